Source: an optimization exercise on an open RTL-to-GDS flow (aim: small area, a short achievable clock period and few clock cycles). Production flows keep margins and buffers that such runs may drop. At most, simulation tests tie the RTL to the original design; equivalence was not proved. Runs are listed by start time; runs that overlapped did not see each other's results, and the first one shown may already differ from the original design. The series may have gaps, and a smaller design here may also do less where the tests do not look. Only the layout flow was run in runs 2 to 6 and 8 to 12; the RTL was not checked for function there. Power is estimated from default activity; no workload was simulated.

==> flow/design.v <==
module mdu_div_step #(
    parameter int XLEN = 64
) (
    input  logic [XLEN-1:0] rem_in,
    input  logic [XLEN-1:0] divisor,
    input  logic            bit_in,
    output logic [XLEN-1:0] rem_out,
    output logic            q_bit
);
    logic [XLEN:0] shifted;
    logic [XLEN:0] diff;
    always_comb begin
        shifted = {rem_in, bit_in};
        diff    = shifted - {1'b0, divisor};
        q_bit   = ~diff[XLEN];
        rem_out = q_bit ? diff[XLEN-1:0] : shifted[XLEN-1:0];
    end
endmodule
module mdu_seq #(
    parameter int XLEN = 64
) (
    input  logic            clk,
    input  logic            rst_n,
    input  logic            req_valid,
    output logic            req_ready,
    input  logic [4:0]      req_op,
    input  logic            req_word,
    input  logic [XLEN-1:0] req_src1,
    input  logic [XLEN-1:0] req_src2,
    input  logic [4:0]      req_rd,
    input  logic            flush,
    output logic            resp_valid,
    input  logic            resp_ready,
    output logic [XLEN-1:0] resp_data,
    output logic [4:0]      resp_rd,
    output logic            busy
);
    localparam int MDU_MUL  = 0;
    localparam int MDU_DIV  = 1;
    localparam int MDU_DIVU = 2;
    localparam int MDU_REM  = 3;
    localparam int MDU_REMU = 4;
    localparam logic [63:0] MDU_MIN64 = 64'h8000_0000_0000_0000;
    localparam logic [31:0] MDU_MIN32 = 32'h8000_0000;
    localparam logic [1:0] IDLE = 2'd0;
    localparam logic [1:0] CALC = 2'd1;
    localparam logic [1:0] FIX  = 2'd2;
    localparam logic [1:0] DONE = 2'd3;
    logic [1:0]      state_q, state_d;
    logic [6:0]      cnt_q, cnt_d;
    logic [4:0]      op_q, op_d;
    logic            word_q, word_d;
    logic [4:0]      rd_q, rd_d;
    logic [XLEN-1:0] ext1_q, ext1_d;
    logic [XLEN-1:0] ext2_q, ext2_d;
    logic [XLEN-1:0] a_q, a_d;
    logic [XLEN-1:0] b_q, b_d;
    logic [XLEN-1:0] acc_q, acc_d;
    logic [XLEN-1:0] resp_data_q, resp_data_d;
    logic [4:0]      resp_rd_q, resp_rd_d;
    logic            resp_valid_q, resp_valid_d;
    logic            accept;
    logic            in_sgn;
    logic [XLEN-1:0] in_ext1;
    logic [XLEN-1:0] in_ext2;
    logic [XLEN-1:0] in_mag1;
    logic [XLEN-1:0] in_mag2;
    logic [XLEN-1:0] step_rem;
    logic            step_q;
    logic            fx_onehot;
    logic            fx_sgn;
    logic            fx_s1;
    logic            fx_s2;
    logic            fx_ovf;
    logic [XLEN-1:0] fx_res;
    logic [XLEN-1:0] fx_out;
    assign req_ready  = (state_q == IDLE) & ~flush;
    assign busy       = (state_q != IDLE);
    assign resp_valid = resp_valid_q;
    assign resp_data  = resp_data_q;
    assign resp_rd    = resp_rd_q;
    mdu_div_step #(.XLEN(XLEN)) u_div_step (
        .rem_in  (acc_q),
        .divisor (a_q),
        .bit_in  (b_q[XLEN-1]),
        .rem_out (step_rem),
        .q_bit   (step_q)
    );
    always_comb begin
        in_sgn  = req_op[MDU_DIV] | req_op[MDU_REM];
        in_ext1 = req_word ? (in_sgn ? {{32{req_src1[31]}}, req_src1[31:0]}
                                     : {32'd0, req_src1[31:0]})
                           : req_src1;
        in_ext2 = req_word ? (in_sgn ? {{32{req_src2[31]}}, req_src2[31:0]}
                                     : {32'd0, req_src2[31:0]})
                           : req_src2;
        in_mag1 = (in_sgn && in_ext1[63]) ? (~in_ext1 + 64'd1) : in_ext1;
        in_mag2 = (in_sgn && in_ext2[63]) ? (~in_ext2 + 64'd1) : in_ext2;
    end
    always_comb begin
        fx_onehot = (op_q != 5'd0) && ((op_q & (op_q - 5'd1)) == 5'd0);
        fx_sgn    = op_q[MDU_DIV] | op_q[MDU_REM];
        fx_s1     = fx_sgn & ext1_q[63];
        fx_s2     = fx_sgn & ext2_q[63];
        fx_ovf    = (word_q ? (ext1_q == {32'hFFFF_FFFF, MDU_MIN32}) : (ext1_q == MDU_MIN64)) &&
                    (ext2_q == '1);
        fx_res    = '0;
        if (!fx_onehot) begin
            fx_res = '0;
        end else if (op_q[MDU_MUL]) begin
            fx_res = acc_q;
        end else if (op_q[MDU_DIV] || op_q[MDU_DIVU]) begin
            if (ext2_q == 64'd0)
                fx_res = '1;
            else if (op_q[MDU_DIV] && fx_ovf)
                fx_res = word_q ? {32'hFFFF_FFFF, MDU_MIN32} : MDU_MIN64;
            else
                fx_res = (fx_s1 ^ fx_s2) ? (~b_q + 64'd1) : b_q;
        end else begin
            if (ext2_q == 64'd0)
                fx_res = ext1_q;
            else if (op_q[MDU_REM] && fx_ovf)
                fx_res = 64'd0;
            else
                fx_res = fx_s1 ? (~acc_q + 64'd1) : acc_q;
        end
        fx_out = word_q ? {{32{fx_res[31]}}, fx_res[31:0]} : fx_res;
    end
    always_comb begin
        state_d      = state_q;
        cnt_d        = cnt_q;
        op_d         = op_q;
        word_d       = word_q;
        rd_d         = rd_q;
        ext1_d       = ext1_q;
        ext2_d       = ext2_q;
        a_d          = a_q;
        b_d          = b_q;
        acc_d        = acc_q;
        resp_data_d  = resp_data_q;
        resp_rd_d    = resp_rd_q;
        resp_valid_d = 1'b0;
        accept = req_valid & req_ready;
        case (state_q)
            IDLE: begin
                if (accept) begin
                    op_d   = req_op;
                    word_d = req_word;
                    rd_d   = req_rd;
                    ext1_d = in_ext1;
                    ext2_d = in_ext2;
                    cnt_d  = req_word ? 7'd32 : 7'd64;
                    acc_d  = '0;
                    if (req_op[MDU_MUL]) begin
                        a_d = in_ext1;
                        b_d = in_ext2;
                    end else begin
                        a_d = in_mag2;
                        b_d = req_word ? {in_mag1[31:0], 32'd0} : in_mag1;
                    end
                    state_d = CALC;
                end
            end
            CALC: begin
                if (op_q[MDU_MUL]) begin
                    acc_d = acc_q + (b_q[0] ? a_q : '0);
                    a_d   = a_q << 1;
                    b_d   = b_q >> 1;
                end else begin
                    acc_d = step_rem;
                    b_d   = {b_q[XLEN-2:0], step_q};
                end
                cnt_d = cnt_q - 7'd1;
                if (cnt_q == 7'd1) state_d = FIX;
            end
            FIX: begin
                resp_data_d  = fx_out;
                resp_rd_d    = rd_q;
                resp_valid_d = 1'b1;
                state_d      = DONE;
            end
            DONE: begin
                if (resp_ready) state_d = IDLE;
                else            resp_valid_d = 1'b1;
            end
            default: state_d = IDLE;
        endcase
        if (flush) begin
            state_d      = IDLE;
            resp_valid_d = 1'b0;
        end
    end
    always_ff @(posedge clk or negedge rst_n) begin
        if (!rst_n) begin
            state_q      <= IDLE;
            cnt_q        <= '0;
            op_q         <= '0;
            word_q       <= 1'b0;
            rd_q         <= '0;
            ext1_q       <= '0;
            ext2_q       <= '0;
            a_q          <= '0;
            b_q          <= '0;
            acc_q        <= '0;
            resp_data_q  <= '0;
            resp_rd_q    <= '0;
            resp_valid_q <= 1'b0;
        end else begin
            state_q      <= state_d;
            cnt_q        <= cnt_d;
            op_q         <= op_d;
            word_q       <= word_d;
            rd_q         <= rd_d;
            ext1_q       <= ext1_d;
            ext2_q       <= ext2_d;
            a_q          <= a_d;
            b_q          <= b_d;
            acc_q        <= acc_d;
            resp_data_q  <= resp_data_d;
            resp_rd_q    <= resp_rd_d;
            resp_valid_q <= resp_valid_d;
        end
    end
endmodule
==> flow/run.sh <==
#!/bin/bash
# synth_recipe.tcl (not shown) runs the flow's synth.tcl, then flattens the netlist and writes it again
# the make line also repeats each setting of config.mk as NAME=value (left out here)
make -C /OpenROAD-flow-scripts/flow DESIGN_CONFIG=/design/flow/config.mk WORK_HOME=/design/flow/orfs CLKGATE_MAP_FILE= SYNTH_SCRIPT=/design/flow/synth_recipe.tcl finish
==> flow/config.mk <==
export PLATFORM = sky130hd
export DESIGN_NAME = mdu_seq
export DESIGN_NICKNAME = mdu_seq
export VERILOG_FILES = /design/flow/design.v
export SDC_FILE = /design/flow/constraint.sdc
export NUM_CORES = 4
export LEC_CHECK = 0
export CAP_MARGIN = 20
export CORE_MARGIN = 2
export CORE_UTILIZATION = 40
export SLEW_MARGIN = 20
==> flow/constraint.sdc <==
create_clock -name core_clock -period 6.0 [get_ports {clk}]
set_input_delay 1.2000 -clock core_clock [delete_from_list [all_inputs] [get_ports {clk}]]
set_output_delay 1.2000 -clock core_clock [all_outputs]
set_load 0.01 [all_outputs]
==> results.sh, run 1 <==
export IMPL_status="finished clean"
export IMPL_cpPeakStageDelay_ps=810
export IMPL_hold_slack_ps=492.2
export IMPL_slowest_stage="or2_2"
export IMPL_gp_congestion=1.005
export IMPL_cp_max_fo=50
export IMPL_yosys_top_cells_area="dfrtp_1 28%, a21oi_1 8.8%, o21ai_0 6.0%"
export IMPL_power_leakage_nw=16.79
export IMPL_ys_ff_latch=410
export IMPL_regToRegSetupSlack_ps=1000
export IMPL_wirelength_um=157200
export IMPL_path_clk_slew_ps=70
export IMPL_relSlewSlack=0.2272
export IMPL_syn_nets=5049
export IMPL_die_x_um=304.7
export IMPL_async_flop_share=1.000
export IMPL_cp_num_cells=15
export IMPL_max_clock_freq_mhz=199.8
export IMPL_final_setup_tns_ps=0
export IMPL_grt_overflow=0
export IMPL_grt_pass1_vias=36020
export IMPL_grt_pass1_wl_um=233000
export IMPL_comb_power_share=0.622
export IMPL_chipHeight_um=304.7
export IMPL_die_area_um2=92820
export IMPL_drt_first_pass_iters=6
export IMPL_fin_crit_ps=5005
export IMPL_coreArea_um2=89740
export IMPL_yosysTopAreaCell="dfrtp_1"
export IMPL_cts_tree="done"
export IMPL_netlist_area_um2=36160
export IMPL_hold_viol_final=0
export IMPL_worstReg2RegEnd="acc_q[35]"
export IMPL_cp_data_required_time_ps=6530
export IMPL_cts_resized=0
export IMPL_area_delta_synth_final_pct=14.11
export IMPL_nNetsFinal=5061
export IMPL_setup_violations_final=0
export IMPL_drive_gt1_frac=0.07373
export IMPL_clockBufferDepth=3
export IMPL_cts_hold_buf=0
export IMPL_wire_per_inst_um=26.22
export IMPL_syn_inst=4764
export IMPL_rsz0062_at_grt="false"
export IMPL_tightest_slew_ps=1149
export IMPL_p_int_mw=11.90
export IMPL_r2r_start="b_q[63]"
export IMPL_reg2regPathDepth=15
export IMPL_critPathKind="reg -> reg"
export IMPL_cts_root_buf="clkbuf_16"
export IMPL_synth_seq_area_share=0.2837
export IMPL_min_path_type="in -> async"
export IMPL_crit_arrival_ps=5540
export IMPL_htreeDepth=2
export IMPL_layout_commonest_cell="a21oi_1"
export IMPL_fin_area_um2=41260
export IMPL_peakVddDrop_v=0.0002973
export IMPL_rows=110
export IMPL_fin_skew_ps=32.36
export IMPL_cpMostUsedCell="buf_4"
export IMPL_pin_count=216
export IMPL_layout_cells_non_filler=5995
export IMPL_start_util=0.4029
export IMPL_synth_cell_types=87
export IMPL_netSwitchingFraction=0.5198
export IMPL_yosysTopAreaCellShare=0.2837
export IMPL_endpoint_kind="flop"
export IMPL_synth_area_per_cell_um2=7.590
export IMPL_cts_buffers=47
export IMPL_cts_sinks=410
export IMPL_seq_power_share=0.238
export IMPL_slew_violations=0
export IMPL_antenna_found_initial=4
export IMPL_post_cts_setup_buffers=0
export IMPL_placed_cell_area_um2=39420
export IMPL_total_power_mw=24.79
export IMPL_post_dp_hpwl_um=121900
export IMPL_p_clk_frac=0.141
export IMPL_power_density_nw_per_um2=600.8
export IMPL_final_period_utilization=0.8341
export IMPL_clk_latency_ps=650
export IMPL_start_kind="flop"
export IMPL_final_cell_mix="637 x a21oi_1, 482 x nor2_1, 430 x o21ai_0, 412 x nand2_1, 409 x dfrtp_1"
export IMPL_synth_ff_type="dfrtp_1"
export IMPL_gr_usage_all_layers=0.3282
export IMPL_ant_nets=0
export IMPL_crit_family="compound AO/OA/AOI/OAI gates"
export IMPL_crit_chain="inv_1 -> ha_1 -> fa_1 -> nor2b_1 -> o31a_1 -> o21a_1 -> o31ai_1 -> buf_4 -> o41ai_1 -> buf_4 -> a41o_1 -> or2_2 -> buf_4 -> o211ai_1 -> a32o_1"
export IMPL_grt_max_degree=115
export IMPL_drt_iter0_drc=4522
export IMPL_yosysWarnings=2
export IMPL_dp_cells=5903
export IMPL_switchingPower_mw=12.89
export IMPL_path_buf_inv=4
export IMPL_drv_cap=0
export IMPL_io_buffer_count=215
export IMPL_drc=0
export IMPL_synth_edff_count=0
export IMPL_dr_total_vias=38400
export IMPL_via_per_inst=6.405
-- state kept, by name, indices dropped and copies added (netlist names) --
register      count
a_q              64
op_q              5
acc_q            64
resp_valid_q      1
b_q              64
resp_rd_q         5
ext1_q           64
word_q            1
cnt_q             7
state_q           2
resp_data_q      64
rd_q              5
ext2_q           64
-- per-stage QoR --
step / utilization / setup slack (ps)
final: 0.4598 / 995.1
after global routing: 0.4597 / 810.3
after CTS: 0.4597 / 1145
after detailed placement: 0.4393 / 966.6
after global placement: 0.4393 / 1002
after floorplan: - / 1884
-- layer usage --
metal	vias to the layer above	GRT usage	wire [um]
met5	-	0	13
met4	2	0.1544	8281
met3	350	0.05632	13270
met2	1896	0.5160	70350
met1	18660	0.4387	65300
li1	17490	-	-
-- cells in the mapped netlist, drive strengths merged (31+ instances only) --
master  number
nor3        95
nor2       487
a221oi      57
o21a        33
a21o        75
o22ai       38
ha         139
mux2        96
xor2       135
inv        176
nor4        70
o31ai       51
nand2      415
clkbuf     321
xnor2      196
a31oi       57
or3         33
mux2i       72
dfrtp      410
a211oi     111
a21oi      637
buf         40
nand4       73
o21ai      440
o21bai      31
o211ai      31
nand3       60
-- power by group through the flow --
stage | combinational, mW | sequential, mW | clock (mW)
after floorplan | 10.6 | 5.06 | 0
after global placement | 15.0 | 5.86 | 0
after detailed placement | 15.0 | 5.87 | 0
after CTS | 15.1 | 5.83 | 3.50
after global routing | 16.7 | 6.02 | 3.60
final | 15.4 | 5.89 | 3.49
-- cell type report --
type,instances,area [um^2]
flip-flops and latches,410,10260
diodes,4,10.01
clock inverters,27,493.0
repair buffers,324,3037
multi-input cells,3817,23990
well taps,1176,1471
inverters,176,660.6
fillers,9141,48480
clock buffers,61,1339
-- worst reg2reg max path: cells and delay by family (launching register included) --
family | cells | cell delay [ps]
simple gates | 2 | 1040
flops | 1 | 530
buf+inv | 4 | 1150
compound gates | 7 | 1470
fa+ha+maj | 2 | 710
-- worst max-delay path by stage --
stage	slack, ps	start	to
floorplan	1880	req_src1[19]	b_q[43]
global placement	1000	req_src2[4]	a_q[42]
detailed placement	970	req_src1[27]	b_q[61]
CTS	1150	b_q[63]	acc_q[35]
global route	810	b_q[63]	acc_q[36]
finish	1000	b_q[63]	acc_q[35]
-- logic make-up after synthesis --
group                      after synthesis  share of synthesized area
adders and majority gates              141                    0.04921
DFF                                    410                     0.2837
and+or+nand+nor                       1395                     0.1783
buffers and inverters                  537                    0.05592
muxes                                  168                    0.04983
xor gates and xnor gates               331                    0.08018
AOI/OAI and AO/OA                     1782                     0.3028
Testbench counts, summed over its fixed seeds: cycles 65,120.
==> inputs of run 2 (changes only) <==
==> flow/design.v (replaced) <==
module mdu_lzc64 (
    input  logic [63:0] x,
    output logic [6:0]  cnt
);
    logic [63:0]    v0;
    logic [31:0]    v1;
    logic [31:0]    c1;
    logic [15:0]    v2;
    logic [31:0]    c2;
    logic [7:0]     v3;
    logic [23:0]    c3;
    logic [3:0]     v4;
    logic [15:0]    c4;
    logic [1:0]     v5;
    logic [9:0]     c5;
    always_comb begin
        v0 = x;
        for (int g = 0; g < 32; g++) begin
            v1[g] = v0[2*g+1] | v0[2*g];
            c1[g] = ~v0[2*g+1];
        end
        for (int g = 0; g < 16; g++) begin
            v2[g]         = v1[2*g+1] | v1[2*g];
            c2[2*g +: 2]  = v1[2*g+1] ? {1'b0, c1[2*g+1]} : {1'b1, c1[2*g]};
        end
        for (int g = 0; g < 8; g++) begin
            v3[g]         = v2[2*g+1] | v2[2*g];
            c3[3*g +: 3]  = v2[2*g+1] ? {1'b0, c2[2*(2*g+1) +: 2]} : {1'b1, c2[2*(2*g) +: 2]};
        end
        for (int g = 0; g < 4; g++) begin
            v4[g]         = v3[2*g+1] | v3[2*g];
            c4[4*g +: 4]  = v3[2*g+1] ? {1'b0, c3[3*(2*g+1) +: 3]} : {1'b1, c3[3*(2*g) +: 3]};
        end
        for (int g = 0; g < 2; g++) begin
            v5[g]         = v4[2*g+1] | v4[2*g];
            c5[5*g +: 5]  = v4[2*g+1] ? {1'b0, c4[4*(2*g+1) +: 4]} : {1'b1, c4[4*(2*g) +: 4]};
        end
        if (v5[1])      cnt = {2'b00, c5[9:5]};
        else if (v5[0]) cnt = {2'b01, c5[4:0]};
        else            cnt = 7'd64;
    end
endmodule
module mdu_neg64 (
    input  logic [63:0] x,
    input  logic        neg,
    output logic [63:0] y
);
    logic [6:0][63:0] u;
    logic [63:0]      p;
    always_comb begin
        u[0] = x;
        for (int l = 0; l < 6; l++) begin
            u[l+1] = u[l];
            for (int i = 0; i < 64; i++)
                if ((i % (2 << l)) == (2 << l) - 1) u[l+1][i] = u[l][i] | u[l][i - (1 << l)];
        end
        p = u[6];
        for (int l = 4; l >= 0; l--)
            for (int i = 0; i < 64; i++)
                if ((i % (2 << l)) == (1 << l) - 1 && i >= (2 << l)) p[i] = p[i] | p[i - (1 << l)];
        y = x ^ ({p[62:0], 1'b0} & {64{neg}});
    end
endmodule
module mdu_seq #(
    parameter int XLEN = 64
) (
    input  logic            clk,
    input  logic            rst_n,
    input  logic            req_valid,
    output logic            req_ready,
    input  logic [4:0]      req_op,
    input  logic            req_word,
    input  logic [XLEN-1:0] req_src1,
    input  logic [XLEN-1:0] req_src2,
    input  logic [4:0]      req_rd,
    input  logic            flush,
    output logic            resp_valid,
    input  logic            resp_ready,
    output logic [XLEN-1:0] resp_data,
    output logic [4:0]      resp_rd,
    output logic            busy
);
    localparam int MDU_MUL  = 0;
    localparam int MDU_DIV  = 1;
    localparam int MDU_DIVU = 2;
    localparam int MDU_REM  = 3;
    localparam int MDU_REMU = 4;
    localparam logic [1:0] IDLE = 2'd0;
    localparam logic [1:0] ALGN = 2'd1;    
    localparam logic [1:0] ITER = 2'd2;
    logic [1:0]  state_q;
    logic        resp_valid_q;
    logic        fix_q;
    logic [63:0] r0_q;       
    logic [64:0] r1_q;       
    logic [63:0] r2_q;       
    logic        bprev_q;    
    logic [5:0]  cnt_q;      
    logic        last_q;     
    logic        triv_q;     
    logic        bz_q;       
    logic        mul_q;
    logic        rem_q;
    logic        inv_q;
    logic        word_q;
    logic        s1_q;
    logic        s2_q;
    logic [4:0]  rd_q;
    logic [63:0] resp_q;
    logic [4:0]  resp_rd_q;
    logic        resp_word_q;
    logic        accept;
    logic        resp_free;
    assign resp_free  = ~fix_q & (~resp_valid_q | resp_ready);
    assign req_ready  = ~flush & ((state_q == IDLE) |
                                  ((state_q == ALGN) & triv_q & resp_free) |
                                  ((state_q == ITER) & last_q & resp_free));
    assign accept     = req_valid & req_ready;
    assign busy       = (state_q != IDLE) | resp_valid_q | fix_q;
    assign resp_valid = resp_valid_q;
    assign resp_data  = resp_q;
    assign resp_rd    = resp_rd_q;
    logic        in_sgn;
    logic        in_onehot;
    logic        in_mul;
    logic [63:0] in_ext1, in_ext2;
    logic        in_s1, in_s2;
    logic [63:0] in_m1, in_m2;
    logic        in_m1_small;    
    logic        in_m2_small;    
    logic [6:0]  in_lz1, in_lz2;
    logic [6:0]  in_lz1e;        
    logic [7:0]  in_k;
    logic        in_bz;
    logic        in_triv;
    logic        in_swap;
    always_comb begin
        in_onehot = (req_op != 5'd0) && ((req_op & (req_op - 5'd1)) == 5'd0);
        in_mul    = req_op[MDU_MUL] & in_onehot;
        in_sgn    = req_op[MDU_MUL] | req_op[MDU_DIV] | req_op[MDU_REM];
        in_ext1   = req_word ? {{32{in_sgn & req_src1[31]}}, req_src1[31:0]} : req_src1;
        in_ext2   = req_word ? {{32{in_sgn & req_src2[31]}}, req_src2[31:0]} : req_src2;
        in_s1     = in_sgn & in_ext1[63];
        in_s2     = in_sgn & in_ext2[63];
        in_m1_small = (in_ext1[63:1] == 63'd0) | (in_ext1 == 64'hFFFF_FFFF_FFFF_FFFF);
        in_m2_small = (in_ext2[63:1] == 63'd0) | (in_ext2 == 64'hFFFF_FFFF_FFFF_FFFF);
        in_bz     = (in_ext2 == 64'd0);
    end
    mdu_neg64 u_neg1 (.x(in_ext1), .neg(in_s1), .y(in_m1));
    mdu_neg64 u_neg2 (.x(in_ext2), .neg(in_s2), .y(in_m2));
    mdu_lzc64 u_lz1 (.x(in_ext1 ^ {64{in_s1}}), .cnt(in_lz1));
    mdu_lzc64 u_lz2 (.x(in_ext2 ^ {64{in_s2}}), .cnt(in_lz2));
    always_comb begin
        in_lz1e = in_lz1 - {6'd0, in_s1};
        in_k    = {1'b0, in_lz2} - {1'b0, in_lz1e};
        in_triv = ~in_mul & (~in_onehot | in_bz | in_k[7]);
        in_swap = in_lz1e > in_lz2;
    end
    logic [64:0] n_d;
    always_comb begin
        n_d = {1'b0, r2_q} << cnt_q;
    end
    logic        b0, b1;
    logic        bt_one, bt_two, bt_neg;
    logic [64:0] pp;
    logic        inv_b;
    logic [64:0] add_b;
    logic [65:0] sum;
    logic        qbit;
    always_comb begin
        b0     = r2_q[0];
        b1     = r2_q[1];
        bt_one = b0 ^ bprev_q;
        bt_two = (b1 & ~b0 & ~bprev_q) | (~b1 & b0 & bprev_q);
        bt_neg = b1 & ~(b0 & bprev_q);
        pp     = mul_q ? {1'b0, (bt_one ? r1_q[63:0] : 64'd0) | (bt_two ? {r1_q[62:0], 1'b0} : 64'd0)}
                       : r1_q;
        inv_b  = mul_q ? (bt_neg ^ s1_q ^ s2_q) : 1'b1;
        add_b  = pp ^ {65{inv_b}};
        sum    = {2'b00, r0_q} + {1'b0, add_b} + {65'd0, inv_b};
        qbit   = sum[65];
    end
    logic [63:0] div_rem, div_quo;
    logic [63:0] it_res;
    logic        it_neg;
    logic [63:0] tr_res;
    logic        tr_neg;
    logic [63:0] fix_val;
    always_comb begin
        div_rem = qbit ? sum[63:0] : r0_q;
        div_quo = {r2_q[62:0], qbit};
        it_res  = mul_q ? sum[63:0] : (rem_q ? div_rem : div_quo);
        it_neg  = ~mul_q & (rem_q ? s1_q : (s1_q ^ s2_q));
        tr_res  = inv_q ? 64'd0 : (rem_q ? r1_q[63:0] : (bz_q ? 64'hFFFF_FFFF_FFFF_FFFF : 64'd0));
        tr_neg  = ~inv_q & rem_q & s1_q;
    end
    mdu_neg64 u_negf (.x(resp_q), .neg(1'b1), .y(fix_val));
    logic        load_resp;
    logic [63:0] load_val;
    logic        load_neg;
    always_comb begin
        load_resp = 1'b0;
        load_val  = it_res;
        load_neg  = it_neg;
        if (state_q == ALGN && triv_q && resp_free) begin
            load_resp = 1'b1;
            load_val  = tr_res;
            load_neg  = tr_neg;
        end else if (state_q == ITER && last_q && resp_free) begin
            load_resp = 1'b1;
        end
    end
    always_ff @(posedge clk or negedge rst_n) begin
        if (!rst_n) begin
            state_q      <= IDLE;
            resp_valid_q <= 1'b0;
            fix_q        <= 1'b0;
        end else begin
            if (load_resp) begin
                resp_valid_q <= ~load_neg;
                fix_q        <= load_neg;
            end else if (fix_q) begin
                resp_valid_q <= 1'b1;
                fix_q        <= 1'b0;
            end else if (resp_ready) begin
                resp_valid_q <= 1'b0;
            end
            if (accept)
                state_q <= (in_mul && !in_swap) ? ITER : ALGN;
            else if (state_q == ALGN)
                state_q <= triv_q ? (resp_free ? IDLE : ALGN) : ITER;
            else if (state_q == ITER && last_q && resp_free)
                state_q <= IDLE;
            if (flush) begin
                state_q      <= IDLE;
                resp_valid_q <= 1'b0;
                fix_q        <= 1'b0;
            end
        end
    end
    always_ff @(posedge clk) begin
        if (load_resp) begin
            resp_q      <= word_q ? {{32{load_val[31]}}, load_val[31:0]} : load_val;
            resp_rd_q   <= rd_q;
            resp_word_q <= word_q;
        end else if (fix_q) begin
            resp_q      <= resp_word_q ? {{32{fix_val[31]}}, fix_val[31:0]} : fix_val;
        end
        if (accept) begin
            mul_q   <= in_mul;
            rem_q   <= req_op[MDU_REM] | req_op[MDU_REMU];
            inv_q   <= ~in_onehot;
            word_q  <= req_word;
            s1_q    <= in_s1;
            s2_q    <= in_s2;
            rd_q    <= req_rd;
            r0_q    <= 64'd0;
            r1_q    <= {1'b0, in_m1};
            r2_q    <= in_m2;
            bprev_q <= 1'b0;
            triv_q  <= in_triv;
            bz_q    <= in_bz;
            cnt_q   <= in_mul ? 6'd0 : (in_k[6] ? 6'd63 : in_k[5:0]);
            last_q  <= in_mul ? in_m2_small : (in_k[6:0] == 7'd0);
        end else if (state_q == ALGN && !triv_q) begin
            r1_q    <= n_d;
            if (mul_q) begin
                r2_q   <= r1_q[63:0];
                last_q <= (r1_q[63:1] == 63'd0);
            end else begin
                r0_q   <= r1_q[63:0];
                r2_q   <= 64'd0;
            end
        end else if (state_q == ITER && (!last_q || resp_free)) begin
            if (mul_q) begin
                r0_q    <= sum[63:0];
                r1_q    <= {r1_q[62:0], 2'b00};
                r2_q    <= {2'b00, r2_q[63:2]};
                bprev_q <= b1;
                last_q  <= (r2_q[63:3] == 61'd0);
            end else begin
                r0_q    <= div_rem;
                r1_q    <= {1'b0, r1_q[64:1]};
                r2_q    <= div_quo;
                cnt_q   <= cnt_q - 6'd1;
                last_q  <= (cnt_q == 6'd1);
            end
        end
    end
endmodule
--- a/flow/config.mk
+++ b/flow/config.mk
@@ -10,2 +10,3 @@
 export CORE_UTILIZATION = 40
+export SETUP_SLACK_MARGIN = 1.5
 export SLEW_MARGIN = 20
==> run 2 against run 1 <==
  * Largest cell class unchanged
  * Sequential share of layout area is 6.9 points lower
  * Clock skew about the same
  * Non-clock buffer count grew 452
  * Utilization increased by 8.9 points
==> results.sh, run 2 <==
export IMPL_tightest_slew_ps=1340
export IMPL_comb_power_share=0.595
export IMPL_via_per_inst=6.852
export IMPL_hold_path_depth=0
export IMPL_p_int_mw=7.417
export IMPL_cts_hold_buf=0
export IMPL_wire_per_inst_um=32.24
export IMPL_drt_iter0_drc=5635
export IMPL_cts_buffers=36
export IMPL_synth_ff_type="edfxtp_1"
export IMPL_register_area_um2=7968
export IMPL_status="finished clean"
export IMPL_setup_violations_final=0
export IMPL_critPathKind="reg -> reg"
export IMPL_io_buffer_count=215
export IMPL_grt_max_degree=150
export IMPL_power_density_nw_per_um2=323.6
export IMPL_r2r_start="r2_q[0]"
export IMPL_worstReg2RegEnd="resp_q[37]"
export IMPL_drive_gt1_frac=0.2556
export IMPL_post_dp_hpwl_um=125800
export IMPL_fin_skew_ps=32.65
export IMPL_syn_inst=4279
export IMPL_power_leakage_nw=17.03
export IMPL_nNetsFinal=4932
export IMPL_final_setup_tns_ps=0
export IMPL_regToRegSetupSlack_ps=720
export IMPL_path_clk_slew_ps=70
export IMPL_crit_family="compound AO/OA/AOI/OAI gates"
export IMPL_yosysTopAreaCell="edfxtp_1"
export IMPL_wirelength_um=185900
export IMPL_final_period_utilization=0.8804
export IMPL_gr_usage_all_layers=0.4133
export IMPL_yosysTopAreaCellShare=0.2002
export IMPL_slowest_stage="edfxtp_1"
export IMPL_antenna_found_initial=7
export IMPL_final_cell_mix="433 x buf_4, 402 x nand2_1, 350 x a21oi_1, 303 x nor2_1, 275 x o21ai_0"
export IMPL_layout_commonest_cell="buf_4"
export IMPL_holdPathEnd="resp_rd_q[4]"
export IMPL_crit_arrival_ps=5700
export IMPL_synth_area_per_cell_um2=7.643
export IMPL_rows=104
export IMPL_cts_root_buf="clkbuf_16"
export IMPL_post_route_util=0.5489
export IMPL_async_flop_share=0.01389
export IMPL_cp_max_fo=6
export IMPL_hp_start="rd_q[4]"
export IMPL_grt_pass1_vias=36570
export IMPL_relSlewSlack=0.1066
export IMPL_p_clk_frac=0.160
export IMPL_fin_crit_ps=5282
export IMPL_largest_register="r1_q"
export IMPL_ant_nets=0
export IMPL_nFillCells=7512
export IMPL_synth_seq_area_share=0.2436
export IMPL_cp_data_required_time_ps=6420
export IMPL_total_power_mw=14.33
export IMPL_largest_register_ffs=65
export IMPL_drt_first_pass_iters=7
export IMPL_seq_power_share=0.245
export IMPL_multi_input_area_um2=25590
export IMPL_cpPeakStageDelay_ps=470
export IMPL_synth_common_cells="441 x a21oi_1, 420 x nand2_1, 357 x o21ai_0"
export IMPL_max_clock_freq_mhz=189.3
export IMPL_endpoint_kind="flop"
export IMPL_rsz0062_at_grt="true"
export IMPL_min_path_type="reg -> reg"
export IMPL_grt_overflow=0
export IMPL_synth_edff_count=218
export IMPL_drc=0
export IMPL_yosysWarnings=3
export IMPL_ys_ff_latch=288
export IMPL_area_delta_synth_final_pct=35.41
export IMPL_drv_cap=0
export IMPL_path_buf_inv=9
export IMPL_crit_chain="or3b_4 -> a21oi_4 -> buf_12 -> buf_12 -> buf_8 -> buf_16 -> a22oi_2 -> xnor2_1 -> ha_2 -> buf_6 -> nand4_1 -> nor2_1 -> o21ai_1 -> nand3_1 -> a211o_4 -> a2111o_1 -> and4_1 -> o32a_1 -> buf_6 -> buf_6 -> buf_12 -> buf_16 -> a311oi_2"
export IMPL_yosys_top_cells_area="edfxtp_1 20%, a21oi_1 6.7%, o21ai_0 5.5%"
export IMPL_hold_viol_final=0
export IMPL_htreeDepth=2
export IMPL_chipHeight_um=289.9
export IMPL_cts_tree="done"
export IMPL_gp_congestion=1.075
export IMPL_syn_nets=4534
export IMPL_start_util=0.4054
export IMPL_netSwitchingFraction=0.4825
export IMPL_clockBufferDepth=3
export IMPL_switchingPower_mw=6.915
export IMPL_synth_cell_types=92
export IMPL_die_area_um2=84060
export IMPL_clk_latency_ps=600
export IMPL_cp_num_cells=23
export IMPL_dr_total_vias=39510
export IMPL_reg2regPathDepth=23
export IMPL_grt_pass1_wl_um=258300
export IMPL_peakVddDrop_v=0.0001751
export IMPL_pin_count=216
export IMPL_synth_most_common_cell="a21oi_1"
export IMPL_netlist_area_um2=32700
export IMPL_die_x_um=289.9
export IMPL_cts_sinks=288
export IMPL_coreArea_um2=80680
export IMPL_startpoint="r2_q[0]"
export IMPL_start_kind="flop"
export IMPL_slew_violations=0
-- run 2: changes by cell type after synthesis, moves of 48 or more --
cell,change
dfrtp_1,-406
edfxtp_1,+218
a21oi_1,-196
a22oi_1,+140
nor2_1,-137
o221ai_1,+106
a211oi_1,-80
mux2_2,-79
o21ai_0,-76
dfxtp_1,+66
mux2i_1,+53
inv_1,-52
mux4_2,+51
a221oi_1,-48
-- run 2: layout make-up --
cell class	count	area share
timing repair buffer	776	0.1753
antenna	3	0.0001695
clock inverter	21	0.005058
tap	1060	0.02995
inverter	125	0.01060
sequential	288	0.1799
clock buffer	43	0.02116
multi-input combinational	3450	0.5779
-- run 2: kinds of logic after synthesis --
kind of cell,count (synthesis),share of synthesized area
XOR/XNOR,281,0.07526
adder cells (fa/ha/maj),111,0.04293
AND/OR/NAND/NOR,1282,0.1859
multiplexers,193,0.07924
buffers and inverters,544,0.06374
flip-flops,288,0.2436
AO/OA/AOI/OAI,1580,0.3093
-- run 2: worst max-delay path by stage --
stage / slack [ps] / to
2_1_floorplan: 60 / last_q
3_3_place_gp: -450 / last_q
3_5_place_dp: -500 / last_q
4_1_cts: 820 / last_q
5_1_grt: 520 / cnt_q[3]
6_report: 720 / resp_q[37]
-- run 2: power groups by stage --
stage               Combinational (mW)  Sequential (mW)  Clock, mW
finish                            8.53             3.51       2.29
floorplan                         4.34             2.82          0
detailed placement                6.42             3.37          0
CTS                               7.36             3.36       2.28
global route                      8.92             3.46       2.35
global placement                  6.41             3.38          0
-- run 2: routing by layer --
metal	global-route usage	vias to the layer above	wire length [um]
met1	0.5221	18770	68220
met4	0.2932	6	17010
met5	0	-	43
met2	0.6064	2995	76840
met3	0.1157	791	23790
li1	-	16950	-
-- run 2: worst reg2reg max path, cell delays in order, from the launching register on --
cell and delay, ps:
edfxtp_1 470, or3b_4 440, a21oi_4 150, buf_12 160, buf_12 120, buf_8 110
buf_16 120, a22oi_2 80, xnor2_1 200, ha_2 330, buf_6 130, nand4_1 160
nor2_1 80, o21ai_1 160, nand3_1 130, a211o_4 390, a2111o_1 460, and4_1 270
o32a_1 380, buf_6 160, buf_6 130, buf_12 120, buf_16 140, a311oi_2 200
-- run 2: stage by stage --
| stage | setup slack (ps) | instance area [um^2] | hold slack, ps | instances |
|---|---|---|---|---|
| detailed placement | -496.9 | 37720 | 406.4 | 5497 |
| global placement | -448.6 | 37720 | 401.7 | 5497 |
| global route | 519.6 | 44280 | 429.7 | 5763 |
| finish | 717.6 | 44280 | 419.5 | 5766 |
| CTS | 822.5 | 42140 | 420.8 | 5698 |
| floorplan | 56.68 | 33010 | 400.3 | 4279 |
-- run 2: repair_timing --
item,4_1_cts,5_1_grt
setup buffers,116,51
resized for setup,437,310
endpoints found under the setup margin,144,198
pin swaps,194,201
gates cloned,21,13
==> inputs of run 3 (changes only) <==
--- a/flow/config.mk
+++ b/flow/config.mk
@@ -10,3 +10,2 @@
 export CORE_UTILIZATION = 40
-export SETUP_SLACK_MARGIN = 1.5
 export SLEW_MARGIN = 20
==> run 3 against run 2 <==
  * Design area decreased by 11%
  * Routed wire length decreased by 9.1%
  * Setup slack got worse by 540 ps
  * Clock skew decreased by 5.9 ps
  * Global-route usage decreased by 2.9 points
  * Hold slack got worse by 3.7 ps
  * Die area unchanged
  * Maximum frequency decreased by 9.3%
  * Final cell count decreased by 2.3%
  * Critical path depth increased by 2
  * Utilization decreased by 6.1 points
==> results.sh, run 3 <==
export IMPL_chipHeight_um=289.9
export IMPL_power_density_nw_per_um2=318.7
export IMPL_synth_area_per_cell_um2=7.643
export IMPL_grt_overflow=0
export IMPL_grt_max_degree=85
export IMPL_async_flop_share=0.01389
export IMPL_layout_commonest_cell="a21oi_1"
export IMPL_cts_buffers=36
export IMPL_fin_skew_ps=26.78
export IMPL_status="finished clean"
export IMPL_tightest_slew_ps=1126
export IMPL_critPathKind="in -> reg"
export IMPL_crit_arrival_ps=6290
export IMPL_cts_root_buf="clkbuf_16"
export IMPL_yosysWarnings=3
export IMPL_cts_sinks=288
export IMPL_largest_register="r1_q"
export IMPL_slew_violations=0
export IMPL_post_route_util=0.4882
export IMPL_start_util=0.4054
export IMPL_power_leakage_nw=15.42
export IMPL_io_buffer_count=215
export IMPL_wire_per_inst_um=29.99
export IMPL_drc=0
export IMPL_syn_nets=4534
export IMPL_hold_viol_final=0
export IMPL_drt_first_pass_iters=7
export IMPL_drive_gt1_frac=0.1396
export IMPL_cp_max_fo=13
export IMPL_ys_ff_latch=288
export IMPL_peakVddDrop_v=0.0001959
export IMPL_synth_edff_count=218
export IMPL_via_per_inst=6.662
export IMPL_gr_usage_all_layers=0.3844
export IMPL_area_delta_synth_final_pct=20.43
export IMPL_dr_total_vias=37530
export IMPL_grt_pass1_vias=34710
export IMPL_gp_congestion=1.110
export IMPL_cts_hold_buf=0
export IMPL_antenna_found_initial=7
export IMPL_drt_iter0_drc=5884
export IMPL_netlist_area_um2=32700
export IMPL_setup_violations_final=0
export IMPL_rows=104
export IMPL_clk_latency_ps=600
export IMPL_relSlewSlack=0.2278
export IMPL_endpoint_kind="flop"
export IMPL_synth_seq_area_share=0.2436
export IMPL_total_power_mw=12.55
export IMPL_synth_ff_type="edfxtp_1"
export IMPL_clockBufferDepth=3
export IMPL_drv_cap=0
export IMPL_max_clock_freq_mhz=171.6
export IMPL_synth_common_cells="441 x a21oi_1, 420 x nand2_1, 357 x o21ai_0"
export IMPL_grt_pass1_wl_um=241100
export IMPL_yosysTopAreaCell="edfxtp_1"
export IMPL_min_path_type="reg -> reg"
export IMPL_synth_most_common_cell="a21oi_1"
export IMPL_final_period_utilization=0.9710
export IMPL_pin_count=216
export IMPL_ant_nets=0
export IMPL_synth_cell_types=92
export IMPL_wirelength_um=169000
export IMPL_start_kind="input port"
export IMPL_cp_data_required_time_ps=6460
export IMPL_htreeDepth=2
export IMPL_post_dp_hpwl_um=126100
export IMPL_final_cell_mix="435 x a21oi_1, 414 x nand2_1, 408 x buf_4, 355 x o21ai_0, 345 x nor2_1"
export IMPL_nFillCells=8027
export IMPL_syn_inst=4279
export IMPL_die_area_um2=84060
export IMPL_fin_crit_ps=5826
export IMPL_coreArea_um2=80680
export IMPL_yosys_top_cells_area="edfxtp_1 20%, a21oi_1 6.7%, o21ai_0 5.5%"
export IMPL_yosysTopAreaCellShare=0.2002
export IMPL_final_setup_tns_ps=0
export IMPL_die_x_um=289.9
export IMPL_nNetsFinal=4797
export IMPL_path_clk_slew_ps=60
export IMPL_cts_tree="done"
export IMPL_largest_register_ffs=65
==> run 3: report_power, final <==
part	internal (mW)	total [mW]	leakage [nW]	switching (mW)
sequential	2.57	3.44	2.65	0.870
combinational	2.75	6.85	12.2	4.10
clock	1.25	2.26	0.562	1.01
==> run 3: area by class of cell <==
class / instances / area [um^2] / area share
tap: 1060 / 1326 / 0.03367
clock inverter: 19 / 197.7 / 0.005019
sequential: 288 / 7968 / 0.2023
clock buffer: 47 / 972.2 / 0.02468
timing repair buffer: 644 / 5614 / 0.1425
antenna: 4 / 10.01 / 0.0002541
inverter: 125 / 469.2 / 0.01191
multi-input combinational: 3447 / 22830 / 0.5796
==> run 3: stage by stage <==
stage / setup slack (ps) / hold WS (ps) / instance area, um^2 / instances
final: 174.1 / 415.8 / 39390 / 5634
after global routing: -4.333 / 435.1 / 39380 / 5631
after CTS: 0.6262 / 418.3 / 39290 / 5628
after detailed placement: -578.3 / 405.6 / 38120 / 5562
after global placement: -578.9 / 401.0 / 38120 / 5562
after floorplan: -211.2 / 400.3 / 32740 / 4279
==> run 3: timing repair <==
action	CTS	global route
setup buffers	0	1
setup endpoints to repair	0	10
endpoints found under the hold margin	0	0
resized for setup	0	17
==> run 3: per-layer routing <==
metal | GRT usage | up-vias | wire length (um)
met5 | 0.007941 | - | 167
met4 | 0.2710 | 12 | 14420
met3 | 0.09452 | 542 | 19840
met2 | 0.5648 | 2592 | 70030
met1 | 0.4930 | 17720 | 64540
li1 | - | 16670 | -
==> run 3: worst max-delay path, cell delays in order <==
cell and delay, ps:
clkdlybuf4s50_1 410, buf_4 160, o311a_1 380, buf_12 160, buf_4 160, a21o_1 200
nor3_2 230, a31oi_1 200, o21bai_1 270, a311o_1 160, o2111ai_1 110, a221o_1 300
ha_1 220, ha_1 230, xnor2_1 140, ha_1 310, nor2b_1 130, o21ai_1 120
nand2b_1 100, a21oi_2 160, o21bai_2 90, a21oi_2 210, buf_4 140, o21ai_0 150
a32o_1 330
==> run 3: final timing paths <==
| check | endpoint | slack (ps) | startpoint | cells past startpoint |
|---|---|---|---|---|
| hold / removal | resp_rd_q[4] | 420 | rd_q[4] | 0 |
| setup reg to reg | resp_q[60] | 260 | s1_q | 20 |
| setup / recovery | state_q[1] | 170 | req_op[3] | 25 |
| min in group asynchronous | resp_valid_q | 900 | rst_n | 1 |
| max in group asynchronous | state_q[0] | 4830 | rst_n | 1 |
| hold reg to reg | resp_rd_q[4] | 420 | rd_q[4] | 0 |
==> run 3: cells by family (layout without fill, tap and decap cells) <==
group | count (synthesis) | in the layout | share of synthesized area
AOI/OAI and AO/OA | 1580 | 1580 | 0.3093
and+or+nand+nor | 1282 | 1282 | 0.1859
buffers and inverters | 544 | 835 | 0.06374
DFF | 288 | 288 | 0.2436
xor gates and xnor gates | 281 | 281 | 0.07526
muxes | 193 | 193 | 0.07924
adders and majority gates | 111 | 111 | 0.04293
other | 0 | 4 | 0
==> inputs of run 4 (changes only) <==
--- a/flow/design.v
+++ b/flow/design.v
@@ -63,2 +63,28 @@
 endmodule
+module mdu_add #(
+    parameter int W = 66
+) (
+    input  logic [W-1:0] a,
+    input  logic [W-1:0] b,
+    input  logic         ci,
+    output logic [W-1:0] s
+);
+    localparam int L = $clog2(W + 1);
+    logic [L:0][W:0] g;
+    logic [L:0][W:0] p;
+    always_comb begin
+        g[0] = {a & b, ci};
+        p[0] = {a ^ b, 1'b0};
+        for (int l = 0; l < L; l++)
+            for (int i = 0; i <= W; i++)
+                if ((i >> l) & 1) begin
+                    g[l+1][i] = g[l][i] | (p[l][i] & g[l][((i >> l) << l) - 1]);
+                    p[l+1][i] = p[l][i] & p[l][((i >> l) << l) - 1];
+                end else begin
+                    g[l+1][i] = g[l][i];
+                    p[l+1][i] = p[l][i];
+                end
+        s = (a ^ b) ^ g[L][W-1:0];
+    end
+endmodule
 module mdu_seq #(
@@ -90,2 +116,3 @@
     localparam logic [1:0] ITER = 2'd2;
+    localparam logic [1:0] FIN  = 2'd3;    
     logic [1:0]  state_q;
@@ -93,6 +120,8 @@
     logic        fix_q;
-    logic [63:0] r0_q;       
+    logic [65:0] r0_q;       
     logic [64:0] r1_q;       
     logic [63:0] r2_q;       
-    logic        bprev_q;    
+    logic        pp1_q;      
+    logic        pp2_q;      
+    logic        ppn_q;      
     logic [5:0]  cnt_q;      
@@ -113,6 +142,8 @@
     logic        resp_free;
+    logic        can_end;    
     assign resp_free  = ~fix_q & (~resp_valid_q | resp_ready);
-    assign req_ready  = ~flush & ((state_q == IDLE) |
-                                  ((state_q == ALGN) & triv_q & resp_free) |
-                                  ((state_q == ITER) & last_q & resp_free));
+    assign can_end    = ((state_q == ALGN) & triv_q) |
+                        ((state_q == ITER) & last_q & ~rem_q) |
+                        (state_q == FIN);
+    assign req_ready  = ~flush & ((state_q == IDLE) | (can_end & resp_free));
     assign accept     = req_valid & req_ready;
@@ -120,3 +151,3 @@
     assign resp_valid = resp_valid_q;
-    assign resp_data  = resp_q;
+    assign resp_data  = resp_word_q ? {{32{resp_q[31]}}, resp_q[31:0]} : resp_q;
     assign resp_rd    = resp_rd_q;
@@ -128,5 +159,4 @@
     logic [63:0] in_m1, in_m2;
-    logic        in_m1_small;    
     logic        in_m2_small;    
-    logic [6:0]  in_lz1, in_lz2;
+    logic [6:0]  in_lz2;
     logic [6:0]  in_lz1e;        
@@ -144,3 +174,2 @@
         in_s2     = in_sgn & in_ext2[63];
-        in_m1_small = (in_ext1[63:1] == 63'd0) | (in_ext1 == 64'hFFFF_FFFF_FFFF_FFFF);
         in_m2_small = (in_ext2[63:1] == 63'd0) | (in_ext2 == 64'hFFFF_FFFF_FFFF_FFFF);
@@ -150,6 +179,5 @@
     mdu_neg64 u_neg2 (.x(in_ext2), .neg(in_s2), .y(in_m2));
-    mdu_lzc64 u_lz1 (.x(in_ext1 ^ {64{in_s1}}), .cnt(in_lz1));
+    mdu_lzc64 u_lz1 (.x(in_s1 ? {~in_ext1[62:0], 1'b1} : in_ext1), .cnt(in_lz1e));
     mdu_lzc64 u_lz2 (.x(in_ext2 ^ {64{in_s2}}), .cnt(in_lz2));
     always_comb begin
-        in_lz1e = in_lz1 - {6'd0, in_s1};
         in_k    = {1'b0, in_lz2} - {1'b0, in_lz1e};
@@ -158,2 +186,16 @@
     end
+    logic [2:0]  bt_in, bt_swap, bt_it;
+    logic        msgn;
+    always_comb begin
+        msgn    = s1_q ^ s2_q;
+        bt_in   = {in_m2[0],
+                   in_m2[1] & ~in_m2[0],
+                   in_m2[1] ^ in_s1 ^ in_s2};
+        bt_swap = {r1_q[0],
+                   r1_q[1] & ~r1_q[0],
+                   r1_q[1] ^ msgn};
+        bt_it   = {r2_q[2] ^ r2_q[1],
+                   (r2_q[3] & ~r2_q[2] & ~r2_q[1]) | (~r2_q[3] & r2_q[2] & r2_q[1]),
+                   (r2_q[3] & ~(r2_q[2] & r2_q[1])) ^ msgn};
+    end
     logic [64:0] n_d;
@@ -162,7 +204,3 @@
     end
-    logic        b0, b1;
-    logic        bt_one, bt_two, bt_neg;
-    logic [64:0] pp;
-    logic        inv_b;
-    logic [64:0] add_b;
+    logic [65:0] add_b;
     logic [65:0] sum;
@@ -170,15 +208,7 @@
     always_comb begin
-        b0     = r2_q[0];
-        b1     = r2_q[1];
-        bt_one = b0 ^ bprev_q;
-        bt_two = (b1 & ~b0 & ~bprev_q) | (~b1 & b0 & bprev_q);
-        bt_neg = b1 & ~(b0 & bprev_q);
-        pp     = mul_q ? {1'b0, (bt_one ? r1_q[63:0] : 64'd0) | (bt_two ? {r1_q[62:0], 1'b0} : 64'd0)}
-                       : r1_q;
-        inv_b  = mul_q ? (bt_neg ^ s1_q ^ s2_q) : 1'b1;
-        add_b  = pp ^ {65{inv_b}};
-        sum    = {2'b00, r0_q} + {1'b0, add_b} + {65'd0, inv_b};
-        qbit   = sum[65];
+        add_b = ({66{pp1_q}} & {1'b0, r1_q}) | ({66{pp2_q}} & {r1_q, 1'b0});
+        add_b = add_b ^ {66{ppn_q}};
     end
-    logic [63:0] div_rem, div_quo;
+    mdu_add #(.W(66)) u_add (.a(r0_q), .b(add_b), .ci(ppn_q), .s(sum));
+    assign qbit = ~sum[65];
     logic [63:0] it_res;
@@ -187,10 +217,10 @@
     logic        tr_neg;
+    logic [63:0] fin_res;
     logic [63:0] fix_val;
     always_comb begin
-        div_rem = qbit ? sum[63:0] : r0_q;
-        div_quo = {r2_q[62:0], qbit};
-        it_res  = mul_q ? sum[63:0] : (rem_q ? div_rem : div_quo);
-        it_neg  = ~mul_q & (rem_q ? s1_q : (s1_q ^ s2_q));
+        it_res  = mul_q ? sum[63:0] : {r2_q[62:0], qbit};
+        it_neg  = ~mul_q & (s1_q ^ s2_q);
         tr_res  = inv_q ? 64'd0 : (rem_q ? r1_q[63:0] : (bz_q ? 64'hFFFF_FFFF_FFFF_FFFF : 64'd0));
         tr_neg  = ~inv_q & rem_q & s1_q;
+        fin_res = r0_q[65] ? sum[63:0] : r0_q[63:0];
     end
@@ -200,13 +230,15 @@
     logic        load_neg;
+    logic        it_go;      
     always_comb begin
-        load_resp = 1'b0;
+        load_resp = can_end & resp_free;
         load_val  = it_res;
         load_neg  = it_neg;
-        if (state_q == ALGN && triv_q && resp_free) begin
-            load_resp = 1'b1;
+        if (state_q == ALGN) begin
             load_val  = tr_res;
             load_neg  = tr_neg;
-        end else if (state_q == ITER && last_q && resp_free) begin
-            load_resp = 1'b1;
+        end else if (state_q == FIN) begin
+            load_val  = fin_res;
+            load_neg  = s1_q;
         end
+        it_go = (state_q == ITER) && (!last_q || rem_q || resp_free);
     end
@@ -229,6 +261,8 @@
                 state_q <= (in_mul && !in_swap) ? ITER : ALGN;
-            else if (state_q == ALGN)
-                state_q <= triv_q ? (resp_free ? IDLE : ALGN) : ITER;
-            else if (state_q == ITER && last_q && resp_free)
+            else if (load_resp)
                 state_q <= IDLE;
+            else if (state_q == ALGN && !triv_q)
+                state_q <= ITER;
+            else if (it_go && last_q)
+                state_q <= FIN;      
             if (flush) begin
@@ -242,3 +276,3 @@
         if (load_resp) begin
-            resp_q      <= word_q ? {{32{load_val[31]}}, load_val[31:0]} : load_val;
+            resp_q      <= load_val;
             resp_rd_q   <= rd_q;
@@ -246,3 +280,3 @@
         end else if (fix_q) begin
-            resp_q      <= resp_word_q ? {{32{fix_val[31]}}, fix_val[31:0]} : fix_val;
+            resp_q      <= fix_val;
         end
@@ -256,6 +290,6 @@
             rd_q    <= req_rd;
-            r0_q    <= 64'd0;
+            r0_q    <= in_mul ? 66'd0 : {2'b00, in_m1};
             r1_q    <= {1'b0, in_m1};
             r2_q    <= in_m2;
-            bprev_q <= 1'b0;
+            {pp1_q, pp2_q, ppn_q} <= in_mul ? bt_in : 3'b101;
             triv_q  <= in_triv;
@@ -263,3 +297,3 @@
             cnt_q   <= in_mul ? 6'd0 : (in_k[6] ? 6'd63 : in_k[5:0]);
-            last_q  <= in_mul ? in_m2_small : (in_k[6:0] == 7'd0);
+            last_q  <= in_mul ? in_m2_small : (in_lz2 == in_lz1e);
         end else if (state_q == ALGN && !triv_q) begin
@@ -269,17 +303,17 @@
                 last_q <= (r1_q[63:1] == 63'd0);
+                {pp1_q, pp2_q, ppn_q} <= bt_swap;
             end else begin
-                r0_q   <= r1_q[63:0];
                 r2_q   <= 64'd0;
             end
-        end else if (state_q == ITER && (!last_q || resp_free)) begin
+        end else if (it_go) begin
+            r0_q <= sum;
             if (mul_q) begin
-                r0_q    <= sum[63:0];
                 r1_q    <= {r1_q[62:0], 2'b00};
                 r2_q    <= {2'b00, r2_q[63:2]};
-                bprev_q <= b1;
                 last_q  <= (r2_q[63:3] == 61'd0);
+                {pp1_q, pp2_q, ppn_q} <= bt_it;
             end else begin
-                r0_q    <= div_rem;
-                r1_q    <= {1'b0, r1_q[64:1]};
-                r2_q    <= div_quo;
+                if (!last_q) r1_q <= {1'b0, r1_q[64:1]};
+                r2_q    <= {r2_q[62:0], qbit};
+                ppn_q   <= qbit;
                 cnt_q   <= cnt_q - 6'd1;
--- a/flow/config.mk
+++ b/flow/config.mk
@@ -10,2 +10,3 @@
 export CORE_UTILIZATION = 40
+export SETUP_SLACK_MARGIN = 2.0
 export SLEW_MARGIN = 20
==> run 4 against run 3 <==
  * Area after synthesis shrank 3.0%
  * Sequential power grew 49%
  * Clock power fell by 6%
  * Largest power group unchanged
  * Count of clock-buffer cells in the layout up 2
  * Still clean on timing, DRC and antenna
==> results.sh, run 4 <==
export IMPL_grt_pass1_wl_um=223000
export IMPL_grt_pass1_vias=32820
export IMPL_die_area_um2=81580
export IMPL_cts_hold_buf=0
export IMPL_synth_cell_types=95
export IMPL_hp_start="rd_q[2]"
export IMPL_ant_nets=0
export IMPL_grt_max_degree=127
export IMPL_cp_max_fo=5
export IMPL_total_power_mw=22.73
export IMPL_coreArea_um2=78740
export IMPL_post_dp_hpwl_um=110800
export IMPL_yosysTopAreaCellShare=0.2717
export IMPL_pin_count=216
export IMPL_power_leakage_nw=15.11
export IMPL_gp_congestion=1.061
export IMPL_drv_cap=0
export IMPL_yosysWarnings=4
export IMPL_via_per_inst=6.784
export IMPL_async_flop_share=0.01370
export IMPL_chipHeight_um=285.6
export IMPL_drive_gt1_frac=0.1963
export IMPL_drc=0
export IMPL_grt_overflow=0
export IMPL_synth_common_cells="390 x nand2_1, 331 x o21ai_0, 296 x nor2_1"
export IMPL_cts_sinks=292
export IMPL_post_route_util=0.5085
export IMPL_rows=103
export IMPL_clk_latency_ps=570
export IMPL_power_density_nw_per_um2=567.8
export IMPL_syn_inst=3879
export IMPL_yosysTopAreaCell="edfxtp_1"
export IMPL_max_clock_freq_mhz=204.1
export IMPL_final_setup_tns_ps=0
export IMPL_area_delta_synth_final_pct=26.21
export IMPL_hold_viol_final=0
export IMPL_peakVddDrop_v=0.0003843
export IMPL_cts_root_buf="clkbuf_16"
export IMPL_critPathKind="in -> reg"
export IMPL_die_x_um=285.6
export IMPL_drt_iter0_drc=5171
export IMPL_start_kind="input port"
export IMPL_dr_total_vias=35440
export IMPL_final_period_utilization=0.8166
export IMPL_crit_arrival_ps=5310
export IMPL_gr_usage_all_layers=0.3612
export IMPL_fin_crit_ps=4900
export IMPL_grt_util_met1=0.4777
export IMPL_min_path_type="reg -> reg"
export IMPL_grt_busiest_layer="met2"
export IMPL_synth_most_common_cell="nand2_1"
export IMPL_largest_register_ffs=66
export IMPL_antenna_found_initial=12
export IMPL_final_cell_mix="378 x nand2_1, 288 x o21ai_0, 287 x edfxtp_1, 283 x buf_4, 280 x nor2_1"
export IMPL_r2r_start="pp2_q"
export IMPL_drt_first_pass_iters=9
export IMPL_wirelength_um=154600
export IMPL_slew_violations=0
export IMPL_syn_nets=4137
export IMPL_io_buffer_count=215
export IMPL_endpoint_kind="flop"
export IMPL_clockBufferDepth=3
export IMPL_start_util=0.4029
export IMPL_netlist_area_um2=31720
export IMPL_nNetsFinal=4395
export IMPL_path_clk_slew_ps=60
export IMPL_tightest_slew_ps=1272
export IMPL_startpoint="req_word"
export IMPL_htreeDepth=2
export IMPL_top_regs="r0_q x66, r1_q x65"
export IMPL_synth_ff_type="edfxtp_1"
export IMPL_largest_register="r0_q"
export IMPL_grt_use_met3=0.1127
export IMPL_yosys_top_cells_area="edfxtp_1 27%, o21ai_0 5.2%, mux2i_1 5.0%"
export IMPL_cts_buffers=37
export IMPL_ys_ff_latch=292
export IMPL_fin_skew_ps=23.05
export IMPL_wire_per_inst_um=29.60
export IMPL_synth_edff_count=287
export IMPL_layout_commonest_cell="nand2_1"
export IMPL_cts_tree="done"
export IMPL_synth_seq_area_share=0.2754
export IMPL_status="finished clean"
export IMPL_synth_area_per_cell_um2=8.178
export IMPL_rsz0062_at_grt="true"
export IMPL_grt_use_met2=0.5319
export IMPL_setup_violations_final=0
export IMPL_relSlewSlack=0.1461
export IMPL_cp_data_required_time_ps=6410
## run 4: cell count changes after synthesis, sizes merged, moves of 43 or more
cell    previous run  this run
dfxtp             66         1
a22o              16        63
buf               64       107
nor2             349       296
o221ai           120        40
clkbuf           355       239
edfxtp           218       287
a21oi            441       288
## run 4: metrics by stage
stage | hold WS (ps) | setup WS [ps] | instance area, um^2 | instances
global route | 426.3 | 987.4 | 40020 | 5216
floorplan | 400.3 | 820.7 | 32070 | 3879
global placement | 401.8 | 37.48 | 35490 | 4969
detailed placement | 404.5 | 31.00 | 35490 | 4969
finish | 420.4 | 1100 | 40040 | 5224
CTS | 419.9 | 1179 | 38480 | 5151
## run 4: critical path, cell delays in order
cell and delay, ps:
buf_12 120, mux2i_4 180, or2_4 290, buf_12 150, mux2i_2 150, nand2_1 130
buf_4 130, buf_4 100, buf_4 100, buf_4 90, buf_4 100, buf_6 100
o21ai_2 50, a21o_1 160, a311o_1 300, a221o_1 400, fa_2 400, nand2_1 70
nand2_1 60, a21oi_2 150, o21bai_1 90, a21oi_2 200, nor2b_1 80, o211ai_1 280
buf_4 170, a211oi_2 50
## run 4: what timing repair did
action,CTS,global route
setup buffers,107,60
setup endpoints to repair,158,233
gates resized for setup,237,216
pin swaps,105,140
gates cloned,10,2
## run 4: worst paths after layout
path,end,slack (ps),cells past startpoint
min,resp_rd_q[2],420,0
min in group asynchronous,resp_valid_q,990,1
max reg2reg,resp_q[63],1290,20
min reg2reg,resp_rd_q[2],420,0
max in group asynchronous,state_q[0],4650,1
max,state_q[1],1100,26
## run 4: area by class of cell
class                           instances  area (um^2)
Antenna cell                           11        27.53
Sequential cell                       292         8738
Inverter                              134        531.8
Clock inverter                         16        86.33
Timing Repair Buffer                  564         5371
Fill cell                            7533        38700
Tap cell                             1050         1314
Multi-Input combinational cell       3108        22960
Clock buffer                           49         1011
## run 4: power breakdown
| group | switching, mW | total, mW | leakage (nW) | internal, mW |
|---|---|---|---|---|
| logic | 8.78 | 15.5 | 11.8 | 6.68 |
| clock network | 0.946 | 2.13 | 0.545 | 1.19 |
| registers | 1.44 | 5.14 | 2.80 | 3.70 |
## run 4: cells by family (layout without fill, tap and decap cells)
logic type | count (synthesis) | count (layout) | share of synthesized area
fa+ha+maj | 114 | 114 | 0.04662
simple gates | 1138 | 1139 | 0.1689
mux | 234 | 234 | 0.09422
xor+xnor | 267 | 267 | 0.07371
flops | 292 | 292 | 0.2754
other cells | 0 | 11 | 0
buf+inv | 480 | 763 | 0.06133
compound gates | 1354 | 1354 | 0.2797
## run 4: metal layers
metal / vias up / wire length, um
met3: 538 / 20580
met1: 17000 / 59950
met4: 4 / 9270
met2: 2622 / 64790
li1: 15280 / -
met5: - / 23
==> inputs of run 5 (changes only) <==
--- a/flow/design.v
+++ b/flow/design.v
@@ -118,2 +118,3 @@
     logic [1:0]  state_q;
+    logic        r0p_q;      
     logic        resp_valid_q;
@@ -128,4 +129,6 @@
     logic        last_q;     
+    logic        first_q;    
     logic        triv_q;     
     logic        bz_q;       
+    logic        swap_q;     
     logic        mul_q;
@@ -137,2 +140,5 @@
     logic [4:0]  rd_q;
+    logic        r0neg_q;    
+    logic        r0word_q;
+    logic [4:0]  r0rd_q;
     logic [63:0] resp_q;
@@ -142,10 +148,17 @@
     logic        resp_free;
+    logic        drain;      
+    logic        blk;        
     logic        can_end;    
+    logic        st_iter;    
+    logic        st_algn;    
+    assign st_iter    = (state_q == ITER) | ((state_q == ALGN) & mul_q & ~swap_q);
+    assign st_algn    = (state_q == ALGN) & ~(mul_q & ~swap_q);
     assign resp_free  = ~fix_q & (~resp_valid_q | resp_ready);
-    assign can_end    = ((state_q == ALGN) & triv_q) |
-                        ((state_q == ITER) & last_q & ~rem_q) |
+    assign drain      = r0p_q & resp_free;
+    assign blk        = first_q & r0p_q & ~resp_free;
+    assign can_end    = (~blk & ((st_algn & triv_q) | (st_iter & last_q & ~rem_q))) |
                         (state_q == FIN);
-    assign req_ready  = ~flush & ((state_q == IDLE) | (can_end & resp_free));
+    assign req_ready  = ~flush & ((state_q == IDLE) | can_end);
     assign accept     = req_valid & req_ready;
-    assign busy       = (state_q != IDLE) | resp_valid_q | fix_q;
+    assign busy       = (state_q != IDLE) | r0p_q | resp_valid_q | fix_q;
     assign resp_valid = resp_valid_q;
@@ -167,4 +180,5 @@
     always_comb begin
-        in_onehot = (req_op != 5'd0) && ((req_op & (req_op - 5'd1)) == 5'd0);
-        in_mul    = req_op[MDU_MUL] & in_onehot;
+        in_onehot = (req_op == 5'b00001) | (req_op == 5'b00010) | (req_op == 5'b00100) |
+                    (req_op == 5'b01000) | (req_op == 5'b10000);
+        in_mul    = (req_op == 5'b00001);
         in_sgn    = req_op[MDU_MUL] | req_op[MDU_DIV] | req_op[MDU_REM];
@@ -204,2 +218,3 @@
     end
+    logic [65:0] add_a;
     logic [65:0] add_b;
@@ -208,2 +223,3 @@
     always_comb begin
+        add_a = r0_q & {66{~first_q}};       
         add_b = ({66{pp1_q}} & {1'b0, r1_q}) | ({66{pp2_q}} & {r1_q, 1'b0});
@@ -211,34 +227,26 @@
     end
-    mdu_add #(.W(66)) u_add (.a(r0_q), .b(add_b), .ci(ppn_q), .s(sum));
+    mdu_add #(.W(66)) u_add (.a(add_a), .b(add_b), .ci(ppn_q), .s(sum));
     assign qbit = ~sum[65];
-    logic [63:0] it_res;
-    logic        it_neg;
     logic [63:0] tr_res;
     logic        tr_neg;
-    logic [63:0] fin_res;
+    logic [65:0] fin_res;
     logic [63:0] fix_val;
     always_comb begin
-        it_res  = mul_q ? sum[63:0] : {r2_q[62:0], qbit};
-        it_neg  = ~mul_q & (s1_q ^ s2_q);
         tr_res  = inv_q ? 64'd0 : (rem_q ? r1_q[63:0] : (bz_q ? 64'hFFFF_FFFF_FFFF_FFFF : 64'd0));
         tr_neg  = ~inv_q & rem_q & s1_q;
-        fin_res = r0_q[65] ? sum[63:0] : r0_q[63:0];
+        fin_res = r0_q[65] ? sum : r0_q;
     end
     mdu_neg64 u_negf (.x(resp_q), .neg(1'b1), .y(fix_val));
-    logic        load_resp;
-    logic [63:0] load_val;
-    logic        load_neg;
+    logic        do_triv;    
+    logic        do_algn;    
     logic        it_go;      
-    always_comb begin
-        load_resp = can_end & resp_free;
-        load_val  = it_res;
-        load_neg  = it_neg;
-        if (state_q == ALGN) begin
-            load_val  = tr_res;
-            load_neg  = tr_neg;
-        end else if (state_q == FIN) begin
-            load_val  = fin_res;
-            load_neg  = s1_q;
-        end
-        it_go = (state_q == ITER) && (!last_q || rem_q || resp_free);
+    logic        fin_res_go;
+    logic        res_new;    
+    logic        res_neg;
+    always_comb begin
+        do_triv  = st_algn & triv_q & ~blk;
+        do_algn  = st_algn & ~triv_q & (mul_q | ~blk);
+        it_go    = st_iter & ~blk;
+        res_new  = do_triv | (it_go & last_q & ~rem_q) | (state_q == FIN);
+        res_neg  = (state_q == FIN) ? s1_q : (do_triv ? tr_neg : (~mul_q & (s1_q ^ s2_q)));
     end
@@ -247,2 +255,3 @@
             state_q      <= IDLE;
+            r0p_q        <= 1'b0;
             resp_valid_q <= 1'b0;
@@ -250,5 +259,5 @@
         end else begin
-            if (load_resp) begin
-                resp_valid_q <= ~load_neg;
-                fix_q        <= load_neg;
+            if (drain) begin
+                resp_valid_q <= ~r0neg_q;
+                fix_q        <= r0neg_q;
             end else if (fix_q) begin
@@ -259,7 +268,9 @@
             end
+            if (res_new)    r0p_q <= 1'b1;
+            else if (drain) r0p_q <= 1'b0;
             if (accept)
-                state_q <= (in_mul && !in_swap) ? ITER : ALGN;
-            else if (load_resp)
+                state_q <= ALGN;
+            else if (res_new)
                 state_q <= IDLE;
-            else if (state_q == ALGN && !triv_q)
+            else if (do_algn)
                 state_q <= ITER;
@@ -269,2 +280,3 @@
                 state_q      <= IDLE;
+                r0p_q        <= 1'b0;
                 resp_valid_q <= 1'b0;
@@ -275,6 +287,6 @@
     always_ff @(posedge clk) begin
-        if (load_resp) begin
-            resp_q      <= load_val;
-            resp_rd_q   <= rd_q;
-            resp_word_q <= word_q;
+        if (drain) begin
+            resp_q      <= r0_q[63:0];
+            resp_rd_q   <= r0rd_q;
+            resp_word_q <= r0word_q;
         end else if (fix_q) begin
@@ -282,2 +294,7 @@
         end
+        if (res_new) begin
+            r0neg_q  <= res_neg;
+            r0rd_q   <= rd_q;
+            r0word_q <= word_q;
+        end
         if (accept) begin
@@ -290,3 +307,2 @@
             rd_q    <= req_rd;
-            r0_q    <= in_mul ? 66'd0 : {2'b00, in_m1};
             r1_q    <= {1'b0, in_m1};
@@ -294,3 +310,5 @@
             {pp1_q, pp2_q, ppn_q} <= in_mul ? bt_in : 3'b101;
+            first_q <= 1'b1;
             triv_q  <= in_triv;
+            swap_q  <= in_swap;
             bz_q    <= in_bz;
@@ -298,3 +316,3 @@
             last_q  <= in_mul ? in_m2_small : (in_lz2 == in_lz1e);
-        end else if (state_q == ALGN && !triv_q) begin
+        end else if (do_algn) begin
             r1_q    <= n_d;
@@ -305,6 +323,7 @@
             end else begin
-                r2_q   <= 64'd0;
+                r2_q    <= 64'd0;
+                first_q <= 1'b0;
             end
         end else if (it_go) begin
-            r0_q <= sum;
+            first_q <= 1'b0;
             if (mul_q) begin
@@ -323,2 +342,12 @@
     end
+    always_ff @(posedge clk) begin
+        if (do_triv)
+            r0_q <= {2'b00, tr_res};
+        else if (do_algn && !mul_q)
+            r0_q <= {1'b0, r1_q};
+        else if (it_go)
+            r0_q <= (!mul_q && last_q && !rem_q) ? {2'b00, r2_q[62:0], qbit} : sum;
+        else if (state_q == FIN)
+            r0_q <= fin_res;
+    end
 endmodule
--- a/flow/config.mk
+++ b/flow/config.mk
@@ -10,3 +10,2 @@
 export CORE_UTILIZATION = 40
-export SETUP_SLACK_MARGIN = 2.0
 export SLEW_MARGIN = 20
==> run 5 against run 4 <==
  * Critical path depth shrank 3
  * Via count shrank 7.9%
  * Hold slack gained 3.3 ps
  * Clock power grew 8%
  * Utilization shrank 3.3 points
  * Die area shrank 1.7%
  * Design area shrank 8.1%
  * Final cell count shrank 1.9%
  * Critical endpoint is now triv_q
  * Highest routed layer unchanged
==> results.sh, run 5 <==
export IMPL_status="finished clean"
export IMPL_grt_pass1_vias=30310
export IMPL_netlist_area_um2=31180
export IMPL_hp_start="r0rd_q[4]"
export IMPL_largest_register_ffs=66
export IMPL_drt_first_pass_iters=6
export IMPL_hold_path_depth=0
export IMPL_rows=102
export IMPL_clk_latency_ps=580
export IMPL_endpoint_kind="flop"
export IMPL_htreeDepth=2
export IMPL_top_regs="r0_q x66, r1_q x65"
export IMPL_fin_crit_ps=5683
export IMPL_yosys_top_cells_area="edfxtp_1 28%, nand2_1 5.8%, o21ai_0 5.2%"
export IMPL_synth_most_common_cell="nand2_1"
export IMPL_multi_input_area_um2=20380
export IMPL_cts_buffers=37
export IMPL_gp_congestion=1.059
export IMPL_drc=0
export IMPL_synth_cell_types=79
export IMPL_finalWorstSetupSlack_ps=316.9
export IMPL_power_leakage_nw=14.09
export IMPL_post_route_util=0.4757
export IMPL_largest_register="r0_q"
export IMPL_area_delta_synth_final_pct=17.97
export IMPL_grt_pass1_wl_um=203900
export IMPL_crit_arrival_ps=6070
export IMPL_cp_max_fo=20
export IMPL_placed_cell_area_um2=35560
export IMPL_max_clock_freq_mhz=176.0
export IMPL_fin_area_um2=36790
export IMPL_hold_slack_ps=423.7
export IMPL_synth_seq_area_share=0.2887
export IMPL_r2r_start="resp_q[16]"
export IMPL_yosysTopAreaCell="edfxtp_1"
export IMPL_syn_nets=4111
export IMPL_peakVddDrop_v=0.0002180
export IMPL_seq_power_share=0.314
export IMPL_gr_usage_all_layers=0.3354
export IMPL_final_period_utilization=0.9472
export IMPL_cts_tree="done"
export IMPL_layout_commonest_cell="nand2_1"
export IMPL_via_per_inst=6.370
export IMPL_cts_resized=0
export IMPL_post_cts_setup_buffers=0
export IMPL_coreArea_um2=77340
export IMPL_io_buffer_count=215
export IMPL_synth_area_per_cell_um2=8.093
export IMPL_syn_inst=3853
export IMPL_min_path_type="reg -> reg"
export IMPL_hold_viol_final=0
export IMPL_grt_overflow=0
export IMPL_rsz0062_at_grt="false"
export IMPL_holdPathEnd="resp_rd_q[4]"
export IMPL_pin_count=216
export IMPL_dr_total_vias=32650
export IMPL_p_clk_frac=0.189
export IMPL_switchingPower_mw=5.400
export IMPL_wirelength_um=139000
export IMPL_chipHeight_um=283.2
export IMPL_cts_sinks=302
export IMPL_dp_slack_ps=-232.0
export IMPL_cts_hold_buf=0
export IMPL_drv_cap=0
export IMPL_yosysTopAreaCellShare=0.2821
export IMPL_power_density_nw_per_um2=332.9
export IMPL_ys_ff_latch=302
export IMPL_reg2regPathDepth=14
export IMPL_synth_common_cells="482 x nand2_1, 326 x o21ai_0, 306 x a21oi_1"
export IMPL_regToRegSetupSlack_ps=400
export IMPL_ant_nets=0
export IMPL_antenna_found_initial=7
export IMPL_critPathKind="in -> reg"
export IMPL_async_flop_share=0.01656
export IMPL_setup_violations_final=0
export IMPL_start_kind="input port"
export IMPL_path_clk_slew_ps=60
export IMPL_nNetsFinal=4311
export IMPL_wire_per_inst_um=27.11
export IMPL_die_x_um=283.2
export IMPL_netSwitchingFraction=0.4409
export IMPL_yosysWarnings=4
export IMPL_final_cell_mix="476 x nand2_1, 323 x o21ai_0, 306 x a21oi_1, 293 x edfxtp_1, 290 x nor2_1"
export IMPL_start_util=0.4032
export IMPL_worstReg2RegEnd="resp_q[63]"
export IMPL_total_power_mw=12.25
export IMPL_synth_edff_count=293
export IMPL_register_area_um2=9005
export IMPL_post_dp_hpwl_um=103000
export IMPL_drt_iter0_drc=4121
export IMPL_tightest_slew_ps=1174
export IMPL_p_int_mw=6.848
export IMPL_relSlewSlack=0.2150
export IMPL_nFillCells=7715
export IMPL_cp_data_required_time_ps=6390
export IMPL_fin_skew_ps=30.02
export IMPL_comb_power_share=0.497
export IMPL_clockBufferDepth=3
export IMPL_die_area_um2=80210
export IMPL_slew_violations=0
export IMPL_synth_ff_type="edfxtp_1"
export IMPL_cts_root_buf="clkbuf_16"
export IMPL_drive_gt1_frac=0.1169
export IMPL_grt_max_degree=130
[run 5: worst max path at each step]
stage | cells past startpoint | from | endpoint
6_report | 23 | req_op[0] | triv_q
5_1_grt | 23 | req_op[1] | triv_q
4_1_cts | 21 | req_op[0] | cnt_q[2]
2_1_floorplan | 25 | req_op[0] | cnt_q[2]
3_3_place_gp | 23 | req_op[0] | triv_q
3_5_place_dp | 21 | req_op[0] | cnt_q[2]
[run 5: cell families (layout without fill, tap and decap cells)]
group	count (synthesis)	in the layout	synth area share
compound gates	1222	1222	0.2496
flops	302	302	0.2887
xor+xnor	272	272	0.07640
fa+ha+maj	114	114	0.04743
other cells	0	7	0
mux	208	208	0.08895
buf+inv	476	702	0.06119
simple gates	1259	1259	0.1877
[run 5: per-layer routing]
layer,wire length (um),global-route usage,up-vias
li1,-,-,14750
met3,16070,0.08921,409
met4,10380,0.2067,4
met1,54790,0.4452,15490
met5,23,0,-
met2,57700,0.4844,2009
[run 5: power by group through the flow]
stage | clock network, mW | logic, mW | registers (mW)
detailed placement | 0 | 5.89 | 3.77
finish | 2.31 | 6.09 | 3.84
CTS | 2.34 | 5.93 | 3.73
global route | 2.40 | 6.61 | 3.81
global placement | 0 | 5.85 | 3.77
floorplan | 0 | 4.25 | 3.28
[run 5: final cells by class]
type,instances,share of cell area
multi-input cells,3075,0.5539
flip-flops and latches,302,0.2448
repair buffers,503,0.1192
well taps,1040,0.03537
clock buffers,39,0.02537
inverters,134,0.01374
clock inverters,26,0.007142
diodes,7,0.0004762
[run 5: critical path: stages]
cell	delay, ps
clkdlybuf4s50_1	470
buf_4	170
o311a_1	380
buf_12	170
a21o_1	160
or3_1	380
o32a_1	190
or2_2	290
nor2_1	200
o2111ai_1	130
o311ai_0	210
and3_1	350
ha_1	220
buf_4	110
nor2b_1	30
o21ai_0	140
nand2b_1	90
a21oi_1	160
nor2b_1	70
o21ai_0	150
nand2b_1	70
a21oi_1	410
o41a_1	320
[run 5: through the flow]
stage / cells / setup TNS [ps]
after floorplan: 3853 / 0
after global placement: 5054 / -993.4
after detailed placement: 5054 / -1248
after CTS: 5119 / 0
after global routing: 5123 / 0
final: 5126 / 0
==> inputs of run 6 (changes only) <==
--- a/flow/design.v
+++ b/flow/design.v
@@ -48,15 +48,8 @@
     logic [6:0][63:0] u;
-    logic [63:0]      p;
     always_comb begin
         u[0] = x;
-        for (int l = 0; l < 6; l++) begin
-            u[l+1] = u[l];
+        for (int l = 0; l < 6; l++)
             for (int i = 0; i < 64; i++)
-                if ((i % (2 << l)) == (2 << l) - 1) u[l+1][i] = u[l][i] | u[l][i - (1 << l)];
-        end
-        p = u[6];
-        for (int l = 4; l >= 0; l--)
-            for (int i = 0; i < 64; i++)
-                if ((i % (2 << l)) == (1 << l) - 1 && i >= (2 << l)) p[i] = p[i] | p[i - (1 << l)];
-        y = x ^ ({p[62:0], 1'b0} & {64{neg}});
+                u[l+1][i] = ((i >> l) & 1) ? (u[l][i] | u[l][((i >> l) << l) - 1]) : u[l][i];
+        y = x ^ ({u[6][62:0], 1'b0} & {64{neg}});
     end
@@ -120,3 +113,3 @@
     logic        resp_valid_q;
-    logic        fix_q;
+    logic        fix_q;      
     logic [65:0] r0_q;       
@@ -140,11 +133,6 @@
     logic [4:0]  rd_q;
-    logic        r0neg_q;    
     logic        r0word_q;
     logic [4:0]  r0rd_q;
-    logic [63:0] resp_q;
-    logic [4:0]  resp_rd_q;
-    logic        resp_word_q;
     logic        accept;
-    logic        resp_free;
-    logic        drain;      
+    logic        handover;
     logic        blk;        
@@ -155,5 +143,4 @@
     assign st_algn    = (state_q == ALGN) & ~(mul_q & ~swap_q);
-    assign resp_free  = ~fix_q & (~resp_valid_q | resp_ready);
-    assign drain      = r0p_q & resp_free;
-    assign blk        = first_q & r0p_q & ~resp_free;
+    assign handover   = resp_valid_q & resp_ready;
+    assign blk        = first_q & r0p_q & ~handover;
     assign can_end    = (~blk & ((st_algn & triv_q) | (st_iter & last_q & ~rem_q))) |
@@ -162,6 +149,6 @@
     assign accept     = req_valid & req_ready;
-    assign busy       = (state_q != IDLE) | r0p_q | resp_valid_q | fix_q;
+    assign busy       = (state_q != IDLE) | r0p_q;
     assign resp_valid = resp_valid_q;
-    assign resp_data  = resp_word_q ? {{32{resp_q[31]}}, resp_q[31:0]} : resp_q;
-    assign resp_rd    = resp_rd_q;
+    assign resp_data  = r0word_q ? {{32{r0_q[31]}}, r0_q[31:0]} : r0_q[63:0];
+    assign resp_rd    = r0rd_q;
     logic        in_sgn;
@@ -171,3 +158,3 @@
     logic        in_s1, in_s2;
-    logic [63:0] in_m1, in_m2;
+    logic [63:0] in_m2;
     logic        in_m2_small;    
@@ -191,3 +178,2 @@
     end
-    mdu_neg64 u_neg1 (.x(in_ext1), .neg(in_s1), .y(in_m1));
     mdu_neg64 u_neg2 (.x(in_ext2), .neg(in_s2), .y(in_m2));
@@ -203,6 +189,6 @@
     always_comb begin
-        msgn    = s1_q ^ s2_q;
+        msgn    = s2_q;
         bt_in   = {in_m2[0],
                    in_m2[1] & ~in_m2[0],
-                   in_m2[1] ^ in_s1 ^ in_s2};
+                   in_m2[1] ^ in_s2};
         bt_swap = {r1_q[0],
@@ -222,8 +208,12 @@
     logic        qbit;
+    logic        sel1, sel2, seln;
     always_comb begin
-        add_a = r0_q & {66{~first_q}};       
-        add_b = ({66{pp1_q}} & {1'b0, r1_q}) | ({66{pp2_q}} & {r1_q, 1'b0});
-        add_b = add_b ^ {66{ppn_q}};
+        sel1  = pp1_q & ~fix_q;
+        sel2  = pp2_q & ~fix_q;
+        seln  = ppn_q & ~fix_q;
+        add_a = fix_q ? ~r0_q : (r0_q & {66{~first_q}});    
+        add_b = ({66{sel1}} & {1'b0, r1_q}) | ({66{sel2}} & {r1_q, 1'b0});
+        add_b = add_b ^ {66{seln}};
     end
-    mdu_add #(.W(66)) u_add (.a(add_a), .b(add_b), .ci(ppn_q), .s(sum));
+    mdu_add #(.W(66)) u_add (.a(add_a), .b(add_b), .ci(seln | fix_q), .s(sum));
     assign qbit = ~sum[65];
@@ -232,9 +222,7 @@
     logic [65:0] fin_res;
-    logic [63:0] fix_val;
     always_comb begin
         tr_res  = inv_q ? 64'd0 : (rem_q ? r1_q[63:0] : (bz_q ? 64'hFFFF_FFFF_FFFF_FFFF : 64'd0));
-        tr_neg  = ~inv_q & rem_q & s1_q;
+        tr_neg  = 1'b0;
         fin_res = r0_q[65] ? sum : r0_q;
     end
-    mdu_neg64 u_negf (.x(resp_q), .neg(1'b1), .y(fix_val));
     logic        do_triv;    
@@ -259,5 +247,6 @@
         end else begin
-            if (drain) begin
-                resp_valid_q <= ~r0neg_q;
-                fix_q        <= r0neg_q;
+            if (res_new) begin
+                r0p_q        <= 1'b1;
+                resp_valid_q <= ~res_neg;
+                fix_q        <= res_neg;
             end else if (fix_q) begin
@@ -265,7 +254,6 @@
                 fix_q        <= 1'b0;
-            end else if (resp_ready) begin
+            end else if (handover) begin
+                r0p_q        <= 1'b0;
                 resp_valid_q <= 1'b0;
             end
-            if (res_new)    r0p_q <= 1'b1;
-            else if (drain) r0p_q <= 1'b0;
             if (accept)
@@ -287,11 +275,3 @@
     always_ff @(posedge clk) begin
-        if (drain) begin
-            resp_q      <= r0_q[63:0];
-            resp_rd_q   <= r0rd_q;
-            resp_word_q <= r0word_q;
-        end else if (fix_q) begin
-            resp_q      <= fix_val;
-        end
         if (res_new) begin
-            r0neg_q  <= res_neg;
             r0rd_q   <= rd_q;
@@ -307,5 +287,5 @@
             rd_q    <= req_rd;
-            r1_q    <= {1'b0, in_m1};
+            r1_q    <= {1'b0, in_ext1};
             r2_q    <= in_m2;
-            {pp1_q, pp2_q, ppn_q} <= in_mul ? bt_in : 3'b101;
+            {pp1_q, pp2_q, ppn_q} <= in_mul ? bt_in : {2'b10, in_s1};
             first_q <= 1'b1;
@@ -320,3 +300,3 @@
                 r2_q   <= r1_q[63:0];
-                last_q <= (r1_q[63:1] == 63'd0);
+                last_q <= (r1_q[63:1] == 63'd0) | (r1_q[63:1] == 63'h7FFF_FFFF_FFFF_FFFF);
                 {pp1_q, pp2_q, ppn_q} <= bt_swap;
@@ -325,2 +305,3 @@
                 first_q <= 1'b0;
+                ppn_q   <= 1'b1;
             end
@@ -330,4 +311,4 @@
                 r1_q    <= {r1_q[62:0], 2'b00};
-                r2_q    <= {2'b00, r2_q[63:2]};
-                last_q  <= (r2_q[63:3] == 61'd0);
+                r2_q    <= {{2{r2_q[63]}}, r2_q[63:2]};
+                last_q  <= (r2_q[63:3] == 61'd0) | (r2_q[63:3] == 61'h1FFF_FFFF_FFFF_FFFF);
                 {pp1_q, pp2_q, ppn_q} <= bt_it;
@@ -346,3 +327,3 @@
         else if (do_algn && !mul_q)
-            r0_q <= {1'b0, r1_q};
+            r0_q <= {2'b00, sum[63:0]};      
         else if (it_go)
@@ -351,2 +332,4 @@
             r0_q <= fin_res;
+        else if (fix_q)
+            r0_q <= {2'b00, sum[63:0]};
     end
--- a/flow/config.mk
+++ b/flow/config.mk
@@ -10,2 +10,3 @@
 export CORE_UTILIZATION = 40
+export SETUP_SLACK_MARGIN = 1.5
 export SLEW_MARGIN = 20
==> run 6 against run 5 <==
  * Critical endpoint is now cnt_q[1]
  * Power down 5.8%
  * First-iteration DRC count decreased by 1.3%
  * Non-clock buffer count shrank 15
  * Largest power group unchanged
  * Routed wire length fell by 4.1%
  * Design area is 9.0% lower
  * Flip-flop and latch count decreased by 71
  * Largest cell class unchanged
  * Maximum frequency grew 19%
  * Critical path type unchanged
==> results.sh, run 6 <==
export IMPL_rsz0062_at_grt="true"
export IMPL_post_dp_hpwl_um=95760
export IMPL_synth_cell_types=92
export IMPL_clockBufferDepth=3
export IMPL_min_path_type="reg -> reg"
export IMPL_top_regs="r0_q x66, r1_q x65, r2_q x64"
export IMPL_layout_commonest_cell="nand2_1"
export IMPL_coreArea_um2=68350
export IMPL_netlist_area_um2=27550
export IMPL_synth_xor_xnor_area_share=0.05659
export IMPL_endpoint_kind="flop"
export IMPL_crit_family="compound AO/OA/AOI/OAI gates"
export IMPL_pin_count=216
export IMPL_path_clk_slew_ps=60
export IMPL_post_route_util=0.4899
export IMPL_drive_gt1_frac=0.1772
export IMPL_die_x_um=266.4
export IMPL_yosysTopAreaCell="edfxtp_1"
export IMPL_cts_sinks=231
export IMPL_drc=0
export IMPL_grt_overflow=0
export IMPL_layout_cells_non_filler=4481
export IMPL_synthAdderAreaFrac=0.03987
export IMPL_gr_usage_all_layers=0.3610
export IMPL_slowest_stage="or3_4"
export IMPL_drt_first_pass_iters=6
export IMPL_path_buf_inv=6
export IMPL_gp_congestion=1.133
export IMPL_start_util=0.4031
export IMPL_fin_skew_ps=18.04
export IMPL_dp_cells=4315
export IMPL_grt_pass1_vias=27390
export IMPL_power_density_nw_per_um2=344.4
export IMPL_chipHeight_um=266.4
export IMPL_slew_violations=0
export IMPL_area_delta_synth_final_pct=21.54
export IMPL_relSlewSlack=0.2004
export IMPL_yosys_top_cells_area="edfxtp_1 24%, mux2i_1 5.4%, a21oi_1 5.2%"
export IMPL_hold_slack_ps=416.9
export IMPL_wirelength_um=133200
export IMPL_cts_hold_buf=0
export IMPL_nFillCells=6639
export IMPL_crit_arrival_ps=5100
export IMPL_synth_common_cells="374 x nand2_1, 285 x a21oi_1, 282 x o21ai_0"
export IMPL_rows=96
export IMPL_ant_nets=0
export IMPL_cpPeakStageDelay_ps=430
export IMPL_synth_simple_area_share=0.1788
export IMPL_cts_root_buf="clkbuf_16"
export IMPL_yosysWarnings=4
export IMPL_largest_register_ffs=66
export IMPL_ys_ff_latch=231
export IMPL_via_per_inst=6.719
export IMPL_antenna_found_initial=7
export IMPL_largest_register="r0_q"
export IMPL_cp_data_required_time_ps=6330
export IMPL_synthMuxAreaShare=0.1338
export IMPL_die_area_um2=70990
export IMPL_hold_viol_final=0
export IMPL_status="finished clean"
export IMPL_cts_tree="done"
export IMPL_synth_comb_area_leader="compound AO/OA/AOI/OAI gates"
export IMPL_syn_inst=3465
export IMPL_nNetsFinal=3799
export IMPL_synth_compound_gate_area_share=0.2640
export IMPL_setup_violations_final=0
export IMPL_start_kind="input port"
export IMPL_synth_area_per_cell_um2=7.951
export IMPL_cp_max_fo=6
export IMPL_dr_total_vias=30110
export IMPL_final_setup_tns_ps=0
export IMPL_critPathKind="in -> reg"
export IMPL_synth_edff_count=222
export IMPL_cts_buffers=29
export IMPL_async_flop_share=0.02165
export IMPL_tightest_slew_ps=1187
export IMPL_synth_seq_area_share=0.2494
export IMPL_htreeDepth=1
export IMPL_final_cell_mix="368 x nand2_1, 276 x a21oi_1, 258 x o21ai_0, 231 x buf_4, 222 x edfxtp_1"
export IMPL_yosysTopAreaCellShare=0.2420
export IMPL_grt_pass1_wl_um=190100
export IMPL_peakVddDrop_v=0.0002361
export IMPL_power_leakage_nw=12.72
export IMPL_max_clock_freq_mhz=209.8
export IMPL_clk_latency_ps=610
export IMPL_syn_nets=3692
export IMPL_final_period_utilization=0.7943
export IMPL_io_buffer_count=215
export IMPL_drt_iter0_drc=4067
export IMPL_grt_max_degree=146
export IMPL_fin_crit_ps=4766
export IMPL_total_power_mw=11.53
export IMPL_synth_most_common_cell="nand2_1"
export IMPL_synth_ff_type="edfxtp_1"
export IMPL_drv_cap=0
export IMPL_wire_per_inst_um=29.73
## run 6: metrics by stage
stage               setup slack, ps  cell area, um^2
global placement              41.53            30680
global route                   1026            33480
finish                         1234            33480
detailed placement           -5.816            30680
floorplan                     982.6            27760
CTS                            1223            32750
## run 6: layout make-up
class | count | area (um^2) | area share
well taps | 882 | 1104 | 0.03296
clock buffers | 32 | 737.0 | 0.02201
clock inverters | 22 | 180.2 | 0.005381
flip-flops and latches | 231 | 6875 | 0.2053
multi-input cells | 2719 | 19530 | 0.5834
repair buffers | 488 | 4642 | 0.1386
diodes | 4 | 10.01 | 0.0002989
inverters | 103 | 401.6 | 0.01200
## run 6: timing repair
action / 4_1_cts / 5_1_grt
setup buffers: 63 / 36
setup endpoints to repair: 51 / 43
pin swaps: 42 / 61
gates cloned: 8 / 1
gates resized for setup: 143 / 83
## run 6: metal layers
metal,vias to the layer above,routed length (um),part of all wire,global-route usage
met2,2025,56710,0.43,0.5344
met5,-,13,0.000098,0
met3,415,15490,0.12,0.08543
li1,13230,-,-,-
met1,14440,50910,0.38,0.4715
met4,2,10120,0.076,0.2305
## run 6: where the power goes
| group | switching, mW | internal (mW) |
|---|---|---|
| combinational | 3.75 | 2.81 |
| clock | 0.808 | 0.973 |
| sequential | 0.799 | 2.40 |
## run 6: logic make-up (layout without fill, tap and decap cells)
logic type | count (synthesis) | after routing
and+or+nand+nor | 1036 | 1040
AOI/OAI and AO/OA | 1125 | 1127
xor gates and xnor gates | 178 | 178
adders and majority gates | 83 | 83
DFF | 231 | 231
buffers and inverters | 521 | 645
muxes | 291 | 291
other | 0 | 4
## run 6: worst paths after layout
kind	startpoint	endpoint	slack [ps]	cells past startpoint
worst max-delay path	req_op[0]	cnt_q[1]	1230	26
worst min-delay path	rd_q[2]	r0rd_q[2]	420	0
worst max register to register	pp2_q	r0_q[53]	1520	16
worst min register to register	rd_q[2]	r0rd_q[2]	420	0
max in group asynchronous	rst_n	fix_q	4960	1
min in group asynchronous	rst_n	resp_valid_q	820	1
==> inputs of run 7 (changes only) <==
--- a/flow/design.v
+++ b/flow/design.v
@@ -64,3 +64,3 @@
 );
-    localparam int L = $clog2(W + 1);
+    localparam int L = 7;    
     logic [L:0][W:0] g;
==> run 7 against run 6 <==
  * Still clean
  * Area after synthesis stayed put
  * Count of clock-buffer cells in the layout is the same
  * Power did not move
  * Design area stayed put
  * Via count is the same
  * Maximum frequency did not move
  * Utilization did not move
  * Largest power group unchanged
==> results.sh, run 7 <==
export IMPL_coreArea_um2=68350
export IMPL_top_regs="r0_q x66, r1_q x65, r2_q x64"
export IMPL_fin_area_um2=33480
export IMPL_drt_iter0_drc=4067
export IMPL_die_area_um2=70990
export IMPL_grt_pass1_vias=27390
export IMPL_synth_most_common_cell="nand2_1"
export IMPL_cts_hold_buf=0
export IMPL_fin_crit_ps=4766
export IMPL_synth_common_cells="374 x nand2_1, 285 x a21oi_1, 282 x o21ai_0"
export IMPL_clk_latency_ps=610
export IMPL_p_int_mw=6.176
export IMPL_grt_overflow=0
export IMPL_grt_use_met2=0.5344
export IMPL_grt_util_met1=0.4715
export IMPL_antenna_found_initial=7
export IMPL_final_period_utilization=0.7943
export IMPL_die_x_um=266.4
export IMPL_drc=0
export IMPL_yosys_top_cells_area="edfxtp_1 24%, mux2i_1 5.4%, a21oi_1 5.2%"
export IMPL_ant_nets=0
export IMPL_cts_root_buf="clkbuf_16"
export IMPL_slew_violations=0
export IMPL_min_path_type="reg -> reg"
export IMPL_nNetsFinal=3799
export IMPL_gp_congestion=1.133
export IMPL_area_delta_synth_final_pct=21.54
export IMPL_ys_ff_latch=231
export IMPL_synth_ff_type="edfxtp_1"
export IMPL_max_clock_freq_mhz=209.8
export IMPL_pin_count=216
export IMPL_dp_slack_ps=-5.816
export IMPL_netlist_area_um2=27550
export IMPL_wire_per_inst_um=29.73
export IMPL_cts_tree="done"
export IMPL_finalWorstSetupSlack_ps=1234
export IMPL_async_flop_share=0.02165
export IMPL_syn_nets=3692
export IMPL_switchingPower_mw=5.356
export IMPL_clockBufferDepth=3
export IMPL_wirelength_um=133200
export IMPL_grt_pass1_wl_um=190100
export IMPL_post_dp_hpwl_um=95760
export IMPL_seq_power_share=0.277
export IMPL_gr_usage_all_layers=0.3610
export IMPL_rsz0062_at_grt="true"
export IMPL_drive_gt1_frac=0.1772
export IMPL_grt_max_degree=146
export IMPL_final_setup_tns_ps=0
export IMPL_nFillCells=6639
export IMPL_power_density_nw_per_um2=344.4
export IMPL_yosysWarnings=4
export IMPL_r2r_start="pp2_q"
export IMPL_htreeDepth=1
export IMPL_dp_cells=4315
export IMPL_power_leakage_nw=12.72
export IMPL_cp_max_fo=6
export IMPL_cp_data_required_time_ps=6330
export IMPL_chipHeight_um=266.4
export IMPL_synth_edff_count=222
export IMPL_layout_commonest_cell="nand2_1"
export IMPL_drv_cap=0
export IMPL_synth_cell_types=92
export IMPL_fin_skew_ps=18.04
export IMPL_largest_register="r0_q"
export IMPL_hp_start="rd_q[2]"
export IMPL_rows=96
export IMPL_yosysTopAreaCellShare=0.2420
export IMPL_synth_area_per_cell_um2=7.951
export IMPL_peakVddDrop_v=0.0002361
export IMPL_endpoint_kind="flop"
export IMPL_start_kind="input port"
export IMPL_io_buffer_count=215
export IMPL_crit_arrival_ps=5100
export IMPL_via_per_inst=6.719
export IMPL_start_util=0.4031
export IMPL_layout_cells_non_filler=4481
export IMPL_placed_cell_area_um2=30680
export IMPL_drt_first_pass_iters=6
export IMPL_relSlewSlack=0.2004
export IMPL_yosysTopAreaCell="edfxtp_1"
export IMPL_grt_busiest_layer="met2"
export IMPL_dr_total_vias=30110
export IMPL_netSwitchingFraction=0.4645
export IMPL_p_clk_frac=0.154
export IMPL_final_cell_mix="368 x nand2_1, 276 x a21oi_1, 258 x o21ai_0, 231 x buf_4, 222 x edfxtp_1"
export IMPL_grt_use_met3=0.08543
export IMPL_startpoint="req_op[0]"
export IMPL_path_clk_slew_ps=60
export IMPL_syn_inst=3465
export IMPL_tightest_slew_ps=1187
export IMPL_setup_violations_final=0
export IMPL_hold_viol_final=0
export IMPL_synth_seq_area_share=0.2494
export IMPL_largest_register_ffs=66
export IMPL_status="finished clean"
export IMPL_critPathKind="in -> reg"
export IMPL_cts_buffers=29
export IMPL_cts_sinks=231
export IMPL_comb_power_share=0.568
## run 7: cell counts after synthesis
Identical to the previous run, type by type.
## run 7: logic make-up (layout without fill, tap and decap cells)
group | Yosys count | count (layout) | synth area share
multiplexers | 291 | 291 | 0.1338
flip-flops | 231 | 231 | 0.2494
buffers and inverters | 521 | 645 | 0.07748
XOR/XNOR | 178 | 178 | 0.05659
other | 0 | 4 | 0
AND/OR/NAND/NOR | 1036 | 1040 | 0.1788
AO/OA/AOI/OAI | 1125 | 1127 | 0.2640
adder cells (fa/ha/maj) | 83 | 83 | 0.03987
## run 7: final cells by class
| class | count | area, um^2 | share of cell area |
|---|---|---|---|
| inverter | 103 | 401.6 | 0.01200 |
| sequential | 231 | 6875 | 0.2053 |
| tap | 882 | 1104 | 0.03296 |
| multi-input combinational | 2719 | 19530 | 0.5834 |
| clock buffer | 32 | 737.0 | 0.02201 |
| clock inverter | 22 | 180.2 | 0.005381 |
| timing repair buffer | 488 | 4642 | 0.1386 |
| antenna | 4 | 10.01 | 0.0002989 |
## run 7: worst max-delay path, cell delays in order
cell and delay (ps):
buf_6 110, or3_4 430, nand2_4 120, buf_12 110
buf_12 100, buf_4 110, buf_4 120, nor3b_1 50
a21oi_1 130, o21ai_0 110, o21ai_0 260, o211ai_1 180
a211oi_2 270, a22oi_1 120, o211ai_1 100, buf_4 170
ha_4 140, fa_2 200, nor2b_1 50, o21ai_1 130
nand2b_1 80, a21o_1 160, a21o_1 190, xor2_2 180
o211ai_1 180, o21ai_1 90
## run 7: per-stage QoR
| stage | util | hold slack [ps] | total power, mW |
|---|---|---|---|
| after global placement | 0.4489 | 401.1 | 9.098 |
| final | 0.4899 | 416.9 | 11.53 |
| after CTS | 0.4791 | 413.5 | 11.07 |
| after detailed placement | 0.4489 | 406.6 | 9.088 |
| after global routing | 0.4898 | 420.8 | 12.00 |
| after floorplan | - | 400.3 | 6.954 |
## run 7: repair_timing
item / 4_1_cts / 5_1_grt
gates cloned: 8 / 1
pin swaps: 42 / 61
endpoints found under the hold margin: 0 / 0
setup buffers: 63 / 36
gates resized for setup: 143 / 83
endpoints found under the setup margin: 51 / 43
## run 7: power by group through the flow
stage	clock network [mW]	registers (mW)	logic, mW
floorplan	0	2.54	4.41
global placement	0	3.15	5.95
detailed placement	0	3.15	5.94
CTS	1.79	3.13	6.15
global route	1.83	3.17	7.00
finish	1.78	3.20	6.55
## run 7: worst paths after layout
path                           endpoint  slack (ps)  depth (start not counted)
max                            cnt_q[1]        1230                         26
min                           r0rd_q[2]         420                          0
max reg2reg                    r0_q[53]        1520                         16
min reg2reg                   r0rd_q[2]         420                          0
max in group asynchronous         fix_q        4960                          1
min in group asynchronous  resp_valid_q         820                          1
## run 7: metal layers
| metal | vias up | wire (um) | part of all wire |
|---|---|---|---|
| met1 | 14440 | 50910 | 0.38 |
| met3 | 415 | 15490 | 0.12 |
| met4 | 2 | 10120 | 0.076 |
| met2 | 2025 | 56710 | 0.43 |
| li1 | 13230 | - | - |
| met5 | - | 13 | 0.000098 |
Testbench counts for the RTL of run 7, summed over its fixed seeds: cycles 13,719.
==> inputs of run 8 (changes only) <==
--- a/flow/design.v
+++ b/flow/design.v
@@ -160,2 +160,5 @@
     logic        in_m2_small;    
+    logic        in_msb1, in_msb2;
+    logic [63:0] in_z1, in_z2;
+    logic [6:0]  in_c1, in_c2;
     logic [6:0]  in_lz2;
@@ -179,5 +182,13 @@
     mdu_neg64 u_neg2 (.x(in_ext2), .neg(in_s2), .y(in_m2));
-    mdu_lzc64 u_lz1 (.x(in_s1 ? {~in_ext1[62:0], 1'b1} : in_ext1), .cnt(in_lz1e));
-    mdu_lzc64 u_lz2 (.x(in_ext2 ^ {64{in_s2}}), .cnt(in_lz2));
     always_comb begin
+        in_msb1 = req_word ? req_src1[31] : req_src1[63];
+        in_msb2 = req_word ? req_src2[31] : req_src2[63];
+        in_z1   = req_word ? {32'd0, req_src1[31:0] ^ {32{in_msb1}}} : req_src1 ^ {64{in_msb1}};
+        in_z2   = req_word ? {32'd0, req_src2[31:0] ^ {32{in_msb2}}} : req_src2 ^ {64{in_msb2}};
+    end
+    mdu_lzc64 u_lz1 (.x(in_z1), .cnt(in_c1));
+    mdu_lzc64 u_lz2 (.x(in_z2), .cnt(in_c2));
+    always_comb begin
+        in_lz1e = (in_msb1 & ~in_sgn) ? {1'b0, req_word, 5'd0} : (in_c1 - {6'd0, in_msb1});
+        in_lz2  = (in_msb2 & ~in_sgn) ? {1'b0, req_word, 5'd0} : in_c2;
         in_k    = {1'b0, in_lz2} - {1'b0, in_lz1e};
@@ -202,3 +213,3 @@
     always_comb begin
-        n_d = {1'b0, r2_q} << cnt_q;
+        n_d  = {1'b0, r2_q} << cnt_q;
     end
==> run 8 against run 7 <==
  * Highest routed layer unchanged
  * Non-clock buffer count down 24
  * Critical endpoint is now cnt_q[0]
  * Setup slack worse by 48 ps
  * Global-route usage down 2.3 points
  * Die area grew 0.64%
  * Area after synthesis is 0.64% higher
  * Critical path depth is 4 lower
  * Register-to-register slack gained 70 ps
==> results.sh, run 8 <==
export IMPL_grt_overflow=0
export IMPL_peakVddDrop_v=0.0002383
export IMPL_status="finished clean"
export IMPL_cts_hold_buf=0
export IMPL_fin_crit_ps=4814
export IMPL_antenna_found_initial=6
export IMPL_die_area_um2=71440
export IMPL_tightest_slew_ps=1187
export IMPL_io_buffer_count=215
export IMPL_pin_count=216
export IMPL_synth_ff_type="edfxtp_1"
export IMPL_coreArea_um2=68590
export IMPL_top_regs="r0_q x66, r1_q x65, r2_q x64"
export IMPL_syn_inst=3516
export IMPL_fin_skew_ps=19.43
export IMPL_htreeDepth=1
export IMPL_gr_usage_all_layers=0.3378
export IMPL_relSlewSlack=0.2015
export IMPL_nNetsFinal=3806
export IMPL_multi_input_area_um2=19430
export IMPL_yosys_top_cells_area="edfxtp_1 24%, a21oi_1 5.9%, o21ai_0 5.1%"
export IMPL_ys_ff_latch=231
export IMPL_drt_iter0_drc=3841
export IMPL_cts_root_buf="clkbuf_16"
export IMPL_cts_sinks=231
export IMPL_synth_cell_types=94
export IMPL_post_dp_hpwl_um=92370
export IMPL_cts_buffers=27
export IMPL_cp_data_required_time_ps=6330
export IMPL_synth_common_cells="343 x nand2_1, 325 x a21oi_1, 314 x clkbuf_1"
export IMPL_drv_cap=0
export IMPL_clockBufferDepth=3
export IMPL_final_period_utilization=0.8023
export IMPL_grt_max_degree=149
export IMPL_drc=0
export IMPL_clk_latency_ps=600
export IMPL_die_x_um=267.3
export IMPL_grt_pass1_vias=27300
export IMPL_chipHeight_um=267.3
export IMPL_register_area_um2=6877
export IMPL_via_per_inst=6.477
export IMPL_synth_area_per_cell_um2=7.886
export IMPL_cts_tree="done"
export IMPL_rows=96
export IMPL_critPathKind="in -> reg"
export IMPL_dr_total_vias=29360
export IMPL_power_density_nw_per_um2=360.5
export IMPL_gp_congestion=1.068
export IMPL_async_flop_share=0.02165
export IMPL_total_power_mw=11.91
export IMPL_wire_per_inst_um=27.47
export IMPL_netlist_area_um2=27730
export IMPL_drive_gt1_frac=0.1681
export IMPL_drt_first_pass_iters=6
export IMPL_synth_edff_count=222
export IMPL_power_leakage_nw=12.49
export IMPL_ant_nets=0
export IMPL_syn_nets=3744
export IMPL_start_kind="input port"
export IMPL_yosysTopAreaCell="edfxtp_1"
export IMPL_min_path_type="reg -> reg"
export IMPL_yosysWarnings=4
export IMPL_wirelength_um=124500
export IMPL_nFillCells=6720
export IMPL_synth_seq_area_share=0.2478
export IMPL_cp_max_fo=6
export IMPL_endpoint_kind="flop"
export IMPL_layout_commonest_cell="nand2_1"
export IMPL_area_delta_synth_final_pct=19.13
export IMPL_start_util=0.4043
export IMPL_slew_violations=0
export IMPL_dp_slack_ps=-28.44
export IMPL_max_clock_freq_mhz=207.7
export IMPL_rsz0062_at_grt="true"
export IMPL_finalWorstSetupSlack_ps=1186
export IMPL_hold_viol_final=0
export IMPL_crit_arrival_ps=5140
export IMPL_largest_register_ffs=66
export IMPL_synth_most_common_cell="nand2_1"
export IMPL_final_cell_mix="339 x nand2_1, 312 x a21oi_1, 262 x o21ai_0, 255 x nor2_1, 222 x edfxtp_1"
export IMPL_path_clk_slew_ps=60
export IMPL_largest_register="r0_q"
export IMPL_yosysTopAreaCellShare=0.2404
export IMPL_grt_pass1_wl_um=181900
export IMPL_setup_violations_final=0
==> run 8: cell types whose count changed in the layout (fill, tap and decap cells not counted), sizes merged, moves of 11 or more <==
cell	before	now
clkdlybuf4s50	191	156
a22oi	124	111
nor2	223	270
nand2	374	343
o211ai	31	20
a22o	29	54
buf	275	252
nor3	104	84
mux2i	150	114
nand3	56	75
a21oi	286	326
dlygate4sd2	14	45
==> run 8: what timing repair did <==
action | CTS | global route
gates cloned | 4 | 0
endpoints found under the hold margin | 0 | 0
endpoints found under the setup margin | 47 | 43
pin swaps | 44 | 30
resized for setup | 159 | 63
setup buffers | 37 | 20
==> run 8: path summary, 6_finish.rpt <==
check | from | to | slack, ps | cells past startpoint
worst min-delay path | rd_q[1] | r0rd_q[1] | 420 | 0
worst min register to register | rd_q[1] | r0rd_q[1] | 420 | 0
min in group asynchronous | rst_n | resp_valid_q | 820 | 1
worst max-delay path | req_src1[29] | cnt_q[0] | 1190 | 22
max in group asynchronous | rst_n | fix_q | 4960 | 1
worst max register to register | fix_q | ppn_q | 1590 | 14
==> run 8: power by group <==
| part | switching [mW] | internal [mW] | total (mW) |
|---|---|---|---|
| clock network | 0.758 | 0.988 | 1.75 |
| registers | 0.715 | 2.46 | 3.18 |
| logic | 3.96 | 3.03 | 6.99 |
==> run 8: cells by family after synthesis <==
group | count (synthesis) | share of synthesized area
XOR/XNOR | 180 | 0.05686
multiplexers | 260 | 0.1237
adder cells (fa/ha/maj) | 84 | 0.04007
buffers and inverters | 540 | 0.07960
AND/OR/NAND/NOR | 1057 | 0.1816
flip-flops | 231 | 0.2478
AO/OA/AOI/OAI | 1164 | 0.2703
==> run 8: layer usage <==
metal / share of wire / GRT usage / vias to the layer above / wire [um]
li1: - / - / 13260 / -
met1: 0.39 / 0.4532 / 13960 / 48940
met2: 0.43 / 0.5080 / 1817 / 53260
met3: 0.12 / 0.07834 / 317 / 14910
met4: 0.059 / 0.1685 / 8 / 7309
met5: 0.00065 / 0 / - / 81
==> run 8: metrics by stage <==
step / std cells / hold WS (ps) / cell area, um^2 / setup TNS (ps) / util
floorplan: 3516 / 400.3 / 27830 / 0 / -
global placement: 4419 / 401.7 / 30980 / 0 / 0.4516
detailed placement: 4419 / 405.2 / 30980 / -28.44 / 0.4516
CTS: 4510 / 418.6 / 32620 / 0 / 0.4756
global route: 4530 / 438.2 / 33020 / 0 / 0.4815
finish: 4533 / 419.0 / 33030 / 0 / 0.4816
==> run 8: layout make-up <==
class,count,area share
Antenna cell,3,0.0002273
Timing Repair Buffer,464,0.1286
Tap cell,931,0.03527
Multi-Input combinational cell,2748,0.5881
Inverter,106,0.01220
Clock buffer,40,0.02348
Sequential cell,231,0.2082
Clock inverter,10,0.003864
==> run 8: critical path: stages <==
cell and delay, ps:
dlygate4sd2_1 240, or4_4 530, a21oi_4 180, o21ai_2 110
nor2_2 160, nand2_2 100, nor3_4 230, o21ai_2 80
a311o_1 320, ha_4 250, a21oi_2 100, ha_2 180
inv_2 40, fa_2 360, a21o_1 180, a21oi_2 150
o21bai_1 90, a21oi_2 200, xnor2_2 130, nand2b_1 160
nand3_1 70, o21ai_1 100
==> inputs of run 9 (changes only) <==
--- a/flow/config.mk
+++ b/flow/config.mk
@@ -9,3 +9,3 @@
 export CORE_MARGIN = 2
-export CORE_UTILIZATION = 40
+export CORE_UTILIZATION = 50
 export SETUP_SLACK_MARGIN = 1.5
==> run 9 against run 8 <==
  * Still clean
  * Design area barely moved
  * Synthesized cell count did not move
  * Maximum frequency fell by 1.2%
  * Setup slack got worse by 59 ps
  * Flip-flop and latch count did not move
  * Count of clock-buffer cells in the layout fell by 10
==> results.sh, run 9 <==
export IMPL_synth_cell_types=94
export IMPL_ys_ff_latch=231
export IMPL_slowest_stage="or3b_4"
export IMPL_post_dp_hpwl_um=91980
export IMPL_cts_root_buf="clkbuf_16"
export IMPL_drc=0
export IMPL_layout_cells_non_filler=4351
export IMPL_crit_chain="buf_8 -> mux2i_4 -> buf_12 -> buf_12 -> mux2i_4 -> nand4b_1 -> or3b_4 -> nand2_2 -> nor3_2 -> o21ai_1 -> a311o_1 -> ha_4 -> ha_4 -> nand2b_4 -> fa_2 -> a21o_1 -> a21oi_2 -> o21bai_1 -> a21oi_2 -> xnor2_2 -> nand2b_1 -> nand3_1 -> o21ai_1"
export IMPL_largest_register="r0_q"
export IMPL_start_util=0.5043
export IMPL_pin_count=216
export IMPL_endpoint_kind="flop"
export IMPL_cts_tree="done"
export IMPL_grt_overflow=0
export IMPL_final_setup_tns_ps=0
export IMPL_reg2regPathDepth=17
export IMPL_coreArea_um2=54990
export IMPL_layout_commonest_cell="nand2_1"
export IMPL_r2r_start="fix_q"
export IMPL_power_leakage_nw=12.55
export IMPL_status="finished clean"
export IMPL_netlist_area_um2=27730
export IMPL_rsz0062_at_grt="true"
export IMPL_max_clock_freq_mhz=205.2
export IMPL_synth_area_per_cell_um2=7.886
export IMPL_grt_max_degree=97
export IMPL_rows=86
export IMPL_final_cell_mix="338 x nand2_1, 309 x a21oi_1, 265 x o21ai_0, 255 x nor2_1, 222 x edfxtp_1"
export IMPL_dp_cells=4220
export IMPL_cts_sinks=231
export IMPL_wirelength_um=126200
export IMPL_ant_nets=0
export IMPL_async_flop_share=0.02165
export IMPL_hold_viol_final=0
export IMPL_dp_slack_ps=-43.44
export IMPL_drive_gt1_frac=0.1741
export IMPL_clockBufferDepth=3
export IMPL_hold_slack_ps=418.8
export IMPL_gr_usage_all_layers=0.4237
export IMPL_power_density_nw_per_um2=370.4
export IMPL_synth_edff_count=222
export IMPL_top_regs="r0_q x66, r1_q x65, r2_q x64"
export IMPL_cp_data_required_time_ps=6320
export IMPL_critPathKind="in -> reg"
export IMPL_cpPeakStageDelay_ps=410
export IMPL_peakVddDrop_v=0.0002554
export IMPL_fin_area_um2=33030
export IMPL_grt_pass1_vias=27770
export IMPL_chipHeight_um=239.5
export IMPL_synth_ff_type="edfxtp_1"
export IMPL_wire_per_inst_um=29.00
export IMPL_synth_common_cells="343 x nand2_1, 325 x a21oi_1, 314 x clkbuf_1"
export IMPL_fin_crit_ps=4873
export IMPL_crit_arrival_ps=5190
export IMPL_final_period_utilization=0.8121
export IMPL_via_per_inst=7.028
export IMPL_fin_skew_ps=16.72
export IMPL_gp_congestion=1.029
export IMPL_path_clk_slew_ps=60
export IMPL_start_kind="input port"
export IMPL_slew_violations=0
export IMPL_clk_latency_ps=600
export IMPL_cp_max_fo=6
export IMPL_drt_iter0_drc=4378
export IMPL_antenna_found_initial=2
export IMPL_grt_pass1_wl_um=181900
export IMPL_synth_most_common_cell="nand2_1"
export IMPL_syn_inst=3516
export IMPL_nNetsFinal=3810
export IMPL_die_area_um2=57360
export IMPL_setup_violations_final=0
export IMPL_cts_hold_buf=0
export IMPL_regToRegSetupSlack_ps=1560
export IMPL_drv_cap=0
export IMPL_finalWorstSetupSlack_ps=1127
export IMPL_die_x_um=239.5
export IMPL_area_delta_synth_final_pct=19.14
export IMPL_placed_cell_area_um2=30590
export IMPL_relSlewSlack=0.1762
export IMPL_drt_first_pass_iters=9
export IMPL_syn_nets=3744
export IMPL_yosysWarnings=4
export IMPL_yosysTopAreaCell="edfxtp_1"
export IMPL_io_buffer_count=215
export IMPL_tightest_slew_ps=1224
export IMPL_htreeDepth=1
export IMPL_min_path_type="reg -> reg"
export IMPL_crit_path_end="cnt_q[0]"
export IMPL_largest_register_ffs=66
export IMPL_yosys_top_cells_area="edfxtp_1 24%, a21oi_1 5.9%, o21ai_0 5.1%"
export IMPL_yosysTopAreaCellShare=0.2404
export IMPL_startpoint="req_word"
export IMPL_dr_total_vias=30580
export IMPL_cts_buffers=27
export IMPL_synth_seq_area_share=0.2478
export IMPL_worstReg2RegEnd="r0_q[37]"
run 9: cell counts after synthesis:
No cell type changed its count.
run 9: cell families after synthesis:
| logic type | Yosys count | share of synthesized area |
|---|---|---|
| AO/OA/AOI/OAI | 1164 | 0.2703 |
| AND/OR/NAND/NOR | 1057 | 0.1816 |
| buffers and inverters | 540 | 0.07960 |
| multiplexers | 260 | 0.1237 |
| flip-flops | 231 | 0.2478 |
| XOR/XNOR | 180 | 0.05686 |
| adder cells (fa/ha/maj) | 84 | 0.04007 |
run 9: per-stage QoR:
| step | total power [mW] | util |
|---|---|---|
| after floorplan | 7.480 | - |
| after global placement | 9.518 | 0.5563 |
| after detailed placement | 9.673 | 0.5563 |
| after CTS | 11.69 | 0.5888 |
| after global routing | 12.76 | 0.6008 |
| final | 12.24 | 0.6008 |
run 9: layout make-up:
type,count,area [um^2]
flip-flops and latches,231,6877
well taps,748,935.9
repair buffers,469,4317
diodes,1,2.502
clock buffers,30,686.9
clock inverters,19,231.5
inverters,106,411.6
fillers,4936,21950
multi-input cells,2747,19570
run 9: worst min path at each step:
stage | endpoint | depth (start not counted) | start | slack [ps]
after detailed placement | r0rd_q[3] | 0 | rd_q[3] | 400
after global routing | r0rd_q[0] | 0 | rd_q[0] | 430
after floorplan | r0rd_q[0] | 0 | rd_q[0] | 400
final | r0rd_q[0] | 0 | rd_q[0] | 420
after CTS | r0rd_q[3] | 0 | rd_q[3] | 420
after global placement | r0rd_q[0] | 0 | rd_q[0] | 410
run 9: metal layers:
metal,track usage,part of all wire,up-vias
li1,-,-,13270
met1,0.5564,0.38,14560
met2,0.6317,0.42,2266
met3,0.1229,0.13,489
met4,0.2193,0.068,2
met5,0,0.00010,-
run 9: power breakdown:
part | internal [mW] | switching [mW] | total (mW)
logic | 3.15 | 4.09 | 7.24
registers | 2.46 | 0.741 | 3.20
clock network | 1.01 | 0.787 | 1.79
run 9: what timing repair did:
action,CTS,global route
setup endpoints to repair,85,37
pin swaps,57,50
cloned,3,1
resized for setup,191,78
hold endpoints to repair,0,0
setup buffers,41,36
run 9: critical path: cells and delay by family:
kind | cells | cell delay, ps
mux | 2 | 470
compound gates | 7 | 1160
fa+ha+maj | 3 | 730
simple gates | 7 | 1080
buf+inv | 3 | 390
xor+xnor | 1 | 140
==> inputs of run 10 (changes only) <==
--- a/flow/design.v
+++ b/flow/design.v
@@ -232,3 +232,2 @@
     logic        tr_neg;
-    logic [65:0] fin_res;
     always_comb begin
@@ -236,3 +235,2 @@
         tr_neg  = 1'b0;
-        fin_res = r0_q[65] ? sum : r0_q;
     end
@@ -334,13 +332,15 @@
     end
+    logic        r0_en, r0_sum, r0_quo, r0_mask;
+    logic [65:0] r0_oth;
+    always_comb begin
+        r0_en   = do_triv | (do_algn & ~mul_q) | it_go | (state_q == FIN) | fix_q;
+        r0_quo  = st_iter & ~mul_q & last_q & ~rem_q;
+        r0_mask = (st_algn & ~triv_q & ~mul_q) | fix_q;      
+        r0_sum  = r0_mask | (st_iter & ~r0_quo) | ((state_q == FIN) & r0_q[65]);
+        r0_oth  = (st_algn & triv_q) ? {2'b00, tr_res} :
+                  (r0_quo ? {2'b00, r2_q[62:0], qbit} : r0_q);
+    end
     always_ff @(posedge clk) begin
-        if (do_triv)
-            r0_q <= {2'b00, tr_res};
-        else if (do_algn && !mul_q)
-            r0_q <= {2'b00, sum[63:0]};      
-        else if (it_go)
-            r0_q <= (!mul_q && last_q && !rem_q) ? {2'b00, r2_q[62:0], qbit} : sum;
-        else if (state_q == FIN)
-            r0_q <= fin_res;
-        else if (fix_q)
-            r0_q <= {2'b00, sum[63:0]};
+        if (r0_en)
+            r0_q <= r0_sum ? {sum[65:64] & {2{~r0_mask}}, sum[63:0]} : r0_oth;
     end
--- a/flow/config.mk
+++ b/flow/config.mk
@@ -9,4 +9,4 @@
 export CORE_MARGIN = 2
-export CORE_UTILIZATION = 50
-export SETUP_SLACK_MARGIN = 1.5
+export CORE_UTILIZATION = 40
+export SETUP_SLACK_MARGIN = 1.2
 export SLEW_MARGIN = 20
==> run 10 against run 9 <==
  * Still clean on timing, DRC and antenna
  * Final cell count up 3.6%
  * Setup slack better by 110 ps
  * Routed wire length up 3.3%
  * Critical path type unchanged
  * Highest routed layer unchanged
==> results.sh, run 10 <==
export IMPL_nFillCells=6948
export IMPL_yosys_top_cells_area="edfxtp_1 24%, a21oi_1 5.6%, mux2_2 5.1%"
export IMPL_yosysTopAreaCellShare=0.2355
export IMPL_drv_cap=0
export IMPL_tightest_slew_ps=1085
export IMPL_syn_nets=3762
export IMPL_cts_tree="done"
export IMPL_die_x_um=271.2
export IMPL_critPathKind="in -> reg"
export IMPL_grt_pass1_vias=27760
export IMPL_dr_total_vias=30460
export IMPL_largest_register_ffs=66
export IMPL_max_clock_freq_mhz=209.8
export IMPL_drive_gt1_frac=0.1657
export IMPL_peakVddDrop_v=0.0002370
export IMPL_wire_per_inst_um=28.93
export IMPL_fin_skew_ps=15.94
export IMPL_synth_ff_type="edfxtp_1"
export IMPL_dp_cells=4407
export IMPL_hold_path_depth=0
export IMPL_post_route_util=0.4775
export IMPL_path_clk_slew_ps=60
export IMPL_area_delta_synth_final_pct=17.70
export IMPL_grt_overflow=0
export IMPL_power_density_nw_per_um2=302.8
export IMPL_hold_viol_final=0
export IMPL_coreArea_um2=70390
export IMPL_die_area_um2=73550
export IMPL_async_flop_share=0.02165
export IMPL_largest_register="r0_q"
export IMPL_reg2regPathDepth=15
export IMPL_post_dp_hpwl_um=95480
export IMPL_cp_data_required_time_ps=6330
export IMPL_endpoint_kind="flop"
export IMPL_synth_common_cells="320 x a21oi_1, 309 x clkbuf_1, 256 x nand2_1"
export IMPL_ant_nets=0
export IMPL_power_leakage_nw=12.66
export IMPL_pin_count=216
export IMPL_gp_congestion=1.045
export IMPL_synth_seq_area_share=0.2413
export IMPL_drt_iter0_drc=4628
export IMPL_final_period_utilization=0.7944
export IMPL_slew_violations=0
export IMPL_antenna_found_initial=3
export IMPL_ys_ff_latch=231
export IMPL_rsz0062_at_grt="true"
export IMPL_setup_violations_final=0
export IMPL_start_kind="input port"
export IMPL_rows=97
export IMPL_min_path_type="reg -> reg"
export IMPL_drt_first_pass_iters=6
export IMPL_clockBufferDepth=3
export IMPL_synth_most_common_cell="a21oi_1"
export IMPL_yosysWarnings=4
export IMPL_grt_pass1_wl_um=189200
export IMPL_clk_latency_ps=620
export IMPL_top_regs="r0_q x66, r1_q x65, r2_q x64"
export IMPL_via_per_inst=6.760
export IMPL_synth_cell_types=99
export IMPL_crit_arrival_ps=5100
export IMPL_synth_area_per_cell_um2=8.081
export IMPL_cts_root_buf="clkbuf_16"
export IMPL_cp_max_fo=4
export IMPL_start_util=0.4057
export IMPL_yosysTopAreaCell="edfxtp_1"
export IMPL_status="finished clean"
export IMPL_syn_inst=3534
export IMPL_regToRegSetupSlack_ps=1380
export IMPL_grt_max_degree=80
export IMPL_relSlewSlack=0.2762
export IMPL_wirelength_um=130300
export IMPL_gr_usage_all_layers=0.3380
export IMPL_placed_cell_area_um2=31560
export IMPL_netlist_area_um2=28560
export IMPL_diodes=0
export IMPL_fin_crit_ps=4766
export IMPL_io_buffer_count=215
export IMPL_drc=0
export IMPL_layout_commonest_cell="a21oi_1"
export IMPL_cts_sinks=231
export IMPL_cts_buffers=29
export IMPL_synth_edff_count=224
export IMPL_htreeDepth=1
export IMPL_final_cell_mix="311 x a21oi_1, 251 x nand2_1, 224 x edfxtp_1, 208 x o21ai_0, 191 x nor2_1"
export IMPL_chipHeight_um=271.2
export IMPL_nNetsFinal=3775
export IMPL_fin_area_um2=33610
export IMPL_layout_cells_non_filler=4506
## run 10: cell count changes in the layout (fill, tap and decap cells not counted), moves of 20 or more
cell,change
a221o_1,+26
a22o_1,-32
nor3_1,+87
mux2_2,+40
buf_4,-41
o21ai_0,-57
nor2_1,-64
nand2_1,-87
mux2i_1,+20
dlygate4sd2_1,-28
dlymetal6s2s_1,+39
a211oi_1,+36
## run 10: area by class of cell
cell class	instances	area (um^2)	share of cell area
Clock buffer	32	737.0	0.02192
Timing Repair Buffer	417	3950	0.1175
Multi-Input combinational cell	2759	20260	0.6027
Tap cell	940	1176	0.03499
Clock inverter	18	181.4	0.005397
Sequential cell	231	6895	0.2051
Inverter	109	414.1	0.01232
## run 10: repair_timing
action	in CTS	in global routing
gates cloned	2	1
hold buffers	0	0
endpoints found under the setup margin	11	16
resized for setup	94	142
setup buffers	23	23
pin swaps	30	54
## run 10: worst max-delay path, stage by stage
cell	delay, ps
dlygate4sd2_1	250
or4_4	470
mux2i_4	180
o21ai_2	90
a211o_1	290
o311ai_4	310
o311ai_2	170
ha_2	230
and2_4	130
a22o_1	210
buf_4	140
a31o_1	200
a32o_2	280
ha_4	240
nand4_1	90
nor3_1	60
o21ai_2	360
o221ai_2	180
## run 10: path summary, 6_finish.rpt
check / from / to
max: req_src1[28] / last_q
min: word_q / r0word_q
max reg2reg: fix_q / r0_q[64]
min reg2reg: word_q / r0word_q
max in group asynchronous: rst_n / fix_q
min in group asynchronous: rst_n / resp_valid_q
## run 10: kinds of logic after synthesis
kind of cell               after synthesis  synth area share
AOI/OAI and AO/OA                     1154            0.2655
and+or+nand+nor                       1027            0.1791
buffers and inverters                  546           0.07675
muxes                                  325            0.1472
DFF                                    231            0.2413
xor gates and xnor gates               167           0.05121
adders and majority gates               84           0.03890
## run 10: routing by layer
metal / GRT usage / up-vias / part of all wire
met5: 0 / - / 0.000092
met4: 0.1693 / 2 / 0.062
met3: 0.07333 / 403 / 0.12
met2: 0.4960 / 2044 / 0.42
met1: 0.4674 / 14510 / 0.40
li1: - / 13500 / -
## run 10: metrics by stage
step / worst slack, ps / hold slack [ps] / setup TNS [ps] / power [mW]
5_1_grt: 1132 / 425.8 / 0 / 10.63
3_3_place_gp: -75.70 / 400.3 / -75.70 / 8.018
4_1_cts: 1201 / 417.7 / 0 / 9.898
2_1_floorplan: 943.0 / 400.3 / 0 / 6.197
6_report: 1234 / 416.5 / 0 / 10.18
3_5_place_dp: -94.10 / 404.5 / -94.10 / 8.040
## run 10: where the power goes
group          total, mW  internal [mW]  switching [mW]
clock               1.80           1.01           0.796
combinational       5.59           2.28            3.31
sequential          2.78           2.15           0.635
total               10.2           5.43            4.75
==> inputs of run 11 (changes only) <==
--- a/flow/design.v
+++ b/flow/design.v
@@ -120,3 +120,3 @@
     logic        ppn_q;      
-    logic [5:0]  cnt_q;      
+    logic [6:0]  cnt_q;      
     logic        last_q;     
@@ -211,5 +211,7 @@
     end
+    logic [5:0]  n_kc;
     logic [64:0] n_d;
     always_comb begin
-        n_d  = {1'b0, r2_q} << cnt_q;
+        n_kc = mul_q ? 6'd0 : (cnt_q[6] ? 6'd63 : cnt_q[5:0]);
+        n_d  = {1'b0, r2_q} << n_kc;
     end
@@ -303,3 +305,3 @@
             bz_q    <= in_bz;
-            cnt_q   <= in_mul ? 6'd0 : (in_k[6] ? 6'd63 : in_k[5:0]);
+            cnt_q   <= in_k[6:0];
             last_q  <= in_mul ? in_m2_small : (in_lz2 == in_lz1e);
@@ -307,2 +309,3 @@
             r1_q    <= n_d;
+            cnt_q   <= {1'b0, n_kc};
             if (mul_q) begin
@@ -327,4 +330,4 @@
                 ppn_q   <= qbit;
-                cnt_q   <= cnt_q - 6'd1;
-                last_q  <= (cnt_q == 6'd1);
+                cnt_q   <= cnt_q - 7'd1;
+                last_q  <= (cnt_q == 7'd1);
             end
--- a/flow/config.mk
+++ b/flow/config.mk
@@ -10,3 +10,3 @@
 export CORE_UTILIZATION = 40
-export SETUP_SLACK_MARGIN = 1.2
+export SETUP_SLACK_MARGIN = 1.5
 export SLEW_MARGIN = 20
==> run 11 against run 10 <==
  * Design area fell by 0.64%
  * First-iteration DRC count decreased by 11%
  * Area after synthesis decreased by 1.4%
  * Combinational power increased by about 90%
  * Count of clock-buffer cells in the layout rose by 4
  * Sequential share of layout area rose by 0.22 points
  * Largest cell class unchanged
==> results.sh, run 11 <==
export IMPL_synth_area_per_cell_um2=7.793
export IMPL_rsz0062_at_grt="true"
export IMPL_post_route_util=0.4778
export IMPL_gr_usage_all_layers=0.3327
export IMPL_rows=97
export IMPL_antenna_found_initial=3
export IMPL_ys_ff_latch=232
export IMPL_ant_nets=0
export IMPL_final_setup_tns_ps=0
export IMPL_path_clk_slew_ps=60
export IMPL_fin_crit_ps=4633
export IMPL_placed_cell_area_um2=31210
export IMPL_cp_max_fo=3
export IMPL_htreeDepth=1
export IMPL_final_cell_mix="382 x a21oi_1, 287 x nand2_1, 249 x mux2i_1, 225 x edfxtp_1, 208 x o21ai_0"
export IMPL_fin_area_um2=33400
export IMPL_nNetsFinal=3897
export IMPL_seq_power_share=0.233
export IMPL_yosysTopAreaCellShare=0.2400
export IMPL_regToRegSetupSlack_ps=1650
export IMPL_comb_power_share=0.658
export IMPL_hold_viol_final=0
export IMPL_gp_congestion=1.072
export IMPL_synth_ff_type="edfxtp_1"
export IMPL_grt_overflow=0
export IMPL_max_clock_freq_mhz=215.9
export IMPL_start_kind="input port"
export IMPL_synth_simple_area_share=0.1970
export IMPL_synth_seq_area_share=0.2458
export IMPL_cpPeakStageDelay_ps=370
export IMPL_yosys_top_cells_area="edfxtp_1 24%, mux2i_1 8.9%, a21oi_1 7.1%"
export IMPL_p_clk_frac=0.109
export IMPL_status="finished clean"
export IMPL_diodes=0
export IMPL_grt_pass1_wl_um=185400
export IMPL_synth_xor_xnor_area_share=0.05817
export IMPL_start_util=0.4028
export IMPL_slowest_stage="mux2i_4"
export IMPL_area_delta_synth_final_pct=18.62
export IMPL_synth_edff_count=225
export IMPL_wire_per_inst_um=27.38
export IMPL_dr_total_vias=30260
export IMPL_synth_common_cells="397 x a21oi_1, 292 x nand2_1, 267 x clkbuf_1"
export IMPL_p_int_mw=7.904
export IMPL_largest_register_ffs=66
export IMPL_drt_first_pass_iters=6
export IMPL_synthAdderAreaFrac=0.03946
export IMPL_cpMostUsedCell="a21oi_2"
export IMPL_die_x_um=269.3
export IMPL_relSlewSlack=0.2650
export IMPL_grt_max_degree=141
export IMPL_drv_cap=0
export IMPL_min_path_type="reg -> reg"
export IMPL_synth_comb_area_leader="compound AO/OA/AOI/OAI gates"
export IMPL_netlist_area_um2=28160
export IMPL_slew_violations=0
export IMPL_startpoint="req_word"
export IMPL_cp_data_required_time_ps=6440
export IMPL_coreArea_um2=69910
export IMPL_async_flop_share=0.02155
export IMPL_final_period_utilization=0.7721
export IMPL_setup_violations_final=0
export IMPL_cts_buffers=27
export IMPL_crit_chain="buf_12 -> mux2i_4 -> clkinvlp_4 -> buf_6 -> nor4b_4 -> o22ai_2 -> nor2_2 -> nand2_1 -> or3_4 -> a21oi_4 -> a21oi_2 -> ha_2 -> ha_4 -> nand2b_4 -> ha_4 -> nor2b_4 -> o21ai_1 -> nand2b_1 -> a21oi_2 -> o21bai_2 -> a21o_1 -> a21oi_2 -> nor3_2 -> nor2_1"
export IMPL_crit_arrival_ps=5070
export IMPL_die_area_um2=72530
export IMPL_endpoint_kind="flop"
export IMPL_cts_sinks=232
export IMPL_yosysTopAreaCell="edfxtp_1"
export IMPL_hp_start="rd_q[3]"
export IMPL_pin_count=216
export IMPL_top_regs="r0_q x66, r1_q x65, r2_q x64"
export IMPL_synthMuxAreaShare=0.1232
export IMPL_grt_pass1_vias=27760
export IMPL_tightest_slew_ps=1102
export IMPL_io_buffer_count=215
export IMPL_wirelength_um=126700
export IMPL_dp_slack_ps=51.15
export IMPL_fin_skew_ps=18.18
export IMPL_r2r_start="fix_q"
export IMPL_cts_hold_buf=0
export IMPL_drc=0
export IMPL_netSwitchingFraction=0.5089
export IMPL_synth_compound_gate_area_share=0.2614
export IMPL_yosysWarnings=4
export IMPL_syn_nets=3841
export IMPL_finalWorstSetupSlack_ps=1367
export IMPL_layout_commonest_cell="a21oi_1"
export IMPL_cts_tree="done"
export IMPL_largest_register="r0_q"
export IMPL_drive_gt1_frac=0.1418
export IMPL_synth_most_common_cell="a21oi_1"
export IMPL_clockBufferDepth=3
export IMPL_syn_inst=3613
export IMPL_power_leakage_nw=12.84
export IMPL_clk_latency_ps=580
export IMPL_drt_iter0_drc=4138
export IMPL_cts_root_buf="clkbuf_16"
export IMPL_peakVddDrop_v=0.0002473
export IMPL_critPathKind="in -> reg"
export IMPL_synth_cell_types=100
export IMPL_via_per_inst=6.537
export IMPL_chipHeight_um=269.3
export IMPL_power_density_nw_per_um2=481.9
export IMPL_post_dp_hpwl_um=93730
export IMPL_switchingPower_mw=8.190
run 11: logic make-up after synthesis:
logic type / after synthesis
DFF: 232
adders and majority gates: 84
xor gates and xnor gates: 187
buffers and inverters: 505
AOI/OAI and AO/OA: 1166
muxes: 331
and+or+nand+nor: 1108
run 11: what timing repair did:
item                       4_1_cts  5_1_grt
gates resized for setup        158       61
pin swaps                       45       32
setup buffers                   56       10
setup endpoints to repair       28       19
gates cloned                     2        3
run 11: worst paths after layout:
| path | endpoint | depth (start not counted) |
|---|---|---|
| worst max register to register | r0_q[63] | 19 |
| worst min-delay path | r0rd_q[3] | 0 |
| max in group asynchronous | fix_q | 1 |
| worst min register to register | r0rd_q[3] | 0 |
| min in group asynchronous | resp_valid_q | 1 |
| worst max-delay path | triv_q | 24 |
run 11: worst max-delay path: cells and delay by family:
family | cells | cell delay (ps)
adders and majority gates | 3 | 670
muxes | 1 | 370
buffers and inverters | 3 | 410
AOI/OAI and AO/OA | 8 | 1080
and+or+nand+nor | 9 | 1330
run 11: cell type report:
type                       count  area, um^2
sequential                   232        6925
timing repair inverter         1       7.507
timing repair buffer         441        4121
clock inverter                13       168.9
multi-input combinational   2876       19930
clock buffer                  36       729.5
fill                        7007       36510
tap                          940        1176
inverter                      90       344.1
run 11: power groups by stage:
stage	Combinational [mW]	Sequential [mW]	Clock, mW
after floorplan	7.17	2.93	0
after global placement	9.75	3.66	0
after detailed placement	9.78	3.67	0
after CTS	10.1	3.64	1.77
after global routing	11.4	3.73	1.83
final	10.6	3.76	1.75
run 11: per-layer routing:
layer  up-vias  share of wire  global-route usage
li1      13690              -                   -
met1     14370           0.40              0.4433
met2      1805           0.40              0.4729
met3       381           0.13             0.09662
met4         6          0.071              0.1999
met5         -        0.00076            0.006579
run 11: metrics by stage:
step,power (mW),hold slack [ps],cells
6_report,16.09,420.5,4629
5_1_grt,16.97,426.5,4629
2_1_floorplan,10.10,400.3,3613
4_1_cts,15.52,420.9,4616
3_3_place_gp,13.41,400.1,4509
3_5_place_dp,13.45,407.4,4509
==> inputs of run 12 (changes only) <==
--- a/flow/config.mk
+++ b/flow/config.mk
@@ -10,3 +10,3 @@
 export CORE_UTILIZATION = 40
-export SETUP_SLACK_MARGIN = 1.5
+export SETUP_SLACK_MARGIN = 2.0
 export SLEW_MARGIN = 20
==> run 12 against run 11 <==
  * Critical path depth grew 2
  * Routed wire length shrank 0.67%
  * Utilization grew 1.1 points
  * Sequential power is essentially flat
  * Register-to-register slack lost 90 ps
==> results.sh, run 12 <==
export IMPL_status="finished clean"
export IMPL_min_path_type="reg -> reg"
export IMPL_start_kind="input port"
export IMPL_dr_total_vias=30460
export IMPL_via_per_inst=6.526
export IMPL_layout_commonest_cell="a21oi_1"
export IMPL_area_delta_synth_final_pct=21.41
export IMPL_yosysWarnings=4
export IMPL_grt_pass1_wl_um=183100
export IMPL_dp_slack_ps=216.5
export IMPL_cts_hold_buf=0
export IMPL_switchingPower_mw=8.539
export IMPL_holdPathEnd="r0rd_q[3]"
export IMPL_nNetsFinal=3932
export IMPL_gr_usage_all_layers=0.3266
export IMPL_final_cell_mix="367 x a21oi_1, 282 x nand2_1, 248 x mux2i_1, 225 x edfxtp_1, 208 x buf_4"
export IMPL_clk_latency_ps=610
export IMPL_worstReg2RegEnd="r0_q[57]"
export IMPL_largest_register="r0_q"
export IMPL_rsz0062_at_grt="true"
export IMPL_seq_power_share=0.226
export IMPL_crit_arrival_ps=4980
export IMPL_fin_area_um2=34180
export IMPL_ant_nets=0
export IMPL_synth_cell_types=100
export IMPL_total_power_mw=16.75
export IMPL_cts_root_buf="clkbuf_16"
export IMPL_synth_edff_count=225
export IMPL_final_setup_tns_ps=0
export IMPL_syn_inst=3613
export IMPL_hp_start="rd_q[3]"
export IMPL_synth_common_cells="397 x a21oi_1, 292 x nand2_1, 267 x clkbuf_1"
export IMPL_reg2regPathDepth=19
export IMPL_multi_input_area_um2=20480
export IMPL_htreeDepth=1
export IMPL_yosysTopAreaCellShare=0.2400
export IMPL_drive_gt1_frac=0.1718
export IMPL_cts_buffers=28
export IMPL_pin_count=216
export IMPL_r2r_start="fix_q"
export IMPL_coreArea_um2=69910
export IMPL_register_area_um2=6927
export IMPL_netSwitchingFraction=0.5097
export IMPL_relSlewSlack=0.2582
export IMPL_layout_cells_non_filler=4668
export IMPL_rows=97
export IMPL_critPathKind="in -> reg"
export IMPL_post_route_util=0.4890
export IMPL_chipHeight_um=269.3
export IMPL_yosys_top_cells_area="edfxtp_1 24%, mux2i_1 8.9%, a21oi_1 7.1%"
export IMPL_endpoint_kind="flop"
export IMPL_antenna_found_initial=1
export IMPL_io_buffer_count=215
export IMPL_nFillCells=6867
export IMPL_cp_data_required_time_ps=6340
export IMPL_cts_sinks=232
export IMPL_yosysTopAreaCell="edfxtp_1"
export IMPL_start_util=0.4028
export IMPL_final_period_utilization=0.7730
export IMPL_grt_pass1_vias=27830
export IMPL_wirelength_um=125900
export IMPL_synth_ff_type="edfxtp_1"
export IMPL_setup_violations_final=0
export IMPL_die_x_um=269.3
export IMPL_fin_crit_ps=4638
export IMPL_placed_cell_area_um2=31100
export IMPL_clockBufferDepth=3
export IMPL_ys_ff_latch=232
export IMPL_drc=0
export IMPL_largest_register_ffs=66
export IMPL_wire_per_inst_um=26.97
export IMPL_synth_most_common_cell="a21oi_1"
export IMPL_post_dp_hpwl_um=91570
export IMPL_async_flop_share=0.02155
export IMPL_finalWorstSetupSlack_ps=1362
export IMPL_slew_violations=0
export IMPL_grt_max_degree=141
export IMPL_top_regs="r0_q x66, r1_q x65, r2_q x64"
export IMPL_p_int_mw=8.213
export IMPL_hold_viol_final=0
export IMPL_synth_area_per_cell_um2=7.793
export IMPL_dp_cells=4499
export IMPL_die_area_um2=72530
export IMPL_power_density_nw_per_um2=490.1
export IMPL_fin_skew_ps=22.26
export IMPL_netlist_area_um2=28160
export IMPL_grt_overflow=0
export IMPL_peakVddDrop_v=0.0002512
export IMPL_cp_max_fo=8
export IMPL_drt_first_pass_iters=9
export IMPL_synth_seq_area_share=0.2458
export IMPL_power_leakage_nw=13.12
export IMPL_hold_path_depth=0
export IMPL_gp_congestion=1.052
export IMPL_regToRegSetupSlack_ps=1560
export IMPL_path_clk_slew_ps=60
export IMPL_cts_tree="done"
export IMPL_comb_power_share=0.668
export IMPL_drt_iter0_drc=4104
export IMPL_p_clk_frac=0.106
export IMPL_tightest_slew_ps=1113
export IMPL_max_clock_freq_mhz=215.6
export IMPL_syn_nets=3841
export IMPL_drv_cap=0
export IMPL_hold_slack_ps=422.6
-- run 12: per-layer routing --
metal | global-route usage | vias up | wire length [um]
li1 | - | 13780 | -
met1 | 0.4462 | 14390 | 50990
met2 | 0.4771 | 1919 | 52240
met3 | 0.07463 | 377 | 14750
met4 | 0.1743 | 2 | 7884
met5 | 0 | - | 15
-- run 12: logic make-up (layout without fill, tap and decap cells) --
group	after synthesis	in the layout	synth area share
compound gates	1166	1168	0.2614
xor+xnor	187	187	0.05817
fa+ha+maj	84	84	0.03946
buf+inv	505	614	0.07497
flops	232	232	0.2458
mux	331	332	0.1232
other cells	0	2	0
simple gates	1108	1109	0.1970
-- run 12: final cells by class --
class,count,share of cell area
Multi-Input combinational cell,2880,0.5992
Inverter,90,0.01014
Sequential cell,232,0.2026
Clock inverter,15,0.004026
Clock buffer,37,0.02299
Tap cell,940,0.03441
Timing Repair Buffer,472,0.1264
Antenna cell,2,0.0001464
-- run 12: worst max-delay path by stage --
| stage | slack, ps | from | cells past startpoint | endpoint |
|---|---|---|---|---|
| 2_1_floorplan | 1080 | req_src1[63] | 26 | triv_q |
| 3_3_place_gp | 240 | req_src1[63] | 22 | triv_q |
| 3_5_place_dp | 220 | req_src1[63] | 24 | triv_q |
| 4_1_cts | 1490 | req_word | 25 | triv_q |
| 5_1_grt | 1160 | req_word | 26 | triv_q |
| 6_report | 1360 | req_word | 26 | triv_q |
-- run 12: timing repair --
action                     in CTS  in global routing
setup buffers                  72                 39
setup endpoints to repair      94                 83
gates resized for setup       259                128
pin swaps                      92                106
gates cloned                    3                  1
-- run 12: worst max-delay path, cell delays in order --
cell and delay [ps]:
buf_12 90, mux2i_4 310, inv_4 120, buf_12 160, buf_4 140, mux2i_2 160, o21ai_2 90, buf_4 130
buf_4 100, a21oi_1 40, or4_4 440, a21oi_4 160, a21oi_2 60, ha_4 180, ha_4 200, nand2b_4 150
ha_4 270, nor2b_4 130, o21ai_2 50, nand2b_1 100, a21oi_2 70, o21bai_1 180, a21o_1 150, a21oi_2 60
nor3_2 140, nor2_1 60
-- run 12: power groups by stage --
| stage | combinational (mW) | sequential (mW) | clock (mW) |
|---|---|---|---|
| 3_5_place_dp | 9.67 | 3.68 | 0 |
| 3_3_place_gp | 9.63 | 3.67 | 0 |
| 4_1_cts | 10.2 | 3.67 | 1.78 |
| 5_1_grt | 12.0 | 3.75 | 1.83 |
| 6_report | 11.2 | 3.79 | 1.78 |
| 2_1_floorplan | 7.21 | 2.93 | 0 |
==> inputs of run 13 (changes only) <==
--- a/flow/design.v
+++ b/flow/design.v
@@ -161,3 +161,3 @@
     logic        in_msb1, in_msb2;
-    logic [63:0] in_z1, in_z2;
+    logic [63:0] in_e1, in_z1, in_z2;
     logic [6:0]  in_c1, in_c2;
@@ -185,3 +185,4 @@
         in_msb2 = req_word ? req_src2[31] : req_src2[63];
-        in_z1   = req_word ? {32'd0, req_src1[31:0] ^ {32{in_msb1}}} : req_src1 ^ {64{in_msb1}};
+        in_e1   = req_word ? {{32{req_src1[31]}}, req_src1[31:0]} : req_src1;
+        in_z1   = in_msb1 ? {~in_e1[62:0], 1'b1} : in_e1;
         in_z2   = req_word ? {32'd0, req_src2[31:0] ^ {32{in_msb2}}} : req_src2 ^ {64{in_msb2}};
@@ -191,3 +192,3 @@
     always_comb begin
-        in_lz1e = (in_msb1 & ~in_sgn) ? {1'b0, req_word, 5'd0} : (in_c1 - {6'd0, in_msb1});
+        in_lz1e = (in_msb1 & ~in_sgn) ? {1'b0, req_word, 5'd0} : in_c1;
         in_lz2  = (in_msb2 & ~in_sgn) ? {1'b0, req_word, 5'd0} : in_c2;
@@ -306,3 +307,3 @@
             cnt_q   <= in_k[6:0];
-            last_q  <= in_mul ? in_m2_small : (in_lz2 == in_lz1e);
+            last_q  <= in_m2_small;      
         end else if (do_algn) begin
@@ -310,2 +311,3 @@
             cnt_q   <= {1'b0, n_kc};
+            if (!mul_q) last_q <= (n_kc == 6'd0);
             if (mul_q) begin
--- a/flow/config.mk
+++ b/flow/config.mk
@@ -10,3 +10,3 @@
 export CORE_UTILIZATION = 40
-export SETUP_SLACK_MARGIN = 2.0
+export SETUP_SLACK_MARGIN = 1.8
 export SLEW_MARGIN = 20
==> run 13 against run 12 <==
  * Clock skew is 7.1 ps higher
  * Sequential power increased by 4%
  * Critical path depth fell by 7
  * Global-route usage is 2.2 points higher
  * Hold slack got worse by 8.8 ps
  * Count of clock-buffer cells in the layout rose by 5
  * Setup slack better by 130 ps
  * Maximum frequency is 3.0% higher
  * Register-to-register slack improved by 160 ps
==> results.sh, run 13 <==
export IMPL_largest_register="r0_q"
export IMPL_layout_cells_non_filler=4549
export IMPL_cts_hold_buf=0
export IMPL_rsz0062_at_grt="true"
export IMPL_synth_edff_count=225
export IMPL_worstReg2RegEnd="r2_q[0]"
export IMPL_final_cell_mix="374 x a21oi_1, 276 x mux2i_1, 261 x nand2_1, 225 x o21ai_0, 225 x edfxtp_1"
export IMPL_syn_inst=3504
export IMPL_crit_arrival_ps=4850
export IMPL_relSlewSlack=0.2780
export IMPL_hold_slack_ps=413.8
export IMPL_cts_buffers=30
export IMPL_coreArea_um2=68590
export IMPL_dr_total_vias=30020
export IMPL_hold_viol_final=0
export IMPL_antenna_found_initial=3
export IMPL_cp_max_fo=4
export IMPL_switchingPower_mw=8.719
export IMPL_min_path_type="reg -> reg"
export IMPL_chipHeight_um=267.3
export IMPL_rows=96
export IMPL_grt_max_degree=77
export IMPL_die_x_um=267.3
export IMPL_final_period_utilization=0.7506
export IMPL_wirelength_um=130400
export IMPL_cts_root_buf="clkbuf_16"
export IMPL_yosysWarnings=4
export IMPL_area_delta_synth_final_pct=21.88
export IMPL_drc=0
export IMPL_drt_iter0_drc=4372
export IMPL_critPathKind="in -> reg"
export IMPL_async_flop_share=0.02155
export IMPL_slowest_stage="clkdlybuf4s50_1"
export IMPL_final_setup_tns_ps=0
export IMPL_gr_usage_all_layers=0.3486
export IMPL_synth_area_per_cell_um2=7.913
export IMPL_drv_cap=0
export IMPL_endpoint_kind="flop"
export IMPL_ant_nets=0
export IMPL_grt_pass1_wl_um=186300
export IMPL_comb_power_share=0.668
export IMPL_crit_path_end="cnt_q[6]"
export IMPL_syn_nets=3730
export IMPL_peakVddDrop_v=0.0002888
export IMPL_cts_sinks=232
export IMPL_top_regs="r0_q x66, r1_q x65, r2_q x64"
export IMPL_fin_crit_ps=4503
export IMPL_synth_most_common_cell="a21oi_1"
export IMPL_slew_violations=0
export IMPL_htreeDepth=1
export IMPL_cp_data_required_time_ps=6350
export IMPL_placed_cell_area_um2=30700
export IMPL_cp_num_cells=19
export IMPL_synth_common_cells="393 x a21oi_1, 278 x mux2i_1, 266 x nand2_1"
export IMPL_power_leakage_nw=13.19
export IMPL_yosys_top_cells_area="edfxtp_1 24%, mux2i_1 10%, a21oi_1 7.1%"
export IMPL_drive_gt1_frac=0.1574
export IMPL_layout_commonest_cell="a21oi_1"
export IMPL_max_clock_freq_mhz=222.1
export IMPL_seq_power_share=0.227
export IMPL_power_density_nw_per_um2=511.3
export IMPL_yosysTopAreaCellShare=0.2437
export IMPL_netSwitchingFraction=0.5046
export IMPL_wire_per_inst_um=28.66
export IMPL_hp_start="rd_q[4]"
export IMPL_netlist_area_um2=27730
export IMPL_crit_family="compound AO/OA/AOI/OAI gates"
export IMPL_nFillCells=6682
export IMPL_nNetsFinal=3821
export IMPL_tightest_slew_ps=1083
export IMPL_cts_tree="done"
export IMPL_path_buf_inv=3
export IMPL_grt_pass1_vias=26810
export IMPL_p_clk_frac=0.105
export IMPL_drt_first_pass_iters=6
export IMPL_start_util=0.4043
export IMPL_crit_chain="clkdlybuf4s50_1 -> nor2_1 -> o2bb2ai_4 -> a211o_1 -> a21oi_2 -> o21ai_1 -> a31oi_2 -> a2111oi_4 -> nor4_2 -> buf_4 -> ha_4 -> fa_2 -> inv_2 -> a21o_1 -> a21oi_2 -> o21bai_1 -> a21o_1 -> xnor2_1 -> o21ai_1"
export IMPL_gp_congestion=1.049
export IMPL_reg2regPathDepth=14
export IMPL_dp_cells=4378
export IMPL_p_int_mw=8.560
export IMPL_r2r_start="fix_q"
export IMPL_start_kind="input port"
export IMPL_pin_count=216
export IMPL_largest_register_ffs=66
export IMPL_synth_cell_types=94
export IMPL_post_dp_hpwl_um=94740
export IMPL_grt_overflow=0
export IMPL_die_area_um2=71440
export IMPL_clockBufferDepth=3
export IMPL_setup_violations_final=0
export IMPL_regToRegSetupSlack_ps=1720
export IMPL_fin_area_um2=33790
export IMPL_clk_latency_ps=630
export IMPL_post_route_util=0.4927
export IMPL_via_per_inst=6.599
export IMPL_yosysTopAreaCell="edfxtp_1"
export IMPL_fin_skew_ps=29.32
export IMPL_path_clk_slew_ps=60
export IMPL_status="finished clean"
export IMPL_synth_ff_type="edfxtp_1"
export IMPL_io_buffer_count=215
export IMPL_synth_seq_area_share=0.2496
export IMPL_ys_ff_latch=232
export IMPL_startpoint="req_src1[6]"
export IMPL_cpPeakStageDelay_ps=640
## run 13: cell count changes after synthesis, sizes merged, moves of 12 or more
cell | before | now
xnor2 | 87 | 73
and3 | 42 | 22
or3 | 37 | 12
nand2 | 292 | 266
a211oi | 91 | 58
mux2i | 252 | 278
nand3 | 77 | 58
buf | 142 | 126
o221ai | 23 | 36
nand4 | 78 | 61
a221oi | 45 | 33
nor3 | 187 | 173
## run 13: worst min-delay path by stage
stage / end / slack [ps] / cells past startpoint
after global placement: r0rd_q[4] / 400 / 0
after global routing: r0rd_q[1] / 420 / 0
after detailed placement: r0rd_q[1] / 400 / 0
after floorplan: r0rd_q[0] / 400 / 0
after CTS: r0rd_q[4] / 410 / 0
final: r0rd_q[4] / 410 / 0
## run 13: routing by layer
metal  track usage  vias to the layer above  part of all wire
met3       0.08496                      340              0.12
li1              -                    13460                 -
met5             0                        -          0.000077
met2        0.5098                     1895              0.42
met1        0.4766                    14330              0.40
met4        0.1729                        2             0.062
## run 13: cell families (layout without fill, tap and decap cells)
| kind of cell | Yosys count | in the layout | synth area share |
|---|---|---|---|
| flops | 232 | 232 | 0.2496 |
| buf+inv | 498 | 606 | 0.07436 |
| mux | 360 | 361 | 0.1357 |
| simple gates | 961 | 964 | 0.1692 |
| other cells | 0 | 2 | 0 |
| xor+xnor | 180 | 180 | 0.05686 |
| fa+ha+maj | 82 | 82 | 0.03917 |
| compound gates | 1191 | 1191 | 0.2751 |
## run 13: repair_timing
item,4_1_cts,5_1_grt
setup buffers,49,54
gates cloned,7,5
gates resized for setup,149,145
pin swaps,63,74
setup endpoints to repair,67,41
## run 13: power by group through the flow
stage / combinational, mW / clock [mW] / sequential, mW
global route: 12.4 / 1.87 / 3.92
finish: 11.5 / 1.82 / 3.93
detailed placement: 10.2 / 0 / 3.84
CTS: 10.7 / 1.82 / 3.82
floorplan: 7.43 / 0 / 3.11
global placement: 10.2 / 0 / 3.83
## run 13: area by class of cell
type | instances | area (um^2) | share of cell area
antenna | 2 | 5.005 | 0.0001481
clock buffer | 42 | 845.8 | 0.02503
clock inverter | 11 | 98.84 | 0.002925
inverter | 102 | 387.9 | 0.01148
multi-input combinational | 2778 | 19930 | 0.5896
sequential | 232 | 6925 | 0.2049
tap | 931 | 1165 | 0.03447
timing repair buffer | 451 | 4442 | 0.1314
## run 13: per-stage QoR
step / setup WS [ps] / power, mW
3_3_place_gp: 160.8 / 14.03
2_1_floorplan: 1442 / 10.55
3_5_place_dp: 126.9 / 14.09
5_1_grt: 1406 / 18.17
4_1_cts: 1578 / 16.33
6_report: 1497 / 17.28
## run 13: worst reg2reg max path: cells and delay by family, from the launching register on
family                     cells  cell delay (ps)
AOI/OAI and AO/OA              4             1070
xor gates and xnor gates       1              180
adders and majority gates      1              370
buffers and inverters          2              370
DFF                            1              530
and+or+nand+nor                6             1500
Testbench counts for the RTL of run 13, summed over its fixed seeds: cycles 13,719.
==> inputs of run 14 (changes only) <==
--- a/flow/config.mk
+++ b/flow/config.mk
@@ -10,3 +10,3 @@
 export CORE_UTILIZATION = 40
-export SETUP_SLACK_MARGIN = 1.8
+export SETUP_SLACK_MARGIN = 1.5
 export SLEW_MARGIN = 20
==> run 14 against run 13 <==
  * Critical path depth unchanged
  * Routed wire length decreased by 3.8%
  * Sequential share of layout area increased by 0.85 points
  * Critical path type unchanged
  * Area after synthesis unchanged
  * Register-to-register slack got worse by 80 ps
  * Power decreased by 5.3%
  * Flip-flop and latch count unchanged
  * Largest power group unchanged
  * First-iteration DRC count increased by 5.5%
  * Still clean on timing, DRC and antenna
  * Utilization decreased by 2.0 points
  * Final cell count decreased by 1.7%
  * Synthesized cell count unchanged
  * Critical endpoint unchanged
  * Maximum frequency decreased by 1.1%
==> results.sh, run 14 <==
export IMPL_largest_register_ffs=66
export IMPL_power_density_nw_per_um2=504.1
export IMPL_path_clk_slew_ps=60
export IMPL_endpoint_kind="flop"
export IMPL_finalWorstSetupSlack_ps=1446
export IMPL_dr_total_vias=29700
export IMPL_grt_max_degree=81
export IMPL_critPathKind="in -> reg"
export IMPL_slowest_stage="clkdlybuf4s50_1"
export IMPL_rows=96
export IMPL_synth_comb_area_leader="compound AO/OA/AOI/OAI gates"
export IMPL_syn_inst=3504
export IMPL_fin_crit_ps=4554
export IMPL_ant_nets=0
export IMPL_netlist_area_um2=27730
export IMPL_final_setup_tns_ps=0
export IMPL_clockBufferDepth=3
export IMPL_rsz0062_at_grt="true"
export IMPL_worstReg2RegEnd="r2_q[0]"
export IMPL_r2r_start="fix_q"
export IMPL_fin_skew_ps=41.99
export IMPL_final_period_utilization=0.7591
export IMPL_post_dp_hpwl_um=92580
export IMPL_crit_arrival_ps=4850
export IMPL_startpoint="req_src1[44]"
export IMPL_synth_seq_area_share=0.2496
export IMPL_io_buffer_count=215
export IMPL_top_regs="r0_q x66, r1_q x65, r2_q x64"
export IMPL_clk_latency_ps=620
export IMPL_drt_iter0_drc=4611
export IMPL_regToRegSetupSlack_ps=1640
export IMPL_drt_first_pass_iters=8
export IMPL_synth_ff_type="edfxtp_1"
export IMPL_cts_hold_buf=0
export IMPL_syn_nets=3730
export IMPL_grt_busiest_layer="met2"
export IMPL_grt_pass1_wl_um=180000
export IMPL_ys_ff_latch=232
export IMPL_chipHeight_um=267.3
export IMPL_synth_most_common_cell="a21oi_1"
export IMPL_yosysWarnings=4
export IMPL_cp_data_required_time_ps=6300
export IMPL_cts_root_buf="clkbuf_16"
export IMPL_synth_common_cells="393 x a21oi_1, 278 x mux2i_1, 266 x nand2_1"
export IMPL_grt_pass1_vias=26560
export IMPL_wirelength_um=125400
export IMPL_largest_register="r0_q"
export IMPL_drive_gt1_frac=0.1203
export IMPL_nFillCells=6753
export IMPL_synth_simple_area_share=0.1692
export IMPL_status="finished clean"
export IMPL_coreArea_um2=68590
export IMPL_dp_slack_ps=264.5
export IMPL_slew_violations=0
export IMPL_cts_sinks=232
export IMPL_yosys_top_cells_area="edfxtp_1 24%, mux2i_1 10%, a21oi_1 7.1%"
export IMPL_final_cell_mix="387 x a21oi_1, 275 x mux2i_1, 263 x nand2_1, 230 x o21ai_0, 225 x edfxtp_1"
export IMPL_setup_violations_final=0
export IMPL_wire_per_inst_um=28.04
export IMPL_cts_tree="done"
export IMPL_grt_overflow=0
export IMPL_max_clock_freq_mhz=219.6
export IMPL_grt_util_met1=0.4610
export IMPL_peakVddDrop_v=0.0002673
export IMPL_synthAdderAreaFrac=0.03917
export IMPL_layout_commonest_cell="a21oi_1"
export IMPL_reg2regPathDepth=14
export IMPL_crit_chain="clkdlybuf4s50_1 -> nor3_1 -> a311oi_1 -> nor2b_2 -> buf_4 -> a221o_1 -> nor2_1 -> a2111oi_2 -> nor4_4 -> buf_4 -> ha_2 -> fa_2 -> inv_1 -> a21o_1 -> a21oi_2 -> o21bai_1 -> a21o_1 -> xnor2_1 -> o21ai_1"
export IMPL_crit_path_end="cnt_q[6]"
export IMPL_area_delta_synth_final_pct=17.05
export IMPL_synth_edff_count=225
export IMPL_start_kind="input port"
export IMPL_yosysTopAreaCell="edfxtp_1"
export IMPL_grt_use_met2=0.4878
export IMPL_yosysTopAreaCellShare=0.2437
export IMPL_relSlewSlack=0.3454
export IMPL_tightest_slew_ps=981.9
export IMPL_die_x_um=267.3
export IMPL_synth_xor_xnor_area_share=0.05686
export IMPL_cts_buffers=29
export IMPL_die_area_um2=71440
export IMPL_hold_viol_final=0
export IMPL_gr_usage_all_layers=0.3356
export IMPL_antenna_found_initial=1
export IMPL_drc=0
export IMPL_drv_cap=0
export IMPL_start_util=0.4043
export IMPL_gp_congestion=1.078
export IMPL_htreeDepth=1
export IMPL_pin_count=216
export IMPL_synth_compound_gate_area_share=0.2751
export IMPL_nNetsFinal=3745
export IMPL_cpPeakStageDelay_ps=590
export IMPL_power_leakage_nw=12.59
export IMPL_min_path_type="reg -> reg"
export IMPL_grt_use_met3=0.07769
export IMPL_hp_start="rd_q[2]"
export IMPL_via_per_inst=6.640
export IMPL_cp_max_fo=4
export IMPL_synth_area_per_cell_um2=7.913
export IMPL_synth_cell_types=94
export IMPL_synthMuxAreaShare=0.1357
export IMPL_async_flop_share=0.02155
export IMPL_hold_slack_ps=418.4
export IMPL_post_route_util=0.4732
## run 14: cell counts after synthesis
No cell type changed its count.
## run 14: kinds of logic after synthesis
family | after synthesis
xor gates and xnor gates | 180
DFF | 232
AOI/OAI and AO/OA | 1191
and+or+nand+nor | 961
buffers and inverters | 498
adders and majority gates | 82
muxes | 360
## run 14: area by class of cell
class | instances | area, um^2 | area share
Multi-Input combinational cell | 2778 | 19480 | 0.6003
Sequential cell | 232 | 6925 | 0.2134
Timing Repair Buffer | 376 | 3586 | 0.1105
Tap cell | 931 | 1165 | 0.03589
Clock buffer | 30 | 729.5 | 0.02248
Inverter | 102 | 387.9 | 0.01195
Clock inverter | 22 | 173.9 | 0.005359
Antenna cell | 2 | 5.005 | 0.0001542
## run 14: repair_timing
item	in CTS	in global routing
setup endpoints to repair	19	17
setup buffers	11	18
endpoints found under the hold margin	0	0
pin swaps	13	24
cloned	5	2
gates resized for setup	90	90
## run 14: report_power, final
group          internal, mW  switching [mW]  leakage (nW)
sequential             2.78            1.08          2.21
combinational          4.25            6.49          9.94
clock                 0.964           0.795         0.438
## run 14: critical path: cells and delay by family
kind / cells / cell delay (ps)
AOI/OAI and AO/OA: 8 / 1500
buffers and inverters: 4 / 980
and+or+nand+nor: 4 / 660
adders and majority gates: 2 / 390
xor gates and xnor gates: 1 / 130
## run 14: metal layers
layer | share of wire | routed length, um | up-vias
met5 | 0 | 0 | -
met4 | 0.063 | 7914 | 0
met3 | 0.12 | 15050 | 346
met2 | 0.41 | 51600 | 1895
met1 | 0.41 | 50860 | 14160
li1 | - | - | 13300
## run 14: worst min-delay path by stage
stage	end	slack, ps	cells past startpoint
finish	r0rd_q[2]	420	0
global route	r0rd_q[2]	420	0
CTS	r0rd_q[2]	420	0
detailed placement	r0rd_q[2]	400	0
global placement	r0rd_q[1]	400	0
floorplan	r0rd_q[0]	400	0
## run 14: per-stage QoR
step | power [mW] | instance area, um^2 | cells
floorplan | 10.54 | 27910 | 3504
global placement | 13.95 | 30670 | 4383
detailed placement | 14.01 | 30670 | 4383
CTS | 15.90 | 31960 | 4451
global route | 17.22 | 32450 | 4471
finish | 16.36 | 32450 | 4473
==> inputs of run 15 (changes only) <==
--- a/flow/config.mk
+++ b/flow/config.mk
@@ -7,3 +7,3 @@
 export LEC_CHECK = 0
-export CAP_MARGIN = 20
+export CAP_MARGIN = 10
 export CORE_MARGIN = 2
@@ -11,2 +11,2 @@
 export SETUP_SLACK_MARGIN = 1.5
-export SLEW_MARGIN = 20
+export SLEW_MARGIN = 10
==> run 15 against run 14 <==
  * Combinational power hardly changed
  * Still clean on timing, DRC and antenna
  * Critical endpoint unchanged
  * First-iteration DRC count stayed put
  * Area after synthesis stayed put
  * Routed wire length stayed put
  * Highest routed layer unchanged
  * Critical path type unchanged
  * Design area stayed put
  * Sequential power hardly changed
==> results.sh, run 15 <==
export IMPL_status="finished clean"
export IMPL_cp_max_fo=4
export IMPL_layout_commonest_cell="a21oi_1"
export IMPL_drive_gt1_frac=0.1203
export IMPL_gp_congestion=1.078
export IMPL_grt_pass1_vias=26560
export IMPL_drc=0
export IMPL_relSlewSlack=0.3454
export IMPL_rows=96
export IMPL_synth_most_common_cell="a21oi_1"
export IMPL_area_delta_synth_final_pct=17.05
export IMPL_start_util=0.4043
export IMPL_hp_start="rd_q[2]"
export IMPL_wirelength_um=125400
export IMPL_coreArea_um2=68590
export IMPL_path_clk_slew_ps=60
export IMPL_cts_buffers=29
export IMPL_synth_seq_area_share=0.2496
export IMPL_tightest_slew_ps=981.9
export IMPL_reg2regPathDepth=14
export IMPL_peakVddDrop_v=0.0002673
export IMPL_slew_violations=0
export IMPL_ys_ff_latch=232
export IMPL_syn_nets=3730
export IMPL_drv_cap=0
export IMPL_pin_count=216
export IMPL_p_clk_frac=0.107
export IMPL_crit_family="compound AO/OA/AOI/OAI gates"
export IMPL_fin_skew_ps=41.99
export IMPL_cts_sinks=232
export IMPL_critPathKind="in -> reg"
export IMPL_comb_power_share=0.657
export IMPL_clockBufferDepth=3
export IMPL_syn_inst=3504
export IMPL_cp_data_required_time_ps=6300
export IMPL_io_buffer_count=215
export IMPL_crit_arrival_ps=4850
export IMPL_seq_power_share=0.236
export IMPL_synth_edff_count=225
export IMPL_placed_cell_area_um2=30670
export IMPL_async_flop_share=0.02155
export IMPL_drt_first_pass_iters=8
export IMPL_rsz0062_at_grt="true"
export IMPL_switchingPower_mw=8.365
export IMPL_synth_ff_type="edfxtp_1"
export IMPL_grt_pass1_wl_um=180000
export IMPL_grt_overflow=0
export IMPL_wire_per_inst_um=28.04
export IMPL_nNetsFinal=3745
export IMPL_hold_path_depth=0
export IMPL_largest_register_ffs=66
export IMPL_path_buf_inv=4
export IMPL_power_density_nw_per_um2=504.1
export IMPL_yosysWarnings=4
export IMPL_top_regs="r0_q x66, r1_q x65, r2_q x64"
export IMPL_via_per_inst=6.640
export IMPL_min_path_type="reg -> reg"
export IMPL_regToRegSetupSlack_ps=1640
export IMPL_post_route_util=0.4732
export IMPL_final_period_utilization=0.7591
export IMPL_final_cell_mix="387 x a21oi_1, 275 x mux2i_1, 263 x nand2_1, 230 x o21ai_0, 225 x edfxtp_1"
export IMPL_netlist_area_um2=27730
export IMPL_yosysTopAreaCell="edfxtp_1"
export IMPL_fin_area_um2=32450
export IMPL_r2r_start="fix_q"
export IMPL_max_clock_freq_mhz=219.6
export IMPL_grt_max_degree=81
export IMPL_start_kind="input port"
export IMPL_chipHeight_um=267.3
export IMPL_hold_viol_final=0
export IMPL_cts_root_buf="clkbuf_16"
export IMPL_dr_total_vias=29700
export IMPL_synth_common_cells="393 x a21oi_1, 278 x mux2i_1, 266 x nand2_1"
export IMPL_synth_area_per_cell_um2=7.913
export IMPL_setup_violations_final=0
export IMPL_power_leakage_nw=12.59
export IMPL_nFillCells=6753
export IMPL_htreeDepth=1
export IMPL_antenna_found_initial=1
export IMPL_gr_usage_all_layers=0.3356
export IMPL_crit_chain="clkdlybuf4s50_1 -> nor3_1 -> a311oi_1 -> nor2b_2 -> buf_4 -> a221o_1 -> nor2_1 -> a2111oi_2 -> nor4_4 -> buf_4 -> ha_2 -> fa_2 -> inv_1 -> a21o_1 -> a21oi_2 -> o21bai_1 -> a21o_1 -> xnor2_1 -> o21ai_1"
export IMPL_netSwitchingFraction=0.5113
export IMPL_cpPeakStageDelay_ps=590
export IMPL_worstReg2RegEnd="r2_q[0]"
export IMPL_clk_latency_ps=620
export IMPL_cts_hold_buf=0
export IMPL_yosysTopAreaCellShare=0.2437
export IMPL_cts_tree="done"
export IMPL_final_setup_tns_ps=0
export IMPL_post_dp_hpwl_um=92580
export IMPL_synth_cell_types=94
export IMPL_yosys_top_cells_area="edfxtp_1 24%, mux2i_1 10%, a21oi_1 7.1%"
export IMPL_die_area_um2=71440
export IMPL_drt_iter0_drc=4611
export IMPL_slowest_stage="clkdlybuf4s50_1"
export IMPL_ant_nets=0
export IMPL_largest_register="r0_q"
export IMPL_p_int_mw=7.996
export IMPL_die_x_um=267.3
export IMPL_total_power_mw=16.36
export IMPL_fin_crit_ps=4554
export IMPL_holdPathEnd="r0rd_q[2]"
export IMPL_endpoint_kind="flop"
==> run 15: layer usage <==
layer / wire length (um) / share of wire / GRT usage / up-vias
met2: 51600 / 0.41 / 0.4878 / 1895
met1: 50860 / 0.41 / 0.4610 / 14160
met3: 15050 / 0.12 / 0.07769 / 346
li1: - / - / - / 13300
met4: 7914 / 0.063 / 0.1745 / 0
met5: 0 / 0 / 0 / -
==> run 15: final cells by class <==
class,instances,area (um^2),share of cell area
repair buffers,376,3586,0.1105
clock buffers,30,729.5,0.02248
well taps,931,1165,0.03589
diodes,2,5.005,0.0001542
flip-flops and latches,232,6925,0.2134
multi-input cells,2778,19480,0.6003
inverters,102,387.9,0.01195
clock inverters,22,173.9,0.005359
==> run 15: worst max-delay path by stage <==
stage                       from        to  slack (ps)  cells past startpoint
CTS                 req_src1[33]  cnt_q[6]        1450                     18
detailed placement  req_src1[31]  cnt_q[6]         260                     20
global placement    req_src1[31]  cnt_q[6]         310                     20
global route        req_src1[44]  cnt_q[6]        1220                     19
floorplan           req_src1[63]  cnt_q[6]        1480                     18
finish              req_src1[44]  cnt_q[6]        1450                     19
==> run 15: cells by family after synthesis <==
family,Yosys count,share of synthesized area
simple gates,961,0.1692
compound gates,1191,0.2751
xor+xnor,180,0.05686
mux,360,0.1357
buf+inv,498,0.07436
flops,232,0.2496
fa+ha+maj,82,0.03917
==> run 15: power by group through the flow <==
stage                     Sequential [mW]  Clock, mW  Combinational (mW)
after floorplan                      3.11          0                7.43
after global placement               3.78          0                10.2
after detailed placement             3.80          0                10.2
after CTS                            3.77       1.76                10.4
after global routing                 3.86       1.82                11.5
final                                3.86       1.76                10.7
==> run 15: what timing repair did <==
| item | in CTS | in global routing |
|---|---|---|
| endpoints found under the setup margin | 19 | 17 |
| gates cloned | 5 | 2 |
| setup buffers | 11 | 18 |
| resized for setup | 90 | 90 |
| pin swaps | 13 | 24 |
| endpoints found under the hold margin | 0 | 0 |
==> run 15: stage by stage <==
stage / cells / setup slack, ps / hold slack, ps
global placement: 4383 / 308.8 / 400.7
floorplan: 3504 / 1479 / 400.3
detailed placement: 4383 / 264.5 / 404.5
CTS: 4451 / 1454 / 418.6
finish: 4473 / 1446 / 418.4
global route: 4471 / 1218 / 424.2
==> inputs of run 16 (changes only) <==
--- a/flow/config.mk
+++ b/flow/config.mk
@@ -7,6 +7,6 @@
 export LEC_CHECK = 0
-export CAP_MARGIN = 10
+export CAP_MARGIN = 20
 export CORE_MARGIN = 2
 export CORE_UTILIZATION = 40
-export SETUP_SLACK_MARGIN = 1.5
-export SLEW_MARGIN = 10
+export SETUP_SLACK_MARGIN = 1.65
+export SLEW_MARGIN = 20
==> run 16 against run 15 <==
  * Still clean on timing, DRC and antenna
  * Utilization increased by 1.0 points
  * Area after synthesis did not move
  * Via count grew 0.48%
  * Register-to-register slack improved by 60 ps
  * Clock skew is 1.6 ps higher
  * Highest routed layer is now met5
==> results.sh, run 16 <==
export IMPL_start_kind="input port"
export IMPL_post_dp_hpwl_um=93910
export IMPL_start_util=0.4043
export IMPL_io_buffer_count=215
export IMPL_cts_buffers=30
export IMPL_slew_violations=0
export IMPL_top_regs="r0_q x66, r1_q x65, r2_q x64"
export IMPL_cts_tree="done"
export IMPL_rsz0062_at_grt="true"
export IMPL_cpPeakStageDelay_ps=380
export IMPL_largest_register_ffs=66
export IMPL_grt_pass1_vias=26940
export IMPL_async_flop_share=0.02155
export IMPL_pin_count=216
export IMPL_hp_start="rd_q[0]"
export IMPL_via_per_inst=6.606
export IMPL_wirelength_um=127300
export IMPL_fin_crit_ps=4483
export IMPL_holdPathEnd="r0rd_q[0]"
export IMPL_relSlewSlack=0.2647
export IMPL_grt_pass1_wl_um=182900
export IMPL_power_density_nw_per_um2=512.4
export IMPL_cp_max_fo=7
export IMPL_peakVddDrop_v=0.0002683
export IMPL_endpoint_kind="flop"
export IMPL_grt_overflow=0
export IMPL_crit_arrival_ps=4810
export IMPL_total_power_mw=17.00
export IMPL_gr_usage_all_layers=0.3400
export IMPL_hold_path_depth=0
export IMPL_area_delta_synth_final_pct=19.63
export IMPL_synth_comb_area_leader="compound AO/OA/AOI/OAI gates"
export IMPL_setup_violations_final=0
export IMPL_cts_sinks=232
export IMPL_yosysTopAreaCellShare=0.2437
export IMPL_cts_root_buf="clkbuf_16"
export IMPL_layout_commonest_cell="a21oi_1"
export IMPL_hold_viol_final=0
export IMPL_fin_skew_ps=43.54
export IMPL_drive_gt1_frac=0.1383
export IMPL_wire_per_inst_um=28.17
export IMPL_final_cell_mix="383 x a21oi_1, 277 x mux2i_1, 262 x nand2_1, 225 x o21ai_0, 225 x edfxtp_1"
export IMPL_power_leakage_nw=12.88
export IMPL_path_clk_slew_ps=70
export IMPL_synth_ff_type="edfxtp_1"
export IMPL_status="finished clean"
export IMPL_slowest_stage="a311oi_2"
export IMPL_synth_seq_area_share=0.2496
export IMPL_r2r_start="cnt_q[6]"
export IMPL_final_setup_tns_ps=0
export IMPL_finalWorstSetupSlack_ps=1517
export IMPL_ys_ff_latch=232
export IMPL_worstReg2RegEnd="r1_q[61]"
export IMPL_largest_register="r0_q"
export IMPL_synth_common_cells="393 x a21oi_1, 278 x mux2i_1, 266 x nand2_1"
export IMPL_synth_edff_count=225
export IMPL_syn_nets=3730
export IMPL_die_area_um2=71440
export IMPL_ant_nets=0
export IMPL_drc=0
export IMPL_synth_compound_gate_area_share=0.2751
export IMPL_nNetsFinal=3788
export IMPL_synthMuxAreaShare=0.1357
export IMPL_synth_cell_types=94
export IMPL_drt_first_pass_iters=6
export IMPL_gp_congestion=1.050
export IMPL_cp_data_required_time_ps=6330
export IMPL_yosysWarnings=4
export IMPL_yosys_top_cells_area="edfxtp_1 24%, mux2i_1 10%, a21oi_1 7.1%"
export IMPL_clk_latency_ps=620
export IMPL_antenna_found_initial=4
export IMPL_synth_xor_xnor_area_share=0.05686
export IMPL_syn_inst=3504
export IMPL_synth_area_per_cell_um2=7.913
export IMPL_crit_chain="dlygate4sd2_1 -> or2_2 -> o221a_2 -> nor2_2 -> o211ai_1 -> a311oi_2 -> o31ai_1 -> a22oi_1 -> o221ai_2 -> ha_2 -> fa_2 -> inv_1 -> a21o_1 -> a21oi_2 -> o21bai_1 -> a21o_1 -> xnor2_1 -> o21ai_1"
export IMPL_synth_simple_area_share=0.1692
export IMPL_min_path_type="reg -> reg"
export IMPL_netlist_area_um2=27730
export IMPL_rows=96
export IMPL_htreeDepth=1
export IMPL_yosysTopAreaCell="edfxtp_1"
export IMPL_chipHeight_um=267.3
export IMPL_die_x_um=267.3
export IMPL_coreArea_um2=68590
export IMPL_synthAdderAreaFrac=0.03917
export IMPL_cpMostUsedCell="a21o_1"
export IMPL_dp_slack_ps=67.28
export IMPL_final_period_utilization=0.7472
export IMPL_drv_cap=0
export IMPL_drt_iter0_drc=4269
export IMPL_dr_total_vias=29840
export IMPL_max_clock_freq_mhz=223.0
export IMPL_cts_hold_buf=0
export IMPL_grt_max_degree=85
export IMPL_tightest_slew_ps=1102
export IMPL_reg2regPathDepth=8
export IMPL_critPathKind="in -> reg"
export IMPL_regToRegSetupSlack_ps=1700
export IMPL_synth_most_common_cell="a21oi_1"
export IMPL_clockBufferDepth=3
[run 16: cell counts after synthesis]
Identical to the previous run, type by type.
[run 16: logic make-up after synthesis]
| logic type | count (synthesis) |
|---|---|
| fa+ha+maj | 82 |
| xor+xnor | 180 |
| flops | 232 |
| buf+inv | 498 |
| compound gates | 1191 |
| simple gates | 961 |
| mux | 360 |
[run 16: how the worst max path moves through the flow]
stage	from	end	slack (ps)	depth (start not counted)
after global routing	req_word	cnt_q[6]	1390	21
after detailed placement	req_src1[31]	cnt_q[6]	70	20
after global placement	req_src1[31]	cnt_q[6]	190	20
after CTS	req_src1[18]	cnt_q[6]	1510	19
final	req_src2[42]	cnt_q[6]	1520	18
after floorplan	req_src1[63]	cnt_q[6]	1440	20
[run 16: where the power goes]
part	leakage [nW]	switching, mW	internal [mW]
Clock	0.509	0.802	1.18
Combinational	10.2	6.61	4.50
Sequential	2.21	1.13	2.78
[run 16: critical path, delay by kind of cell]
kind | cells | cell delay [ps]
AO/OA/AOI/OAI | 11 | 2000
adder cells (fa/ha/maj) | 2 | 550
buffers and inverters | 2 | 380
XOR/XNOR | 1 | 130
AND/OR/NAND/NOR | 2 | 540
[run 16: final cells by class]
class                           count  area [um^2]
Fill cell                        6715        35420
Inverter                          102        391.6
Clock buffer                       39        814.5
Multi-Input combinational cell   2779        19690
Sequential cell                   232         6925
Tap cell                          931         1165
Antenna cell                        1        2.502
Clock inverter                     17        241.5
Timing Repair Buffer              417         3944
[run 16: repair_timing]
item                       CTS  global route
gates resized for setup    123           108
setup buffers               30            45
pin swaps                   35            55
cloned                       4             3
setup endpoints to repair   74            46
[run 16: through the flow]
stage	std cells	util	hold WS (ps)	instance area [um^2]
after floorplan	3504	-	400.3	27940
after global placement	4379	0.4471	400.6	30670
after detailed placement	4379	0.4471	404.5	30670
after CTS	4469	0.4718	416.0	32360
after global routing	4517	0.4836	421.5	33170
final	4518	0.4836	410.7	33170
[run 16: layer usage]
metal / GRT usage / share of wire / vias up
met4: 0.1614 / 0.056 / 2
met5: 0 / 0.000086 / -
met3: 0.08726 / 0.12 / 300
met1: 0.4645 / 0.41 / 14340
li1: - / - / 13370
met2: 0.4977 / 0.42 / 1832
==> inputs of run 17 (changes only) <==
--- a/flow/config.mk
+++ b/flow/config.mk
@@ -9,4 +9,4 @@
 export CORE_MARGIN = 2
-export CORE_UTILIZATION = 40
-export SETUP_SLACK_MARGIN = 1.65
+export CORE_UTILIZATION = 45
+export SETUP_SLACK_MARGIN = 1.5
 export SLEW_MARGIN = 20
==> run 17 against run 16 <==
  * Final cell count decreased by 3.5%
  * Count of clock-buffer cells in the layout is 4 lower
  * First-iteration DRC count decreased by 7.6%
  * Combinational power is essentially flat
  * Sequential share of layout area rose by 0.18 points
  * Highest routed layer unchanged
  * Maximum frequency grew 0.25%
  * Sequential power up 3%
  * Synthesized cell count unchanged
  * Non-clock buffer count is 20 lower
==> results.sh, run 17 <==
export IMPL_crit_arrival_ps=3270
export IMPL_wirelength_um=132800
export IMPL_comb_power_share=0.649
export IMPL_cpMostUsedCell="clkdlybuf4s50_1"
export IMPL_syn_inst=3504
export IMPL_grt_use_met2=0.5814
export IMPL_drive_gt1_frac=0.1395
export IMPL_yosys_top_cells_area="edfxtp_1 24%, mux2i_1 10%, a21oi_1 7.1%"
export IMPL_gr_usage_all_layers=0.3979
export IMPL_synth_most_common_cell="a21oi_1"
export IMPL_largest_register="r0_q"
export IMPL_htreeDepth=1
export IMPL_clockBufferDepth=3
export IMPL_max_clock_freq_mhz=223.6
export IMPL_rsz0062_at_grt="true"
export IMPL_endpoint_kind="output port"
export IMPL_tightest_slew_ps=1317
export IMPL_rows=90
export IMPL_yosysWarnings=4
export IMPL_finalWorstSetupSlack_ps=1528
export IMPL_grt_pass1_vias=27570
export IMPL_grt_overflow=0
export IMPL_critPathKind="in -> out"
export IMPL_synth_area_per_cell_um2=7.913
export IMPL_antenna_found_initial=6
export IMPL_drt_iter0_drc=3945
export IMPL_dp_slack_ps=-23.62
export IMPL_coreArea_um2=60580
export IMPL_slowest_stage="clkdlybuf4s50_1"
export IMPL_dr_total_vias=30480
export IMPL_grt_max_degree=92
export IMPL_netlist_area_um2=27730
export IMPL_grt_util_met1=0.5360
export IMPL_hold_viol_final=0
export IMPL_die_area_um2=63620
export IMPL_drt_first_pass_iters=6
export IMPL_cp_max_fo=11
export IMPL_ys_ff_latch=232
export IMPL_cts_root_buf="clkbuf_16"
export IMPL_drv_cap=0
export IMPL_fin_skew_ps=34.48
export IMPL_io_buffer_count=215
export IMPL_seq_power_share=0.241
export IMPL_peakVddDrop_v=0.0002163
export IMPL_nNetsFinal=3772
export IMPL_synth_edff_count=225
export IMPL_grt_use_met3=0.1076
export IMPL_chipHeight_um=252.2
export IMPL_cts_tree="done"
export IMPL_grt_busiest_layer="met2"
export IMPL_fin_crit_ps=4472
export IMPL_clk_latency_ps=620
export IMPL_path_clk_slew_ps=50
export IMPL_relSlewSlack=0.1193
export IMPL_hold_slack_ps=417.3
export IMPL_crit_chain="clkdlybuf4s50_1 -> nand2_1 -> nand3_2 -> o21ai_1 -> a21oi_1 -> clkdlybuf4s50_1"
export IMPL_synth_cell_types=94
export IMPL_ant_nets=0
export IMPL_start_kind="input port"
export IMPL_via_per_inst=6.991
export IMPL_cts_buffers=30
export IMPL_cpPeakStageDelay_ps=620
export IMPL_power_density_nw_per_um2=510.6
export IMPL_slew_violations=0
export IMPL_p_clk_frac=0.110
export IMPL_top_regs="r0_q x66, r1_q x65, r2_q x64"
export IMPL_netSwitchingFraction=0.5138
export IMPL_grt_pass1_wl_um=189200
export IMPL_layout_commonest_cell="a21oi_1"
export IMPL_synth_ff_type="edfxtp_1"
export IMPL_switchingPower_mw=8.625
export IMPL_p_int_mw=8.162
export IMPL_yosysTopAreaCellShare=0.2437
export IMPL_final_cell_mix="383 x a21oi_1, 275 x mux2i_1, 262 x nand2_1, 229 x o21ai_0, 225 x edfxtp_1"
export IMPL_final_period_utilization=0.7454
export IMPL_async_flop_share=0.02155
export IMPL_largest_register_ffs=66
export IMPL_wire_per_inst_um=30.47
export IMPL_post_dp_hpwl_um=98340
export IMPL_area_delta_synth_final_pct=18.58
export IMPL_total_power_mw=16.79
export IMPL_min_path_type="reg -> reg"
export IMPL_synth_seq_area_share=0.2496
export IMPL_cp_data_required_time_ps=4800
export IMPL_synth_common_cells="393 x a21oi_1, 278 x mux2i_1, 266 x nand2_1"
export IMPL_cts_sinks=232
export IMPL_syn_nets=3730
export IMPL_drc=0
export IMPL_gp_congestion=1.072
export IMPL_setup_violations_final=0
export IMPL_pin_count=216
export IMPL_yosysTopAreaCell="edfxtp_1"
export IMPL_layout_cells_non_filler=4359
export IMPL_die_x_um=252.2
export IMPL_power_leakage_nw=13.03
export IMPL_status="finished clean"
export IMPL_start_util=0.4577
export IMPL_dp_cells=4226
==> run 17: cell types whose count changed in the layout (fill, tap and decap cells not counted), moves of 5 or more <==
| cell | before | now |
|---|---|---|
| clkinv_1 | 1 | 6 |
| diode_2 | 1 | 8 |
| clkinv_2 | 4 | 9 |
| dlygate4sd2_1 | 37 | 28 |
| clkdlybuf4s50_1 | 143 | 120 |
| clkbuf_2 | 2 | 9 |
| dlymetal6s2s_1 | 29 | 55 |
| nor3_1 | 161 | 154 |
| nor2_1 | 195 | 189 |
| nor2_2 | 7 | 13 |
| buf_6 | 15 | 10 |
| buf_4 | 172 | 155 |
==> run 17: layer usage <==
metal	part of all wire	vias up
li1	-	13370
met4	0.063	4
met2	0.42	2008
met5	0.00020	-
met1	0.40	14700
met3	0.12	390
==> run 17: cell type report <==
cell class	instances	area [um^2]
clock inverters	20	186.4
multi-input cells	2783	19770
diodes	8	20.02
inverters	102	387.9
clock buffers	35	769.5
fillers	5697	27700
well taps	782	978.4
flip-flops and latches	232	6924
repair buffers	397	3844
==> run 17: cells by family (layout without fill, tap and decap cells) <==
kind of cell / after synthesis / in the layout / synth area share
AO/OA/AOI/OAI: 1191 / 1191 / 0.2751
AND/OR/NAND/NOR: 961 / 967 / 0.1692
buffers and inverters: 498 / 554 / 0.07436
multiplexers: 360 / 363 / 0.1357
flip-flops: 232 / 232 / 0.2496
XOR/XNOR: 180 / 180 / 0.05686
adder cells (fa/ha/maj): 82 / 82 / 0.03917
other: 0 / 8 / 0
==> run 17: worst paths after layout <==
| kind | cells after the start | startpoint | slack (ps) | end |
|---|---|---|---|---|
| worst max-delay path | 6 | resp_ready | 1530 | req_ready |
| worst min-delay path | 0 | rd_q[4] | 420 | r0rd_q[4] |
| worst max register to register | 11 | mul_q | 1610 | r1_q[61] |
| worst min register to register | 0 | rd_q[4] | 420 | r0rd_q[4] |
| max in group asynchronous | 1 | rst_n | 4870 | fix_q |
| min in group asynchronous | 1 | rst_n | 860 | state_q[1] |
==> run 17: worst max-delay path, delay by kind of cell <==
family                 cells  cell delay, ps
buffers and inverters      2            1100
AND/OR/NAND/NOR            2             380
AO/OA/AOI/OAI              2             600
==> run 17: power groups by stage <==
stage / combinational (mW) / sequential, mW / clock, mW
floorplan: 7.43 / 3.11 / 0
CTS: 10.4 / 3.93 / 1.84
detailed placement: 10.2 / 3.95 / 0
global placement: 10.0 / 3.92 / 0
finish: 10.9 / 4.04 / 1.85
global route: 11.7 / 4.03 / 1.90
==> run 17: per-stage QoR <==
| step | util | instance area [um^2] | TNS (ps) |
|---|---|---|---|
| finish | 0.5427 | 32880 | 0 |
| global placement | 0.5024 | 30440 | 0 |
| global route | 0.5424 | 32860 | 0 |
| CTS | 0.5265 | 31900 | 0 |
| floorplan | - | 27910 | 0 |
| detailed placement | 0.5029 | 30470 | -23.62 |
==> run 17: timing repair <==
action                                 CTS  global route
hold buffers                             0             0
resized for setup                      100           183
setup buffers                           17            42
pin swaps                               15            43
cloned                                   8             3
setup endpoints to repair               28            17
endpoints found under the hold margin    0             0

## what the ideal ports hide
The flow's constraints put no driver on any port. The routed layouts listed below were extracted and timed again, unchanged, in two steps. Step 1, drivers: a clkbuf_16 drives clk and a buf_2 each remaining input, both assumed. Step 2 adds t to the input delays and takes it off the output delays; t is the mean of the earliest and latest rising clock arrival at the registers after step 1. Input paths then give back, and output paths get back, about the clock's delay inside the block. Slacks: no drivers / after step 1 / after step 2; pairs: no drivers / after step 1.
run	t (ns)	setup WS [ns]	hold slack, ns	latest minus earliest clock arrival (ns)
run 1	0.698	0.995 / 0.995 / 0.738	0.492 / 0.476 / 0.501	0.033 / 0.033
run 2	0.655	0.718 / 0.718 / 0.161	0.420 / 0.420 / 0.420	0.033 / 0.033
run 3	0.655	0.174 / 0.226 / -0.429	0.416 / 0.416 / 0.416	0.027 / 0.027
run 4	0.623	1.100 / 1.120 / 0.497	0.420 / 0.420 / 0.420	0.023 / 0.024
run 5	0.636	0.317 / 0.365 / -0.271	0.424 / 0.424 / 0.424	0.030 / 0.030
run 6	0.663	1.234 / 1.270 / 0.606	0.417 / 0.417 / 0.417	0.019 / 0.019
run 7	0.663	1.234 / 1.270 / 0.606	0.417 / 0.417 / 0.417	0.019 / 0.019
run 8	0.667	1.186 / 1.220 / 0.553	0.419 / 0.419 / 0.419	0.021 / 0.020
run 9	0.667	1.127 / 1.144 / 0.478	0.419 / 0.419 / 0.419	0.017 / 0.017
run 10	0.679	1.234 / 1.234 / 0.555	0.416 / 0.416 / 0.416	0.016 / 0.016
run 11	0.641	1.367 / 1.372 / 0.731	0.421 / 0.421 / 0.421	0.019 / 0.019
run 12	0.665	1.362 / 1.308 / 0.643	0.423 / 0.423 / 0.423	0.025 / 0.025
run 13	0.678	1.497 / 1.537 / 0.859	0.414 / 0.414 / 0.414	0.029 / 0.030
run 14	0.667	1.446 / 1.484 / 0.817	0.418 / 0.418 / 0.418	0.042 / 0.042
run 15	0.667	1.446 / 1.484 / 0.817	0.418 / 0.418 / 0.418	0.042 / 0.042
run 16	0.667	1.517 / 1.548 / 0.880	0.411 / 0.411 / 0.411	0.044 / 0.043
run 17	0.658	1.528 / 1.499 / 0.857	0.417 / 0.417 / 0.417	0.035 / 0.034
Met with ideal ports but missed after step 2: setup timing in run 3 and run 5. The setup slack of run 12, which loses most, moves by -0.054 ns with the drivers and by -0.719 ns with both steps.
